From an optimization exercise on the open Yosys and OpenROAD flow, aimed at small area, a short achievable clock period and few clock cycles; shortcuts taken in it are not production practice.
RTL that was checked went through simulation tests only; none was proved equivalent to the original.
Runs are listed by start time; runs that overlapped did not see each other's results, and the first one shown may already differ from the original design.
Some runs may be left out. An edit can pass the tests and still lose a function that they never use.
No functional check of the RTL was part of runs 1 to 4 and 7.

[flow/config.mk]
export PLATFORM = sky130hd
export DESIGN_NAME = sparse_mac_row
export DESIGN_NICKNAME = sparse_mac_row
export VERILOG_FILES = /design/flow/design.v
export SDC_FILE = /design/flow/constraint.sdc
export NUM_CORES = 4
export LEC_CHECK = 0
export CAP_MARGIN = 20
export CORE_MARGIN = 2
export CORE_UTILIZATION = 40
export SLEW_MARGIN = 20
[flow/constraint.sdc]
create_clock -name core_clock -period 12.0 [get_ports {Clk}]
set_input_delay 2.4000 -clock core_clock [delete_from_list [all_inputs] [get_ports {Clk}]]
set_output_delay 2.4000 -clock core_clock [all_outputs]
set_load 0.01 [all_outputs]
[flow/design.v]
module sparse_mac_row #(
  parameter int DATA_WIDTH = 8,
  parameter int ACC_WIDTH  = 32,
  parameter int BLOCK_SIZE = 4,
  parameter int NUM_PE     = 4,
  parameter int IDX_WIDTH  = 4,
  localparam int OUT_IDX_WIDTH = (NUM_PE > 1) ? $clog2(NUM_PE) : 1
) (
  input  logic                                       Clk,
  input  logic                                       rst,
  input  logic [BLOCK_SIZE*BLOCK_SIZE*DATA_WIDTH-1:0] act_block,
  input  logic [DATA_WIDTH-1:0]                      weight_in,
  input  logic [NUM_PE*IDX_WIDTH-1:0]                idx_in,
  input  logic [NUM_PE*ACC_WIDTH-1:0]                bias_in,
  input  logic                                       is_signed,
  input  logic                                       block_last,
  input  logic                                       in_valid,
  output logic                                       in_ready,
  output logic [ACC_WIDTH-1:0]                       out_data,
  output logic [OUT_IDX_WIDTH-1:0]                   out_idx,
  output logic                                       out_last,
  output logic                                       out_valid,
  input  logic                                       out_ready
);
  localparam int NE = BLOCK_SIZE * BLOCK_SIZE;
  localparam int PW = 2 * DATA_WIDTH + 2;    
  logic                         first_q;    
  logic                         v1;         
  logic                         last1;      
  logic                         in_rdy_q;
  logic [NE*DATA_WIDTH-1:0]     act_q, act_d;
  logic                         signed_q, signed_d;
  logic [DATA_WIDTH-1:0]        w1;
  logic                         s1;
  logic [DATA_WIDTH-1:0]        a1   [NUM_PE];
  logic [ACC_WIDTH-1:0]         acc  [NUM_PE];
  logic [ACC_WIDTH-1:0]         obuf [NUM_PE];
  logic [ACC_WIDTH-1:0]         sum  [NUM_PE];
  logic accept, obuf_free, hold1, out_take;
  assign in_ready  = in_rdy_q;
  assign accept    = in_valid && in_rdy_q;
  assign out_take  = out_valid && out_ready;
  assign obuf_free = !out_valid || (out_take && out_idx == OUT_IDX_WIDTH'(NUM_PE - 1));
  assign hold1     = v1 && last1 && !obuf_free;
  assign act_d    = first_q ? act_block : act_q;
  assign signed_d = first_q ? is_signed : signed_q;
  for (genvar k = 0; k < NUM_PE; k++) begin : g_pe
    smr_mac u_mac (.acc(acc[k]), .a(a1[k]), .b(w1), .s(s1), .sum(sum[k]));
  end
  always_comb begin
    out_data = obuf[0];
    for (int k = 1; k < NUM_PE; k++)
      if (out_idx == OUT_IDX_WIDTH'(k)) out_data = obuf[k];
  end
  assign out_last = out_valid && (out_idx == OUT_IDX_WIDTH'(NUM_PE - 1));
  always_ff @(posedge Clk or posedge rst) begin
    if (rst) begin
      first_q   <= 1'b1;
      v1        <= 1'b0;
      last1     <= 1'b0;
      in_rdy_q  <= 1'b1;
      out_valid <= 1'b0;
      out_idx   <= '0;
    end else begin
      logic nv1, nlast1, nov;
      nv1    = hold1 ? v1    : accept;
      nlast1 = hold1 ? last1 : block_last;
      v1    <= nv1;
      last1 <= nlast1;
      if (accept) first_q <= block_last;
      nov = out_valid;
      if (v1 && last1 && !hold1) begin
        nov = 1'b1;
        out_idx <= '0;
      end else if (out_take) begin
        if (out_idx == OUT_IDX_WIDTH'(NUM_PE - 1)) nov = 1'b0;
        out_idx <= out_idx + 1'b1;
      end
      out_valid <= nov;
      in_rdy_q  <= !(nv1 && nlast1 && nov);
    end
  end
  always_ff @(posedge Clk) begin
    act_q    <= act_d;
    signed_q <= signed_d;
    if (!hold1) begin
      w1 <= weight_in;
      s1 <= signed_d;
      for (int k = 0; k < NUM_PE; k++)
        a1[k] <= act_d[idx_in[k*IDX_WIDTH +: IDX_WIDTH]*DATA_WIDTH +: DATA_WIDTH];
    end
    for (int k = 0; k < NUM_PE; k++) begin
      if (v1 && !last1)
        acc[k] <= sum[k];
      else if (first_q && !hold1)
        acc[k] <= bias_in[k*ACC_WIDTH +: ACC_WIDTH];
      if (v1 && last1 && !hold1)
        obuf[k] <= sum[k];
    end
  end
endmodule
module smr_mac (
  input  logic [31:0] acc,
  input  logic [7:0]  a,
  input  logic [7:0]  b,
  input  logic        s,
  output logic [31:0] sum
);
  logic pp_0_0;
  logic pp_0_1;
  logic pp_0_2;
  logic pp_0_3;
  logic pp_0_4;
  logic pp_0_5;
  logic pp_0_6;
  logic pp_1_0;
  logic pp_1_1;
  logic pp_1_2;
  logic pp_1_3;
  logic pp_1_4;
  logic pp_1_5;
  logic pp_1_6;
  logic pp_2_0;
  logic pp_2_1;
  logic pp_2_2;
  logic pp_2_3;
  logic pp_2_4;
  logic pp_2_5;
  logic pp_2_6;
  logic pp_3_0;
  logic pp_3_1;
  logic pp_3_2;
  logic pp_3_3;
  logic pp_3_4;
  logic pp_3_5;
  logic pp_3_6;
  logic pp_4_0;
  logic pp_4_1;
  logic pp_4_2;
  logic pp_4_3;
  logic pp_4_4;
  logic pp_4_5;
  logic pp_4_6;
  logic pp_5_0;
  logic pp_5_1;
  logic pp_5_2;
  logic pp_5_3;
  logic pp_5_4;
  logic pp_5_5;
  logic pp_5_6;
  logic pp_6_0;
  logic pp_6_1;
  logic pp_6_2;
  logic pp_6_3;
  logic pp_6_4;
  logic pp_6_5;
  logic pp_6_6;
  logic pa_0;
  logic pb_0;
  logic pa_1;
  logic pb_1;
  logic pa_2;
  logic pb_2;
  logic pa_3;
  logic pb_3;
  logic pa_4;
  logic pb_4;
  logic pa_5;
  logic pb_5;
  logic pa_6;
  logic pb_6;
  logic pab;
  logic hs0;
  logic hc0;
  logic fs1;
  logic fc1;
  logic hs2;
  logic hc2;
  logic fs3;
  logic fc3;
  logic fs4;
  logic fc4;
  logic hs5;
  logic hc5;
  logic fs6;
  logic fc6;
  logic fs7;
  logic fc7;
  logic fs8;
  logic fc8;
  logic fs9;
  logic fc9;
  logic fs10;
  logic fc10;
  logic fs11;
  logic fc11;
  logic hs12;
  logic hc12;
  logic fs13;
  logic fc13;
  logic hs14;
  logic hc14;
  logic fs15;
  logic fc15;
  logic fs16;
  logic fc16;
  logic fs17;
  logic fc17;
  logic fs18;
  logic fc18;
  logic fs19;
  logic fc19;
  logic fs20;
  logic fc20;
  logic fs21;
  logic fc21;
  logic fs22;
  logic fc22;
  logic fs23;
  logic fc23;
  logic fs24;
  logic fc24;
  logic fs25;
  logic fc25;
  logic fs26;
  logic fc26;
  logic fs27;
  logic fc27;
  logic fs28;
  logic fc28;
  logic fs29;
  logic fc29;
  logic hs30;
  logic hc30;
  logic fs31;
  logic fc31;
  logic fs32;
  logic fc32;
  logic fs33;
  logic fc33;
  logic fs34;
  logic fc34;
  logic fs35;
  logic fc35;
  logic fs36;
  logic fc36;
  logic fs37;
  logic fc37;
  logic fs38;
  logic fc38;
  logic fs39;
  logic fc39;
  logic fs40;
  logic fc40;
  logic fs41;
  logic fc41;
  logic hs42;
  logic hc42;
  logic fs43;
  logic fc43;
  logic fs44;
  logic fc44;
  logic fs45;
  logic fc45;
  logic fs46;
  logic fc46;
  logic fs47;
  logic fc47;
  logic fs48;
  logic fc48;
  logic fs49;
  logic fc49;
  logic fs50;
  logic fc50;
  logic fs51;
  logic fc51;
  logic fs52;
  logic fc52;
  logic fs53;
  logic fc53;
  logic fs54;
  logic fc54;
  logic fs55;
  logic fc55;
  logic hs56;
  logic hc56;
  logic hs57;
  logic hc57;
  logic hs58;
  logic hc58;
  logic hs59;
  logic hc59;
  logic hs60;
  logic hc60;
  logic hs61;
  logic hc61;
  logic hs62;
  logic hc62;
  logic hs63;
  logic hc63;
  logic hs64;
  logic hc64;
  logic hs65;
  logic hc65;
  logic hs66;
  logic hc66;
  logic hs67;
  logic hc67;
  logic hs68;
  logic hc68;
  logic hs69;
  logic hc69;
  logic hs70;
  logic hc70;
  logic hs71;
  logic hc71;
  logic hs72;
  logic hc72;
  assign pp_0_0 = a[0] & b[0];
  assign pp_0_1 = a[0] & b[1];
  assign pp_0_2 = a[0] & b[2];
  assign pp_0_3 = a[0] & b[3];
  assign pp_0_4 = a[0] & b[4];
  assign pp_0_5 = a[0] & b[5];
  assign pp_0_6 = a[0] & b[6];
  assign pp_1_0 = a[1] & b[0];
  assign pp_1_1 = a[1] & b[1];
  assign pp_1_2 = a[1] & b[2];
  assign pp_1_3 = a[1] & b[3];
  assign pp_1_4 = a[1] & b[4];
  assign pp_1_5 = a[1] & b[5];
  assign pp_1_6 = a[1] & b[6];
  assign pp_2_0 = a[2] & b[0];
  assign pp_2_1 = a[2] & b[1];
  assign pp_2_2 = a[2] & b[2];
  assign pp_2_3 = a[2] & b[3];
  assign pp_2_4 = a[2] & b[4];
  assign pp_2_5 = a[2] & b[5];
  assign pp_2_6 = a[2] & b[6];
  assign pp_3_0 = a[3] & b[0];
  assign pp_3_1 = a[3] & b[1];
  assign pp_3_2 = a[3] & b[2];
  assign pp_3_3 = a[3] & b[3];
  assign pp_3_4 = a[3] & b[4];
  assign pp_3_5 = a[3] & b[5];
  assign pp_3_6 = a[3] & b[6];
  assign pp_4_0 = a[4] & b[0];
  assign pp_4_1 = a[4] & b[1];
  assign pp_4_2 = a[4] & b[2];
  assign pp_4_3 = a[4] & b[3];
  assign pp_4_4 = a[4] & b[4];
  assign pp_4_5 = a[4] & b[5];
  assign pp_4_6 = a[4] & b[6];
  assign pp_5_0 = a[5] & b[0];
  assign pp_5_1 = a[5] & b[1];
  assign pp_5_2 = a[5] & b[2];
  assign pp_5_3 = a[5] & b[3];
  assign pp_5_4 = a[5] & b[4];
  assign pp_5_5 = a[5] & b[5];
  assign pp_5_6 = a[5] & b[6];
  assign pp_6_0 = a[6] & b[0];
  assign pp_6_1 = a[6] & b[1];
  assign pp_6_2 = a[6] & b[2];
  assign pp_6_3 = a[6] & b[3];
  assign pp_6_4 = a[6] & b[4];
  assign pp_6_5 = a[6] & b[5];
  assign pp_6_6 = a[6] & b[6];
  assign pa_0 = (a[7] & b[0]) ^ s;
  assign pb_0 = (b[7] & a[0]) ^ s;
  assign pa_1 = (a[7] & b[1]) ^ s;
  assign pb_1 = (b[7] & a[1]) ^ s;
  assign pa_2 = (a[7] & b[2]) ^ s;
  assign pb_2 = (b[7] & a[2]) ^ s;
  assign pa_3 = (a[7] & b[3]) ^ s;
  assign pb_3 = (b[7] & a[3]) ^ s;
  assign pa_4 = (a[7] & b[4]) ^ s;
  assign pb_4 = (b[7] & a[4]) ^ s;
  assign pa_5 = (a[7] & b[5]) ^ s;
  assign pb_5 = (b[7] & a[5]) ^ s;
  assign pa_6 = (a[7] & b[6]) ^ s;
  assign pb_6 = (b[7] & a[6]) ^ s;
  assign pab = a[7] & b[7];
  assign hs0 = pp_0_5 ^ pp_1_4;
  assign hc0 = pp_0_5 & pp_1_4;
  assign fs1 = pp_0_6 ^ pp_1_5 ^ pp_2_4;
  assign fc1 = (pp_0_6 & pp_1_5) | (pp_0_6 & pp_2_4) | (pp_1_5 & pp_2_4);
  assign hs2 = pp_3_3 ^ pp_4_2;
  assign hc2 = pp_3_3 & pp_4_2;
  assign fs3 = pp_1_6 ^ pp_2_5 ^ pp_3_4;
  assign fc3 = (pp_1_6 & pp_2_5) | (pp_1_6 & pp_3_4) | (pp_2_5 & pp_3_4);
  assign fs4 = pp_4_3 ^ pp_5_2 ^ pp_6_1;
  assign fc4 = (pp_4_3 & pp_5_2) | (pp_4_3 & pp_6_1) | (pp_5_2 & pp_6_1);
  assign hs5 = pa_0 ^ pb_0;
  assign hc5 = pa_0 & pb_0;
  assign fs6 = pp_2_6 ^ pp_3_5 ^ pp_4_4;
  assign fc6 = (pp_2_6 & pp_3_5) | (pp_2_6 & pp_4_4) | (pp_3_5 & pp_4_4);
  assign fs7 = pp_5_3 ^ pp_6_2 ^ pa_1;
  assign fc7 = (pp_5_3 & pp_6_2) | (pp_5_3 & pa_1) | (pp_6_2 & pa_1);
  assign fs8 = pb_1 ^ s ^ acc[8];
  assign fc8 = (pb_1 & s) | (pb_1 & acc[8]) | (s & acc[8]);
  assign fs9 = pp_3_6 ^ pp_4_5 ^ pp_5_4;
  assign fc9 = (pp_3_6 & pp_4_5) | (pp_3_6 & pp_5_4) | (pp_4_5 & pp_5_4);
  assign fs10 = pp_6_3 ^ pa_2 ^ pb_2;
  assign fc10 = (pp_6_3 & pa_2) | (pp_6_3 & pb_2) | (pa_2 & pb_2);
  assign fs11 = pp_4_6 ^ pp_5_5 ^ pp_6_4;
  assign fc11 = (pp_4_6 & pp_5_5) | (pp_4_6 & pp_6_4) | (pp_5_5 & pp_6_4);
  assign hs12 = pp_0_3 ^ pp_1_2;
  assign hc12 = pp_0_3 & pp_1_2;
  assign fs13 = pp_0_4 ^ pp_1_3 ^ pp_2_2;
  assign fc13 = (pp_0_4 & pp_1_3) | (pp_0_4 & pp_2_2) | (pp_1_3 & pp_2_2);
  assign hs14 = pp_3_1 ^ pp_4_0;
  assign hc14 = pp_3_1 & pp_4_0;
  assign fs15 = pp_2_3 ^ pp_3_2 ^ pp_4_1;
  assign fc15 = (pp_2_3 & pp_3_2) | (pp_2_3 & pp_4_1) | (pp_3_2 & pp_4_1);
  assign fs16 = pp_5_0 ^ acc[5] ^ hs0;
  assign fc16 = (pp_5_0 & acc[5]) | (pp_5_0 & hs0) | (acc[5] & hs0);
  assign fs17 = pp_5_1 ^ pp_6_0 ^ acc[6];
  assign fc17 = (pp_5_1 & pp_6_0) | (pp_5_1 & acc[6]) | (pp_6_0 & acc[6]);
  assign fs18 = hc0 ^ fs1 ^ hs2;
  assign fc18 = (hc0 & fs1) | (hc0 & hs2) | (fs1 & hs2);
  assign fs19 = acc[7] ^ fc1 ^ hc2;
  assign fc19 = (acc[7] & fc1) | (acc[7] & hc2) | (fc1 & hc2);
  assign fs20 = fs3 ^ fs4 ^ hs5;
  assign fc20 = (fs3 & fs4) | (fs3 & hs5) | (fs4 & hs5);
  assign fs21 = fc3 ^ fc4 ^ hc5;
  assign fc21 = (fc3 & fc4) | (fc3 & hc5) | (fc4 & hc5);
  assign fs22 = fs6 ^ fs7 ^ fs8;
  assign fc22 = (fs6 & fs7) | (fs6 & fs8) | (fs7 & fs8);
  assign fs23 = acc[9] ^ fc6 ^ fc7;
  assign fc23 = (acc[9] & fc6) | (acc[9] & fc7) | (fc6 & fc7);
  assign fs24 = fc8 ^ fs9 ^ fs10;
  assign fc24 = (fc8 & fs9) | (fc8 & fs10) | (fs9 & fs10);
  assign fs25 = pa_3 ^ pb_3 ^ acc[10];
  assign fc25 = (pa_3 & pb_3) | (pa_3 & acc[10]) | (pb_3 & acc[10]);
  assign fs26 = fc9 ^ fc10 ^ fs11;
  assign fc26 = (fc9 & fc10) | (fc9 & fs11) | (fc10 & fs11);
  assign fs27 = pp_5_6 ^ pp_6_5 ^ pa_4;
  assign fc27 = (pp_5_6 & pp_6_5) | (pp_5_6 & pa_4) | (pp_6_5 & pa_4);
  assign fs28 = pb_4 ^ acc[11] ^ fc11;
  assign fc28 = (pb_4 & acc[11]) | (pb_4 & fc11) | (acc[11] & fc11);
  assign fs29 = pp_6_6 ^ pa_5 ^ pb_5;
  assign fc29 = (pp_6_6 & pa_5) | (pp_6_6 & pb_5) | (pa_5 & pb_5);
  assign hs30 = pp_0_2 ^ pp_1_1;
  assign hc30 = pp_0_2 & pp_1_1;
  assign fs31 = pp_2_1 ^ pp_3_0 ^ acc[3];
  assign fc31 = (pp_2_1 & pp_3_0) | (pp_2_1 & acc[3]) | (pp_3_0 & acc[3]);
  assign fs32 = acc[4] ^ hc12 ^ fs13;
  assign fc32 = (acc[4] & hc12) | (acc[4] & fs13) | (hc12 & fs13);
  assign fs33 = fc13 ^ hc14 ^ fs15;
  assign fc33 = (fc13 & hc14) | (fc13 & fs15) | (hc14 & fs15);
  assign fs34 = fc15 ^ fc16 ^ fs17;
  assign fc34 = (fc15 & fc16) | (fc15 & fs17) | (fc16 & fs17);
  assign fs35 = fc17 ^ fc18 ^ fs19;
  assign fc35 = (fc17 & fc18) | (fc17 & fs19) | (fc18 & fs19);
  assign fs36 = fc19 ^ fc20 ^ fs21;
  assign fc36 = (fc19 & fc20) | (fc19 & fs21) | (fc20 & fs21);
  assign fs37 = fc21 ^ fc22 ^ fs23;
  assign fc37 = (fc21 & fc22) | (fc21 & fs23) | (fc22 & fs23);
  assign fs38 = fc23 ^ fc24 ^ fs25;
  assign fc38 = (fc23 & fc24) | (fc23 & fs25) | (fc24 & fs25);
  assign fs39 = fc25 ^ fc26 ^ fs27;
  assign fc39 = (fc25 & fc26) | (fc25 & fs27) | (fc26 & fs27);
  assign fs40 = acc[12] ^ fc27 ^ fc28;
  assign fc40 = (acc[12] & fc27) | (acc[12] & fc28) | (fc27 & fc28);
  assign fs41 = pa_6 ^ pb_6 ^ acc[13];
  assign fc41 = (pa_6 & pb_6) | (pa_6 & acc[13]) | (pb_6 & acc[13]);
  assign hs42 = pp_0_1 ^ pp_1_0;
  assign hc42 = pp_0_1 & pp_1_0;
  assign fs43 = pp_2_0 ^ acc[2] ^ hs30;
  assign fc43 = (pp_2_0 & acc[2]) | (pp_2_0 & hs30) | (acc[2] & hs30);
  assign fs44 = hs12 ^ hc30 ^ fs31;
  assign fc44 = (hs12 & hc30) | (hs12 & fs31) | (hc30 & fs31);
  assign fs45 = hs14 ^ fc31 ^ fs32;
  assign fc45 = (hs14 & fc31) | (hs14 & fs32) | (fc31 & fs32);
  assign fs46 = fs16 ^ fc32 ^ fs33;
  assign fc46 = (fs16 & fc32) | (fs16 & fs33) | (fc32 & fs33);
  assign fs47 = fs18 ^ fc33 ^ fs34;
  assign fc47 = (fs18 & fc33) | (fs18 & fs34) | (fc33 & fs34);
  assign fs48 = fs20 ^ fc34 ^ fs35;
  assign fc48 = (fs20 & fc34) | (fs20 & fs35) | (fc34 & fs35);
  assign fs49 = fs22 ^ fc35 ^ fs36;
  assign fc49 = (fs22 & fc35) | (fs22 & fs36) | (fc35 & fs36);
  assign fs50 = fs24 ^ fc36 ^ fs37;
  assign fc50 = (fs24 & fc36) | (fs24 & fs37) | (fc36 & fs37);
  assign fs51 = fs26 ^ fc37 ^ fs38;
  assign fc51 = (fs26 & fc37) | (fs26 & fs38) | (fc37 & fs38);
  assign fs52 = fs28 ^ fc38 ^ fs39;
  assign fc52 = (fs28 & fc38) | (fs28 & fs39) | (fc38 & fs39);
  assign fs53 = fs29 ^ fc39 ^ fs40;
  assign fc53 = (fs29 & fc39) | (fs29 & fs40) | (fc39 & fs40);
  assign fs54 = fc29 ^ fc40 ^ fs41;
  assign fc54 = (fc29 & fc40) | (fc29 & fs41) | (fc40 & fs41);
  assign fs55 = pab ^ acc[14] ^ fc41;
  assign fc55 = (pab & acc[14]) | (pab & fc41) | (acc[14] & fc41);
  assign hs56 = s ^ acc[15];
  assign hc56 = s & acc[15];
  assign hs57 = s ^ acc[16];
  assign hc57 = s & acc[16];
  assign hs58 = s ^ acc[17];
  assign hc58 = s & acc[17];
  assign hs59 = s ^ acc[18];
  assign hc59 = s & acc[18];
  assign hs60 = s ^ acc[19];
  assign hc60 = s & acc[19];
  assign hs61 = s ^ acc[20];
  assign hc61 = s & acc[20];
  assign hs62 = s ^ acc[21];
  assign hc62 = s & acc[21];
  assign hs63 = s ^ acc[22];
  assign hc63 = s & acc[22];
  assign hs64 = s ^ acc[23];
  assign hc64 = s & acc[23];
  assign hs65 = s ^ acc[24];
  assign hc65 = s & acc[24];
  assign hs66 = s ^ acc[25];
  assign hc66 = s & acc[25];
  assign hs67 = s ^ acc[26];
  assign hc67 = s & acc[26];
  assign hs68 = s ^ acc[27];
  assign hc68 = s & acc[27];
  assign hs69 = s ^ acc[28];
  assign hc69 = s & acc[28];
  assign hs70 = s ^ acc[29];
  assign hc70 = s & acc[29];
  assign hs71 = s ^ acc[30];
  assign hc71 = s & acc[30];
  assign hs72 = s ^ acc[31];
  assign hc72 = s & acc[31];
  logic [31:0] r0, r1;
  assign r0 = {hc71, hc70, hc69, hc68, hc67, hc66, hc65, hc64, hc63, hc62, hc61, hc60, hc59, hc58, hc57, hc56, fc55, fc54, fc53, fc52, fc51, fc50, fc49, fc48, fc47, fc46, fc45, fc44, fc43, hc42, acc[1], pp_0_0};
  assign r1 = {hs72, hs71, hs70, hs69, hs68, hs67, hs66, hs65, hs64, hs63, hs62, hs61, hs60, hs59, hs58, hs57, hs56, fs55, fs54, fs53, fs52, fs51, fs50, fs49, fs48, fs47, fs46, fs45, fs44, fs43, hs42, acc[0]};
  assign sum = r0 + r1;
endmodule
[flow/run.sh]
#!/bin/bash
# synth_recipe.tcl (not shown) runs the flow's synth.tcl, then flattens the netlist and writes it again
# the make line also repeats each setting of config.mk as NAME=value (left out here)
make -C /OpenROAD-flow-scripts/flow DESIGN_CONFIG=/design/flow/config.mk WORK_HOME=/design/flow/orfs CLKGATE_MAP_FILE= SYNTH_SCRIPT=/design/flow/synth_recipe.tcl finish
==> results of run 1 <==
-- cell families (layout without fill, tap and decap cells) --
| logic type | count (synthesis) | count (layout) |
|---|---|---|
| adder cells (fa/ha/maj) | 415 | 415 |
| AND/OR/NAND/NOR | 880 | 880 |
| XOR/XNOR | 180 | 180 |
| flip-flops | 433 | 433 |
| multiplexers | 381 | 381 |
| buffers and inverters | 493 | 764 |
| AO/OA/AOI/OAI | 515 | 515 |
| other | 0 | 9 |
-- flip-flops by register name (all words and copies together), names as in the netlist --
signal / count
out_valid: 1
out_idx: 2
in_rdy_q: 1
last1: 1
s1: 1
first_q: 1
obuf: 128
w1: 8
signed_q: 1
a1: 32
acc: 128
v1: 1
act_q: 128
-- routing by layer --
metal	track usage, %	up-vias
met5	0	-
met2	38.8	824
met3	4.47	171
met1	32.2	13100
li1	-	12100
met4	8.24	0
-- placed cells by master, fill, tap and decap left out, drive strengths merged, types with 45 or more instances in the layout --
cell type | synthesis | final
clkbuf | 142 | 66
inv | 310 | 314
edfxtp | 297 | 297
clkdlybuf4s50 | 0 | 318
xnor2 | 105 | 105
xor2 | 75 | 75
mux2i | 45 | 45
nand2 | 492 | 492
a21o | 62 | 62
mux4 | 160 | 160
nor2 | 122 | 122
mux2 | 176 | 176
ha | 219 | 219
and2 | 95 | 95
o21ai | 112 | 112
dfxtp | 129 | 129
fa | 196 | 196
a21oi | 174 | 174
-- layout make-up --
class	instances	area (sq um)
Fill cell	8157	45700
Multi-Input combinational cell	2371	21500
Sequential cell	433	11700
Timing Repair Buffer	354	3440
Tap cell	1155	1450
Clock buffer	66	1440
Inverter	310	1160
Clock inverter	34	340
Antenna cell	9	22.5
-- metrics by stage --
stage / hold slack (ps) / utilization [%] / setup slack [ps] / instances
finish: 515 / 47.3 / 5680 / 4732
global route: 529 / 47.3 / 5340 / 4731
CTS: 514 / 47.3 / 5720 / 4723
detailed placement: 499 / 45.3 / 5700 / 4623
global placement: 494 / 45.3 / 5760 / 4623
floorplan: 447 / - / 3450 / 3297
-- final timing paths --
path | startpoint | to | slack (ps) | cells after the start
worst max register to register | s1 | acc[2][20] | 5680 | 17
worst min-delay path | act_q[60] | act_q[60] | 510 | 1
worst min register to register | act_q[60] | act_q[60] | 510 | 1
max in group asynchronous | rst | in_rdy_q | 9740 | 2
worst max-delay path | s1 | acc[2][20] | 5680 | 17
min in group asynchronous | rst | out_valid | 1990 | 2
-- critical path, cell delays in order (launching register included) --
cell      delay, ps
edfxtp_1        340
buf_4           650
buf_4           630
xor2_1          190
fa_1            560
inv_1            50
fa_1            530
inv_1            50
fa_1            530
inv_1            40
ha_1            360
a21oi_1         160
o21ai_0         110
a31o_2          240
o21ai_0         710
o211ai_1        280
and4_1          260
or3_1           350
==> impl_metrics.yaml, run 1 <==
synth:
  synthTopCellsByArea: "edfxtp_1 25%, fa_1 11%, mux4_2 10%"
  synth_xor_area_share_pct: 4.50
  yosysTopAreaCellShare_pct: 25.5
  ys.flop_type: "edfxtp_1"
  yosysTopAreaCell: "edfxtp_1"
  ys_seq_area_share_pct: 33.3
  syn_inst: 3297
  synth-simple-area-share_pct: 11.3
  synth_most_common_cell: "nand2_1"
  synth_edf_count: 297
  syn_area_sq_um: 35000
  avgSynthCellArea_sq_um: 10.6
  synth_comb_area_leader: "adder cells"
  synth_nets: 3998
  synth_compound_area_share_pct: 9.30
  ys_warn_count: 8
  synthAdderAreaFrac_pct: 19.0
  ys_seq_elements: 433
  netlist_top_cells_count: "491 x nand2_1, 310 x inv_1, 297 x edfxtp_1, 219 x ha_1, 196 x fa_1"
  ys_types: 72
  async_reset_ff_share_pct: 1.62
  synthMuxAreaShare_pct: 17.2
drt:
  drt-wirelength-per-cell_microns: 22.7
  drt_iter0_drc: 1997
  maxUsedRoutingLayer: "met4"
  firstDrtPassIters: 5
  vias_per_cell: 5.53
  wl_met2_mm: 50.5
  routed_wl_mm: 107
  ant_nets: 0
  routed-via-count: 26200
  met3WireLength_mm: 7.24
  wl_met1_mm: 46.0
  drc: 0
grt:
  grtUsageTotal_pct: 23.9
  grt_max_degree: 67
  antenna_found_initial: 11
  grt-ovfl-total: 0
  grt_pass1_vias: 27000
  grt_pass1_wl_mm: 164
finish:
  syn2layout_area_growth_pct: 17.3
  drive_above_1_share_pct: 13.6
  nets: 4224
  design_area_sq_um: 41100
critical_path:
  cp-start-kind: "flop"
  critPathArrivalTime_ps: 6700
  worstPathRequired_ps: 12380
  cp-end-kind: "flop"
  critPathKind: "flop to flop"
  cp_max_fo: 57
run_status:
  outcome: "timing/DRC/antenna clean"
timing:
  fmax_ghz: 0.158
  final_hold_viol_count: 0
  report.final.slew_viol_count: 0
  period_needed_ps: 6320
  rsz0062_at_grt: "false"
  relSlewSlack_pct: 30.3
  clock_skew_ps: 44.4
  period_share_pct: 52.7
  worstMarginPinSlew_ps: 1040
  setup_tns_ps: 0
  setup_viol: 0
job:
  drv_cap: 0
die:
  coreArea_sq_um: 86800
  row_count: 108
  die_w_microns: 300
  die_h_microns: 300
  start_util_pct: 40.4
  die_area_sq_um: 89900
  num_io_pins: 323
clocking:
  clock-sinks: 433
  htree_levels: 2
  clockBufferDepth: 3
  cts_root_buf: "clkbuf_16"
  cts_tree: "built"
  path_clk_slew_ps: 60
  cts_made_buffers: 53
  cts.repair.resized: 0
  holdBufCountCts: 0
  insertion_delay_ps: 640
  cts_setup_buffers: 0
min_path:
  hp-class: "flop to flop"
placement:
  portBuffers: 322
  globalplace.congestion: 0.913
  dp_hpwl_mm: 80.4
  placed_area_sq_um: 39300
Power of run 1 is left out: the tool's default activity adds up to more than one toggle a clock period on the data nets, which glitch-free logic cannot reach.
==> run 2: changes to the inputs <==
--- a/flow/design.v
+++ b/flow/design.v
@@ -31,7 +31,7 @@
   logic [NE*DATA_WIDTH-1:0]     act_q, act_d;
   logic                         signed_q, signed_d;
   logic [DATA_WIDTH-1:0]        w1;
-  logic                         s1;
+  logic [NUM_PE-1:0]            s1;          
   logic [DATA_WIDTH-1:0]        a1   [NUM_PE];
   logic [ACC_WIDTH-1:0]         acc  [NUM_PE];
   logic [ACC_WIDTH-1:0]         obuf [NUM_PE];
@@ -45,7 +45,7 @@
   assign act_d    = first_q ? act_block : act_q;
   assign signed_d = first_q ? is_signed : signed_q;
   for (genvar k = 0; k < NUM_PE; k++) begin : g_pe
-    smr_mac u_mac (.acc(acc[k]), .a(a1[k]), .b(w1), .s(s1), .sum(sum[k]));
+    smr_mac u_mac (.acc(acc[k]), .a(a1[k]), .b(w1), .s(s1[k]), .sum(sum[k]));
   end
   always_comb begin
     out_data = obuf[0];
@@ -83,9 +83,12 @@
   always_ff @(posedge Clk) begin
     act_q    <= act_d;
     signed_q <= signed_d;
+    if (!hold1)               s1[0] <= signed_d;
+    if (first_q && !hold1)    s1[1] <= signed_d;
+    if (accept)               s1[2] <= signed_d;
+    if (accept && first_q)    s1[3] <= signed_d;
     if (!hold1) begin
       w1 <= weight_in;
-      s1 <= signed_d;
       for (int k = 0; k < NUM_PE; k++)
         a1[k] <= act_d[idx_in[k*IDX_WIDTH +: IDX_WIDTH]*DATA_WIDTH +: DATA_WIDTH];
     end
--- a/flow/config.mk
+++ b/flow/config.mk
@@ -5,6 +5,7 @@
 export SDC_FILE = /design/flow/constraint.sdc
 export NUM_CORES = 4
 export LEC_CHECK = 0
+export ABC_AREA = 1
 export CAP_MARGIN = 20
 export CORE_MARGIN = 2
 export CORE_UTILIZATION = 40
==> impl_metrics.yaml, run 2 <==
critical_path:
  critPathKind: "flop to output pin"
  path_cells: "inv_1 > ha_2 > buf_4 > mux2i_1 > or2_2 > a21oi_1 > clkdlybuf4s50_1"
  cp-end-kind: "output pin"
  critPathArrivalTime_ps: 3300
  cp-start-kind: "flop"
  cp-startpoint: "out_idx[1]"
  max_stage_delay_ps: 640
  cp_max_fo: 32
  cp_top_family: "buffers and inverters"
  worst-path-buf-inv: 3
  worstPathRequired_ps: 9600
  critPathSlowestCell: "clkdlybuf4s50_1"
  r2r_start: "w1[1]"
synth:
  syn_inst: 5423
  avgSynthCellArea_sq_um: 7.10
  ys_seq_elements: 436
  synthTopCellsByArea: "edfxtp_1 23%, nand2_1 20%, fa_1 10%"
  synth_nets: 6124
  syn_area_sq_um: 38500
  ys_seq_area_share_pct: 30.6
  synth_edf_count: 300
  yosysTopAreaCell: "edfxtp_1"
  yosysTopAreaCellShare_pct: 23.4
  synth_most_common_cell: "nand2_1"
  ys_types: 32
  ys.flop_type: "edfxtp_1"
  async_reset_ff_share_pct: 1.61
  ys_warn_count: 8
  netlist_top_cells_count: "2010 x nand2_1, 922 x inv_1, 322 x nor2_1, 300 x edfxtp_1, 274 x nand3_1"
timing:
  rsz0062_at_grt: "false"
  period_share_pct: 47.5
  period_needed_ps: 5700
  setup_viol: 0
  worstMarginPinSlew_ps: 939
  fmax_ghz: 0.176
  final_hold_viol_count: 0
  relSlewSlack_pct: 37.4
  timing.final.ws_setup_ps: 6300
  report.final.slew_viol_count: 0
  clock_skew_ps: 30.3
  setup_tns_ps: 0
grt:
  grtUsageMet3_pct: 5.16
  antenna_found_initial: 15
  grt-ovfl-total: 0
  grt_pass1_vias: 34100
  grt_pass1_wl_mm: 204
  top_usage_layer: "met2"
  met2_usage_pct: 43.5
  grt_max_degree: 100
  grt.met1_usage_pct: 37.2
  grtUsageTotal_pct: 27.3
die:
  die_area_sq_um: 98700
  start_util_pct: 40.4
  die_w_microns: 314
  num_io_pins: 323
  row_count: 113
  coreArea_sq_um: 95200
  die_h_microns: 314
drt:
  routed-via-count: 35100
  routed_wl_mm: 135
  ant_nets: 0
  drc: 0
  firstDrtPassIters: 7
  drt-wirelength-per-cell_microns: 19.5
  drt_iter0_drc: 3331
  vias_per_cell: 5.08
clocking:
  cts_setup_buffers: 0
  clockBufferDepth: 3
  cts_root_buf: "clkbuf_16"
  cts.repair.resized: 0
  clock-sinks: 436
  cts_tree: "built"
  holdBufCountCts: 0
  path_clk_slew_ps: 60
  cts_made_buffers: 51
  htree_levels: 2
  insertion_delay_ps: 650
finish:
  layout.cells.non_filler: 6921
  nFillCells: 9713
  syn2layout_area_growth_pct: 15.5
  drive_above_1_share_pct: 3.19
  top_regs: "acc x128, act_q x128, obuf x128"
  nets: 6312
  mostFrequentLayoutCells: "2010 x nand2_1, 919 x inv_1, 320 x nor2_1"
  final_common_cell: "nand2_1"
min_path:
  hp-class: "flop to flop"
  hold_start: "act_q[54]"
run_status:
  outcome: "timing/DRC/antenna clean"
placement:
  dp.cells: 6822
  pre_cts_slack_ps: 6270
  dp_hpwl_mm: 103
  globalplace.congestion: 0.955
  portBuffers: 322
job:
  drv_cap: 0
## run 2: worst reg2reg max path, stage by stage (launching register included)
cell and delay, ps:
edfxtp_1 320, buf_4 430, nand2_1 140, xor2_1 180
fa_1 470, fa_1 500, fa_1 550, inv_1 50
fa_1 470, ha_1 360, nand2_1 140, nor2_1 210
and2_1 160, nand2_1 50, nand2_1 160, nand2_1 130
nand2_1 80, nand2_1 50, and2_1 220
## run 2: layout make-up
type	instances	area, sq um	area share [%]
multi-input combinational	3824	22300	50.1
sequential	436	11800	26.5
timing repair buffer	370	3580	8.06
inverter	928	3490	7.85
tap	1265	1580	3.56
clock buffer	75	1510	3.40
clock inverter	17	205	0.462
antenna	6	15.0	0.0338
## run 2: through the flow
step / cell area (sq um) / util, % / hold slack, ps
floorplan: 38500 / - / 416
global placement: 42700 / 44.9 / 460
detailed placement: 42700 / 44.9 / 463
CTS: 44400 / 46.7 / 479
global route: 44400 / 46.7 / 514
finish: 44400 / 46.7 / 474
## run 2: worst paths after layout
check	to	slack (ps)	cells after the start
min	act_q[54]	470	2
max	out_data[7]	6300	7
max reg2reg	obuf[0][21]	7040	18
min in group asynchronous	last1	2000	2
min reg2reg	act_q[54]	470	2
max in group asynchronous	in_rdy_q	9720	2
## run 2: metal layers
layer	vias up	part of all wire, %
li1	17300	-
met1	16400	44
met2	1272	44
met3	220	8.0
met4	4	3.4
met5	-	0.022
## run 2: logic make-up after synthesis
family / Yosys count / share of synthesized area [%]
xor gates and xnor gates: 125 / 2.85
muxes: 36 / 0.949
DFF: 436 / 30.6
buffers and inverters: 1163 / 11.6
adders and majority gates: 415 / 17.3
and+or+nand+nor: 2762 / 28.9
AOI/OAI and AO/OA: 486 / 7.84
Power of run 2 is left out for the same reason.
==> run 3: changes to the inputs <==
--- a/flow/config.mk
+++ b/flow/config.mk
@@ -5,7 +5,6 @@
 export SDC_FILE = /design/flow/constraint.sdc
 export NUM_CORES = 4
 export LEC_CHECK = 0
-export ABC_AREA = 1
 export CAP_MARGIN = 20
 export CORE_MARGIN = 2
 export CORE_UTILIZATION = 40
==> impl_metrics.yaml, run 3 <==
die:
  coreArea_sq_um: 85400
  die_w_microns: 298
  num_io_pins: 323
  die_area_sq_um: 88700
  die_h_microns: 298
  row_count: 107
  start_util_pct: 40.4
drt:
  wl_met2_mm: 47.7
  maxUsedRoutingLayer: "met5"
  vias_per_cell: 5.40
  drt_iter0_drc: 1871
  drc: 0
  ant_nets: 0
  routed_wl_mm: 100
  wl_met1_mm: 45.1
  firstDrtPassIters: 5
  met3WireLength_mm: 4.94
  routed-via-count: 25000
  drt-wirelength-per-cell_microns: 21.6
critical_path:
  cp_max_fo: 32
  critPathSlowestCell: "clkdlybuf4s50_1"
  critPathArrivalTime_ps: 3550
  cp-start-kind: "flop"
  cp_top_family: "buffers and inverters"
  worst-path-buf-inv: 3
  cp-end-kind: "output pin"
  worstPathRequired_ps: 9600
  path_cells: "inv_1 > ha_2 > buf_4 > mux2i_1 > nor2_1 > a21oi_1 > o21ai_0 > clkdlybuf4s50_1"
  critPathKind: "flop to output pin"
  max_stage_delay_ps: 650
synth:
  ys_warn_count: 8
  ys_seq_area_share_pct: 34.1
  avgSynthCellArea_sq_um: 10.8
  synth_nets: 3892
  async_reset_ff_share_pct: 1.61
  synth_edf_count: 300
  synth_most_common_cell: "nand2_1"
  syn_area_sq_um: 34500
  syn_inst: 3191
  netlist_top_cells_count: "513 x nand2_1, 314 x inv_1, 300 x edfxtp_1, 219 x ha_1, 196 x fa_1"
  synthTopCellsByArea: "edfxtp_1 26%, fa_1 11%, mux4_2 10%"
  ys.flop_type: "edfxtp_1"
  ys_types: 89
  yosysTopAreaCell: "edfxtp_1"
  ys_seq_elements: 436
  yosysTopAreaCellShare_pct: 26.1
timing:
  period_needed_ps: 5950
  timing.final.ws_setup_ps: 6050
  fmax_ghz: 0.168
  relSlewSlack_pct: 33.1
  rsz0062_at_grt: "false"
  setup_viol: 0
  period_share_pct: 49.6
  setup_tns_ps: 0
  worstMarginPinSlew_ps: 1000
  report.final.slew_viol_count: 0
  final_hold_viol_count: 0
  clock_skew_ps: 39.0
grt:
  grtUsageTotal_pct: 22.5
  grt-ovfl-total: 0
  antenna_found_initial: 8
  grt_pass1_wl_mm: 154
  grt_max_degree: 131
  grt_pass1_vias: 25300
clocking:
  cts.repair.resized: 0
  cts_root_buf: "clkbuf_16"
  htree_levels: 2
  insertion_delay_ps: 630
  cts_setup_buffers: 0
  clockBufferDepth: 3
  cts_tree: "built"
  holdBufCountCts: 0
  cts_made_buffers: 54
  path_clk_slew_ps: 60
  clock-sinks: 436
placement:
  globalplace.congestion: 0.894
  pre_cts_slack_ps: 6100
  dp_hpwl_mm: 73.9
  portBuffers: 322
finish:
  top_regs: "acc x128, act_q x128, obuf x128"
  final_common_cell: "nand2_1"
  syn2layout_area_growth_pct: 17.5
  mostFrequentLayoutCells: "513 x nand2_1, 318 x clkdlybuf4s50_1, 314 x inv_1"
  nets: 4135
  drive_above_1_share_pct: 13.8
run_status:
  outcome: "timing/DRC/antenna clean"
job:
  drv_cap: 0
min_path:
  hp-class: "flop to flop"
## run 3: cell count changes in the layout (fill, tap and decap cells not counted), moves of 45 or more
cell	before	now
a21o_1	4	73
inv_1	919	314
mux2_2	4	169
mux4_2	0	160
nand2_1	2010	513
nand3_1	274	21
nor2_1	320	100
o211ai_1	125	6
o21ai_0	142	94
o221ai_1	66	3
xnor2_1	8	104
xor2_1	117	72
## run 3: worst reg2reg max path, stage by stage (launching register included)
cell	delay [ps]
edfxtp_1	670
buf_4	350
nand2_1	110
xnor2_1	160
ha_1	170
inv_1	50
fa_1	530
inv_1	50
fa_1	530
inv_1	50
fa_1	530
inv_1	40
ha_1	380
a21oi_1	110
o21ai_0	200
a41oi_1	180
o21ai_0	270
nor2_1	130
o41ai_1	750
o21ai_0	250
xnor2_1	170
## run 3: cell families (layout without fill, tap and decap cells)
family                   after synthesis  in the layout  share of synthesized area [%]
AO/OA/AOI/OAI                        476            476                           8.85
buffers and inverters                480            767                           5.46
other                                  0              5                              0
flip-flops                           436            436                           34.1
adder cells (fa/ha/maj)              415            415                           19.3
AND/OR/NAND/NOR                      841            841                           10.8
multiplexers                         367            367                           17.1
XOR/XNOR                             176            176                           4.46
## run 3: layer usage
| layer | vias to the layer above | global-route usage [%] |
|---|---|---|
| li1 | 11700 | - |
| met1 | 12500 | 31.6 |
| met2 | 688 | 37.0 |
| met3 | 125 | 2.76 |
| met4 | 2 | 5.84 |
| met5 | - | 0 |
## run 3: cell type report
cell class                 count  area (sq um)
timing repair buffer         353          3450
multi-input combinational   2275         20900
clock buffer                  69          1450
tap                         1144          1430
inverter                     314          1180
antenna                        5          12.5
sequential                   436         11800
clock inverter                31           357
fill                        8002         44900
## run 3: worst paths after layout
check	cells past startpoint	slack (ps)	end	from
worst max-delay path	8	6050	out_data[13]	out_idx[1]
worst min-delay path	1	510	act_q[26]	act_q[26]
worst max register to register	20	6070	obuf[1][31]	w1[7]
worst min register to register	1	510	act_q[26]	act_q[26]
max in group asynchronous	2	9690	in_rdy_q	rst
min in group asynchronous	2	2020	out_idx[0]	rst
## run 3: stage by stage
stage / instances / cell area [sq um] / util [%] / hold WS (ps)
after detailed placement: 4522 / 38700 / 45.4 / 499
after global placement: 4522 / 38700 / 45.4 / 493
after global routing: 4627 / 40600 / 47.5 / 526
after floorplan: 3191 / 34500 / - / 477
after CTS: 4622 / 40500 / 47.5 / 514
final: 4627 / 40600 / 47.5 / 513
Power of run 3 is left out for the same reason.
==> run 4: changes to the inputs <==
--- a/flow/config.mk
+++ b/flow/config.mk
@@ -7,5 +7,5 @@
 export LEC_CHECK = 0
 export CAP_MARGIN = 20
 export CORE_MARGIN = 2
-export CORE_UTILIZATION = 40
+export CORE_UTILIZATION = 65
 export SLEW_MARGIN = 20
==> impl_metrics.yaml, run 4 <==
run_status:
  outcome: "timing/DRC/antenna clean"
grt:
  antenna_found_initial: 10
  grt_pass1_wl_mm: 149
  grtUsageTotal_pct: 35.5
  grt_max_degree: 89
  grt-ovfl-total: 0
  grt_pass1_vias: 26900
clocking:
  clockBufferDepth: 3
  clock-sinks: 436
  cts_made_buffers: 50
  cts_setup_buffers: 0
  insertion_delay_ps: 620
  path_clk_slew_ps: 60
  cts.repair.resized: 0
  htree_levels: 2
  cts_root_buf: "clkbuf_16"
  cts_tree: "built"
  holdBufCountCts: 0
timing:
  fmax_ghz: 0.162
  period_share_pct: 51.4
  final_hold_viol_count: 0
  worstMarginPinSlew_ps: 1050
  relSlewSlack_pct: 29.7
  rsz0062_at_grt: "false"
  report.final.slew_viol_count: 0
  timing.final.ws_setup_ps: 5830
  clock_skew_ps: 28.7
  setup_tns_ps: 0
  setup_viol: 0
  period_needed_ps: 6170
synth:
  avgSynthCellArea_sq_um: 10.8
  synth_nets: 3892
  synth_edf_count: 300
  ys.flop_type: "edfxtp_1"
  ys_seq_area_share_pct: 34.1
  ys_seq_elements: 436
  syn_inst: 3191
  ys_warn_count: 8
  yosysTopAreaCellShare_pct: 26.1
  netlist_top_cells_count: "513 x nand2_1, 314 x inv_1, 300 x edfxtp_1, 219 x ha_1, 196 x fa_1"
  ys_types: 89
  async_reset_ff_share_pct: 1.61
  syn_area_sq_um: 34500
  synthTopCellsByArea: "edfxtp_1 26%, fa_1 11%, mux4_2 10%"
  synth_most_common_cell: "nand2_1"
  yosysTopAreaCell: "edfxtp_1"
die:
  row_count: 84
  start_util_pct: 65.7
  die_w_microns: 234
  coreArea_sq_um: 52600
  die_h_microns: 234
  die_area_sq_um: 55000
  num_io_pins: 323
finish:
  final_common_cell: "nand2_1"
  mostFrequentLayoutCells: "513 x nand2_1, 318 x clkdlybuf4s50_1, 314 x inv_1"
  nets: 4130
  top_regs: "acc x128, act_q x128, obuf x128"
  drive_above_1_share_pct: 13.7
  syn2layout_area_growth_pct: 15.4
critical_path:
  critPathArrivalTime_ps: 6530
  worstPathRequired_ps: 12360
  cp_max_fo: 17
  cp-end-kind: "flop"
  cp-start-kind: "flop"
  critPathKind: "flop to flop"
  r2r_start: "w1[0]"
  cp-startpoint: "w1[0]"
  worstRegToRegCells: 20
  r2r_slack_ps: 5830
placement:
  dp_hpwl_mm: 70.8
  portBuffers: 322
  pre_cts_slack_ps: 5780
  globalplace.congestion: 0.957
min_path:
  hold_start: "act_q[13]"
  hp-class: "flop to flop"
  hold_path_depth: 1
drt:
  firstDrtPassIters: 8
  drc: 0
  vias_per_cell: 6.26
  routed_wl_mm: 95.8
  routed-via-count: 26000
  drt-wirelength-per-cell_microns: 23.0
  drt_iter0_drc: 2353
  ant_nets: 0
job:
  drv_cap: 0
[run 4: cell types whose count changed in the layout (fill, tap and decap cells not counted), moves of 2 or more]
cell,delta
clkbuf_16,-3
clkinv_1,-4
clkinvlp_4,+3
clkinv_8,-2
[run 4: cells by family after synthesis]
family	after synthesis	synth area share, %
compound gates	476	8.85
xor+xnor	176	4.46
fa+ha+maj	415	19.3
buf+inv	480	5.46
flops	436	34.1
mux	367	17.1
simple gates	841	10.8
[run 4: metal layers]
metal	vias to the layer above	routed length, microns	GRT usage [%]
met5	-	32	0
met3	247	8020	5.61
met2	1254	46400	59.3
li1	11700	-	-
met4	4	3820	13.9
met1	12900	37400	46.9
[run 4: critical path, cell delays in order, from the launching register on]
cell and delay (ps):
edfxtp_1 720, buf_4 350, nand2_1 110, xnor2_1 190
ha_1 190, inv_1 60, fa_1 540, inv_1 60
fa_1 530, inv_1 50, fa_1 530, inv_1 50
ha_1 400, a21oi_1 130, o21ai_0 230, a41oi_1 190
o21ai_0 310, nor2_1 130, o41ai_1 690, o21ai_0 280
xnor2_1 180
[run 4: final cells by class]
| cell class | count | area, sq um |
|---|---|---|
| Inverter | 314 | 1180 |
| Clock buffer | 66 | 1370 |
| Timing Repair Buffer | 352 | 3430 |
| Sequential cell | 436 | 11800 |
| Antenna cell | 5 | 12.5 |
| Multi-Input combinational cell | 2275 | 20900 |
| Clock inverter | 27 | 290 |
| Fill cell | 3525 | 12700 |
| Tap cell | 688 | 861 |
[run 4: final timing paths]
kind,endpoint
worst min-delay path,act_q[13]
min in group asynchronous,out_valid
max in group asynchronous,in_rdy_q
worst max-delay path,obuf[1][31]
worst min register to register,act_q[13]
worst max register to register,obuf[1][31]
[run 4: stage by stage]
| step | std cells | utilization [%] | hold slack, ps | area [sq um] |
|---|---|---|---|---|
| after global routing | 4163 | 75.8 | 527 | 39800 |
| after floorplan | 3191 | - | 477 | 34500 |
| final | 4163 | 75.8 | 516 | 39800 |
| after CTS | 4158 | 75.8 | 514 | 39800 |
| after detailed placement | 4065 | 72.6 | 501 | 38200 |
| after global placement | 4065 | 72.6 | 487 | 38200 |
Power of run 4 is left out for the same reason.
==> run 5: changes to the inputs <==
==> flow/design.v (replaced) <==
module sparse_mac_row #(
  parameter int DATA_WIDTH = 8,
  parameter int ACC_WIDTH  = 32,
  parameter int BLOCK_SIZE = 4,
  parameter int NUM_PE     = 4,
  parameter int IDX_WIDTH  = 4,
  localparam int OUT_IDX_WIDTH = (NUM_PE > 1) ? $clog2(NUM_PE) : 1
) (
  input  logic                                       Clk,
  input  logic                                       rst,
  input  logic [BLOCK_SIZE*BLOCK_SIZE*DATA_WIDTH-1:0] act_block,
  input  logic [DATA_WIDTH-1:0]                      weight_in,
  input  logic [NUM_PE*IDX_WIDTH-1:0]                idx_in,
  input  logic [NUM_PE*ACC_WIDTH-1:0]                bias_in,
  input  logic                                       is_signed,
  input  logic                                       block_last,
  input  logic                                       in_valid,
  output logic                                       in_ready,
  output logic [ACC_WIDTH-1:0]                       out_data,
  output logic [OUT_IDX_WIDTH-1:0]                   out_idx,
  output logic                                       out_last,
  output logic                                       out_valid,
  input  logic                                       out_ready
);
  localparam int NE = BLOCK_SIZE * BLOCK_SIZE;
  localparam int RW = 2 * DATA_WIDTH + 1;    
  logic                         first_q;     
  logic                         v1, l1;      
  logic                         x2;          
  logic                         in_rdy_q;    
  logic                         fin_free_q;  
  logic                         fin_has;     
  logic [OUT_IDX_WIDTH-1:0]     fin_ptr;
  logic                         out_last_q;
  logic [NE*DATA_WIDTH-1:0]     act_q, act_d;
  logic                         signed_q, signed_d;
  logic [DATA_WIDTH-1:0]        w1, w1e;
  logic [NUM_PE-1:0]            s1;
  logic [DATA_WIDTH-1:0]        a1   [NUM_PE];
  logic [RW-1:0]                r0   [NUM_PE];
  logic [RW-1:0]                r1   [NUM_PE];
  logic [RW-1:0]                r0d  [NUM_PE];
  logic [RW-1:0]                r1d  [NUM_PE];
  logic [ACC_WIDTH-1:0]         acc  [NUM_PE];
  logic [ACC_WIDTH-1:0]         fin  [NUM_PE];
  logic [ACC_WIDTH-1:0]         sum  [NUM_PE];
  logic [ACC_WIDTH-1:0]         out_q;
  logic accept, xfer, load_bias, oq_free;
  assign in_ready  = in_rdy_q;
  assign out_data  = out_q;
  assign out_last  = out_last_q;
  assign accept    = in_valid && in_rdy_q;
  assign xfer      = v1 && l1 && fin_free_q;
  assign load_bias = first_q && (!v1 || in_rdy_q);
  assign oq_free   = !out_valid || out_ready;
  assign act_d    = first_q ? act_block : act_q;
  assign signed_d = first_q ? is_signed : signed_q;
  assign w1e = w1 & {DATA_WIDTH{in_rdy_q}};
  for (genvar k = 0; k < NUM_PE; k++) begin : g_pe
    smr_tree u_tree (.a(a1[k]), .b(w1e), .s(s1[k]), .r0(r0d[k]), .r1(r1d[k]));
    logic [ACC_WIDTH-1:0] x, y, z, cs, cc;
    assign x  = x2 ? fin[k] : acc[k];
    assign y  = {{(ACC_WIDTH-RW){1'b0}}, r0[k]};
    assign z  = {{(ACC_WIDTH-RW+1){~r1[k][RW-1]}}, r1[k][RW-2:0]};
    assign cs = x ^ y ^ z;
    assign cc = (x & y) | (x & z) | (y & z);
    assign sum[k] = cs + {cc[ACC_WIDTH-2:0], 1'b0};
  end
  always_ff @(posedge Clk or posedge rst) begin
    if (rst) begin
      first_q    <= 1'b1;
      v1         <= 1'b0;
      l1         <= 1'b0;
      x2         <= 1'b0;
      in_rdy_q   <= 1'b1;
      fin_free_q <= 1'b1;
      fin_has    <= 1'b0;
      fin_ptr    <= '0;
      out_valid  <= 1'b0;
      out_idx    <= '0;
      out_last_q <= 1'b0;
      w1         <= '0;
    end else begin
      logic nv1, nl1, nfin_has;
      nv1 = in_rdy_q ? accept     : v1;
      nl1 = in_rdy_q ? block_last : l1;
      v1 <= nv1;
      l1 <= nl1;
      x2 <= xfer;
      if (accept) first_q <= block_last;
      if (in_rdy_q) w1 <= accept ? weight_in : '0;
      nfin_has = fin_has;
      if (x2) begin
        if (oq_free) begin
          out_valid  <= 1'b1;
          out_idx    <= '0;
          out_last_q <= 1'b0;
          fin_ptr    <= OUT_IDX_WIDTH'(1);
        end else begin
          fin_ptr    <= '0;
        end
        nfin_has = 1'b1;
      end else if (fin_has && oq_free) begin
        out_valid  <= 1'b1;
        out_idx    <= fin_ptr;
        out_last_q <= (fin_ptr == OUT_IDX_WIDTH'(NUM_PE - 1));
        fin_ptr    <= fin_ptr + 1'b1;
        if (fin_ptr == OUT_IDX_WIDTH'(NUM_PE - 1)) nfin_has = 1'b0;
      end else if (out_ready) begin
        out_valid  <= 1'b0;
      end
      fin_has    <= nfin_has;
      fin_free_q <= !nfin_has && !xfer;
      in_rdy_q   <= !(nv1 && nl1 && (nfin_has || xfer));
    end
  end
  always_ff @(posedge Clk) begin
    act_q    <= act_d;
    signed_q <= signed_d;
    if (in_rdy_q) begin
      for (int k = 0; k < NUM_PE; k++) begin
        a1[k] <= act_d[idx_in[k*IDX_WIDTH +: IDX_WIDTH]*DATA_WIDTH +: DATA_WIDTH];
        s1[k] <= signed_d;
      end
    end
    for (int k = 0; k < NUM_PE; k++) begin
      r0[k] <= r0d[k];
      r1[k] <= r1d[k];
      if (load_bias)
        acc[k] <= bias_in[k*ACC_WIDTH +: ACC_WIDTH];
      else if (!x2)
        acc[k] <= sum[k];
      if (xfer || x2)
        fin[k] <= sum[k];
    end
    if (x2 && oq_free)
      out_q <= sum[0];
    else if (fin_has && oq_free)
      out_q <= fin[fin_ptr];
  end
endmodule
module smr_tree (
  input  logic [7:0]  a,
  input  logic [7:0]  b,
  input  logic        s,
  output logic [16:0] r0,
  output logic [16:0] r1
);
  logic pp_0_0;
  logic pp_0_1;
  logic pp_0_2;
  logic pp_0_3;
  logic pp_0_4;
  logic pp_0_5;
  logic pp_0_6;
  logic pp_1_0;
  logic pp_1_1;
  logic pp_1_2;
  logic pp_1_3;
  logic pp_1_4;
  logic pp_1_5;
  logic pp_1_6;
  logic pp_2_0;
  logic pp_2_1;
  logic pp_2_2;
  logic pp_2_3;
  logic pp_2_4;
  logic pp_2_5;
  logic pp_2_6;
  logic pp_3_0;
  logic pp_3_1;
  logic pp_3_2;
  logic pp_3_3;
  logic pp_3_4;
  logic pp_3_5;
  logic pp_3_6;
  logic pp_4_0;
  logic pp_4_1;
  logic pp_4_2;
  logic pp_4_3;
  logic pp_4_4;
  logic pp_4_5;
  logic pp_4_6;
  logic pp_5_0;
  logic pp_5_1;
  logic pp_5_2;
  logic pp_5_3;
  logic pp_5_4;
  logic pp_5_5;
  logic pp_5_6;
  logic pp_6_0;
  logic pp_6_1;
  logic pp_6_2;
  logic pp_6_3;
  logic pp_6_4;
  logic pp_6_5;
  logic pp_6_6;
  logic pa_0;
  logic pb_0;
  logic pa_1;
  logic pb_1;
  logic pa_2;
  logic pb_2;
  logic pa_3;
  logic pb_3;
  logic pa_4;
  logic pb_4;
  logic pa_5;
  logic pb_5;
  logic pa_6;
  logic pb_6;
  logic pab;
  logic ns;
  logic hs0;
  logic hc0;
  logic fs1;
  logic fc1;
  logic hs2;
  logic hc2;
  logic fs3;
  logic fc3;
  logic fs4;
  logic fc4;
  logic fs5;
  logic fc5;
  logic hs6;
  logic hc6;
  logic fs7;
  logic fc7;
  logic hs8;
  logic hc8;
  logic fs9;
  logic fc9;
  logic fs10;
  logic fc10;
  logic fs11;
  logic fc11;
  logic fs12;
  logic fc12;
  logic fs13;
  logic fc13;
  logic fs14;
  logic fc14;
  logic fs15;
  logic fc15;
  logic fs16;
  logic fc16;
  logic fs17;
  logic fc17;
  logic fs18;
  logic fc18;
  logic fs19;
  logic fc19;
  logic hs20;
  logic hc20;
  logic fs21;
  logic fc21;
  logic fs22;
  logic fc22;
  logic fs23;
  logic fc23;
  logic fs24;
  logic fc24;
  logic fs25;
  logic fc25;
  logic fs26;
  logic fc26;
  logic fs27;
  logic fc27;
  logic fs28;
  logic fc28;
  logic fs29;
  logic fc29;
  logic hs30;
  logic hc30;
  logic fs31;
  logic fc31;
  logic fs32;
  logic fc32;
  logic fs33;
  logic fc33;
  logic fs34;
  logic fc34;
  logic fs35;
  logic fc35;
  logic fs36;
  logic fc36;
  logic fs37;
  logic fc37;
  logic fs38;
  logic fc38;
  logic fs39;
  logic fc39;
  logic fs40;
  logic fc40;
  logic fs41;
  logic fc41;
  assign pp_0_0 = a[0] & b[0];
  assign pp_0_1 = a[0] & b[1];
  assign pp_0_2 = a[0] & b[2];
  assign pp_0_3 = a[0] & b[3];
  assign pp_0_4 = a[0] & b[4];
  assign pp_0_5 = a[0] & b[5];
  assign pp_0_6 = a[0] & b[6];
  assign pp_1_0 = a[1] & b[0];
  assign pp_1_1 = a[1] & b[1];
  assign pp_1_2 = a[1] & b[2];
  assign pp_1_3 = a[1] & b[3];
  assign pp_1_4 = a[1] & b[4];
  assign pp_1_5 = a[1] & b[5];
  assign pp_1_6 = a[1] & b[6];
  assign pp_2_0 = a[2] & b[0];
  assign pp_2_1 = a[2] & b[1];
  assign pp_2_2 = a[2] & b[2];
  assign pp_2_3 = a[2] & b[3];
  assign pp_2_4 = a[2] & b[4];
  assign pp_2_5 = a[2] & b[5];
  assign pp_2_6 = a[2] & b[6];
  assign pp_3_0 = a[3] & b[0];
  assign pp_3_1 = a[3] & b[1];
  assign pp_3_2 = a[3] & b[2];
  assign pp_3_3 = a[3] & b[3];
  assign pp_3_4 = a[3] & b[4];
  assign pp_3_5 = a[3] & b[5];
  assign pp_3_6 = a[3] & b[6];
  assign pp_4_0 = a[4] & b[0];
  assign pp_4_1 = a[4] & b[1];
  assign pp_4_2 = a[4] & b[2];
  assign pp_4_3 = a[4] & b[3];
  assign pp_4_4 = a[4] & b[4];
  assign pp_4_5 = a[4] & b[5];
  assign pp_4_6 = a[4] & b[6];
  assign pp_5_0 = a[5] & b[0];
  assign pp_5_1 = a[5] & b[1];
  assign pp_5_2 = a[5] & b[2];
  assign pp_5_3 = a[5] & b[3];
  assign pp_5_4 = a[5] & b[4];
  assign pp_5_5 = a[5] & b[5];
  assign pp_5_6 = a[5] & b[6];
  assign pp_6_0 = a[6] & b[0];
  assign pp_6_1 = a[6] & b[1];
  assign pp_6_2 = a[6] & b[2];
  assign pp_6_3 = a[6] & b[3];
  assign pp_6_4 = a[6] & b[4];
  assign pp_6_5 = a[6] & b[5];
  assign pp_6_6 = a[6] & b[6];
  assign pa_0 = (a[7] & b[0]) ^ s;
  assign pb_0 = (b[7] & a[0]) ^ s;
  assign pa_1 = (a[7] & b[1]) ^ s;
  assign pb_1 = (b[7] & a[1]) ^ s;
  assign pa_2 = (a[7] & b[2]) ^ s;
  assign pb_2 = (b[7] & a[2]) ^ s;
  assign pa_3 = (a[7] & b[3]) ^ s;
  assign pb_3 = (b[7] & a[3]) ^ s;
  assign pa_4 = (a[7] & b[4]) ^ s;
  assign pb_4 = (b[7] & a[4]) ^ s;
  assign pa_5 = (a[7] & b[5]) ^ s;
  assign pb_5 = (b[7] & a[5]) ^ s;
  assign pa_6 = (a[7] & b[6]) ^ s;
  assign pb_6 = (b[7] & a[6]) ^ s;
  assign pab = a[7] & b[7];
  assign ns = ~s;
  assign hs0 = pp_0_6 ^ pp_1_5;
  assign hc0 = pp_0_6 & pp_1_5;
  assign fs1 = pp_1_6 ^ pp_2_5 ^ pp_3_4;
  assign fc1 = (pp_1_6 & pp_2_5) | (pp_1_6 & pp_3_4) | (pp_2_5 & pp_3_4);
  assign hs2 = pp_4_3 ^ pp_5_2;
  assign hc2 = pp_4_3 & pp_5_2;
  assign fs3 = pp_2_6 ^ pp_3_5 ^ pp_4_4;
  assign fc3 = (pp_2_6 & pp_3_5) | (pp_2_6 & pp_4_4) | (pp_3_5 & pp_4_4);
  assign fs4 = pp_5_3 ^ pp_6_2 ^ pa_1;
  assign fc4 = (pp_5_3 & pp_6_2) | (pp_5_3 & pa_1) | (pp_6_2 & pa_1);
  assign fs5 = pp_3_6 ^ pp_4_5 ^ pp_5_4;
  assign fc5 = (pp_3_6 & pp_4_5) | (pp_3_6 & pp_5_4) | (pp_4_5 & pp_5_4);
  assign hs6 = pp_0_4 ^ pp_1_3;
  assign hc6 = pp_0_4 & pp_1_3;
  assign fs7 = pp_0_5 ^ pp_1_4 ^ pp_2_3;
  assign fc7 = (pp_0_5 & pp_1_4) | (pp_0_5 & pp_2_3) | (pp_1_4 & pp_2_3);
  assign hs8 = pp_3_2 ^ pp_4_1;
  assign hc8 = pp_3_2 & pp_4_1;
  assign fs9 = pp_2_4 ^ pp_3_3 ^ pp_4_2;
  assign fc9 = (pp_2_4 & pp_3_3) | (pp_2_4 & pp_4_2) | (pp_3_3 & pp_4_2);
  assign fs10 = pp_5_1 ^ pp_6_0 ^ hs0;
  assign fc10 = (pp_5_1 & pp_6_0) | (pp_5_1 & hs0) | (pp_6_0 & hs0);
  assign fs11 = pp_6_1 ^ pa_0 ^ pb_0;
  assign fc11 = (pp_6_1 & pa_0) | (pp_6_1 & pb_0) | (pa_0 & pb_0);
  assign fs12 = hc0 ^ fs1 ^ hs2;
  assign fc12 = (hc0 & fs1) | (hc0 & hs2) | (fs1 & hs2);
  assign fs13 = pb_1 ^ s ^ fc1;
  assign fc13 = (pb_1 & s) | (pb_1 & fc1) | (s & fc1);
  assign fs14 = hc2 ^ fs3 ^ fs4;
  assign fc14 = (hc2 & fs3) | (hc2 & fs4) | (fs3 & fs4);
  assign fs15 = pp_6_3 ^ pa_2 ^ pb_2;
  assign fc15 = (pp_6_3 & pa_2) | (pp_6_3 & pb_2) | (pa_2 & pb_2);
  assign fs16 = fc3 ^ fc4 ^ fs5;
  assign fc16 = (fc3 & fc4) | (fc3 & fs5) | (fc4 & fs5);
  assign fs17 = pp_4_6 ^ pp_5_5 ^ pp_6_4;
  assign fc17 = (pp_4_6 & pp_5_5) | (pp_4_6 & pp_6_4) | (pp_5_5 & pp_6_4);
  assign fs18 = pa_3 ^ pb_3 ^ fc5;
  assign fc18 = (pa_3 & pb_3) | (pa_3 & fc5) | (pb_3 & fc5);
  assign fs19 = pp_5_6 ^ pp_6_5 ^ pa_4;
  assign fc19 = (pp_5_6 & pp_6_5) | (pp_5_6 & pa_4) | (pp_6_5 & pa_4);
  assign hs20 = pp_0_3 ^ pp_1_2;
  assign hc20 = pp_0_3 & pp_1_2;
  assign fs21 = pp_2_2 ^ pp_3_1 ^ pp_4_0;
  assign fc21 = (pp_2_2 & pp_3_1) | (pp_2_2 & pp_4_0) | (pp_3_1 & pp_4_0);
  assign fs22 = pp_5_0 ^ hc6 ^ fs7;
  assign fc22 = (pp_5_0 & hc6) | (pp_5_0 & fs7) | (hc6 & fs7);
  assign fs23 = fc7 ^ hc8 ^ fs9;
  assign fc23 = (fc7 & hc8) | (fc7 & fs9) | (hc8 & fs9);
  assign fs24 = fc9 ^ fc10 ^ fs11;
  assign fc24 = (fc9 & fc10) | (fc9 & fs11) | (fc10 & fs11);
  assign fs25 = fc11 ^ fc12 ^ fs13;
  assign fc25 = (fc11 & fc12) | (fc11 & fs13) | (fc12 & fs13);
  assign fs26 = fc13 ^ fc14 ^ fs15;
  assign fc26 = (fc13 & fc14) | (fc13 & fs15) | (fc14 & fs15);
  assign fs27 = fc15 ^ fc16 ^ fs17;
  assign fc27 = (fc15 & fc16) | (fc15 & fs17) | (fc16 & fs17);
  assign fs28 = pb_4 ^ fc17 ^ fc18;
  assign fc28 = (pb_4 & fc17) | (pb_4 & fc18) | (fc17 & fc18);
  assign fs29 = pp_6_6 ^ pa_5 ^ pb_5;
  assign fc29 = (pp_6_6 & pa_5) | (pp_6_6 & pb_5) | (pa_5 & pb_5);
  assign hs30 = pp_0_2 ^ pp_1_1;
  assign hc30 = pp_0_2 & pp_1_1;
  assign fs31 = pp_2_1 ^ pp_3_0 ^ hs20;
  assign fc31 = (pp_2_1 & pp_3_0) | (pp_2_1 & hs20) | (pp_3_0 & hs20);
  assign fs32 = hs6 ^ hc20 ^ fs21;
  assign fc32 = (hs6 & hc20) | (hs6 & fs21) | (hc20 & fs21);
  assign fs33 = hs8 ^ fc21 ^ fs22;
  assign fc33 = (hs8 & fc21) | (hs8 & fs22) | (fc21 & fs22);
  assign fs34 = fs10 ^ fc22 ^ fs23;
  assign fc34 = (fs10 & fc22) | (fs10 & fs23) | (fc22 & fs23);
  assign fs35 = fs12 ^ fc23 ^ fs24;
  assign fc35 = (fs12 & fc23) | (fs12 & fs24) | (fc23 & fs24);
  assign fs36 = fs14 ^ fc24 ^ fs25;
  assign fc36 = (fs14 & fc24) | (fs14 & fs25) | (fc24 & fs25);
  assign fs37 = fs16 ^ fc25 ^ fs26;
  assign fc37 = (fs16 & fc25) | (fs16 & fs26) | (fc25 & fs26);
  assign fs38 = fs18 ^ fc26 ^ fs27;
  assign fc38 = (fs18 & fc26) | (fs18 & fs27) | (fc26 & fs27);
  assign fs39 = fs19 ^ fc27 ^ fs28;
  assign fc39 = (fs19 & fc27) | (fs19 & fs28) | (fc27 & fs28);
  assign fs40 = fc19 ^ fc28 ^ fs29;
  assign fc40 = (fc19 & fc28) | (fc19 & fs29) | (fc28 & fs29);
  assign fs41 = pa_6 ^ pb_6 ^ fc29;
  assign fc41 = (pa_6 & pb_6) | (pa_6 & fc29) | (pb_6 & fc29);
  assign r0 = {ns, s, pab, fc40, fc39, fc38, fc37, fc36, fc35, fc34, fc33, fc32, fc31, hc30, pp_2_0, pp_0_1, pp_0_0};
  assign r1 = {1'b0, 1'b0, fc41, fs41, fs40, fs39, fs38, fs37, fs36, fs35, fs34, fs33, fs32, fs31, hs30, pp_1_0, 1'b0};
endmodule
==> flow/flow/run.sh (new file) <==
#!/bin/bash
# The standard layout (standard.sh, unchanged synthesis and steps), with the
# port buffers that global placement inserts made from the plain buffer buf_1.
set -uo pipefail
export BUFFER_PORTS_ARGS="-buffer_cell sky130_fd_sc_hd__buf_1"
bash standard.sh > standard.log 2>&1
==> flow/standard.sh (new file) <==
#!/bin/bash
# synth_recipe.tcl (not shown) runs the flow's synth.tcl, then flattens the netlist and writes it again
# the make line also repeats each setting of config.mk as NAME=value (left out here)
make -C /OpenROAD-flow-scripts/flow DESIGN_CONFIG=/design/flow/config.mk WORK_HOME=/design/flow/orfs CLKGATE_MAP_FILE= SYNTH_SCRIPT=/design/flow/synth_recipe.tcl "${@:-finish}"
--- a/flow/config.mk
+++ b/flow/config.mk
@@ -7,5 +7,5 @@
 export LEC_CHECK = 0
 export CAP_MARGIN = 20
 export CORE_MARGIN = 2
-export CORE_UTILIZATION = 65
+export CORE_UTILIZATION = 40
 export SLEW_MARGIN = 20
removed: flow/run.sh
==> impl_metrics.yaml, run 5 <==
run_status:
  outcome: "timing/DRC/antenna clean"
finish:
  nFillCells: 8948
  syn2layout_area_growth_pct: 12.5
  mostFrequentLayoutCells: "453 x nand2_1, 321 x edfxtp_1, 314 x buf_1"
  top_regs: "acc x128, act_q x128, fin x128"
  multi_input_area_sq_um: 21700
  fin_util_pct: 45.5
  drive_above_1_share_pct: 15.6
  nets: 4273
  final_common_cell: "nand2_1"
  seqCellArea_sq_um: 15100
critical_path:
  worstPathRequired_ps: 12390
  cp_max_fo: 50
  r2r_slack_ps: 6120
  max_stage_delay_ps: 930
  cp-start-kind: "flop"
  critPathArrivalTime_ps: 6270
  cp-end-kind: "flop"
  critPathKind: "flop to flop"
  path_cells: "buf_4 > mux2_2 > fa_1 > ha_1 > fa_1 > a21o_1 > a41o_1 > o31ai_2 > o21ai_1 > a31o_2 > a2111oi_1 > a311oi_2 > mux2_2"
  critPathSlowestCell: "dfrtp_4"
timing:
  setup_viol: 0
  whs_ps: 483
  rsz0062_at_grt: "false"
  setup_tns_ps: 0
  relSlewSlack_pct: 26.1
  final_hold_viol_count: 0
  report.final.slew_viol_count: 0
  worstMarginPinSlew_ps: 1110
  fmax_ghz: 0.170
  clock_skew_ps: 40.7
  period_needed_ps: 5880
  period_share_pct: 49.0
grt:
  grt_max_degree: 108
  grt_pass1_vias: 27400
  grt_pass1_wl_mm: 172
  grtUsageTotal_pct: 23.2
  antenna_found_initial: 23
  grt-ovfl-total: 0
synth:
  avgSynthCellArea_sq_um: 11.3
  ys.flop_type: "edfxtp_1"
  synthTopCellsByArea: "edfxtp_1 25%, dfxtp_1 13%, fa_1 10%"
  ys_seq_area_share_pct: 39.3
  ys_warn_count: 15
  synth_edf_count: 321
  netlist_top_cells_count: "456 x nand2_1, 321 x edfxtp_1, 257 x inv_1, 247 x dfxtp_1, 224 x mux2_2"
  syn_area_sq_um: 38500
  syn_inst: 3395
  async_reset_ff_share_pct: 3.57
  ys_seq_elements: 589
  synth_nets: 4041
  synth_most_common_cell: "nand2_1"
  yosysTopAreaCell: "edfxtp_1"
  yosysTopAreaCellShare_pct: 25.1
  ys_types: 76
drt:
  drt_iter0_drc: 2477
  routed-via-count: 27500
  routed_wl_mm: 116
  ant_nets: 0
  firstDrtPassIters: 10
  drc: 0
  vias_per_cell: 5.55
  drt-wirelength-per-cell_microns: 23.3
job:
  drv_cap: 0
clocking:
  path_clk_slew_ps: 60
  clockBufferDepth: 3
  cts.repair.resized: 0
  cts_tree: "built"
  insertion_delay_ps: 650
  holdBufCountCts: 0
  htree_levels: 3
  cts_setup_buffers: 0
  clock-sinks: 589
  cts_made_buffers: 72
  cts_root_buf: "clkbuf_16"
die:
  die_h_microns: 314
  die_area_sq_um: 98700
  coreArea_sq_um: 95200
  die_w_microns: 314
  num_io_pins: 323
  row_count: 113
  start_util_pct: 40.4
placement:
  globalplace.congestion: 0.933
  dp_hpwl_mm: 86.4
  portBuffers: 322
min_path:
  hp-class: "flop to flop"
## run 5: cell types whose count changed after synthesis, sizes merged, moves of 32 or more
cell and change:
inv -56, and3 +139, xor2 -41, nand2 -57
dfxtp +118, and2 -81, a222oi +32, ha -59
mux2 +55, clkbuf +44
## run 5: worst max-delay path: cells and delay by family, from the launching register on
family | cells | cell delay [ps]
AOI/OAI and AO/OA | 7 | 1960
adders and majority gates | 3 | 1160
DFF | 1 | 930
buffers and inverters | 1 | 800
muxes | 2 | 710
## run 5: worst paths after layout
path | from | end | cells after the start
max | x2 | acc[0][29] | 13
min reg2reg | signed_q | signed_q | 1
max in group asynchronous | rst | x2 | 2
min in group asynchronous | rst | x2 | 2
max reg2reg | x2 | acc[0][29] | 13
min | signed_q | signed_q | 1
## run 5: kinds of logic after synthesis
group,count (synthesis),synth area share [%]
AO/OA/AOI/OAI,540,9.35
XOR/XNOR,160,3.64
adder cells (fa/ha/maj),360,15.6
buffers and inverters,446,4.35
flip-flops,589,39.3
multiplexers,449,17.6
AND/OR/NAND/NOR,851,10.1
## run 5: metrics by stage
| step | instances | cell area, sq um | setup WS (ps) |
|---|---|---|---|
| 2_1_floorplan | 3395 | 38500 | 6870 |
| 6_report | 4958 | 43300 | 6120 |
| 5_1_grt | 4952 | 43300 | 5880 |
| 4_1_cts | 4950 | 43200 | 6140 |
| 3_5_place_dp | 4817 | 40800 | 6190 |
| 3_3_place_gp | 4817 | 40800 | 6240 |
## run 5: per-layer routing
layer  wire, microns  share of wire [%]  track usage, %
met1           46600                 40            29.3
met2           55100                 48            38.3
met3            8150                7.1            5.18
met4            5470                4.7            10.1
met5             204               0.18               0
## run 5: final cells by class
type | count | share of cell area, %
multi-input combinational | 2360 | 50.2
clock buffer | 106 | 4.98
timing repair buffer | 346 | 3.28
inverter | 258 | 2.24
clock inverter | 27 | 0.708
antenna | 7 | 0.0405
tap | 1265 | 3.66
sequential | 589 | 34.9
Testbench counts for the RTL of run 5, summed over its fixed seeds: cycles 2,918.
Power of run 5 is not shown: the default activity estimate is doubtful for this run.
==> run 6: changes to the inputs <==
==> flow/run.sh (new file) <==
#!/bin/bash
# synth_recipe.tcl (not shown) runs the flow's synth.tcl, then flattens the netlist and writes it again
# the make line also repeats each setting of config.mk as NAME=value (left out here)
make -C /OpenROAD-flow-scripts/flow DESIGN_CONFIG=/design/flow/config.mk WORK_HOME=/design/flow/orfs CLKGATE_MAP_FILE= SYNTH_SCRIPT=/design/flow/synth_recipe.tcl finish
removed: flow/flow/run.sh
removed: flow/standard.sh
==> impl_metrics.yaml, run 6 <==
clocking:
  cts_tree: "built"
  cts.repair.resized: 0
  cts_setup_buffers: 0
  path_clk_slew_ps: 60
  clock-sinks: 589
  cts_root_buf: "clkbuf_16"
  holdBufCountCts: 0
  clockBufferDepth: 3
  cts_made_buffers: 71
  insertion_delay_ps: 640
  htree_levels: 3
timing:
  rsz0062_at_grt: "false"
  period_share_pct: 50.2
  clock_skew_ps: 29.4
  whs_ps: 475
  relSlewSlack_pct: 29.7
  final_hold_viol_count: 0
  fmax_ghz: 0.166
  setup_tns_ps: 0
  period_needed_ps: 6020
  setup_viol: 0
  report.final.slew_viol_count: 0
  worstMarginPinSlew_ps: 1050
synth:
  yosysTopAreaCellShare_pct: 25.1
  syn_inst: 3395
  yosysTopAreaCell: "edfxtp_1"
  ys_types: 76
  ys_seq_elements: 589
  synth_edf_count: 321
  synthTopCellsByArea: "edfxtp_1 25%, dfxtp_1 13%, fa_1 10%"
  async_reset_ff_share_pct: 3.57
  avgSynthCellArea_sq_um: 11.3
  synth_nets: 4041
  synth_most_common_cell: "nand2_1"
  ys.flop_type: "edfxtp_1"
  netlist_top_cells_count: "456 x nand2_1, 321 x edfxtp_1, 257 x inv_1, 247 x dfxtp_1, 224 x mux2_2"
  ys_seq_area_share_pct: 39.3
  syn_area_sq_um: 38500
  ys_warn_count: 15
critical_path:
  cp_max_fo: 52
  critPathSlowestCell: "dfrtp_4"
  critPathKind: "flop to flop"
  path_cells: "buf_4 > buf_4 > mux2_2 > fa_1 > ha_1 > o21a_1 > a2111oi_4 > o31ai_2 > a211o_2 > and2_1 > o21a_1 > a2111o_1 > o221a_2"
  cp-startpoint: "x2"
  max_stage_delay_ps: 830
  cp-end-kind: "flop"
  cp-start-kind: "flop"
  critPathArrivalTime_ps: 6400
  worstPathRequired_ps: 12390
  r2r_start: "x2"
die:
  coreArea_sq_um: 95200
  die_area_sq_um: 98700
  start_util_pct: 40.4
  die_w_microns: 314
  row_count: 113
  die_h_microns: 314
  num_io_pins: 323
min_path:
  hp-class: "flop to flop"
  hold_start: "signed_q"
finish:
  nets: 4274
  final_common_cell: "nand2_1"
  multi_input_area_sq_um: 21700
  nFillCells: 8774
  mostFrequentLayoutCells: "453 x nand2_1, 321 x edfxtp_1, 318 x clkdlybuf4s50_1"
  drive_above_1_share_pct: 15.4
  seqCellArea_sq_um: 15100
  layout.cells.non_filler: 4960
  syn2layout_area_growth_pct: 17.4
  top_regs: "acc x128, act_q x128, fin x128"
grt:
  grt-ovfl-total: 0
  grt_pass1_vias: 27200
  grt_pass1_wl_mm: 173
  grt_max_degree: 97
  antenna_found_initial: 21
  grtUsageTotal_pct: 23.3
drt:
  routed-via-count: 27400
  routed_wl_mm: 116
  ant_nets: 0
  drt-wirelength-per-cell_microns: 23.4
  drt_iter0_drc: 2362
  vias_per_cell: 5.53
  drc: 0
  firstDrtPassIters: 9
job:
  drv_cap: 0
placement:
  globalplace.congestion: 0.881
  portBuffers: 322
  dp_hpwl_mm: 86.9
  dp.cells: 4819
run_status:
  outcome: "timing/DRC/antenna clean"
==> run 6: cell counts after synthesis <==
Identical to the previous run, type by type.
==> run 6: path summary, 6_finish.rpt <==
| path | slack, ps | cells past startpoint | endpoint |
|---|---|---|---|
| max reg2reg | 5980 | 13 | acc[1][26] |
| max | 5980 | 13 | acc[1][26] |
| min in group asynchronous | 2010 | 2 | w1[4] |
| min reg2reg | 480 | 1 | signed_q |
| min | 480 | 1 | signed_q |
| max in group asynchronous | 9520 | 3 | fin_free_q |
==> run 6: layout make-up <==
| cell class | count | area share [%] |
|---|---|---|
| diodes | 9 | 0.0499 |
| flip-flops and latches | 589 | 33.5 |
| clock inverters | 22 | 0.512 |
| inverters | 258 | 2.14 |
| well taps | 1265 | 3.50 |
| repair buffers | 348 | 7.57 |
| multi-input cells | 2360 | 48.1 |
| clock buffers | 109 | 4.68 |
==> run 6: cell families (layout without fill, tap and decap cells) <==
| family | after synthesis | in the layout | share of synthesized area (%) |
|---|---|---|---|
| DFF | 589 | 589 | 39.3 |
| muxes | 449 | 449 | 17.6 |
| adders and majority gates | 360 | 360 | 15.6 |
| other | 0 | 9 | 0 |
| AOI/OAI and AO/OA | 540 | 540 | 9.35 |
| buffers and inverters | 446 | 737 | 4.35 |
| xor gates and xnor gates | 160 | 160 | 3.64 |
| and+or+nand+nor | 851 | 851 | 10.1 |
==> run 6: per-stage QoR <==
step	util, %	worst slack [ps]	instance area, sq um
global route	47.5	5740	45200
global placement	45.0	6050	42800
finish	47.5	5980	45200
CTS	47.4	5980	45100
floorplan	-	6870	38500
detailed placement	45.0	6010	42800
==> run 6: worst max-delay path, delay by kind of cell (launching register included) <==
family          cells  cell delay (ps)
compound gates      7             1870
fa+ha+maj           2              790
buf+inv             2             1630
flops               1              830
mux                 1              420
simple gates        1              170
==> run 6: per-layer routing <==
metal | track usage, % | routed length (microns) | vias up
met1 | 29.3 | 46900 | 13500
met4 | 9.41 | 4760 | 20
met5 | 0 | 143 | -
met3 | 4.95 | 8290 | 200
li1 | - | - | 12700
met2 | 39.0 | 56100 | 941
Power of run 6 is not shown: the default activity estimate is doubtful for this run.
==> run 7: changes to the inputs <==
==> flow/design.v: back to that of run 2 <==
==> flow/flow/run.sh (new file) <==
#!/bin/bash
# The standard layout (standard.sh, unchanged synthesis and steps), with the
# port buffers made from the plain buffer buf_1, and timing repair asked to reach
# a setup slack of 7 ns.
set -uo pipefail
export BUFFER_PORTS_ARGS="-buffer_cell sky130_fd_sc_hd__buf_1"
bash standard.sh SETUP_SLACK_MARGIN=7 finish > standard.log 2>&1
==> flow/standard.sh (new file) <==
#!/bin/bash
# synth_recipe.tcl (not shown) runs the flow's synth.tcl, then flattens the netlist and writes it again
# the make line also repeats each setting of config.mk as NAME=value (left out here)
make -C /OpenROAD-flow-scripts/flow DESIGN_CONFIG=/design/flow/config.mk WORK_HOME=/design/flow/orfs CLKGATE_MAP_FILE= SYNTH_SCRIPT=/design/flow/synth_recipe.tcl "${@:-finish}"
removed: flow/run.sh
==> impl_metrics.yaml, run 7 <==
run_status:
  outcome: "timing/DRC/antenna clean"
grt:
  grt_max_degree: 131
  grtUsageTotal_pct: 22.9
  grt_pass1_wl_mm: 156
  grt-ovfl-total: 0
  grt_pass1_vias: 25900
  antenna_found_initial: 10
synth:
  avgSynthCellArea_sq_um: 10.8
  yosysTopAreaCell: "edfxtp_1"
  synth_most_common_cell: "nand2_1"
  ys_seq_elements: 436
  synth_edf_count: 300
  syn_area_sq_um: 34500
  async_reset_ff_share_pct: 1.61
  syn_inst: 3191
  ys.flop_type: "edfxtp_1"
  netlist_top_cells_count: "513 x nand2_1, 314 x inv_1, 300 x edfxtp_1, 219 x ha_1, 196 x fa_1"
  yosysTopAreaCellShare_pct: 26.1
  synthTopCellsByArea: "edfxtp_1 26%, fa_1 11%, mux4_2 10%"
  synth_nets: 3892
  ys_warn_count: 8
  ys_types: 89
  ys_seq_area_share_pct: 34.1
finish:
  mostFrequentLayoutCells: "500 x nand2_1, 318 x buf_1, 300 x edfxtp_1"
  final_common_cell: "nand2_1"
  top_regs: "acc x128, act_q x128, obuf x128"
  nets: 4247
  multi_input_area_sq_um: 22400
  drive_above_1_share_pct: 23.3
  seqCellArea_sq_um: 11800
  syn2layout_area_growth_pct: 20.1
  nFillCells: 7918
die:
  die_w_microns: 298
  die_area_sq_um: 88700
  row_count: 107
  start_util_pct: 40.4
  coreArea_sq_um: 85400
  die_h_microns: 298
  num_io_pins: 323
clocking:
  cts_tree: "built"
  path_clk_slew_ps: 60
  cts_root_buf: "clkbuf_16"
  htree_levels: 2
  insertion_delay_ps: 660
  cts_made_buffers: 55
  holdBufCountCts: 0
  clockBufferDepth: 3
  clock-sinks: 436
min_path:
  hold_start: "act_q[23]"
  hp-class: "flop to flop"
timing:
  worstMarginPinSlew_ps: 1130
  relSlewSlack_pct: 24.6
  period_needed_ps: 5110
  period_share_pct: 42.6
  setup_viol: 0
  report.final.slew_viol_count: 0
  fmax_ghz: 0.196
  rsz0062_at_grt: "true"
  clock_skew_ps: 66.5
  setup_tns_ps: 0
  final_hold_viol_count: 0
drt:
  drc: 0
  routed_wl_mm: 106
  ant_nets: 0
  vias_per_cell: 5.43
  routed-via-count: 25800
  drt-wirelength-per-cell_microns: 22.3
  firstDrtPassIters: 5
  drt_iter0_drc: 1865
critical_path:
  cp_common_cell: "fa_1"
  critPathKind: "flop to flop"
  critPathArrivalTime_ps: 5580
  path_cells: "buf_12 > nand2_1 > fa_2 > fa_1 > inv_1 > fa_1 > fa_1 > ha_4 > and2_4 > a32oi_2 > o31a_1 > o211ai_1 > buf_4 > a311oi_2 > buf_4 > o31ai_4 > or4_1 > nand3_1"
  cp_max_fo: 8
  worstPathRequired_ps: 12470
  r2r_start: "w1[4]"
  cp-end-kind: "flop"
  max_stage_delay_ps: 550
  critPathSlowestCell: "fa_1"
  cp-startpoint: "w1[4]"
  cp-start-kind: "flop"
job:
  drv_cap: 0
placement:
  dp_hpwl_mm: 74.2
  globalplace.congestion: 0.899
  portBuffers: 322
## run 7: critical path, delay by kind of cell, from the launching register on
family / cells / cell delay (ps)
adder cells (fa/ha/maj): 5 / 2140
AO/OA/AOI/OAI: 5 / 940
AND/OR/NAND/NOR: 4 / 810
buffers and inverters: 4 / 610
flip-flops: 1 / 500
## run 7: kinds of logic after synthesis
group	synth area share (%)
AND/OR/NAND/NOR	10.8
buffers and inverters	5.46
AO/OA/AOI/OAI	8.85
flip-flops	34.1
adder cells (fa/ha/maj)	19.3
XOR/XNOR	4.46
multiplexers	17.1
## run 7: final cells by class
cell class,count,area share [%]
Clock buffer,77,3.86
Timing Repair Buffer,463,6.44
Multi-Input combinational cell,2276,54.0
Antenna cell,6,0.0362
Clock inverter,27,0.956
Tap cell,1144,3.45
Inverter,314,2.84
Sequential cell,436,28.4
## run 7: per-stage QoR
step | utilization [%] | hold slack (ps) | cells | setup slack [ps] | cell area (sq um)
2_1_floorplan | - | 477 | 3191 | 6970 | 34900
3_3_place_gp | 43.2 | 492 | 4521 | 6490 | 36900
3_5_place_dp | 43.2 | 498 | 4521 | 6440 | 36900
4_1_cts | 46.6 | 513 | 4675 | 6850 | 39800
5_1_grt | 48.6 | 526 | 4742 | 6750 | 41500
6_report | 48.6 | 509 | 4743 | 6890 | 41500
## run 7: worst paths after layout
path / endpoint / slack [ps] / depth (start not counted)
max in group asynchronous: in_rdy_q / 10070 / 2
hold / removal: act_q[23] / 510 / 1
hold reg to reg: act_q[23] / 510 / 1
min in group asynchronous: last1 / 1650 / 2
setup reg to reg: acc[0][31] / 6890 / 18
setup / recovery: acc[0][31] / 6890 / 18
## run 7: layer usage
metal / global-route usage [%] / share of wire (%) / up-vias
met4: 6.22 / 3.0 / 2
met3: 3.27 / 6.0 / 177
met1: 31.4 / 44 / 12900
li1: - / - / 11900
met2: 38.0 / 47 / 782
met5: 0 / 0.012 / -
## run 7: repair_timing
| item | CTS | global route |
|---|---|---|
| setup buffers | 48 | 53 |
| pin swaps | 16 | 95 |
| resized for setup | 115 | 240 |
| gates cloned | 2 | 9 |
| hold endpoints to repair | 0 | 0 |
| setup endpoints to repair | 142 | 166 |
Power of run 7 is not shown: default switching activity piles up to over one toggle a cycle in this logic, so the estimate is an artifact.
==> run 8: changes to the inputs <==
==> flow/design.v: back to that of run 5 <==
==> flow/flow/run.sh (replaced) <==
#!/bin/bash
# The standard layout (standard.sh, unchanged synthesis and steps), with the
# port buffers made from the plain buffer buf_1, and timing repair asked to reach
# a setup slack of 8.4 ns.
set -uo pipefail
export BUFFER_PORTS_ARGS="-buffer_cell sky130_fd_sc_hd__buf_1"
bash standard.sh SETUP_SLACK_MARGIN=8.4 finish > standard.log 2>&1
--- a/flow/config.mk
+++ b/flow/config.mk
@@ -5,6 +5,7 @@
 export SDC_FILE = /design/flow/constraint.sdc
 export NUM_CORES = 4
 export LEC_CHECK = 0
+export ABC_CLOCK_PERIOD_IN_PS = 3500
 export CAP_MARGIN = 20
 export CORE_MARGIN = 2
 export CORE_UTILIZATION = 40
==> impl_metrics.yaml, run 8 <==
drt:
  routed-via-count: 28800
  drt-wirelength-per-cell_microns: 24.4
  wl_met2_mm: 59.5
  drt_iter0_drc: 2279
  ant_nets: 0
  maxUsedRoutingLayer: "met5"
  wl_met1_mm: 48.2
  firstDrtPassIters: 9
  routed_wl_mm: 124
  met3WireLength_mm: 9.58
  drc: 0
  vias_per_cell: 5.67
clocking:
  holdBufCountCts: 0
  cts_tree: "built"
  htree_levels: 3
  insertion_delay_ps: 650
  clockBufferDepth: 3
  cts_made_buffers: 70
  path_clk_slew_ps: 60
  clock-sinks: 589
  cts_root_buf: "clkbuf_16"
die:
  die_h_microns: 314
  row_count: 113
  die_w_microns: 314
  die_area_sq_um: 98700
  num_io_pins: 323
  coreArea_sq_um: 95200
  start_util_pct: 40.4
critical_path:
  cp-start-kind: "flop"
  cp_top_family: "compound AO/OA/AOI/OAI gates"
  critPathKind: "flop to flop"
  max_stage_delay_ps: 570
  worst-path-buf-inv: 1
  cp-end-kind: "flop"
  cp_max_fo: 7
  r2r_slack_ps: 7760
  path_cells: "buf_16 > mux2_4 > fa_1 > ha_1 > a211o_1 > a2111oi_4 > o31ai_4 > a211o_4 > and2_4 > o21a_4 > a2111o_1 > o221a_2"
  critPathArrivalTime_ps: 4620
  critPathSlowestCell: "dfrtp_4"
  worstPathRequired_ps: 12380
synth:
  avgSynthCellArea_sq_um: 11.3
  ys_seq_elements: 589
  synthTopCellsByArea: "edfxtp_1 25%, dfxtp_1 13%, fa_1 10%"
  ys_warn_count: 15
  syn_inst: 3395
  yosysTopAreaCellShare_pct: 25.1
  synth_most_common_cell: "nand2_1"
  async_reset_ff_share_pct: 3.57
  ys_seq_area_share_pct: 39.3
  yosysTopAreaCell: "edfxtp_1"
  synth_edf_count: 321
  netlist_top_cells_count: "456 x nand2_1, 321 x edfxtp_1, 257 x inv_1, 247 x dfxtp_1, 224 x mux2_2"
  ys_types: 76
  synth_nets: 4041
  syn_area_sq_um: 38500
  ys.flop_type: "edfxtp_1"
timing:
  fmax_ghz: 0.236
  relSlewSlack_pct: 25.4
  report.final.slew_viol_count: 0
  period_needed_ps: 4240
  rsz0062_at_grt: "true"
  period_share_pct: 35.3
  clock_skew_ps: 31.8
  setup_tns_ps: 0
  worstMarginPinSlew_ps: 1120
  setup_viol: 0
  final_hold_viol_count: 0
job:
  drv_cap: 0
grt:
  grt_max_degree: 78
  grtUsageTotal_pct: 24.5
  antenna_found_initial: 23
  grt_pass1_wl_mm: 181
  grt-ovfl-total: 0
  grt_pass1_vias: 28700
placement:
  portBuffers: 322
  placed_area_sq_um: 41100
  dp_hpwl_mm: 87.4
  globalplace.congestion: 0.914
finish:
  syn2layout_area_growth_pct: 21.8
  top_regs: "acc x128, act_q x128, fin x128"
  fin_util_pct: 49.2
  nets: 4403
  drive_above_1_share_pct: 26.4
  final_common_cell: "nand2_1"
  design_area_sq_um: 46900
  mostFrequentLayoutCells: "449 x nand2_1, 321 x edfxtp_1, 299 x buf_1"
  nFillCells: 8539
run_status:
  outcome: "timing/DRC/antenna clean"
min_path:
  hp-class: "flop to flop"
run 8: changes by cell type in the layout (fill, tap and decap cells not counted), moves of 40 or more:
cell | before | now
nand2_1 | 500 | 449
mux2_2 | 168 | 213
dfxtp_1 | 129 | 247
xor2_1 | 64 | 20
ha_1 | 182 | 109
and2_1 | 89 | 5
inv_1 | 295 | 255
and3_1 | 14 | 151
run 8: what timing repair did:
item,in CTS,in global routing
cloned,10,5
setup buffers,75,43
pin swaps,71,99
endpoints found under the setup margin,474,324
resized for setup,232,205
run 8: path summary, 6_finish.rpt:
| kind | to | depth (start not counted) | startpoint |
|---|---|---|---|
| max | acc[1][26] | 12 | x2 |
| min | signed_q | 1 | signed_q |
| max reg2reg | acc[1][26] | 12 | x2 |
| min reg2reg | signed_q | 1 | signed_q |
| max in group asynchronous | fin_free_q | 3 | rst |
| min in group asynchronous | x2 | 3 | rst |
run 8: final cells by class:
type | instances | area, sq um | area share, %
Antenna cell | 4 | 10.0 | 0.0214
Clock buffer | 95 | 2000 | 4.27
Sequential cell | 589 | 15100 | 32.3
Clock inverter | 34 | 309 | 0.659
Multi-Input combinational cell | 2361 | 23800 | 50.8
Inverter | 258 | 972 | 2.07
Tap cell | 1265 | 1580 | 3.38
Timing Repair Buffer | 476 | 3060 | 6.53
Timing Repair inverter | 1 | 7.51 | 0.0160
run 8: metrics by stage:
step | setup slack [ps] | hold WS, ps | cells
3_3_place_gp | 6490 | 454 | 4817
2_1_floorplan | 7770 | 346 | 3395
6_report | 7760 | 473 | 5083
4_1_cts | 7790 | 479 | 5031
3_5_place_dp | 6460 | 463 | 4817
5_1_grt | 7690 | 494 | 5079
run 8: worst register-to-register path, delay by kind of cell (launching register included):
kind	cells	cell delay, ps
AOI/OAI and AO/OA	7	1980
adders and majority gates	2	770
buffers and inverters	1	190
DFF	1	570
muxes	1	300
and+or+nand+nor	1	160
run 8: cell families after synthesis:
| family | share of synthesized area (%) |
|---|---|
| xor gates and xnor gates | 3.64 |
| DFF | 39.3 |
| AOI/OAI and AO/OA | 9.35 |
| and+or+nand+nor | 10.1 |
| adders and majority gates | 15.6 |
| buffers and inverters | 4.35 |
| muxes | 17.6 |
run 8: per-layer routing:
metal	vias up	track usage, %
met5	-	0
met4	36	10.9
met3	286	5.42
met2	1174	40.5
met1	14400	30.7
li1	13000	-
Testbench counts for the RTL of run 8, summed over its fixed seeds: cycles 2,918.
Power of run 8 is left out for the same reason.
==> run 9: changes to the inputs <==
==> flow/flow/run.sh (replaced) <==
#!/bin/bash
# The standard layout (standard.sh, unchanged synthesis and steps), with the
# port buffers made from the plain buffer buf_1, and timing repair asked to reach
# a setup slack of 8.6 ns.
set -uo pipefail
export BUFFER_PORTS_ARGS="-buffer_cell sky130_fd_sc_hd__buf_1"
bash standard.sh SETUP_SLACK_MARGIN=8.6 finish > standard.log 2>&1
--- a/flow/config.mk
+++ b/flow/config.mk
@@ -5,7 +5,7 @@
 export SDC_FILE = /design/flow/constraint.sdc
 export NUM_CORES = 4
 export LEC_CHECK = 0
-export ABC_CLOCK_PERIOD_IN_PS = 3500
+export ABC_CLOCK_PERIOD_IN_PS = 2500
 export CAP_MARGIN = 20
 export CORE_MARGIN = 2
 export CORE_UTILIZATION = 40
==> impl_metrics.yaml, run 9 <==
grt:
  grt-ovfl-total: 0
  grt_pass1_vias: 28800
  met2_usage_pct: 41.9
  antenna_found_initial: 26
  grt_max_degree: 77
  grt.met1_usage_pct: 30.5
  grtUsageMet3_pct: 5.16
  top_usage_layer: "met2"
  grt_pass1_wl_mm: 182
  grtUsageTotal_pct: 24.8
clocking:
  holdBufCountCts: 0
  path_clk_slew_ps: 60
  cts_tree: "built"
  htree_levels: 3
  insertion_delay_ps: 650
  cts_root_buf: "clkbuf_16"
  cts_made_buffers: 74
  clockBufferDepth: 3
  clock-sinks: 589
critical_path:
  worstRegToRegCells: 15
  worstPathRequired_ps: 12390
  critPathKind: "flop to flop"
  cp_top_family: "compound AO/OA/AOI/OAI gates"
  rr_endpoint: "acc[2][29]"
  worstSetupPathDepth: 15
  cp-end-kind: "flop"
  cp_max_fo: 8
  cp-start-kind: "flop"
  max_stage_delay_ps: 540
  path_cells: "buf_12 > buf_16 > buf_12 > mux2_2 > fa_1 > ha_1 > inv_1 > a211oi_2 > a211oi_2 > buf_4 > o31ai_4 > a21oi_2 > a31oi_1 > xor2_1 > mux2_4"
  r2r_slack_ps: 7840
  critPathSlowestCell: "dfrtp_4"
  critPathCapture: "acc[2][29]"
  critPathArrivalTime_ps: 4560
  cp-startpoint: "x2"
  r2r_start: "x2"
  worst-path-buf-inv: 5
synth:
  synth_edf_count: 321
  ys_types: 76
  avgSynthCellArea_sq_um: 11.3
  ys.flop_type: "edfxtp_1"
  netlist_top_cells_count: "456 x nand2_1, 321 x edfxtp_1, 257 x inv_1, 247 x dfxtp_1, 224 x mux2_2"
  ys_warn_count: 15
  syn_area_sq_um: 38500
  yosysTopAreaCellShare_pct: 25.1
  syn_inst: 3395
  ys_seq_elements: 589
  async_reset_ff_share_pct: 3.57
  synth_most_common_cell: "nand2_1"
  yosysTopAreaCell: "edfxtp_1"
  synthTopCellsByArea: "edfxtp_1 25%, dfxtp_1 13%, fa_1 10%"
  ys_seq_area_share_pct: 39.3
  synth_nets: 4041
finish:
  seqCellArea_sq_um: 15100
  layout.cells.non_filler: 5142
  drive_above_1_share_pct: 29.4
  nets: 4454
  mostFrequentLayoutCells: "437 x nand2_1, 321 x edfxtp_1, 265 x buf_1"
  syn2layout_area_growth_pct: 26.4
  multi_input_area_sq_um: 24500
  final_common_cell: "nand2_1"
  nFillCells: 8329
  top_regs: "acc x128, act_q x128, fin x128"
die:
  coreArea_sq_um: 95200
  start_util_pct: 40.4
  row_count: 113
  die_h_microns: 314
  die_w_microns: 314
  num_io_pins: 323
  die_area_sq_um: 98700
placement:
  dp.cells: 4818
  globalplace.congestion: 0.936
  pre_cts_slack_ps: 6820
  portBuffers: 322
  dp_hpwl_mm: 86.4
min_path:
  hp-class: "flop to flop"
drt:
  drc: 0
  vias_per_cell: 5.64
  firstDrtPassIters: 8
  ant_nets: 0
  routed_wl_mm: 126
  drt-wirelength-per-cell_microns: 24.5
  routed-via-count: 29000
  drt_iter0_drc: 2502
timing:
  setup_tns_ps: 0
  fmax_ghz: 0.240
  final_hold_viol_count: 0
  period_share_pct: 34.7
  relSlewSlack_pct: 31.9
  period_needed_ps: 4160
  worstMarginPinSlew_ps: 1010
  setup_viol: 0
  clock_skew_ps: 31.7
  timing.final.ws_setup_ps: 7840
  rsz0062_at_grt: "true"
  report.final.slew_viol_count: 0
run_status:
  outcome: "timing/DRC/antenna clean"
job:
  drv_cap: 0
==> run 9: cell counts after synthesis <==
Identical to the previous run, type by type.
==> run 9: worst min path at each step <==
| stage | from | to | slack (ps) | cells past startpoint |
|---|---|---|---|---|
| 6_report | signed_q | signed_q | 470 | 1 |
| 3_3_place_gp | signed_q | signed_q | 450 | 1 |
| 5_1_grt | act_q[56] | act_q[56] | 510 | 1 |
| 3_5_place_dp | signed_q | signed_q | 470 | 1 |
| 4_1_cts | signed_q | signed_q | 480 | 1 |
| 2_1_floorplan | s1[0] | r0[3][15] | 350 | 0 |
==> run 9: per-layer routing <==
| metal | vias to the layer above | share of wire [%] |
|---|---|---|
| met5 | - | 0.21 |
| met4 | 38 | 5.0 |
| li1 | 13100 | - |
| met3 | 279 | 7.1 |
| met1 | 14400 | 39 |
| met2 | 1127 | 49 |
==> run 9: cell families (layout without fill, tap and decap cells) <==
| family | count (synthesis) | after routing | synth area share, % |
|---|---|---|---|
| AOI/OAI and AO/OA | 540 | 540 | 9.35 |
| other | 0 | 8 | 0 |
| and+or+nand+nor | 851 | 853 | 10.1 |
| muxes | 449 | 449 | 17.6 |
| adders and majority gates | 360 | 360 | 15.6 |
| xor gates and xnor gates | 160 | 160 | 3.64 |
| buffers and inverters | 446 | 918 | 4.35 |
| DFF | 589 | 589 | 39.3 |
==> run 9: stage by stage <==
stage / utilization [%] / hold slack, ps / area [sq um]
after floorplan: - / 346 / 39600
after CTS: 49.7 / 479 / 47300
after global routing: 51.1 / 507 / 48600
after global placement: 43.4 / 453 / 41300
after detailed placement: 43.4 / 465 / 41300
final: 51.1 / 472 / 48600
==> run 9: cell type report <==
type	count	area share, %
Timing Repair inverter	1	0.0154
Inverter	258	2.00
Timing Repair Buffer	522	8.03
Multi-Input combinational cell	2362	50.3
Clock inverter	23	0.473
Tap cell	1265	3.25
Sequential cell	589	31.1
Antenna cell	8	0.0412
Clock buffer	114	4.75
==> run 9: worst register-to-register path, cell delays in order (launching register included) <==
cell	delay, ps
dfrtp_4	540
buf_12	170
buf_16	160
buf_12	140
mux2_2	280
fa_1	450
ha_1	370
inv_1	160
a211oi_2	310
a211oi_2	110
buf_4	160
o31ai_4	290
a21oi_2	130
a31oi_1	250
xor2_1	110
mux2_4	270
==> run 9: what timing repair did <==
action / CTS / global route
pin swaps: 136 / 111
cloned: 21 / 3
gates resized for setup: 416 / 212
setup buffers: 108 / 46
endpoints found under the setup margin: 545 / 388
Power of run 9 is left out for the same reason.
==> run 10: changes to the inputs <==
==> flow/flow/run.sh (replaced) <==
#!/bin/bash
# The standard layout (standard.sh, unchanged synthesis and steps), with the
# port buffers made from the plain buffer buf_1, and timing repair asked to reach
# a setup slack of 8.4 ns.
set -uo pipefail
export BUFFER_PORTS_ARGS="-buffer_cell sky130_fd_sc_hd__buf_1"
bash standard.sh SETUP_SLACK_MARGIN=8.4 finish > standard.log 2>&1
--- a/flow/config.mk
+++ b/flow/config.mk
@@ -5,7 +5,6 @@
 export SDC_FILE = /design/flow/constraint.sdc
 export NUM_CORES = 4
 export LEC_CHECK = 0
-export ABC_CLOCK_PERIOD_IN_PS = 2500
 export CAP_MARGIN = 20
 export CORE_MARGIN = 2
 export CORE_UTILIZATION = 40
==> impl_metrics.yaml, run 10 <==
run_status:
  outcome: "timing/DRC/antenna clean"
drt:
  firstDrtPassIters: 9
  drt-wirelength-per-cell_microns: 24.4
  drc: 0
  routed-via-count: 28800
  routed_wl_mm: 124
  vias_per_cell: 5.67
  drt_iter0_drc: 2279
  ant_nets: 0
critical_path:
  worstPathRequired_ps: 12380
  r2r_slack_ps: 7760
  worstRegToRegCells: 12
  cp_max_fo: 7
  cp-start-kind: "flop"
  critPathArrivalTime_ps: 4620
  critPathKind: "flop to flop"
  rr_endpoint: "acc[1][26]"
  r2r_start: "x2"
  cp-end-kind: "flop"
synth:
  syn_area_sq_um: 38500
  synthTopCellsByArea: "edfxtp_1 25%, dfxtp_1 13%, fa_1 10%"
  synth_edf_count: 321
  async_reset_ff_share_pct: 3.57
  netlist_top_cells_count: "456 x nand2_1, 321 x edfxtp_1, 257 x inv_1, 247 x dfxtp_1, 224 x mux2_2"
  ys.flop_type: "edfxtp_1"
  ys_seq_elements: 589
  ys_types: 76
  syn_inst: 3395
  ys_warn_count: 15
  yosysTopAreaCellShare_pct: 25.1
  synth_nets: 4041
  synth_most_common_cell: "nand2_1"
  yosysTopAreaCell: "edfxtp_1"
  ys_seq_area_share_pct: 39.3
  avgSynthCellArea_sq_um: 11.3
timing:
  setup_tns_ps: 0
  rsz0062_at_grt: "true"
  period_needed_ps: 4240
  report.final.slew_viol_count: 0
  final_hold_viol_count: 0
  clock_skew_ps: 31.8
  whs_ps: 473
  timing.final.ws_setup_ps: 7760
  setup_viol: 0
  worstMarginPinSlew_ps: 1120
  relSlewSlack_pct: 25.4
  fmax_ghz: 0.236
  period_share_pct: 35.3
die:
  num_io_pins: 323
  start_util_pct: 40.4
  die_w_microns: 314
  die_area_sq_um: 98700
  row_count: 113
  coreArea_sq_um: 95200
  die_h_microns: 314
grt:
  antenna_found_initial: 23
  grt-ovfl-total: 0
  grt_pass1_vias: 28700
  grtUsageTotal_pct: 24.5
  grt_pass1_wl_mm: 181
  grt_max_degree: 78
min_path:
  hold_start: "signed_q"
  hp-class: "flop to flop"
  hold_end: "signed_q"
  hold_path_depth: 1
job:
  drv_cap: 0
finish:
  drive_above_1_share_pct: 26.4
  layout.cells.non_filler: 5083
  syn2layout_area_growth_pct: 21.8
  nets: 4403
  final_common_cell: "nand2_1"
  top_regs: "acc x128, act_q x128, fin x128"
  mostFrequentLayoutCells: "449 x nand2_1, 321 x edfxtp_1, 299 x buf_1"
clocking:
  clockBufferDepth: 3
  insertion_delay_ps: 650
  holdBufCountCts: 0
  path_clk_slew_ps: 60
  htree_levels: 3
  cts_root_buf: "clkbuf_16"
  cts_made_buffers: 70
  clock-sinks: 589
  cts_tree: "built"
placement:
  globalplace.congestion: 0.914
  portBuffers: 322
  dp_hpwl_mm: 87.4
  dp.cells: 4817
  pre_cts_slack_ps: 6460
-- run 10: cell counts after synthesis --
No cell type changed its count.
-- run 10: area by class of cell --
type                       count  area, sq um
fill                        8539        48300
multi-input combinational   2361        23800
antenna                        4         10.0
sequential                   589        15100
clock inverter                34          309
clock buffer                  95         2000
tap                         1265         1580
timing repair inverter         1         7.51
timing repair buffer         476         3060
inverter                     258          972
-- run 10: worst max path at each step --
stage,start,end,slack [ps]
after floorplan,x2,acc[1][26],7770
after global placement,x2,acc[1][31],6490
after detailed placement,x2,acc[1][31],6460
after CTS,x2,acc[1][26],7790
after global routing,x2,acc[1][26],7690
final,x2,acc[1][26],7760
-- run 10: per-layer routing --
layer	vias up	track usage, %	share of wire, %
met1	14400	30.7	39
met2	1174	40.5	48
met4	36	10.9	5.1
met3	286	5.42	7.7
met5	-	0	0.20
li1	13000	-	-
-- run 10: kinds of logic after synthesis --
| family | Yosys count | share of synthesized area, % |
|---|---|---|
| buffers and inverters | 446 | 4.35 |
| DFF | 589 | 39.3 |
| and+or+nand+nor | 851 | 10.1 |
| xor gates and xnor gates | 160 | 3.64 |
| muxes | 449 | 17.6 |
| adders and majority gates | 360 | 15.6 |
| AOI/OAI and AO/OA | 540 | 9.35 |
-- run 10: what timing repair did --
| item | 4_1_cts | 5_1_grt |
|---|---|---|
| pin swaps | 71 | 99 |
| setup endpoints to repair | 474 | 324 |
| gates cloned | 10 | 5 |
| gates resized for setup | 232 | 205 |
| endpoints found under the hold margin | 0 | 0 |
| setup buffers | 75 | 43 |
-- run 10: metrics by stage --
stage	utilization [%]	cell area, sq um
final	49.2	46900
after global placement	43.2	41100
after floorplan	-	39300
after global routing	49.2	46900
after CTS	47.8	45500
after detailed placement	43.2	41100
-- run 10: worst max-delay path, cell delays in order, from the launching register on --
cell	delay, ps
dfrtp_4	570
buf_16	180
mux2_4	300
fa_1	460
ha_1	310
a211o_1	310
a2111oi_4	490
o31ai_4	120
a211o_4	370
and2_4	160
o21a_4	210
a2111o_1	360
o221a_2	120
Power of run 10 is left out for the same reason.
==> run 11: changes to the inputs <==
--- a/flow/config.mk
+++ b/flow/config.mk
@@ -7,5 +7,5 @@
 export LEC_CHECK = 0
 export CAP_MARGIN = 20
 export CORE_MARGIN = 2
-export CORE_UTILIZATION = 40
+export CORE_UTILIZATION = 60
 export SLEW_MARGIN = 20
==> impl_metrics.yaml, run 11 <==
synth:
  synth_most_common_cell: "nand2_1"
  ys_warn_count: 15
  ys.flop_type: "edfxtp_1"
  ys_seq_area_share_pct: 39.3
  ys_seq_elements: 589
  synthTopCellsByArea: "edfxtp_1 25%, dfxtp_1 13%, fa_1 10%"
  yosysTopAreaCellShare_pct: 25.1
  synth_nets: 4041
  syn_inst: 3395
  yosysTopAreaCell: "edfxtp_1"
  async_reset_ff_share_pct: 3.57
  ys_types: 76
  syn_area_sq_um: 38500
  avgSynthCellArea_sq_um: 11.3
  synth_edf_count: 321
  netlist_top_cells_count: "456 x nand2_1, 321 x edfxtp_1, 257 x inv_1, 247 x dfxtp_1, 224 x mux2_2"
finish:
  top_regs: "acc x128, act_q x128, fin x128"
  syn2layout_area_growth_pct: 23.7
  multi_input_area_sq_um: 24300
  final_common_cell: "nand2_1"
  mostFrequentLayoutCells: "448 x nand2_1, 321 x edfxtp_1, 310 x buf_1"
  nets: 4473
  drive_above_1_share_pct: 28.2
  seqCellArea_sq_um: 15100
  fin_util_pct: 75.3
  nFillCells: 4171
clocking:
  cts_root_buf: "clkbuf_16"
  insertion_delay_ps: 620
  htree_levels: 3
  path_clk_slew_ps: 60
  cts_made_buffers: 67
  clock-sinks: 589
  cts_tree: "built"
  clockBufferDepth: 3
drt:
  vias_per_cell: 6.39
  drt_iter0_drc: 3054
  routed_wl_mm: 127
  ant_nets: 0
  drc: 0
  drt-wirelength-per-cell_microns: 26.8
  firstDrtPassIters: 12
  routed-via-count: 30300
placement:
  portBuffers: 322
  globalplace.congestion: 0.944
  dp_hpwl_mm: 84.4
job:
  drv_cap: 0
grt:
  grt-ovfl-total: 0
  grt_max_degree: 74
  grtUsageTotal_pct: 37.1
  grt_pass1_wl_mm: 186
  antenna_found_initial: 16
  grt_pass1_vias: 31000
critical_path:
  rr_endpoint: "acc[0][29]"
  critPathKind: "flop to flop"
  cp-end-kind: "flop"
  critPathCapture: "acc[0][29]"
  critPathArrivalTime_ps: 4580
  r2r_start: "x2"
  worstRegToRegCells: 14
  worstPathRequired_ps: 12360
  cp-start-kind: "flop"
  cp_max_fo: 6
  r2r_slack_ps: 7780
  cp-startpoint: "x2"
timing:
  relSlewSlack_pct: 16.8
  report.final.slew_viol_count: 0
  period_share_pct: 35.2
  worstMarginPinSlew_ps: 1250
  clock_skew_ps: 30.8
  setup_viol: 0
  rsz0062_at_grt: "true"
  period_needed_ps: 4220
  setup_tns_ps: 0
  final_hold_viol_count: 0
  fmax_ghz: 0.237
run_status:
  outcome: "timing/DRC/antenna clean"
min_path:
  hp-class: "flop to flop"
  hold_start: "out_idx[1]"
die:
  die_w_microns: 257
  row_count: 92
  die_h_microns: 257
  coreArea_sq_um: 63200
  num_io_pins: 323
  die_area_sq_um: 66200
  start_util_pct: 60.9
==> run 11: area by class of cell <==
class	count	area share, %
diodes	6	0.0316
clock buffers	91	4.06
clock inverters	31	0.744
inverters	258	2.05
multi-input cells	2363	51.2
flip-flops and latches	589	31.8
well taps	846	2.22
repair buffers	547	7.88
repair inverters	1	0.0158
==> run 11: cells by family (layout without fill, tap and decap cells) <==
logic type | count (synthesis) | in the layout | synth area share, %
AO/OA/AOI/OAI | 540 | 540 | 9.35
XOR/XNOR | 160 | 160 | 3.64
adder cells (fa/ha/maj) | 360 | 360 | 15.6
buffers and inverters | 446 | 928 | 4.35
flip-flops | 589 | 589 | 39.3
multiplexers | 449 | 449 | 17.6
other | 0 | 6 | 0
AND/OR/NAND/NOR | 851 | 854 | 10.1
==> run 11: worst min-delay path by stage <==
stage,endpoint,cells after the start
final,out_idx[1],1
after global routing,act_q[38],1
after CTS,out_idx[1],1
after detailed placement,out_last_q,1
after global placement,out_idx[0],1
after floorplan,r0[3][15],0
==> run 11: timing repair <==
| action | 4_1_cts | 5_1_grt |
|---|---|---|
| hold endpoints to repair | 0 | 0 |
| pin swaps | 134 | 126 |
| resized for setup | 370 | 188 |
| hold buffers | 0 | 0 |
| cloned | 15 | 4 |
| setup endpoints to repair | 410 | 312 |
| setup buffers | 117 | 68 |
==> run 11: critical path, stage by stage (launching register included) <==
cell and delay (ps):
dfrtp_4 500, buf_12 160, buf_16 140, mux2_4 300
fa_1 480, ha_4 180, fa_2 350, a21o_1 190
a41o_1 220, o31ai_4 320, o21ai_2 120, a31o_4 270
a2111oi_4 370, a311oi_4 90, mux2_4 290
==> run 11: per-layer routing <==
metal / global-route usage, % / up-vias / share of wire (%)
met2: 60.7 / 1716 / 48
met4: 19.0 / 14 / 5.9
met3: 6.95 / 431 / 9.3
met5: 0 / - / 0.082
met1: 47.4 / 15000 / 37
li1: - / 13100 / -
==> run 11: stage by stage <==
stage,instances,instance area (sq um),hold slack (ps),worst slack (ps)
2_1_floorplan,3395,39300,346,7770
3_3_place_gp,4397,40600,483,7000
3_5_place_dp,4400,40600,488,6940
4_1_cts,4654,46000,503,7860
5_1_grt,4730,47600,526,7700
6_report,4732,47600,504,7780
Power of run 11 is left out for the same reason.
==> run 12: changes to the inputs <==
--- a/flow/design.v
+++ b/flow/design.v
@@ -27,7 +27,9 @@
   logic                         first_q;     
   logic                         v1, l1;      
   logic                         x2;          
+  logic                         park_q;      
   logic                         in_rdy_q;    
+  logic                         in_rdy_o;    
   logic                         fin_free_q;  
   logic                         fin_has;     
   logic [OUT_IDX_WIDTH-1:0]     fin_ptr;
@@ -45,13 +47,13 @@
   logic [ACC_WIDTH-1:0]         fin  [NUM_PE];
   logic [ACC_WIDTH-1:0]         sum  [NUM_PE];
   logic [ACC_WIDTH-1:0]         out_q;
-  logic accept, xfer, load_bias, oq_free;
-  assign in_ready  = in_rdy_q;
+  logic accept, xfer, park_en, oq_free;
+  assign in_ready  = in_rdy_o;
   assign out_data  = out_q;
   assign out_last  = out_last_q;
   assign accept    = in_valid && in_rdy_q;
   assign xfer      = v1 && l1 && fin_free_q;
-  assign load_bias = first_q && (!v1 || in_rdy_q);
+  assign park_en   = first_q && fin_free_q;    
   assign oq_free   = !out_valid || out_ready;
   assign act_d    = first_q ? act_block : act_q;
   assign signed_d = first_q ? is_signed : signed_q;
@@ -59,7 +61,7 @@
   for (genvar k = 0; k < NUM_PE; k++) begin : g_pe
     smr_tree u_tree (.a(a1[k]), .b(w1e), .s(s1[k]), .r0(r0d[k]), .r1(r1d[k]));
     logic [ACC_WIDTH-1:0] x, y, z, cs, cc;
-    assign x  = x2 ? fin[k] : acc[k];
+    assign x  = acc[k];
     assign y  = {{(ACC_WIDTH-RW){1'b0}}, r0[k]};
     assign z  = {{(ACC_WIDTH-RW+1){~r1[k][RW-1]}}, r1[k][RW-2:0]};
     assign cs = x ^ y ^ z;
@@ -72,7 +74,9 @@
       v1         <= 1'b0;
       l1         <= 1'b0;
       x2         <= 1'b0;
+      park_q     <= 1'b0;
       in_rdy_q   <= 1'b1;
+      in_rdy_o   <= 1'b1;
       fin_free_q <= 1'b1;
       fin_has    <= 1'b0;
       fin_ptr    <= '0;
@@ -87,6 +91,7 @@
       v1 <= nv1;
       l1 <= nl1;
       x2 <= xfer;
+      park_q <= accept && first_q;
       if (accept) first_q <= block_last;
       if (in_rdy_q) w1 <= accept ? weight_in : '0;
       nfin_has = fin_has;
@@ -111,7 +116,8 @@
       end
       fin_has    <= nfin_has;
       fin_free_q <= !nfin_has && !xfer;
-      in_rdy_q   <= !(nv1 && nl1 && (nfin_has || xfer));
+      in_rdy_q   <= !((accept ? block_last : first_q) && (nfin_has || xfer));
+      in_rdy_o   <= !(accept ? block_last : first_q) || (!nfin_has && !xfer);
     end
   end
   always_ff @(posedge Clk) begin
@@ -126,12 +132,11 @@
     for (int k = 0; k < NUM_PE; k++) begin
       r0[k] <= r0d[k];
       r1[k] <= r1d[k];
-      if (load_bias)
-        acc[k] <= bias_in[k*ACC_WIDTH +: ACC_WIDTH];
-      else if (!x2)
-        acc[k] <= sum[k];
-      if (xfer || x2)
+      acc[k] <= park_q ? fin[k] : sum[k];
+      if (x2)
         fin[k] <= sum[k];
+      else if (park_en)
+        fin[k] <= bias_in[k*ACC_WIDTH +: ACC_WIDTH];
     end
     if (x2 && oq_free)
       out_q <= sum[0];
==> flow/flow/run.sh (replaced) <==
#!/bin/bash
# The standard layout (standard.sh, unchanged synthesis and steps), with the
# port buffers made from the plain buffer buf_1, and timing repair asked to reach
# a setup slack of 8.7 ns.
set -uo pipefail
export BUFFER_PORTS_ARGS="-buffer_cell sky130_fd_sc_hd__buf_1"
bash standard.sh SETUP_SLACK_MARGIN=8.7 finish > standard.log 2>&1
--- a/flow/config.mk
+++ b/flow/config.mk
@@ -7,5 +7,5 @@
 export LEC_CHECK = 0
 export CAP_MARGIN = 20
 export CORE_MARGIN = 2
-export CORE_UTILIZATION = 60
+export CORE_UTILIZATION = 40
 export SLEW_MARGIN = 20
==> impl_metrics.yaml, run 12 <==
run_status:
  outcome: "timing/DRC/antenna clean"
finish:
  design_area_sq_um: 45200
  drive_above_1_share_pct: 30.2
  top_regs: "acc x128, act_q x128, fin x128"
  mostFrequentLayoutCells: "366 x dfxtp_1, 294 x nand2_1, 246 x buf_1"
  final_common_cell: "dfxtp_1"
  syn2layout_area_growth_pct: 22.2
  nets: 4246
placement:
  dp_hpwl_mm: 82.3
  placed_area_sq_um: 39400
  portBuffers: 322
  globalplace.congestion: 0.911
  pre_cts_slack_ps: 7380
min_path:
  hold_path_depth: 2
  hold_start: "fin[0][16]"
  hold_end: "acc[0][16]"
  hp-class: "flop to flop"
drt:
  drc: 0
  drt-wirelength-per-cell_microns: 24.4
  drt_iter0_drc: 2187
  vias_per_cell: 5.63
  routed_wl_mm: 118
  routed-via-count: 27300
  firstDrtPassIters: 7
  ant_nets: 0
grt:
  grt-ovfl-total: 0
  grt_max_degree: 74
  grt_pass1_wl_mm: 172
  grt_pass1_vias: 27200
  grtUsageTotal_pct: 24.3
  antenna_found_initial: 17
critical_path:
  max_stage_delay_ps: 650
  cp-end-kind: "output pin"
  worstPathRequired_ps: 9600
  critPathSlowestCell: "dfstp_4"
  critPathKind: "flop to output pin"
  cp-startpoint: "in_rdy_q"
  worst-path-buf-inv: 1
  cp_top_family: "flip-flops"
  path_cells: "buf_6"
  r2r_slack_ps: 8360
  r2r_start: "in_rdy_q"
  cp-start-kind: "flop"
  worstRegToRegCells: 17
  rr_endpoint: "g_pe[2].z[9]"
  cp_max_fo: 2
  critPathArrivalTime_ps: 1410
clocking:
  cts_tree: "built"
  holdBufCountCts: 0
  clock-sinks: 590
  clockBufferDepth: 3
  cts_made_buffers: 71
  insertion_delay_ps: 650
  path_clk_slew_ps: 60
  cts_root_buf: "clkbuf_16"
  htree_levels: 3
synth:
  avgSynthCellArea_sq_um: 11.3
  yosysTopAreaCellShare_pct: 20.3
  ys_seq_area_share_pct: 37.4
  synth_edf_count: 193
  synth_most_common_cell: "dfxtp_1"
  ys_seq_elements: 590
  netlist_top_cells_count: "375 x dfxtp_1, 332 x nand2_1, 319 x mux2_2, 264 x inv_1, 200 x fa_1"
  ys_warn_count: 15
  synthTopCellsByArea: "dfxtp_1 20%, edfxtp_1 16%, fa_1 11%"
  ys.flop_type: "dfxtp_1"
  yosysTopAreaCell: "dfxtp_1"
  ys_types: 78
  syn_area_sq_um: 37000
  synth_nets: 3915
  async_reset_ff_share_pct: 3.73
  syn_inst: 3269
timing:
  final_hold_viol_count: 0
  setup_viol: 0
  rsz0062_at_grt: "true"
  report.final.slew_viol_count: 0
  period_needed_ps: 3810
  whs_ps: 475
  worstMarginPinSlew_ps: 1070
  relSlewSlack_pct: 29.0
  timing.final.ws_setup_ps: 8190
  period_share_pct: 31.7
  setup_tns_ps: 0
  clock_skew_ps: 24.1
  fmax_ghz: 0.263
die:
  die_w_microns: 308
  start_util_pct: 40.4
  die_h_microns: 308
  row_count: 111
  num_io_pins: 323
  coreArea_sq_um: 91700
  die_area_sq_um: 95000
job:
  drv_cap: 0
## run 12: changes by cell type after synthesis, moves of 13 or more
cell | previous run | this run
dfxtp_1 | 247 | 375
mux2_2 | 224 | 319
nand2_1 | 456 | 332
nor3_1 | 30 | 11
buf_2 | 0 | 15
and3_1 | 155 | 120
o211ai_1 | 18 | 32
o21ai_0 | 116 | 129
edfxtp_1 | 321 | 193
mux2i_1 | 64 | 6
## run 12: area by class of cell
| class | instances | area (sq um) |
|---|---|---|
| inverter | 266 | 1000 |
| antenna | 5 | 12.5 |
| tap | 1186 | 1480 |
| multi-input combinational | 2219 | 23200 |
| fill | 8166 | 46400 |
| timing repair inverter | 1 | 7.51 |
| sequential | 590 | 13900 |
| clock buffer | 99 | 1990 |
| clock inverter | 31 | 355 |
| timing repair buffer | 451 | 3270 |
## run 12: cell families after synthesis
| family | Yosys count | share of synthesized area, % |
|---|---|---|
| xor+xnor | 163 | 3.86 |
| mux | 485 | 19.6 |
| flops | 590 | 37.4 |
| simple gates | 677 | 8.56 |
| compound gates | 530 | 9.50 |
| buf+inv | 464 | 4.79 |
| fa+ha+maj | 360 | 16.2 |
## run 12: through the flow
step / utilization (%) / std cells
finish: 49.3 / 4848
global route: 49.3 / 4843
global placement: 42.9 / 4599
detailed placement: 42.9 / 4599
CTS: 48.0 / 4810
floorplan: - / 3269
## run 12: what timing repair did
item / CTS / global route
gates resized for setup: 316 / 273
setup endpoints to repair: 336 / 194
pin swaps: 91 / 86
setup buffers: 61 / 31
cloned: 20 / 2
## run 12: how the worst max path moves through the flow
stage | cells past startpoint | end
floorplan | 4 | a1[0][0]
global placement | 10 | g_pe[3].z[7]
detailed placement | 10 | g_pe[1].z[7]
CTS | 1 | in_ready
global route | 1 | in_ready
finish | 1 | in_ready
## run 12: per-layer routing
layer | wire [microns] | vias to the layer above | global-route usage (%) | share of wire, %
met4 | 6650 | 22 | 12.8 | 5.6
met2 | 56000 | 1137 | 40.2 | 47
li1 | - | 12400 | - | -
met1 | 47000 | 13500 | 30.2 | 40
met3 | 8400 | 282 | 4.61 | 7.1
met5 | 143 | - | 0 | 0.12
Testbench counts for the RTL of run 12, summed over its fixed seeds: cycles 2,918.
Power of run 12 is not shown: the default activity estimate is doubtful for this run.
==> run 13: changes to the inputs <==
==> flow/flow/run.sh (replaced) <==
#!/bin/bash
# The standard layout (standard.sh, unchanged synthesis and steps), with the
# port buffers made from the plain buffer buf_1, and timing repair asked to reach
# a setup slack of 8.4 ns.
set -uo pipefail
export BUFFER_PORTS_ARGS="-buffer_cell sky130_fd_sc_hd__buf_1"
bash standard.sh SETUP_SLACK_MARGIN=8.4 finish > standard.log 2>&1
==> impl_metrics.yaml, run 13 <==
run_status:
  outcome: "timing/DRC/antenna clean"
finish:
  seqCellArea_sq_um: 13900
  nFillCells: 8541
  mostFrequentLayoutCells: "374 x dfxtp_1, 330 x nand2_1, 317 x mux2_2"
  layout.cells.non_filler: 4763
  top_regs: "acc x128, act_q x128, fin x128"
  nets: 4164
  drive_above_1_share_pct: 21.1
  syn2layout_area_growth_pct: 14.0
  final_common_cell: "dfxtp_1"
  multi_input_area_sq_um: 21700
synth:
  synth_nets: 3915
  ys_seq_area_share_pct: 37.4
  synth_most_common_cell: "dfxtp_1"
  ys_types: 78
  ys.flop_type: "dfxtp_1"
  async_reset_ff_share_pct: 3.73
  syn_area_sq_um: 37000
  ys_warn_count: 15
  avgSynthCellArea_sq_um: 11.3
  synth_edf_count: 193
  synthTopCellsByArea: "dfxtp_1 20%, edfxtp_1 16%, fa_1 11%"
  ys_seq_elements: 590
  netlist_top_cells_count: "375 x dfxtp_1, 332 x nand2_1, 319 x mux2_2, 264 x inv_1, 200 x fa_1"
  yosysTopAreaCellShare_pct: 20.3
  yosysTopAreaCell: "dfxtp_1"
  syn_inst: 3269
die:
  start_util_pct: 40.4
  row_count: 111
  die_h_microns: 308
  die_w_microns: 308
  coreArea_sq_um: 91700
  die_area_sq_um: 95000
  num_io_pins: 323
drt:
  firstDrtPassIters: 8
  drc: 0
  ant_nets: 0
  routed_wl_mm: 112
  vias_per_cell: 5.58
  drt_iter0_drc: 2251
  drt-wirelength-per-cell_microns: 23.4
  routed-via-count: 26600
placement:
  dp_hpwl_mm: 83.1
  globalplace.congestion: 0.914
  dp.cells: 4606
  portBuffers: 322
timing:
  setup_viol: 0
  clock_skew_ps: 27.2
  period_needed_ps: 3880
  relSlewSlack_pct: 22.0
  rsz0062_at_grt: "true"
  report.final.slew_viol_count: 0
  period_share_pct: 32.3
  worstMarginPinSlew_ps: 1170
  final_hold_viol_count: 0
  setup_tns_ps: 0
  fmax_ghz: 0.258
clocking:
  cts_root_buf: "clkbuf_16"
  insertion_delay_ps: 630
  clockBufferDepth: 3
  htree_levels: 3
  cts_made_buffers: 69
  cts_tree: "built"
  path_clk_slew_ps: 60
  clock-sinks: 590
min_path:
  hp-class: "flop to flop"
critical_path:
  cp-end-kind: "output pin"
  cp_max_fo: 8
  critPathKind: "flop to output pin"
  critPathSlowestCell: "dfstp_4"
  critPathArrivalTime_ps: 1480
  max_stage_delay_ps: 700
  cp_top_family: "flip-flops"
  cp-start-kind: "flop"
  worst-path-buf-inv: 1
  worstPathRequired_ps: 9600
  path_cells: "buf_6"
job:
  drv_cap: 0
grt:
  grtUsageTotal_pct: 23.3
  grt_pass1_wl_mm: 166
  grt_pass1_vias: 26800
  grt_max_degree: 80
  antenna_found_initial: 13
  grt-ovfl-total: 0
==> run 13: cell counts after synthesis <==
No cell type changed its count.
==> run 13: timing repair <==
action,CTS,global route
hold buffers,0,0
resized for setup,45,72
setup buffers,17,8
cloned,2,0
pin swaps,11,30
setup endpoints to repair,145,123
==> run 13: path summary, 6_finish.rpt <==
| check | depth (start not counted) | to | startpoint | slack (ps) |
|---|---|---|---|---|
| setup / recovery | 1 | in_ready | in_rdy_q | 8120 |
| hold / removal | 2 | acc[2][5] | fin[2][5] | 470 |
| setup reg to reg | 9 | g_pe[1].z[8] | in_rdy_q | 8310 |
| hold reg to reg | 2 | acc[2][5] | fin[2][5] | 470 |
| max in group asynchronous | 3 | first_q | rst | 9870 |
| min in group asynchronous | 3 | w1[5] | rst | 1810 |
==> run 13: worst register-to-register path: stages (launching register included) <==
cell      delay, ps
dfstp_4         700
clkbuf_8        470
buf_6           450
and3_1          270
ha_1            130
inv_1            50
fa_1            440
fa_1            520
inv_1            60
fa_1            490
==> run 13: through the flow <==
| step | instance area [sq um] | hold WS, ps | worst slack [ps] | utilization, % |
|---|---|---|---|---|
| floorplan | 37400 | 346 | 8110 | - |
| global placement | 39200 | 452 | 7570 | 42.8 |
| detailed placement | 39200 | 463 | 7530 | 42.8 |
| CTS | 41900 | 473 | 8070 | 45.7 |
| global route | 42200 | 501 | 8080 | 46.0 |
| finish | 42200 | 472 | 8120 | 46.0 |
==> run 13: cell families after synthesis <==
group           Yosys count  share of synthesized area (%)
buf+inv                 464                           4.79
mux                     485                           19.6
fa+ha+maj               360                           16.2
flops                   590                           37.4
simple gates            677                           8.56
compound gates          530                           9.50
xor+xnor                163                           3.86
==> run 13: per-layer routing <==
layer | part of all wire, % | global-route usage [%] | vias to the layer above | wire [microns]
li1 | - | - | 12200 | -
met1 | 40 | 29.2 | 13000 | 45200
met2 | 48 | 39.2 | 1053 | 53600
met3 | 6.9 | 4.53 | 239 | 7670
met4 | 4.5 | 9.84 | 16 | 5070
met5 | 0.090 | 0 | - | 100
==> run 13: cell type report <==
type	count	share of cell area (%)
multi-input combinational	2216	51.4
sequential	590	32.9
clock buffer	99	4.78
timing repair buffer	374	4.14
tap	1186	3.52
inverter	266	2.38
clock inverter	28	0.913
timing repair inverter	1	0.0178
antenna	3	0.0178
Power of run 13 is not shown: the default activity estimate is doubtful for this run.
==> run 14: changes to the inputs <==
--- a/flow/design.v
+++ b/flow/design.v
@@ -36,7 +36,8 @@
   logic                         out_last_q;
   logic [NE*DATA_WIDTH-1:0]     act_q, act_d;
   logic                         signed_q, signed_d;
-  logic [DATA_WIDTH-1:0]        w1, w1e;
+  logic [DATA_WIDTH-1:0]        w1;          
+  logic [DATA_WIDTH-1:0]        wh;          
   logic [NUM_PE-1:0]            s1;
   logic [DATA_WIDTH-1:0]        a1   [NUM_PE];
   logic [RW-1:0]                r0   [NUM_PE];
@@ -51,15 +52,14 @@
   assign in_ready  = in_rdy_o;
   assign out_data  = out_q;
   assign out_last  = out_last_q;
-  assign accept    = in_valid && in_rdy_q;
+  assign accept    = in_valid && in_rdy_o;
   assign xfer      = v1 && l1 && fin_free_q;
   assign park_en   = first_q && fin_free_q;    
   assign oq_free   = !out_valid || out_ready;
   assign act_d    = first_q ? act_block : act_q;
   assign signed_d = first_q ? is_signed : signed_q;
-  assign w1e = w1 & {DATA_WIDTH{in_rdy_q}};
   for (genvar k = 0; k < NUM_PE; k++) begin : g_pe
-    smr_tree u_tree (.a(a1[k]), .b(w1e), .s(s1[k]), .r0(r0d[k]), .r1(r1d[k]));
+    smr_tree u_tree (.a(a1[k]), .b(w1), .s(s1[k]), .r0(r0d[k]), .r1(r1d[k]));
     logic [ACC_WIDTH-1:0] x, y, z, cs, cc;
     assign x  = acc[k];
     assign y  = {{(ACC_WIDTH-RW){1'b0}}, r0[k]};
@@ -76,7 +76,7 @@
       x2         <= 1'b0;
       park_q     <= 1'b0;
       in_rdy_q   <= 1'b1;
-      in_rdy_o   <= 1'b1;
+      in_rdy_o   <= 1'b0;
       fin_free_q <= 1'b1;
       fin_has    <= 1'b0;
       fin_ptr    <= '0;
@@ -84,8 +84,9 @@
       out_idx    <= '0;
       out_last_q <= 1'b0;
       w1         <= '0;
+      wh         <= '0;
     end else begin
-      logic nv1, nl1, nfin_has;
+      logic nv1, nl1, nfin_has, nrdy;
       nv1 = in_rdy_q ? accept     : v1;
       nl1 = in_rdy_q ? block_last : l1;
       v1 <= nv1;
@@ -93,7 +94,6 @@
       x2 <= xfer;
       park_q <= accept && first_q;
       if (accept) first_q <= block_last;
-      if (in_rdy_q) w1 <= accept ? weight_in : '0;
       nfin_has = fin_has;
       if (x2) begin
         if (oq_free) begin
@@ -116,8 +116,15 @@
       end
       fin_has    <= nfin_has;
       fin_free_q <= !nfin_has && !xfer;
-      in_rdy_q   <= !((accept ? block_last : first_q) && (nfin_has || xfer));
-      in_rdy_o   <= !(accept ? block_last : first_q) || (!nfin_has && !xfer);
+      nrdy = !((accept ? block_last : first_q) && (nfin_has || xfer));
+      in_rdy_q   <= nrdy;
+      in_rdy_o   <= nrdy;
+      if (in_rdy_q) begin
+        wh <= weight_in;
+        w1 <= (accept && nrdy) ? weight_in : '0;
+      end else begin
+        w1 <= (nrdy && v1) ? wh : '0;
+      end
     end
   end
   always_ff @(posedge Clk) begin
==> impl_metrics.yaml, run 14 <==
run_status:
  outcome: "timing/DRC/antenna clean"
synth:
  ys_seq_area_share_pct: 37.5
  yosysTopAreaCell: "dfxtp_1"
  async_reset_ff_share_pct: 5.18
  ys_warn_count: 15
  ys.flop_type: "dfxtp_1"
  netlist_top_cells_count: "426 x nand2_1, 375 x dfxtp_1, 253 x inv_1, 205 x mux2_2, 200 x fa_1"
  synthTopCellsByArea: "dfxtp_1 20%, edfxtp_1 15%, fa_1 11%"
  yosysTopAreaCellShare_pct: 20.0
  synth_most_common_cell: "nand2_1"
  ys_seq_elements: 599
  synth_nets: 3993
  synth_edf_count: 193
  avgSynthCellArea_sq_um: 11.2
  syn_inst: 3347
  ys_types: 79
  syn_area_sq_um: 37500
timing:
  setup_tns_ps: 0
  relSlewSlack_pct: 25.5
  worstMarginPinSlew_ps: 1120
  fmax_ghz: 0.275
  period_share_pct: 30.3
  report.final.slew_viol_count: 0
  period_needed_ps: 3640
  final_hold_viol_count: 0
  setup_viol: 0
  clock_skew_ps: 35.3
  rsz0062_at_grt: "true"
drt:
  drt_iter0_drc: 2294
  vias_per_cell: 5.37
  routed_wl_mm: 107
  drt-wirelength-per-cell_microns: 21.8
  firstDrtPassIters: 6
  ant_nets: 0
  routed-via-count: 26400
  drc: 0
die:
  die_h_microns: 310
  row_count: 112
  coreArea_sq_um: 93200
  die_area_sq_um: 96300
  die_w_microns: 310
  start_util_pct: 40.3
  num_io_pins: 323
critical_path:
  r2r_start: "r0[3][1]"
  critPathSlowestCell: "edfxtp_1"
  worstSetupPathDepth: 1
  r2r_slack_ps: 8480
  path_cells: "clkbuf_2"
  worstRegToRegCells: 12
  critPathArrivalTime_ps: 1240
  worst-path-buf-inv: 1
  worstPathRequired_ps: 9600
  cp-end-kind: "output pin"
  rr_endpoint: "fin[3][31]"
  cp_top_family: "flip-flops"
  critPathKind: "flop to output pin"
  cp-start-kind: "flop"
  max_stage_delay_ps: 440
  cp_max_fo: 1
clocking:
  cts_made_buffers: 72
  clockBufferDepth: 3
  cts_root_buf: "clkbuf_16"
  cts_tree: "built"
  htree_levels: 3
  clock-sinks: 599
  path_clk_slew_ps: 70
  insertion_delay_ps: 650
grt:
  grt-ovfl-total: 0
  grtUsageTotal_pct: 22.2
  grt_pass1_vias: 26500
  grt_max_degree: 84
  grt_pass1_wl_mm: 162
  antenna_found_initial: 10
finish:
  top_regs: "acc x128, act_q x128, fin x128"
  mostFrequentLayoutCells: "424 x nand2_1, 375 x dfxtp_1, 286 x buf_1"
  nets: 4235
  syn2layout_area_growth_pct: 13.7
  final_common_cell: "nand2_1"
  drive_above_1_share_pct: 18.9
min_path:
  hold_path_depth: 2
  hold_end: "acc[2][17]"
  hold_start: "fin[2][17]"
  hp-class: "flop to flop"
job:
  drv_cap: 0
placement:
  dp_hpwl_mm: 80.7
  portBuffers: 322
  globalplace.congestion: 0.936
run 14: cell type report:
type | count | area (sq um)
clock inverter | 35 | 546
inverter | 254 | 963
tap | 1254 | 1570
multi-input combinational | 2303 | 21900
sequential | 599 | 14100
fill | 8728 | 50500
clock buffer | 97 | 2040
antenna | 3 | 7.51
timing repair buffer | 359 | 1590
run 14: how the worst max path moves through the flow:
stage,to,slack (ps),start
finish,out_data[12],8360,out_q[12]
detailed placement,a1[3][7],7550,idx_in[12]
CTS,out_data[13],8320,out_q[13]
floorplan,a1[0][0],8110,idx_in[1]
global route,out_data[13],8320,out_q[13]
global placement,a1[3][7],7590,idx_in[12]
run 14: repair_timing:
item | 4_1_cts | 5_1_grt
pin swaps | 7 | 14
setup endpoints to repair | 81 | 114
hold buffers | 0 | 0
setup buffers | 5 | 4
resized for setup | 27 | 51
run 14: routing by layer:
metal / up-vias / track usage [%] / wire, microns
met3: 207 / 3.65 / 6000
met4: 16 / 10.2 / 4990
met5: - / 0 / 103
met1: 13000 / 29.0 / 45800
met2: 887 / 36.0 / 50100
li1: 12300 / - / -
run 14: logic make-up (layout without fill, tap and decap cells):
kind of cell               Yosys count  in the layout  share of synthesized area [%]
and+or+nand+nor                    805            805                           9.80
DFF                                599            599                           37.5
AOI/OAI and AO/OA                  528            528                           9.23
buffers and inverters              445            745                           4.74
muxes                              441            441                           18.8
adders and majority gates          360            360                           16.0
xor gates and xnor gates           169            169                           3.94
other                                0              3                              0
run 14: stage by stage:
| step | util [%] | hold slack, ps | std cells | worst slack (ps) | area (sq um) |
|---|---|---|---|---|---|
| 2_1_floorplan | - | 346 | 3347 | 8110 | 37900 |
| 3_3_place_gp | 42.7 | 442 | 4759 | 7590 | 39800 |
| 3_5_place_dp | 42.7 | 450 | 4759 | 7550 | 39800 |
| 4_1_cts | 45.6 | 457 | 4896 | 8320 | 42500 |
| 5_1_grt | 45.8 | 488 | 4901 | 8320 | 42700 |
| 6_report | 45.8 | 460 | 4904 | 8360 | 42700 |
Testbench counts for the RTL of run 14, summed over its fixed seeds: cycles 2,918.
Power of run 14 is not shown: the default activity estimate is doubtful for this run.
==> run 15: changes to the inputs <==
==> flow/flow/run.sh (replaced) <==
#!/bin/bash
# The standard layout (standard.sh, unchanged synthesis and steps), with the
# port buffers made from the plain buffer buf_1, and timing repair asked to reach
# a setup slack of 8.2 ns.
set -uo pipefail
export BUFFER_PORTS_ARGS="-buffer_cell sky130_fd_sc_hd__buf_1"
bash standard.sh SETUP_SLACK_MARGIN=8.2 finish > standard.log 2>&1
==> impl_metrics.yaml, run 15 <==
finish:
  multi_input_area_sq_um: 21800
  final_common_cell: "nand2_1"
  top_regs: "acc x128, act_q x128, fin x128"
  syn2layout_area_growth_pct: 12.5
  nFillCells: 8733
  nets: 4229
  mostFrequentLayoutCells: "424 x nand2_1, 375 x dfxtp_1, 313 x buf_1"
  drive_above_1_share_pct: 17.6
  seqCellArea_sq_um: 14100
die:
  coreArea_sq_um: 93200
  die_h_microns: 310
  row_count: 112
  die_area_sq_um: 96300
  start_util_pct: 40.3
  die_w_microns: 310
  num_io_pins: 323
grt:
  grt_pass1_wl_mm: 164
  antenna_found_initial: 6
  grt_max_degree: 85
  grt_pass1_vias: 26900
  grt-ovfl-total: 0
  grtUsageTotal_pct: 22.5
synth:
  netlist_top_cells_count: "426 x nand2_1, 375 x dfxtp_1, 253 x inv_1, 205 x mux2_2, 200 x fa_1"
  syn_area_sq_um: 37500
  synth_nets: 3993
  synth-simple-area-share_pct: 9.80
  yosysTopAreaCell: "dfxtp_1"
  avgSynthCellArea_sq_um: 11.2
  synth_compound_area_share_pct: 9.23
  yosysTopAreaCellShare_pct: 20.0
  synth_edf_count: 193
  synthMuxAreaShare_pct: 18.8
  synthTopCellsByArea: "dfxtp_1 20%, edfxtp_1 15%, fa_1 11%"
  ys_types: 79
  async_reset_ff_share_pct: 5.18
  ys_seq_elements: 599
  ys_warn_count: 15
  synth_most_common_cell: "nand2_1"
  synth_xor_area_share_pct: 3.94
  syn_inst: 3347
  ys_seq_area_share_pct: 37.5
  synthAdderAreaFrac_pct: 16.0
  synth_comb_area_leader: "multiplexers"
  ys.flop_type: "dfxtp_1"
min_path:
  hp-class: "flop to flop"
  hold_end: "acc[0][26]"
  hold_start: "fin[0][26]"
  hold_path_depth: 2
drt:
  vias_per_cell: 5.35
  firstDrtPassIters: 7
  drc: 0
  drt-wirelength-per-cell_microns: 21.9
  routed-via-count: 26200
  ant_nets: 0
  drt_iter0_drc: 2023
  routed_wl_mm: 108
job:
  drv_cap: 0
placement:
  portBuffers: 322
  globalplace.congestion: 0.931
  dp_hpwl_mm: 81.2
critical_path:
  worstRegToRegCells: 12
  critPathArrivalTime_ps: 4180
  r2r_slack_ps: 8300
  r2r_start: "r0[1][1]"
  cp-start-kind: "input pin"
  critPathKind: "input pin to flop"
  rr_endpoint: "fin[1][29]"
  cp-end-kind: "flop"
  worstPathRequired_ps: 12380
  cp_max_fo: 32
clocking:
  holdBufCountCts: 0
  cts_made_buffers: 72
  htree_levels: 3
  clockBufferDepth: 3
  path_clk_slew_ps: 60
  cts_root_buf: "clkbuf_16"
  cts_tree: "built"
  clock-sinks: 599
  insertion_delay_ps: 640
timing:
  whs_ps: 452
  period_needed_ps: 3800
  relSlewSlack_pct: 24.5
  clock_skew_ps: 31.3
  worstMarginPinSlew_ps: 1130
  setup_tns_ps: 0
  final_hold_viol_count: 0
  setup_viol: 0
  period_share_pct: 31.7
  rsz0062_at_grt: "true"
  report.final.slew_viol_count: 0
  fmax_ghz: 0.263
run_status:
  outcome: "timing/DRC/antenna clean"
run 15: cell counts after synthesis:
No cell type changed its count.
run 15: cells by family after synthesis:
logic type,Yosys count
xor gates and xnor gates,169
DFF,599
and+or+nand+nor,805
muxes,441
AOI/OAI and AO/OA,528
buffers and inverters,445
adders and majority gates,360
run 15: layout make-up:
cell class                 count  share of cell area, %
clock buffer                  98                   4.89
clock inverter                33                  0.676
inverter                     254                   2.28
timing repair buffer         353                   3.49
multi-input combinational   2303                   51.5
antenna                        6                 0.0356
sequential                   599                   33.4
tap                         1254                   3.72
run 15: worst max-delay path, stage by stage:
cell,delay (ps)
clkbuf_2,680
mux4_2,590
mux4_2,470
run 15: per-layer routing:
| metal | vias up | GRT usage, % | part of all wire, % |
|---|---|---|---|
| li1 | 12300 | - | - |
| met1 | 12900 | 29.0 | 42 |
| met2 | 851 | 37.1 | 47 |
| met3 | 206 | 3.44 | 5.8 |
| met4 | 8 | 10.6 | 4.8 |
| met5 | - | 0 | 0.062 |
run 15: worst max-delay path by stage:
stage,from,to,slack (ps),cells past startpoint
2_1_floorplan,idx_in[1],a1[0][0],8110,4
3_3_place_gp,idx_in[8],a1[2][7],7600,3
3_5_place_dp,idx_in[8],a1[2][7],7570,3
4_1_cts,r0[1][1],fin[1][29],8220,12
5_1_grt,r0[1][1],fin[1][29],8110,12
6_report,idx_in[0],a1[0][7],8200,3
run 15: metrics by stage:
step	instances	worst slack [ps]	instance area (sq um)	utilization, %
floorplan	3347	8110	37800	-
global placement	4759	7600	39700	42.6
detailed placement	4759	7570	39700	42.6
CTS	4894	8220	42100	45.2
global route	4894	8110	42200	45.3
finish	4900	8200	42200	45.3
run 15: repair_timing:
| action | CTS | global route |
|---|---|---|
| endpoints found under the setup margin | 41 | 44 |
| gates resized for setup | 7 | 14 |
| pin swaps | 3 | 4 |
| setup buffers | 4 | 0 |
Power of run 15 is not shown: the default activity estimate is doubtful for this run.
==> run 16: changes to the inputs <==
==> flow/flow/run.sh (replaced) <==
#!/bin/bash
# The standard layout (standard.sh, unchanged synthesis and steps), with the
# port buffers made from the plain buffer buf_1, and timing repair asked to reach
# a setup slack of 8.4 ns.
set -uo pipefail
export BUFFER_PORTS_ARGS="-buffer_cell sky130_fd_sc_hd__buf_1"
bash standard.sh SETUP_SLACK_MARGIN=8.4 finish > standard.log 2>&1
--- a/flow/config.mk
+++ b/flow/config.mk
@@ -8,4 +8,5 @@
 export CAP_MARGIN = 20
 export CORE_MARGIN = 2
 export CORE_UTILIZATION = 40
+export CTS_BUF_LIST = sky130_fd_sc_hd__clkbuf_8
 export SLEW_MARGIN = 20
==> impl_metrics.yaml, run 16 <==
finish:
  layout.cells.non_filler: 4978
  nets: 4275
  syn2layout_area_growth_pct: 13.1
  final_common_cell: "nand2_1"
  top_regs: "acc x128, act_q x128, fin x128"
  design_area_sq_um: 42500
  mostFrequentLayoutCells: "424 x nand2_1, 375 x dfxtp_1, 288 x inv_1"
  drive_above_1_share_pct: 20.2
synth:
  async_reset_ff_share_pct: 5.18
  synth_nets: 3993
  synth_most_common_cell: "nand2_1"
  ys.flop_type: "dfxtp_1"
  ys_warn_count: 15
  ys_seq_area_share_pct: 37.5
  avgSynthCellArea_sq_um: 11.2
  synth_edf_count: 193
  yosysTopAreaCell: "dfxtp_1"
  syn_inst: 3347
  syn_area_sq_um: 37500
  netlist_top_cells_count: "426 x nand2_1, 375 x dfxtp_1, 253 x inv_1, 205 x mux2_2, 200 x fa_1"
  ys_seq_elements: 599
  ys_types: 79
  yosysTopAreaCellShare_pct: 20.0
  synthTopCellsByArea: "dfxtp_1 20%, edfxtp_1 15%, fa_1 11%"
die:
  die_area_sq_um: 96300
  die_w_microns: 310
  start_util_pct: 40.3
  coreArea_sq_um: 93200
  num_io_pins: 323
  row_count: 112
  die_h_microns: 310
critical_path:
  worstRegToRegCells: 4
  path_cells: "clkbuf_2"
  r2r_slack_ps: 8480
  cp-end-kind: "output pin"
  critPathSlowestCell: "edfxtp_1"
  critPathArrivalTime_ps: 1350
  worstSetupPathDepth: 1
  max_stage_delay_ps: 430
  worst-path-buf-inv: 1
  cp_max_fo: 1
  worstPathRequired_ps: 9600
  critPathKind: "flop to output pin"
  cp_top_family: "flip-flops"
  cp-start-kind: "flop"
drt:
  ant_nets: 0
  firstDrtPassIters: 8
  routed-via-count: 26500
  routed_wl_mm: 108
  drt-wirelength-per-cell_microns: 21.6
  drc: 0
  drt_iter0_drc: 2116
  vias_per_cell: 5.33
timing:
  clock_skew_ps: 73.4
  rsz0062_at_grt: "true"
  period_share_pct: 31.3
  worstMarginPinSlew_ps: 1220
  setup_tns_ps: 0
  timing.final.ws_setup_ps: 8250
  relSlewSlack_pct: 18.5
  final_hold_viol_count: 0
  period_needed_ps: 3750
  setup_viol: 0
  fmax_ghz: 0.266
  report.final.slew_viol_count: 0
clocking:
  holdBufCountCts: 0
  path_clk_slew_ps: 60
  clockBufferDepth: 3
  cts_root_buf: "clkbuf_8"
  htree_levels: 3
  insertion_delay_ps: 810
  cts_made_buffers: 109
  clock-sinks: 599
  cts_tree: "built"
grt:
  grt_pass1_vias: 26900
  grt-ovfl-total: 0
  grt_max_degree: 84
  grt_pass1_wl_mm: 163
  antenna_found_initial: 10
  grtUsageTotal_pct: 22.3
placement:
  globalplace.congestion: 0.936
  placed_area_sq_um: 39800
  pre_cts_slack_ps: 7550
  dp.cells: 4759
  dp_hpwl_mm: 80.7
  portBuffers: 322
min_path:
  hp-class: "flop to flop"
  hold_path_depth: 2
run_status:
  outcome: "timing/DRC/antenna clean"
job:
  drv_cap: 0
-- run 16: cell count changes in the layout (fill, tap and decap cells not counted), sizes merged --
cell and delta:
clkbuf +62, inv +40, buf -20, diode -4
clkinv -3, bufinv +2, clkinvlp +1
-- run 16: kinds of logic after synthesis --
family,synth area share (%)
xor gates and xnor gates,3.94
and+or+nand+nor,9.80
adders and majority gates,16.0
buffers and inverters,4.74
muxes,18.8
DFF,37.5
AOI/OAI and AO/OA,9.23
-- run 16: per-layer routing --
| metal | GRT usage [%] | share of wire (%) | up-vias |
|---|---|---|---|
| li1 | - | - | 12400 |
| met4 | 10.8 | 5.0 | 16 |
| met1 | 28.8 | 42 | 12900 |
| met5 | 0 | 0.098 | - |
| met2 | 36.0 | 46 | 976 |
| met3 | 4.09 | 6.2 | 247 |
-- run 16: path summary, 6_finish.rpt --
kind                             from            to
max in group asynchronous         rst    fin_free_q
min in group asynchronous         rst            x2
max                         out_q[13]  out_data[13]
max reg2reg                   first_q      a1[0][2]
min                        fin[2][17]    acc[2][17]
min reg2reg                fin[2][17]    acc[2][17]
-- run 16: final cells by class --
| cell class | count | area, sq um |
|---|---|---|
| Clock buffer | 131 | 1800 |
| Antenna cell | 2 | 5.00 |
| Sequential cell | 599 | 14100 |
| Timing Repair Buffer | 362 | 1620 |
| Clock inverter | 73 | 512 |
| Multi-Input combinational cell | 2303 | 21900 |
| Tap cell | 1254 | 1570 |
| Fill cell | 8824 | 50700 |
| Inverter | 254 | 963 |
-- run 16: timing repair --
item,in CTS,in global routing
endpoints found under the hold margin,0,0
setup buffers,8,5
endpoints found under the setup margin,70,135
pin swaps,6,13
resized for setup,28,56
-- run 16: through the flow --
stage / hold slack [ps] / util [%]
2_1_floorplan: 346 / -
3_3_place_gp: 442 / 42.7
3_5_place_dp: 450 / 42.7
4_1_cts: 462 / 45.3
5_1_grt: 483 / 45.6
6_report: 443 / 45.6
Power of run 16 is not shown: the default activity estimate is doubtful for this run.
==> run 17: changes to the inputs <==
==> flow/flow/run.sh (replaced) <==
#!/bin/bash
# The standard layout (standard.sh, unchanged synthesis and steps), with the
# port buffers made from the plain buffer buf_1, and timing repair asked to reach
# a setup slack of 8.55 ns.
set -uo pipefail
export BUFFER_PORTS_ARGS="-buffer_cell sky130_fd_sc_hd__buf_1"
bash standard.sh SETUP_SLACK_MARGIN=8.55 finish > standard.log 2>&1
--- a/flow/config.mk
+++ b/flow/config.mk
@@ -8,5 +8,4 @@
 export CAP_MARGIN = 20
 export CORE_MARGIN = 2
 export CORE_UTILIZATION = 40
-export CTS_BUF_LIST = sky130_fd_sc_hd__clkbuf_8
 export SLEW_MARGIN = 20
==> impl_metrics.yaml, run 17 <==
finish:
  mostFrequentLayoutCells: "423 x nand2_1, 374 x dfxtp_1, 277 x buf_1"
  multi_input_area_sq_um: 22000
  seqCellArea_sq_um: 14100
  nFillCells: 8680
  drive_above_1_share_pct: 20.2
  final_common_cell: "nand2_1"
  syn2layout_area_growth_pct: 14.5
  fin_util_pct: 46.1
  top_regs: "acc x128, act_q x128, fin x128"
  nets: 4251
critical_path:
  r2r_slack_ps: 8580
  rr_endpoint: "fin[1][29]"
  critPathArrivalTime_ps: 1220
  critPathKind: "flop to output pin"
  path_cells: "clkbuf_2"
  max_stage_delay_ps: 410
  worstPathRequired_ps: 9600
  worstRegToRegCells: 12
  worst-path-buf-inv: 1
  cp_top_family: "flip-flops"
  r2r_start: "r0[1][1]"
  cp_max_fo: 1
  cp-end-kind: "output pin"
  critPathSlowestCell: "edfxtp_1"
  cp-start-kind: "flop"
synth:
  yosysTopAreaCellShare_pct: 20.0
  synth_edf_count: 193
  netlist_top_cells_count: "426 x nand2_1, 375 x dfxtp_1, 253 x inv_1, 205 x mux2_2, 200 x fa_1"
  ys.flop_type: "dfxtp_1"
  ys_seq_elements: 599
  ys_seq_area_share_pct: 37.5
  yosysTopAreaCell: "dfxtp_1"
  syn_inst: 3347
  synth_nets: 3993
  ys_types: 79
  syn_area_sq_um: 37500
  ys_warn_count: 15
  synth_most_common_cell: "nand2_1"
  avgSynthCellArea_sq_um: 11.2
  async_reset_ff_share_pct: 5.18
  synthTopCellsByArea: "dfxtp_1 20%, edfxtp_1 15%, fa_1 11%"
timing:
  final_hold_viol_count: 0
  fmax_ghz: 0.276
  report.final.slew_viol_count: 0
  relSlewSlack_pct: 21.4
  setup_viol: 0
  clock_skew_ps: 36.4
  period_needed_ps: 3620
  worstMarginPinSlew_ps: 1180
  setup_tns_ps: 0
  rsz0062_at_grt: "true"
  period_share_pct: 30.2
clocking:
  cts_tree: "built"
  htree_levels: 3
  path_clk_slew_ps: 60
  insertion_delay_ps: 670
  clock-sinks: 599
  cts_made_buffers: 71
  cts_root_buf: "clkbuf_16"
  clockBufferDepth: 3
die:
  coreArea_sq_um: 93200
  die_area_sq_um: 96300
  die_w_microns: 310
  num_io_pins: 323
  die_h_microns: 310
  start_util_pct: 40.3
  row_count: 112
drt:
  routed-via-count: 26400
  drc: 0
  drt-wirelength-per-cell_microns: 22.1
  ant_nets: 0
  routed_wl_mm: 109
  vias_per_cell: 5.36
  firstDrtPassIters: 9
  drt_iter0_drc: 2359
grt:
  grt_pass1_vias: 26400
  grt.met1_usage_pct: 28.9
  top_usage_layer: "met2"
  antenna_found_initial: 8
  grtUsageMet3_pct: 3.40
  met2_usage_pct: 36.8
  grt_max_degree: 81
  grt-ovfl-total: 0
  grt_pass1_wl_mm: 161
  grtUsageTotal_pct: 22.1
run_status:
  outcome: "timing/DRC/antenna clean"
min_path:
  hp-class: "flop to flop"
  hold_start: "fin[0][19]"
  hold_path_depth: 2
  hold_end: "acc[0][19]"
job:
  drv_cap: 0
placement:
  portBuffers: 322
  dp_hpwl_mm: 80.5
  globalplace.congestion: 0.940
-- run 17: cell families after synthesis --
family          synth area share (%)
mux                             18.8
simple gates                    9.80
fa+ha+maj                       16.0
buf+inv                         4.74
xor+xnor                        3.94
flops                           37.5
compound gates                  9.23
-- run 17: what timing repair did --
item | CTS | global route
setup buffers | 11 | 6
hold buffers | 0 | 0
endpoints found under the setup margin | 128 | 119
gates cloned | 0 | 9
pin swaps | 13 | 26
resized for setup | 50 | 81
-- run 17: worst register-to-register path: cells and delay by family (launching register included) --
family / cells / cell delay (ps)
AOI/OAI and AO/OA: 5 / 1180
xor gates and xnor gates: 1 / 180
adders and majority gates: 3 / 1030
buffers and inverters: 1 / 50
DFF: 1 / 310
muxes: 1 / 260
and+or+nand+nor: 1 / 160
-- run 17: routing by layer --
layer / up-vias / share of wire, %
met3: 199 / 5.6
met4: 10 / 4.1
met5: - / 0.060
met1: 13000 / 43
li1: 12300 / -
met2: 884 / 48
-- run 17: worst max-delay path by stage --
stage	startpoint	endpoint	slack [ps]	depth (start not counted)
after floorplan	idx_in[1]	a1[0][0]	8110	4
after global placement	idx_in[0]	a1[0][7]	7620	3
after detailed placement	idx_in[0]	a1[0][7]	7530	3
after CTS	out_q[10]	out_data[10]	8340	1
after global routing	out_q[10]	out_data[10]	8360	1
final	out_q[10]	out_data[10]	8380	1
-- run 17: final cells by class --
type,count,share of cell area (%)
Timing Repair Buffer,376,4.42
Sequential cell,599,32.8
Multi-Input combinational cell,2303,51.3
Antenna cell,3,0.0175
Clock buffer,95,4.68
Clock inverter,36,0.937
Inverter,254,2.24
Tap cell,1254,3.65
-- run 17: through the flow --
stage,instances,setup WS (ps),hold slack [ps],cell area [sq um]
after global routing,4917,8360,496,43000
after detailed placement,4760,7530,455,39800
final,4920,8380,466,43000
after floorplan,3347,8110,346,37900
after CTS,4902,8340,471,42500
after global placement,4760,7620,440,39800
Power of run 17 is not shown: the default activity estimate is doubtful for this run.
==> run 18: changes to the inputs <==
==> flow/flow/run.sh (replaced) <==
#!/bin/bash
# The standard layout (standard.sh, unchanged synthesis and steps), with the
# port buffers made from the plain buffer buf_1, and timing repair asked to reach
# a setup slack of 8.4 ns.
set -uo pipefail
export BUFFER_PORTS_ARGS="-buffer_cell sky130_fd_sc_hd__buf_1"
bash standard.sh SETUP_SLACK_MARGIN=8.4 finish > standard.log 2>&1
--- a/flow/config.mk
+++ b/flow/config.mk
@@ -8,4 +8,5 @@
 export CAP_MARGIN = 20
 export CORE_MARGIN = 2
 export CORE_UTILIZATION = 40
+export PLACE_DENSITY = 0.85
 export SLEW_MARGIN = 20
==> impl_metrics.yaml, run 18 <==
critical_path:
  cp-start-kind: "flop"
  worstPathRequired_ps: 9600
  critPathArrivalTime_ps: 1260
  worstRegToRegCells: 13
  cp-end-kind: "output pin"
  r2r_slack_ps: 8500
  rr_endpoint: "fin[0][13]"
  critPathKind: "flop to output pin"
  worst-path-buf-inv: 1
  r2r_start: "r0[0][1]"
  max_stage_delay_ps: 470
  cp_max_fo: 1
  path_cells: "clkbuf_2"
  critPathSlowestCell: "edfxtp_1"
  cp_top_family: "flip-flops"
grt:
  grt-ovfl-total: 0
  grt_max_degree: 129
  antenna_found_initial: 15
  grt_pass1_vias: 28200
  grtUsageTotal_pct: 22.7
  grt_pass1_wl_mm: 167
synth:
  netlist_top_cells_count: "426 x nand2_1, 375 x dfxtp_1, 253 x inv_1, 205 x mux2_2, 200 x fa_1"
  synth_nets: 3993
  synth_edf_count: 193
  yosysTopAreaCell: "dfxtp_1"
  ys_seq_area_share_pct: 37.5
  avgSynthCellArea_sq_um: 11.2
  ys_warn_count: 15
  synth_most_common_cell: "nand2_1"
  yosysTopAreaCellShare_pct: 20.0
  ys_seq_elements: 599
  ys_types: 79
  ys.flop_type: "dfxtp_1"
  syn_inst: 3347
  syn_area_sq_um: 37500
  async_reset_ff_share_pct: 5.18
  synthTopCellsByArea: "dfxtp_1 20%, edfxtp_1 15%, fa_1 11%"
finish:
  syn2layout_area_growth_pct: 13.1
  nFillCells: 8254
  drive_above_1_share_pct: 18.5
  nets: 4233
  final_common_cell: "nand2_1"
  top_regs: "acc x128, act_q x128, fin x128"
  design_area_sq_um: 42400
  fin_util_pct: 45.6
  mostFrequentLayoutCells: "424 x nand2_1, 375 x dfxtp_1, 300 x buf_1"
  layout.cells.non_filler: 4903
die:
  row_count: 112
  num_io_pins: 323
  die_h_microns: 310
  start_util_pct: 40.3
  die_area_sq_um: 96300
  coreArea_sq_um: 93200
  die_w_microns: 310
clocking:
  insertion_delay_ps: 630
  path_clk_slew_ps: 60
  cts_tree: "built"
  cts_made_buffers: 67
  cts_root_buf: "clkbuf_16"
  htree_levels: 3
  clock-sinks: 599
  clockBufferDepth: 3
timing:
  relSlewSlack_pct: 24.5
  period_share_pct: 30.5
  setup_viol: 0
  worstMarginPinSlew_ps: 1130
  fmax_ghz: 0.273
  period_needed_ps: 3660
  rsz0062_at_grt: "true"
  report.final.slew_viol_count: 0
  setup_tns_ps: 0
  clock_skew_ps: 27.1
  final_hold_viol_count: 0
run_status:
  outcome: "timing/DRC/antenna clean"
placement:
  dp_hpwl_mm: 80.9
  dp.cells: 4754
  portBuffers: 322
  globalplace.congestion: 0.957
  placed_area_sq_um: 39700
drt:
  drc: 0
  firstDrtPassIters: 13
  vias_per_cell: 5.61
  routed-via-count: 27500
  drt-wirelength-per-cell_microns: 22.6
  ant_nets: 0
  drt_iter0_drc: 2720
  routed_wl_mm: 111
min_path:
  hold_end: "acc[0][23]"
  hold_path_depth: 2
  hp-class: "flop to flop"
  hold_start: "fin[0][23]"
job:
  drv_cap: 0
-- run 18: cell counts after synthesis --
No cell type changed its count.
-- run 18: routing by layer --
metal  routed length [microns]  global-route usage, %  vias up
met5                        97                      0        -
met4                      5800                   11.0       16
met3                     10500                   5.48      304
met2                     51700                   37.5     1464
met1                     42500                   27.9    13500
li1                          -                      -    12300
-- run 18: cells by family (layout without fill, tap and decap cells) --
kind of cell / count (synthesis) / count (layout) / synth area share (%)
buffers and inverters: 445 / 737 / 4.74
other: 0 / 10 / 0
flip-flops: 599 / 599 / 37.5
multiplexers: 441 / 441 / 18.8
AO/OA/AOI/OAI: 528 / 528 / 9.23
XOR/XNOR: 169 / 169 / 3.94
adder cells (fa/ha/maj): 360 / 360 / 16.0
AND/OR/NAND/NOR: 805 / 805 / 9.80
-- run 18: repair_timing --
item,4_1_cts,5_1_grt
pin swaps,4,14
endpoints found under the setup margin,86,78
setup buffers,10,6
hold buffers,0,0
gates cloned,1,0
resized for setup,37,36
-- run 18: worst max path at each step --
stage / from / end / cells after the start / slack [ps]
floorplan: idx_in[1] / a1[0][0] / 4 / 8110
global placement: idx_in[0] / a1[0][7] / 3 / 7640
detailed placement: idx_in[0] / a1[0][7] / 3 / 7540
finish: out_q[12] / out_data[12] / 1 / 8340
CTS: out_q[12] / out_data[12] / 1 / 8330
global route: r0[0][1] / out_q[13] / 13 / 8350
-- run 18: layout make-up --
class                           count  area [sq um]  area share (%)
Multi-Input combinational cell   2303         21900            51.5
Sequential cell                   599         14100            33.2
Clock buffer                       90          1900            4.49
Timing Repair Buffer              361          1650            3.89
Tap cell                         1254          1570            3.70
Inverter                          254           962            2.27
Clock inverter                     31           359           0.846
Antenna cell                       10          25.0          0.0590
Timing Repair inverter              1          5.00          0.0118
-- run 18: through the flow --
step | setup slack [ps] | hold slack (ps)
after floorplan | 8110 | 346
after global placement | 7640 | 439
after detailed placement | 7540 | 451
after CTS | 8330 | 470
after global routing | 8350 | 492
final | 8340 | 467
Power of run 18 is not shown: the default activity estimate is doubtful for this run.
==> run 19: changes to the inputs <==
--- a/flow/config.mk
+++ b/flow/config.mk
@@ -8,5 +8,5 @@
 export CAP_MARGIN = 20
 export CORE_MARGIN = 2
 export CORE_UTILIZATION = 40
-export PLACE_DENSITY = 0.85
+export PLACE_DENSITY = 0.75
 export SLEW_MARGIN = 20
==> impl_metrics.yaml, run 19 <==
grt:
  grt_pass1_wl_mm: 162
  grtUsageTotal_pct: 22.2
  met2_usage_pct: 36.2
  antenna_found_initial: 7
  grtUsageMet3_pct: 4.33
  grt.met1_usage_pct: 28.1
  grt_pass1_vias: 27100
  grt-ovfl-total: 0
  grt_max_degree: 129
  top_usage_layer: "met2"
min_path:
  hp-class: "flop to flop"
synth:
  ys.flop_type: "dfxtp_1"
  avgSynthCellArea_sq_um: 11.2
  syn_inst: 3347
  ys_types: 79
  synth_comb_area_leader: "multiplexers"
  ys_seq_elements: 599
  synthTopCellsByArea: "dfxtp_1 20%, edfxtp_1 15%, fa_1 11%"
  ys_seq_area_share_pct: 37.5
  yosysTopAreaCellShare_pct: 20.0
  syn_area_sq_um: 37500
  synth-simple-area-share_pct: 9.80
  synth_nets: 3993
  synthAdderAreaFrac_pct: 16.0
  synth_xor_area_share_pct: 3.94
  async_reset_ff_share_pct: 5.18
  yosysTopAreaCell: "dfxtp_1"
  synth_edf_count: 193
  netlist_top_cells_count: "426 x nand2_1, 375 x dfxtp_1, 253 x inv_1, 205 x mux2_2, 200 x fa_1"
  synth_compound_area_share_pct: 9.23
  ys_warn_count: 15
  synthMuxAreaShare_pct: 18.8
  synth_most_common_cell: "nand2_1"
clocking:
  cts_root_buf: "clkbuf_16"
  htree_levels: 3
  clockBufferDepth: 3
  cts_tree: "built"
  path_clk_slew_ps: 60
  insertion_delay_ps: 630
  cts_made_buffers: 68
  clock-sinks: 599
die:
  row_count: 112
  die_w_microns: 310
  die_area_sq_um: 96300
  coreArea_sq_um: 93200
  num_io_pins: 323
  die_h_microns: 310
  start_util_pct: 40.3
drt:
  routed-via-count: 26900
  vias_per_cell: 5.49
  ant_nets: 0
  drt_iter0_drc: 2641
  routed_wl_mm: 108
  drt-wirelength-per-cell_microns: 22.0
  firstDrtPassIters: 7
  drc: 0
placement:
  portBuffers: 322
  placed_area_sq_um: 39700
  globalplace.congestion: 0.944
  dp_hpwl_mm: 79.9
timing:
  period_needed_ps: 3630
  rsz0062_at_grt: "true"
  relSlewSlack_pct: 24.6
  setup_viol: 0
  report.final.slew_viol_count: 0
  clock_skew_ps: 33.9
  whs_ps: 462
  worstMarginPinSlew_ps: 1130
  period_share_pct: 30.2
  fmax_ghz: 0.276
  setup_tns_ps: 0
  final_hold_viol_count: 0
critical_path:
  critPathArrivalTime_ps: 1230
  max_stage_delay_ps: 450
  cp-end-kind: "output pin"
  worstPathRequired_ps: 9600
  critPathKind: "flop to output pin"
  worst-path-buf-inv: 1
  path_cells: "clkbuf_2"
  critPathSlowestCell: "edfxtp_1"
  cp_top_family: "flip-flops"
  cp-start-kind: "flop"
  cp_max_fo: 1
finish:
  nFillCells: 8441
  nets: 4231
  syn2layout_area_growth_pct: 13.0
  drive_above_1_share_pct: 18.7
  design_area_sq_um: 42400
  final_common_cell: "nand2_1"
  mostFrequentLayoutCells: "424 x nand2_1, 374 x dfxtp_1, 295 x buf_1"
  top_regs: "acc x128, act_q x128, fin x128"
job:
  drv_cap: 0
run_status:
  outcome: "timing/DRC/antenna clean"
==> run 19: through the flow <==
step | util [%] | setup WS (ps) | instances
global route | 45.5 | 8350 | 4892
global placement | 42.6 | 7620 | 4756
floorplan | - | 8110 | 3347
detailed placement | 42.6 | 7540 | 4756
CTS | 45.3 | 8340 | 4885
finish | 45.5 | 8370 | 4898
==> run 19: cell type report <==
| type | count | area [sq um] | area share, % |
|---|---|---|---|
| Tap cell | 1254 | 1570 | 3.70 |
| Sequential cell | 599 | 14100 | 33.2 |
| Clock inverter | 35 | 333 | 0.785 |
| Multi-Input combinational cell | 2303 | 21900 | 51.5 |
| Antenna cell | 6 | 15.0 | 0.0354 |
| Inverter | 254 | 962 | 2.27 |
| Timing Repair Buffer | 359 | 1630 | 3.83 |
| Clock buffer | 88 | 1950 | 4.61 |
==> run 19: metal layers <==
layer / vias to the layer above / wire [microns]
met5: - / 65
met4: 10 / 5730
met3: 240 / 8190
met2: 1179 / 50400
met1: 13200 / 43300
li1: 12300 / -
==> run 19: timing repair <==
| item | CTS | global route |
|---|---|---|
| gates cloned | 0 | 1 |
| gates resized for setup | 31 | 40 |
| setup buffers | 6 | 6 |
| pin swaps | 6 | 12 |
| setup endpoints to repair | 70 | 80 |
| hold buffers | 0 | 0 |
==> run 19: cells by family (layout without fill, tap and decap cells) <==
| family | Yosys count | after routing |
|---|---|---|
| other | 0 | 6 |
| AO/OA/AOI/OAI | 528 | 528 |
| buffers and inverters | 445 | 736 |
| adder cells (fa/ha/maj) | 360 | 360 |
| AND/OR/NAND/NOR | 805 | 805 |
| flip-flops | 599 | 599 |
| XOR/XNOR | 169 | 169 |
| multiplexers | 441 | 441 |
==> run 19: final timing paths <==
kind / from / depth (start not counted) / slack [ps] / end
max: out_q[12] / 1 / 8370 / out_data[12]
min: fin[0][23] / 2 / 460 / acc[0][23]
max reg2reg: r0[3][1] / 12 / 8520 / fin[3][31]
min reg2reg: fin[0][23] / 2 / 460 / acc[0][23]
max in group asynchronous: rst / 3 / 9760 / x2
min in group asynchronous: rst / 3 / 1860 / wh[2]
Power of run 19 is not shown: the default activity estimate is doubtful for this run.
==> run 20: changes to the inputs <==
--- a/flow/config.mk
+++ b/flow/config.mk
@@ -8,5 +8,7 @@
 export CAP_MARGIN = 20
 export CORE_MARGIN = 2
 export CORE_UTILIZATION = 40
+export CTS_CLUSTER_DIAMETER = 100
+export CTS_CLUSTER_SIZE = 30
 export PLACE_DENSITY = 0.75
 export SLEW_MARGIN = 20
==> impl_metrics.yaml, run 20 <==
placement:
  dp_hpwl_mm: 79.9
  portBuffers: 322
  globalplace.congestion: 0.944
  dp.cells: 4756
synth:
  synth_most_common_cell: "nand2_1"
  yosysTopAreaCellShare_pct: 20.0
  syn_area_sq_um: 37500
  syn_inst: 3347
  avgSynthCellArea_sq_um: 11.2
  ys.flop_type: "dfxtp_1"
  ys_types: 79
  async_reset_ff_share_pct: 5.18
  ys_seq_area_share_pct: 37.5
  yosysTopAreaCell: "dfxtp_1"
  synth_edf_count: 193
  netlist_top_cells_count: "426 x nand2_1, 375 x dfxtp_1, 253 x inv_1, 205 x mux2_2, 200 x fa_1"
  synth_nets: 3993
  ys_seq_elements: 599
  synthTopCellsByArea: "dfxtp_1 20%, edfxtp_1 15%, fa_1 11%"
  ys_warn_count: 15
clocking:
  cts_tree: "built"
  clock-sinks: 599
  clockBufferDepth: 3
  holdBufCountCts: 0
  htree_levels: 1
  cts_made_buffers: 28
  path_clk_slew_ps: 120
  insertion_delay_ps: 660
  cts_root_buf: "clkbuf_16"
finish:
  top_regs: "acc x128, act_q x128, fin x128"
  nets: 4190
  drive_above_1_share_pct: 17.5
  mostFrequentLayoutCells: "424 x nand2_1, 373 x dfxtp_1, 280 x buf_1"
  final_common_cell: "nand2_1"
  nFillCells: 8590
  syn2layout_area_growth_pct: 9.61
  layout.cells.non_filler: 4827
  fin_util_pct: 44.2
critical_path:
  max_stage_delay_ps: 460
  path_cells: "clkbuf_2"
  critPathSlowestCell: "edfxtp_1"
  critPathKind: "flop to output pin"
  cp_max_fo: 1
  critPathArrivalTime_ps: 1280
  rr_endpoint: "fin[1][29]"
  cp-end-kind: "output pin"
  worstPathRequired_ps: 9600
  worst-path-buf-inv: 1
  cp_top_family: "flip-flops"
  r2r_slack_ps: 8490
  worstRegToRegCells: 12
  cp-start-kind: "flop"
  r2r_start: "acc[1][1]"
drt:
  routed-via-count: 26500
  drt_iter0_drc: 2578
  ant_nets: 0
  routed_wl_mm: 106
  drc: 0
  drt-wirelength-per-cell_microns: 21.9
  firstDrtPassIters: 6
  vias_per_cell: 5.49
grt:
  grt_pass1_vias: 26700
  antenna_found_initial: 8
  grtUsageTotal_pct: 21.6
  grt_pass1_wl_mm: 159
  grt-ovfl-total: 0
  grt_max_degree: 129
die:
  die_h_microns: 310
  start_util_pct: 40.3
  row_count: 112
  num_io_pins: 323
  die_w_microns: 310
  coreArea_sq_um: 93200
  die_area_sq_um: 96300
min_path:
  hp-class: "flop to flop"
  hold_path_depth: 2
  hold_end: "acc[0][23]"
  hold_start: "fin[0][23]"
timing:
  report.final.slew_viol_count: 0
  period_needed_ps: 3680
  final_hold_viol_count: 0
  worstMarginPinSlew_ps: 1130
  fmax_ghz: 0.272
  setup_viol: 0
  period_share_pct: 30.6
  relSlewSlack_pct: 24.4
  rsz0062_at_grt: "true"
  setup_tns_ps: 0
  clock_skew_ps: 37.2
run_status:
  outcome: "timing/DRC/antenna clean"
job:
  drv_cap: 0
[run 20: what timing repair did]
action / 4_1_cts / 5_1_grt
hold endpoints to repair: 0 / 0
setup buffers: 6 / 6
setup endpoints to repair: 92 / 66
pin swaps: 7 / 14
resized for setup: 37 / 50
[run 20: routing by layer]
layer  share of wire (%)  routed length, microns  GRT usage (%)  up-vias
met1                  41                   43000           27.9    13000
met4                 5.8                    6100           10.4       10
met5               0.065                      69              0        -
met2                  46                   48900           35.6     1097
met3                 7.1                    7560           3.43      259
li1                    -                       -              -    12100
[run 20: per-stage QoR]
| stage | instance area (sq um) | setup slack (ps) | hold WS [ps] |
|---|---|---|---|
| global route | 41100 | 8300 | 509 |
| floorplan | 37900 | 8110 | 346 |
| detailed placement | 39700 | 7540 | 448 |
| CTS | 41000 | 8290 | 479 |
| global placement | 39700 | 7620 | 442 |
| finish | 41100 | 8320 | 481 |
[run 20: how the worst max path moves through the flow]
| stage | from | to | slack [ps] | cells after the start |
|---|---|---|---|---|
| 2_1_floorplan | idx_in[1] | a1[0][0] | 8110 | 4 |
| 3_3_place_gp | idx_in[8] | a1[2][7] | 7620 | 3 |
| 3_5_place_dp | idx_in[12] | a1[3][7] | 7540 | 3 |
| 4_1_cts | out_q[12] | out_data[12] | 8290 | 1 |
| 5_1_grt | out_q[12] | out_data[12] | 8300 | 1 |
| 6_report | out_q[13] | out_data[13] | 8320 | 1 |
[run 20: final cells by class]
class,count,area (sq um),area share [%]
clock inverter,11,191,0.465
tap,1254,1570,3.81
inverter,254,962,2.34
clock buffer,41,823,2.00
multi-input combinational,2303,21900,53.1
antenna,7,17.5,0.0426
timing repair buffer,358,1620,3.95
sequential,599,14100,34.3
[run 20: cell families after synthesis]
group	Yosys count	share of synthesized area, %
compound gates	528	9.23
xor+xnor	169	3.94
fa+ha+maj	360	16.0
buf+inv	445	4.74
flops	599	37.5
mux	441	18.8
simple gates	805	9.80
Power of run 20 is not shown: the default activity estimate is doubtful for this run.
==> run 21: changes to the inputs <==
--- a/flow/config.mk
+++ b/flow/config.mk
@@ -8,7 +8,7 @@
 export CAP_MARGIN = 20
 export CORE_MARGIN = 2
 export CORE_UTILIZATION = 40
-export CTS_CLUSTER_DIAMETER = 100
-export CTS_CLUSTER_SIZE = 30
+export CTS_CLUSTER_DIAMETER = 60
+export CTS_CLUSTER_SIZE = 20
 export PLACE_DENSITY = 0.75
 export SLEW_MARGIN = 20
==> impl_metrics.yaml, run 21 <==
critical_path:
  worstPathRequired_ps: 9600
  path_cells: "clkbuf_2"
  cp_top_family: "flip-flops"
  worst-path-buf-inv: 1
  cp-start-kind: "flop"
  critPathSlowestCell: "edfxtp_1"
  cp_max_fo: 1
  critPathCapture: "out_data[13]"
  rr_endpoint: "fin[2][31]"
  r2r_slack_ps: 8490
  worstRegToRegCells: 12
  r2r_start: "r0[2][1]"
  max_stage_delay_ps: 450
  critPathArrivalTime_ps: 1260
  cp-end-kind: "output pin"
  critPathKind: "flop to output pin"
  worstSetupPathDepth: 1
  cp-startpoint: "out_q[13]"
synth:
  netlist_top_cells_count: "426 x nand2_1, 375 x dfxtp_1, 253 x inv_1, 205 x mux2_2, 200 x fa_1"
  synth_nets: 3993
  synth_most_common_cell: "nand2_1"
  async_reset_ff_share_pct: 5.18
  ys_seq_elements: 599
  syn_inst: 3347
  ys_seq_area_share_pct: 37.5
  avgSynthCellArea_sq_um: 11.2
  synthTopCellsByArea: "dfxtp_1 20%, edfxtp_1 15%, fa_1 11%"
  yosysTopAreaCellShare_pct: 20.0
  ys_types: 79
  ys_warn_count: 15
  yosysTopAreaCell: "dfxtp_1"
  ys.flop_type: "dfxtp_1"
  syn_area_sq_um: 37500
  synth_edf_count: 193
die:
  row_count: 112
  die_h_microns: 310
  num_io_pins: 323
  start_util_pct: 40.3
  die_w_microns: 310
  coreArea_sq_um: 93200
  die_area_sq_um: 96300
clocking:
  cts_root_buf: "clkbuf_16"
  clockBufferDepth: 3
  htree_levels: 2
  holdBufCountCts: 0
  insertion_delay_ps: 660
  cts_tree: "built"
  cts_made_buffers: 51
  path_clk_slew_ps: 80
  clock-sinks: 599
timing:
  fmax_ghz: 0.273
  report.final.slew_viol_count: 0
  relSlewSlack_pct: 24.0
  clock_skew_ps: 39.8
  setup_viol: 0
  period_share_pct: 30.5
  period_needed_ps: 3660
  whs_ps: 465
  worstMarginPinSlew_ps: 1140
  rsz0062_at_grt: "true"
  final_hold_viol_count: 0
  setup_tns_ps: 0
drt:
  drt-wirelength-per-cell_microns: 22.0
  ant_nets: 0
  routed-via-count: 26800
  drt_iter0_drc: 2832
  vias_per_cell: 5.50
  firstDrtPassIters: 7
  drc: 0
  routed_wl_mm: 107
grt:
  grt_pass1_vias: 26900
  grt_pass1_wl_mm: 161
  grt-ovfl-total: 0
  grt_max_degree: 129
  antenna_found_initial: 9
  grtUsageTotal_pct: 22.0
finish:
  top_regs: "acc x128, act_q x128, fin x128"
  fin_util_pct: 45.0
  nets: 4214
  drive_above_1_share_pct: 18.4
  layout.cells.non_filler: 4870
  syn2layout_area_growth_pct: 11.6
  final_common_cell: "nand2_1"
  mostFrequentLayoutCells: "424 x nand2_1, 374 x dfxtp_1, 282 x buf_1"
placement:
  dp_hpwl_mm: 79.9
  globalplace.congestion: 0.944
  portBuffers: 322
  dp.cells: 4756
min_path:
  hold_path_depth: 2
  hp-class: "flop to flop"
job:
  drv_cap: 0
run_status:
  outcome: "timing/DRC/antenna clean"
[run 21: changes by cell type in the layout (fill, tap and decap cells not counted), sizes merged]
cell	before	now
diode	7	5
clkbuf	78	94
buf	321	323
inv	254	272
clkinv	8	16
clkinvlp	2	3
[run 21: cells by family (layout without fill, tap and decap cells)]
logic type | after synthesis | after routing | share of synthesized area, %
compound gates | 528 | 528 | 9.23
flops | 599 | 599 | 37.5
mux | 441 | 441 | 18.8
buf+inv | 445 | 709 | 4.74
simple gates | 805 | 805 | 9.80
fa+ha+maj | 360 | 360 | 16.0
xor+xnor | 169 | 169 | 3.94
other cells | 0 | 5 | 0
[run 21: worst reg2reg max path, cell delays in order, from the launching register on]
cell	delay (ps)
dfxtp_1	320
fa_1	540
ha_1	170
inv_1	70
fa_1	470
nor2b_1	210
o31ai_2	130
a211oi_2	370
a31oi_2	180
o21ai_2	230
a31oi_1	150
xnor2_1	160
mux2_2	270
[run 21: how the worst min path moves through the flow]
stage	endpoint	slack, ps	startpoint
after global placement	acc[0][19]	440	fin[0][19]
after detailed placement	acc[0][19]	450	fin[0][19]
after CTS	acc[0][19]	470	fin[0][19]
after global routing	acc[0][23]	500	fin[0][23]
after floorplan	r0[3][15]	350	s1[0]
final	acc[0][19]	460	fin[0][19]
[run 21: timing repair]
action | in CTS | in global routing
cloned | 0 | 1
pin swaps | 6 | 15
setup buffers | 5 | 7
endpoints found under the setup margin | 83 | 73
hold endpoints to repair | 0 | 0
resized for setup | 36 | 47
[run 21: final cells by class]
class	instances	area, sq um
antenna	5	12.5
clock buffer	58	1310
clock inverter	38	457
fill	8531	51300
inverter	254	962
multi-input combinational	2303	21800
sequential	599	14100
tap	1254	1570
timing repair buffer	359	1650
[run 21: through the flow]
| step | worst slack, ps | area (sq um) |
|---|---|---|
| after floorplan | 8110 | 37900 |
| after global placement | 7620 | 39700 |
| after detailed placement | 7540 | 39700 |
| after CTS | 8300 | 41700 |
| after global routing | 8300 | 41900 |
| final | 8340 | 41900 |
[run 21: layer usage]
layer	GRT usage [%]	part of all wire, %
met1	28.0	40
met2	35.6	46
met3	4.24	7.7
met4	11.3	5.6
met5	0	0.088
Power of run 21 is not shown: the default activity estimate is doubtful for this run.
==> run 22: changes to the inputs <==
--- a/flow/config.mk
+++ b/flow/config.mk
@@ -8,7 +8,7 @@
 export CAP_MARGIN = 20
 export CORE_MARGIN = 2
 export CORE_UTILIZATION = 40
-export CTS_CLUSTER_DIAMETER = 60
-export CTS_CLUSTER_SIZE = 20
+export CTS_CLUSTER_DIAMETER = 80
+export CTS_CLUSTER_SIZE = 25
 export PLACE_DENSITY = 0.75
 export SLEW_MARGIN = 20
==> impl_metrics.yaml, run 22 <==
finish:
  mostFrequentLayoutCells: "424 x nand2_1, 373 x dfxtp_1, 299 x buf_1"
  seqCellArea_sq_um: 14100
  syn2layout_area_growth_pct: 10.1
  drive_above_1_share_pct: 17.3
  final_common_cell: "nand2_1"
  nets: 4198
  multi_input_area_sq_um: 21900
  layout.cells.non_filler: 4841
  nFillCells: 8588
  top_regs: "acc x128, act_q x128, fin x128"
drt:
  drc: 0
  vias_per_cell: 5.48
  routed-via-count: 26500
  drt_iter0_drc: 2707
  drt-wirelength-per-cell_microns: 22.0
  firstDrtPassIters: 7
  routed_wl_mm: 106
  ant_nets: 0
synth:
  synth_comb_area_leader: "multiplexers"
  synth_nets: 3993
  synth_xor_area_share_pct: 3.94
  ys_types: 79
  ys_seq_elements: 599
  synth_compound_area_share_pct: 9.23
  syn_inst: 3347
  ys_seq_area_share_pct: 37.5
  netlist_top_cells_count: "426 x nand2_1, 375 x dfxtp_1, 253 x inv_1, 205 x mux2_2, 200 x fa_1"
  synthMuxAreaShare_pct: 18.8
  ys_warn_count: 15
  yosysTopAreaCellShare_pct: 20.0
  async_reset_ff_share_pct: 5.18
  yosysTopAreaCell: "dfxtp_1"
  synth_most_common_cell: "nand2_1"
  synth_edf_count: 193
  ys.flop_type: "dfxtp_1"
  avgSynthCellArea_sq_um: 11.2
  synthAdderAreaFrac_pct: 16.0
  synth-simple-area-share_pct: 9.80
  syn_area_sq_um: 37500
  synthTopCellsByArea: "dfxtp_1 20%, edfxtp_1 15%, fa_1 11%"
critical_path:
  worst-path-buf-inv: 1
  critPathSlowestCell: "dfrtp_1"
  cp_max_fo: 2
  path_cells: "buf_2"
  critPathKind: "flop to output pin"
  cp-start-kind: "flop"
  critPathArrivalTime_ps: 1210
  worstPathRequired_ps: 9600
  cp_top_family: "flip-flops"
  max_stage_delay_ps: 440
  cp-end-kind: "output pin"
placement:
  dp_hpwl_mm: 79.9
  dp.cells: 4756
  pre_cts_slack_ps: 7540
  globalplace.congestion: 0.944
  portBuffers: 322
clocking:
  clock-sinks: 599
  cts_made_buffers: 36
  clockBufferDepth: 3
  insertion_delay_ps: 620
  cts_root_buf: "clkbuf_16"
  path_clk_slew_ps: 110
  cts_tree: "built"
  htree_levels: 2
timing:
  setup_tns_ps: 0
  report.final.slew_viol_count: 0
  timing.final.ws_setup_ps: 8390
  clock_skew_ps: 56.0
  period_share_pct: 30.1
  relSlewSlack_pct: 24.8
  setup_viol: 0
  period_needed_ps: 3610
  worstMarginPinSlew_ps: 1130
  rsz0062_at_grt: "true"
  final_hold_viol_count: 0
  fmax_ghz: 0.277
grt:
  grtUsageTotal_pct: 21.8
  grt_pass1_wl_mm: 160
  antenna_found_initial: 8
  grt_pass1_vias: 26600
  grt-ovfl-total: 0
  grt_max_degree: 129
die:
  start_util_pct: 40.3
  row_count: 112
  num_io_pins: 323
  die_w_microns: 310
  coreArea_sq_um: 93200
  die_area_sq_um: 96300
  die_h_microns: 310
job:
  drv_cap: 0
run_status:
  outcome: "timing/DRC/antenna clean"
min_path:
  hp-class: "flop to flop"
[run 22: cell counts after synthesis]
Identical to the previous run, type by type.
[run 22: area by class of cell]
| type | count | share of cell area [%] |
|---|---|---|
| clock inverters | 18 | 0.527 |
| flip-flops and latches | 599 | 34.1 |
| inverters | 254 | 2.33 |
| diodes | 9 | 0.0545 |
| repair buffers | 358 | 3.92 |
| well taps | 1254 | 3.80 |
| clock buffers | 46 | 2.37 |
| multi-input cells | 2303 | 52.9 |
[run 22: routing by layer]
metal / wire length, microns / GRT usage (%) / vias to the layer above / part of all wire (%)
li1: - / - / 12200 / -
met1: 43000 / 28.3 / 12900 / 40
met2: 49400 / 35.6 / 1160 / 46
met3: 8190 / 3.48 / 227 / 7.7
met4: 5720 / 10.8 / 12 / 5.4
met5: 77 / 0 / - / 0.072
[run 22: logic make-up after synthesis]
kind of cell    Yosys count
simple gates            805
buf+inv                 445
fa+ha+maj               360
flops                   599
xor+xnor                169
compound gates          528
mux                     441
[run 22: stage by stage]
step / utilization (%) / hold slack [ps] / area [sq um]
6_report: 44.4 / 468 / 41300
2_1_floorplan: - / 346 / 37900
3_5_place_dp: 42.6 / 448 / 39700
4_1_cts: 44.1 / 472 / 41100
5_1_grt: 44.3 / 506 / 41300
3_3_place_gp: 42.6 / 442 / 39700
[run 22: what timing repair did]
action | in CTS | in global routing
pin swaps | 6 | 15
cloned | 0 | 1
hold buffers | 0 | 0
setup endpoints to repair | 74 | 85
setup buffers | 5 | 6
resized for setup | 30 | 41
[run 22: final timing paths]
kind / from / to / slack (ps) / depth (start not counted)
hold reg to reg: fin[0][19] / acc[0][19] / 470 / 2
max in group asynchronous: rst / park_q / 9730 / 3
setup reg to reg: acc[1][1] / fin[1][29] / 8510 / 12
setup / recovery: out_idx[0] / out_idx[0] / 8390 / 1
hold / removal: fin[0][19] / acc[0][19] / 470 / 2
min in group asynchronous: rst / out_idx[0] / 1870 / 3
Power of run 22 is not shown: the default activity estimate is doubtful for this run.
==> run 23: changes to the inputs <==
--- a/flow/config.mk
+++ b/flow/config.mk
@@ -8,7 +8,7 @@
 export CAP_MARGIN = 20
 export CORE_MARGIN = 2
 export CORE_UTILIZATION = 40
-export CTS_CLUSTER_DIAMETER = 80
-export CTS_CLUSTER_SIZE = 25
+export CTS_CLUSTER_DIAMETER = 60
+export CTS_CLUSTER_SIZE = 30
 export PLACE_DENSITY = 0.75
 export SLEW_MARGIN = 20
==> impl_metrics.yaml, run 23 <==
run_status:
  outcome: "timing/DRC/antenna clean"
timing:
  final_hold_viol_count: 0
  worstMarginPinSlew_ps: 1110
  period_share_pct: 30.4
  setup_tns_ps: 0
  timing.final.ws_setup_ps: 8350
  whs_ps: 467
  period_needed_ps: 3650
  clock_skew_ps: 58.7
  setup_viol: 0
  report.final.slew_viol_count: 0
  relSlewSlack_pct: 26.2
  fmax_ghz: 0.274
  rsz0062_at_grt: "true"
grt:
  antenna_found_initial: 9
  grt_pass1_vias: 26700
  grt-ovfl-total: 0
  grtUsageTotal_pct: 21.9
  grt_max_degree: 129
  grt_pass1_wl_mm: 161
drt:
  routed_wl_mm: 107
  drt-wirelength-per-cell_microns: 22.0
  drc: 0
  ant_nets: 0
  drt_iter0_drc: 2648
  routed-via-count: 26700
  vias_per_cell: 5.48
  firstDrtPassIters: 8
finish:
  nFillCells: 8472
  top_regs: "acc x128, act_q x128, fin x128"
  drive_above_1_share_pct: 18.7
  syn2layout_area_growth_pct: 12.4
  nets: 4215
  final_common_cell: "nand2_1"
  mostFrequentLayoutCells: "424 x nand2_1, 375 x dfxtp_1, 281 x buf_1"
clocking:
  clockBufferDepth: 3
  cts_made_buffers: 50
  cts_root_buf: "clkbuf_16"
  htree_levels: 2
  holdBufCountCts: 0
  clock-sinks: 599
  cts_tree: "built"
  path_clk_slew_ps: 90
  insertion_delay_ps: 650
critical_path:
  critPathArrivalTime_ps: 1250
  critPathKind: "flop to output pin"
  critPathSlowestCell: "edfxtp_1"
  cp-end-kind: "output pin"
  cp_max_fo: 1
  worst-path-buf-inv: 1
  cp-start-kind: "flop"
  worstPathRequired_ps: 9600
  cp_top_family: "flip-flops"
  max_stage_delay_ps: 450
  path_cells: "clkbuf_2"
synth:
  yosysTopAreaCell: "dfxtp_1"
  netlist_top_cells_count: "426 x nand2_1, 375 x dfxtp_1, 253 x inv_1, 205 x mux2_2, 200 x fa_1"
  ys.flop_type: "dfxtp_1"
  ys_seq_elements: 599
  async_reset_ff_share_pct: 5.18
  syn_inst: 3347
  synthTopCellsByArea: "dfxtp_1 20%, edfxtp_1 15%, fa_1 11%"
  synth_edf_count: 193
  ys_types: 79
  ys_seq_area_share_pct: 37.5
  synth_most_common_cell: "nand2_1"
  syn_area_sq_um: 37500
  ys_warn_count: 15
  avgSynthCellArea_sq_um: 11.2
  synth_nets: 3993
  yosysTopAreaCellShare_pct: 20.0
die:
  die_h_microns: 310
  row_count: 112
  die_area_sq_um: 96300
  die_w_microns: 310
  num_io_pins: 323
  coreArea_sq_um: 93200
  start_util_pct: 40.3
placement:
  pre_cts_slack_ps: 7540
  dp_hpwl_mm: 79.9
  globalplace.congestion: 0.944
  portBuffers: 322
min_path:
  hp-class: "flop to flop"
job:
  drv_cap: 0
-- run 23: cell counts after synthesis --
Identical to the previous run, type by type.
-- run 23: cell families (layout without fill, tap and decap cells) --
family,count (synthesis),count (layout),share of synthesized area [%]
compound gates,528,528,9.23
xor+xnor,169,169,3.94
fa+ha+maj,360,360,16.0
buf+inv,445,709,4.74
flops,599,599,37.5
mux,441,441,18.8
other cells,0,4,0
simple gates,805,805,9.80
-- run 23: metal layers --
| layer | wire length (microns) | track usage (%) | vias to the layer above |
|---|---|---|---|
| met3 | 8130 | 4.03 | 250 |
| met4 | 5850 | 10.8 | 14 |
| met2 | 49700 | 35.8 | 1217 |
| met5 | 91 | 0 | - |
| met1 | 43100 | 28.0 | 13000 |
| li1 | - | - | 12200 |
-- run 23: stage by stage --
| stage | utilization, % | cells | area [sq um] |
|---|---|---|---|
| 3_3_place_gp | 42.6 | 4756 | 39700 |
| 4_1_cts | 45.0 | 4856 | 41900 |
| 5_1_grt | 45.3 | 4865 | 42200 |
| 3_5_place_dp | 42.6 | 4756 | 39700 |
| 6_report | 45.3 | 4869 | 42200 |
| 2_1_floorplan | - | 3347 | 37900 |
-- run 23: cell type report --
class	instances	area [sq um]	share of cell area, %
Inverter	254	958	2.27
Multi-Input combinational cell	2303	21900	51.9
Tap cell	1254	1570	3.72
Clock buffer	55	1320	3.13
Antenna cell	4	10.0	0.0237
Sequential cell	599	14100	33.4
Timing Repair Buffer	361	1670	3.97
Clock inverter	39	664	1.57
-- run 23: what timing repair did --
action / in CTS / in global routing
endpoints found under the setup margin: 84 / 90
hold endpoints to repair: 0 / 0
resized for setup: 35 / 57
setup buffers: 6 / 8
pin swaps: 6 / 15
-- run 23: worst paths after layout --
check                      startpoint  slack, ps      endpoint  depth (start not counted)
max in group asynchronous         rst       9780        park_q                          3
min                        fin[0][19]        470    acc[0][19]                          2
min in group asynchronous         rst       1840    out_idx[0]                          3
max reg2reg                  r0[2][1]       8510    fin[2][27]                         12
min reg2reg                fin[0][19]        470    acc[0][19]                          2
max                         out_q[12]       8350  out_data[12]                          1
-- run 23: worst register-to-register path, stage by stage (launching register included) --
cell and delay (ps):
dfxtp_1 330, fa_1 540, ha_1 170, inv_1 70
fa_1 480, nor2b_2 180, o31ai_2 110, a211oi_2 380
a31oi_2 180, o21ai_2 230, a31oi_1 130, xnor2_1 180
mux2_2 280
Power of run 23 is not shown: the default activity estimate is doubtful for this run.
==> run 24: changes to the inputs <==
--- a/flow/design.v
+++ b/flow/design.v
@@ -66,7 +66,7 @@
     assign z  = {{(ACC_WIDTH-RW+1){~r1[k][RW-1]}}, r1[k][RW-2:0]};
     assign cs = x ^ y ^ z;
     assign cc = (x & y) | (x & z) | (y & z);
-    assign sum[k] = cs + {cc[ACC_WIDTH-2:0], 1'b0};
+    smr_add u_add (.a(cs), .b({cc[ACC_WIDTH-2:0], 1'b0}), .s(sum[k]));
   end
   always_ff @(posedge Clk or posedge rst) begin
     if (rst) begin
@@ -459,3 +459,269 @@
   assign r0 = {ns, s, pab, fc40, fc39, fc38, fc37, fc36, fc35, fc34, fc33, fc32, fc31, hc30, pp_2_0, pp_0_1, pp_0_0};
   assign r1 = {1'b0, 1'b0, fc41, fs41, fs40, fs39, fs38, fs37, fs36, fs35, fs34, fs33, fs32, fs31, hs30, pp_1_0, 1'b0};
 endmodule
+module smr_add (
+  input  logic [31:0] a,
+  input  logic [31:0] b,
+  output logic [31:0] s
+);
+  logic [31:0] p0, g0;
+  assign p0 = a ^ b;
+  assign g0 = a & b;
+  logic gn0, pn0;
+  assign gn0 = g0[1] | (p0[1] & g0[0]);
+  assign pn0 = p0[1] & p0[0];
+  logic gn1, pn1;
+  assign gn1 = g0[3] | (p0[3] & g0[2]);
+  assign pn1 = p0[3] & p0[2];
+  logic gn2, pn2;
+  assign gn2 = g0[5] | (p0[5] & g0[4]);
+  assign pn2 = p0[5] & p0[4];
+  logic gn3, pn3;
+  assign gn3 = g0[7] | (p0[7] & g0[6]);
+  assign pn3 = p0[7] & p0[6];
+  logic gn4, pn4;
+  assign gn4 = g0[9] | (p0[9] & g0[8]);
+  assign pn4 = p0[9] & p0[8];
+  logic gn5, pn5;
+  assign gn5 = g0[11] | (p0[11] & g0[10]);
+  assign pn5 = p0[11] & p0[10];
+  logic gn6, pn6;
+  assign gn6 = g0[13] | (p0[13] & g0[12]);
+  assign pn6 = p0[13] & p0[12];
+  logic gn7, pn7;
+  assign gn7 = g0[15] | (p0[15] & g0[14]);
+  assign pn7 = p0[15] & p0[14];
+  logic gn8, pn8;
+  assign gn8 = g0[17] | (p0[17] & g0[16]);
+  assign pn8 = p0[17] & p0[16];
+  logic gn9, pn9;
+  assign gn9 = g0[19] | (p0[19] & g0[18]);
+  assign pn9 = p0[19] & p0[18];
+  logic gn10, pn10;
+  assign gn10 = g0[21] | (p0[21] & g0[20]);
+  assign pn10 = p0[21] & p0[20];
+  logic gn11, pn11;
+  assign gn11 = g0[23] | (p0[23] & g0[22]);
+  assign pn11 = p0[23] & p0[22];
+  logic gn12, pn12;
+  assign gn12 = g0[25] | (p0[25] & g0[24]);
+  assign pn12 = p0[25] & p0[24];
+  logic gn13, pn13;
+  assign gn13 = g0[27] | (p0[27] & g0[26]);
+  assign pn13 = p0[27] & p0[26];
+  logic gn14, pn14;
+  assign gn14 = g0[29] | (p0[29] & g0[28]);
+  assign pn14 = p0[29] & p0[28];
+  logic gn15, pn15;
+  assign gn15 = g0[2] | (p0[2] & gn0);
+  assign pn15 = p0[2] & pn0;
+  logic gn16, pn16;
+  assign gn16 = gn1 | (pn1 & gn0);
+  assign pn16 = pn1 & pn0;
+  logic gn17, pn17;
+  assign gn17 = g0[6] | (p0[6] & gn2);
+  assign pn17 = p0[6] & pn2;
+  logic gn18, pn18;
+  assign gn18 = gn3 | (pn3 & gn2);
+  assign pn18 = pn3 & pn2;
+  logic gn19, pn19;
+  assign gn19 = g0[10] | (p0[10] & gn4);
+  assign pn19 = p0[10] & pn4;
+  logic gn20, pn20;
+  assign gn20 = gn5 | (pn5 & gn4);
+  assign pn20 = pn5 & pn4;
+  logic gn21, pn21;
+  assign gn21 = g0[14] | (p0[14] & gn6);
+  assign pn21 = p0[14] & pn6;
+  logic gn22, pn22;
+  assign gn22 = gn7 | (pn7 & gn6);
+  assign pn22 = pn7 & pn6;
+  logic gn23, pn23;
+  assign gn23 = g0[18] | (p0[18] & gn8);
+  assign pn23 = p0[18] & pn8;
+  logic gn24, pn24;
+  assign gn24 = gn9 | (pn9 & gn8);
+  assign pn24 = pn9 & pn8;
+  logic gn25, pn25;
+  assign gn25 = g0[22] | (p0[22] & gn10);
+  assign pn25 = p0[22] & pn10;
+  logic gn26, pn26;
+  assign gn26 = gn11 | (pn11 & gn10);
+  assign pn26 = pn11 & pn10;
+  logic gn27, pn27;
+  assign gn27 = g0[26] | (p0[26] & gn12);
+  assign pn27 = p0[26] & pn12;
+  logic gn28, pn28;
+  assign gn28 = gn13 | (pn13 & gn12);
+  assign pn28 = pn13 & pn12;
+  logic gn29, pn29;
+  assign gn29 = g0[30] | (p0[30] & gn14);
+  assign pn29 = p0[30] & pn14;
+  logic gn30, pn30;
+  assign gn30 = g0[4] | (p0[4] & gn16);
+  assign pn30 = p0[4] & pn16;
+  logic gn31, pn31;
+  assign gn31 = gn2 | (pn2 & gn16);
+  assign pn31 = pn2 & pn16;
+  logic gn32, pn32;
+  assign gn32 = gn17 | (pn17 & gn16);
+  assign pn32 = pn17 & pn16;
+  logic gn33, pn33;
+  assign gn33 = gn18 | (pn18 & gn16);
+  assign pn33 = pn18 & pn16;
+  logic gn34, pn34;
+  assign gn34 = g0[12] | (p0[12] & gn20);
+  assign pn34 = p0[12] & pn20;
+  logic gn35, pn35;
+  assign gn35 = gn6 | (pn6 & gn20);
+  assign pn35 = pn6 & pn20;
+  logic gn36, pn36;
+  assign gn36 = gn21 | (pn21 & gn20);
+  assign pn36 = pn21 & pn20;
+  logic gn37, pn37;
+  assign gn37 = gn22 | (pn22 & gn20);
+  assign pn37 = pn22 & pn20;
+  logic gn38, pn38;
+  assign gn38 = g0[20] | (p0[20] & gn24);
+  assign pn38 = p0[20] & pn24;
+  logic gn39, pn39;
+  assign gn39 = gn10 | (pn10 & gn24);
+  assign pn39 = pn10 & pn24;
+  logic gn40, pn40;
+  assign gn40 = gn25 | (pn25 & gn24);
+  assign pn40 = pn25 & pn24;
+  logic gn41, pn41;
+  assign gn41 = gn26 | (pn26 & gn24);
+  assign pn41 = pn26 & pn24;
+  logic gn42, pn42;
+  assign gn42 = g0[28] | (p0[28] & gn28);
+  assign pn42 = p0[28] & pn28;
+  logic gn43, pn43;
+  assign gn43 = gn14 | (pn14 & gn28);
+  assign pn43 = pn14 & pn28;
+  logic gn44, pn44;
+  assign gn44 = gn29 | (pn29 & gn28);
+  assign pn44 = pn29 & pn28;
+  logic gn45, pn45;
+  assign gn45 = g0[8] | (p0[8] & gn33);
+  assign pn45 = p0[8] & pn33;
+  logic gn46, pn46;
+  assign gn46 = gn4 | (pn4 & gn33);
+  assign pn46 = pn4 & pn33;
+  logic gn47, pn47;
+  assign gn47 = gn19 | (pn19 & gn33);
+  assign pn47 = pn19 & pn33;
+  logic gn48, pn48;
+  assign gn48 = gn20 | (pn20 & gn33);
+  assign pn48 = pn20 & pn33;
+  logic gn49, pn49;
+  assign gn49 = gn34 | (pn34 & gn33);
+  assign pn49 = pn34 & pn33;
+  logic gn50, pn50;
+  assign gn50 = gn35 | (pn35 & gn33);
+  assign pn50 = pn35 & pn33;
+  logic gn51, pn51;
+  assign gn51 = gn36 | (pn36 & gn33);
+  assign pn51 = pn36 & pn33;
+  logic gn52, pn52;
+  assign gn52 = gn37 | (pn37 & gn33);
+  assign pn52 = pn37 & pn33;
+  logic gn53, pn53;
+  assign gn53 = g0[24] | (p0[24] & gn41);
+  assign pn53 = p0[24] & pn41;
+  logic gn54, pn54;
+  assign gn54 = gn12 | (pn12 & gn41);
+  assign pn54 = pn12 & pn41;
+  logic gn55, pn55;
+  assign gn55 = gn27 | (pn27 & gn41);
+  assign pn55 = pn27 & pn41;
+  logic gn56, pn56;
+  assign gn56 = gn28 | (pn28 & gn41);
+  assign pn56 = pn28 & pn41;
+  logic gn57, pn57;
+  assign gn57 = gn42 | (pn42 & gn41);
+  assign pn57 = pn42 & pn41;
+  logic gn58, pn58;
+  assign gn58 = gn43 | (pn43 & gn41);
+  assign pn58 = pn43 & pn41;
+  logic gn59, pn59;
+  assign gn59 = gn44 | (pn44 & gn41);
+  assign pn59 = pn44 & pn41;
+  logic gn60, pn60;
+  assign gn60 = g0[16] | (p0[16] & gn52);
+  assign pn60 = p0[16] & pn52;
+  logic gn61, pn61;
+  assign gn61 = gn8 | (pn8 & gn52);
+  assign pn61 = pn8 & pn52;
+  logic gn62, pn62;
+  assign gn62 = gn23 | (pn23 & gn52);
+  assign pn62 = pn23 & pn52;
+  logic gn63, pn63;
+  assign gn63 = gn24 | (pn24 & gn52);
+  assign pn63 = pn24 & pn52;
+  logic gn64, pn64;
+  assign gn64 = gn38 | (pn38 & gn52);
+  assign pn64 = pn38 & pn52;
+  logic gn65, pn65;
+  assign gn65 = gn39 | (pn39 & gn52);
+  assign pn65 = pn39 & pn52;
+  logic gn66, pn66;
+  assign gn66 = gn40 | (pn40 & gn52);
+  assign pn66 = pn40 & pn52;
+  logic gn67, pn67;
+  assign gn67 = gn41 | (pn41 & gn52);
+  assign pn67 = pn41 & pn52;
+  logic gn68, pn68;
+  assign gn68 = gn53 | (pn53 & gn52);
+  assign pn68 = pn53 & pn52;
+  logic gn69, pn69;
+  assign gn69 = gn54 | (pn54 & gn52);
+  assign pn69 = pn54 & pn52;
+  logic gn70, pn70;
+  assign gn70 = gn55 | (pn55 & gn52);
+  assign pn70 = pn55 & pn52;
+  logic gn71, pn71;
+  assign gn71 = gn56 | (pn56 & gn52);
+  assign pn71 = pn56 & pn52;
+  logic gn72, pn72;
+  assign gn72 = gn57 | (pn57 & gn52);
+  assign pn72 = pn57 & pn52;
+  logic gn73, pn73;
+  assign gn73 = gn58 | (pn58 & gn52);
+  assign pn73 = pn58 & pn52;
+  logic gn74, pn74;
+  assign gn74 = gn59 | (pn59 & gn52);
+  assign pn74 = pn59 & pn52;
+  assign s[0] = p0[0];
+  assign s[1] = p0[1] ^ g0[0];
+  assign s[2] = p0[2] ^ gn0;
+  assign s[3] = p0[3] ^ gn15;
+  assign s[4] = p0[4] ^ gn16;
+  assign s[5] = p0[5] ^ gn30;
+  assign s[6] = p0[6] ^ gn31;
+  assign s[7] = p0[7] ^ gn32;
+  assign s[8] = p0[8] ^ gn33;
+  assign s[9] = p0[9] ^ gn45;
+  assign s[10] = p0[10] ^ gn46;
+  assign s[11] = p0[11] ^ gn47;
+  assign s[12] = p0[12] ^ gn48;
+  assign s[13] = p0[13] ^ gn49;
+  assign s[14] = p0[14] ^ gn50;
+  assign s[15] = p0[15] ^ gn51;
+  assign s[16] = p0[16] ^ gn52;
+  assign s[17] = p0[17] ^ gn60;
+  assign s[18] = p0[18] ^ gn61;
+  assign s[19] = p0[19] ^ gn62;
+  assign s[20] = p0[20] ^ gn63;
+  assign s[21] = p0[21] ^ gn64;
+  assign s[22] = p0[22] ^ gn65;
+  assign s[23] = p0[23] ^ gn66;
+  assign s[24] = p0[24] ^ gn67;
+  assign s[25] = p0[25] ^ gn68;
+  assign s[26] = p0[26] ^ gn69;
+  assign s[27] = p0[27] ^ gn70;
+  assign s[28] = p0[28] ^ gn71;
+  assign s[29] = p0[29] ^ gn72;
+  assign s[30] = p0[30] ^ gn73;
+  assign s[31] = p0[31] ^ gn74;
+endmodule
--- a/flow/config.mk
+++ b/flow/config.mk
@@ -8,7 +8,5 @@
 export CAP_MARGIN = 20
 export CORE_MARGIN = 2
 export CORE_UTILIZATION = 40
-export CTS_CLUSTER_DIAMETER = 60
-export CTS_CLUSTER_SIZE = 30
 export PLACE_DENSITY = 0.75
 export SLEW_MARGIN = 20
==> impl_metrics.yaml, run 24 <==
run_status:
  outcome: "timing/DRC/antenna clean"
critical_path:
  path_cells: "buf_6"
  critPathKind: "flop to output pin"
  max_stage_delay_ps: 450
  critPathArrivalTime_ps: 1230
  worstPathRequired_ps: 9600
  cp-end-kind: "output pin"
  cp_top_family: "flip-flops"
  worst-path-buf-inv: 1
  worstRegToRegCells: 14
  cp-start-kind: "flop"
  r2r_slack_ps: 8420
  critPathSlowestCell: "edfxtp_1"
  cp_max_fo: 1
  rr_endpoint: "fin[3][31]"
  worstSetupPathDepth: 1
  r2r_start: "acc[3][4]"
grt:
  top_usage_layer: "met2"
  grt.met1_usage_pct: 26.5
  grt-ovfl-total: 0
  antenna_found_initial: 12
  grt_pass1_wl_mm: 147
  grt_max_degree: 129
  grtUsageTotal_pct: 21.2
  met2_usage_pct: 35.4
  grtUsageMet3_pct: 3.97
  grt_pass1_vias: 24700
timing:
  period_needed_ps: 3630
  rsz0062_at_grt: "true"
  final_hold_viol_count: 0
  setup_viol: 0
  clock_skew_ps: 30.5
  setup_tns_ps: 0
  relSlewSlack_pct: 29.3
  report.final.slew_viol_count: 0
  period_share_pct: 30.3
  fmax_ghz: 0.275
  worstMarginPinSlew_ps: 1060
finish:
  multi_input_area_sq_um: 20000
  drive_above_1_share_pct: 21.7
  nFillCells: 7829
  seqCellArea_sq_um: 14100
  final_common_cell: "dfxtp_1"
  syn2layout_area_growth_pct: 14.8
  mostFrequentLayoutCells: "374 x dfxtp_1, 326 x mux2_2, 303 x buf_1"
  design_area_sq_um: 40900
  nets: 3901
  top_regs: "acc x128, act_q x128, fin x128"
min_path:
  hold_start: "fin[0][30]"
  hp-class: "flop to flop"
  hold_path_depth: 2
  hold_end: "acc[0][30]"
synth:
  syn_inst: 2953
  syn_area_sq_um: 35600
  ys_warn_count: 14
  synthTopCellsByArea: "dfxtp_1 21%, edfxtp_1 16%, fa_1 12%"
  yosysTopAreaCellShare_pct: 21.1
  ys.flop_type: "dfxtp_1"
  ys_seq_area_share_pct: 39.5
  netlist_top_cells_count: "375 x dfxtp_1, 326 x mux2_2, 303 x inv_1, 222 x nand2_1, 212 x fa_1"
  async_reset_ff_share_pct: 5.18
  ys_types: 63
  yosysTopAreaCell: "dfxtp_1"
  ys_seq_elements: 599
  synth_edf_count: 193
  synth_nets: 3611
  avgSynthCellArea_sq_um: 12.1
  synth_most_common_cell: "dfxtp_1"
placement:
  placed_area_sq_um: 38000
  globalplace.congestion: 0.922
  dp_hpwl_mm: 71.6
  portBuffers: 322
die:
  die_w_microns: 302
  coreArea_sq_um: 88200
  start_util_pct: 40.4
  row_count: 109
  die_area_sq_um: 91400
  die_h_microns: 302
  num_io_pins: 323
drt:
  vias_per_cell: 5.38
  drc: 0
  routed-via-count: 24000
  routed_wl_mm: 97.1
  drt-wirelength-per-cell_microns: 21.7
  drt_iter0_drc: 2162
  ant_nets: 0
  firstDrtPassIters: 7
clocking:
  insertion_delay_ps: 630
  cts_root_buf: "clkbuf_16"
  cts_tree: "built"
  path_clk_slew_ps: 60
  cts_made_buffers: 72
  clockBufferDepth: 3
  htree_levels: 3
  clock-sinks: 599
job:
  drv_cap: 0
[run 24: cell count changes in the layout (fill, tap and decap cells not counted), sizes merged, moves of 18 or more]
cell	delta
clkbuf	+25
mux2	+48
a21oi	-46
inv	+36
nand2	-204
o211ai	-22
nand3	-18
o21ai	-58
buf	+25
[run 24: repair_timing]
item	CTS	global route
setup endpoints to repair	66	89
cloned	0	1
gates resized for setup	29	45
pin swaps	5	17
setup buffers	5	12
hold buffers	0	0
[run 24: metal layers]
metal	vias up	part of all wire, %
li1	10900	-
met1	11900	39
met2	987	48
met3	231	7.4
met4	16	5.2
met5	-	0.11
[run 24: how the worst max path moves through the flow]
stage | startpoint | endpoint | slack (ps)
final | out_q[11] | out_data[11] | 8370
after detailed placement | idx_in[12] | a1[3][1] | 7570
after CTS | out_q[11] | out_data[11] | 8340
after global routing | acc[3][4] | fin[3][31] | 8310
after floorplan | idx_in[1] | a1[0][0] | 8110
after global placement | idx_in[4] | a1[1][1] | 7660
[run 24: through the flow]
step	utilization, %	setup WS [ps]	hold WS, ps	cells
CTS	46.0	8340	473	4452
detailed placement	43.0	7570	459	4315
global route	46.3	8310	490	4467
finish	46.3	8370	471	4469
floorplan	-	8110	346	2953
global placement	43.0	7660	460	4314
[run 24: cell type report]
cell class                      instances  area share [%]
Inverter                              306            2.83
Antenna cell                            3          0.0184
Clock inverter                         32           0.921
Timing Repair Buffer                  366            4.16
Sequential cell                       599            34.5
Tap cell                             1165            3.56
Multi-Input combinational cell       1898            49.0
Clock buffer                          100            5.06
[run 24: cells by family after synthesis]
group / Yosys count / synth area share (%)
flip-flops: 599 / 39.5
AND/OR/NAND/NOR: 522 / 6.98
multiplexers: 506 / 21.0
buffers and inverters: 456 / 4.82
adder cells (fa/ha/maj): 372 / 17.5
AO/OA/AOI/OAI: 342 / 6.27
XOR/XNOR: 156 / 3.84
[run 24: worst reg2reg max path, cell delays in order (launching register included)]
cell and delay [ps]:
dfxtp_2 320, inv_2 40, fa_1 580, inv_2 60
ha_4 220, a21o_1 160, a21oi_2 190, a32oi_4 160
a211oi_4 390, or3_4 230, o21ai_4 100, a211o_1 360
a21oi_2 190, xnor2_2 90, mux2_2 270
Testbench counts for the RTL of run 24, summed over its fixed seeds: cycles 2,918.
Power of run 24 is not shown: the default activity estimate is doubtful for this run.
==> run 25: changes to the inputs <==
--- a/flow/config.mk
+++ b/flow/config.mk
@@ -8,5 +8,7 @@
 export CAP_MARGIN = 20
 export CORE_MARGIN = 2
 export CORE_UTILIZATION = 40
+export CTS_CLUSTER_DIAMETER = 80
+export CTS_CLUSTER_SIZE = 25
 export PLACE_DENSITY = 0.75
 export SLEW_MARGIN = 20
==> impl_metrics.yaml, run 25 <==
finish:
  drive_above_1_share_pct: 20.4
  nets: 3863
  mostFrequentLayoutCells: "375 x dfxtp_1, 326 x mux2_2, 300 x buf_1"
  nFillCells: 7967
  layout.cells.non_filler: 4405
  final_common_cell: "dfxtp_1"
  top_regs: "acc x128, act_q x128, fin x128"
  syn2layout_area_growth_pct: 11.5
drt:
  drt_iter0_drc: 1996
  drc: 0
  drt-wirelength-per-cell_microns: 21.6
  routed-via-count: 23700
  ant_nets: 0
  firstDrtPassIters: 8
  routed_wl_mm: 95.4
  vias_per_cell: 5.37
timing:
  setup_tns_ps: 0
  period_share_pct: 30.3
  report.final.slew_viol_count: 0
  final_hold_viol_count: 0
  clock_skew_ps: 49.7
  whs_ps: 483
  rsz0062_at_grt: "true"
  relSlewSlack_pct: 29.3
  worstMarginPinSlew_ps: 1060
  period_needed_ps: 3640
  setup_viol: 0
  fmax_ghz: 0.275
critical_path:
  critPathArrivalTime_ps: 1240
  rr_endpoint: "fin[3][31]"
  max_stage_delay_ps: 460
  worstRegToRegCells: 14
  critPathSlowestCell: "edfxtp_1"
  cp_top_family: "flip-flops"
  worstPathRequired_ps: 9600
  r2r_start: "acc[3][4]"
  cp-end-kind: "output pin"
  critPathKind: "flop to output pin"
  cp-start-kind: "flop"
  path_cells: "buf_6"
  worst-path-buf-inv: 1
  cp_max_fo: 1
  r2r_slack_ps: 8520
job:
  drv_cap: 0
clocking:
  cts_made_buffers: 37
  cts_tree: "built"
  path_clk_slew_ps: 100
  cts_root_buf: "clkbuf_16"
  insertion_delay_ps: 630
  clockBufferDepth: 3
  clock-sinks: 599
  holdBufCountCts: 0
  htree_levels: 2
synth:
  synth_edf_count: 193
  ys_warn_count: 14
  async_reset_ff_share_pct: 5.18
  synthMuxAreaShare_pct: 21.0
  netlist_top_cells_count: "375 x dfxtp_1, 326 x mux2_2, 303 x inv_1, 222 x nand2_1, 212 x fa_1"
  synth_compound_area_share_pct: 6.27
  ys_seq_elements: 599
  syn_inst: 2953
  synthTopCellsByArea: "dfxtp_1 21%, edfxtp_1 16%, fa_1 12%"
  synth_comb_area_leader: "multiplexers"
  ys_seq_area_share_pct: 39.5
  synth-simple-area-share_pct: 6.98
  avgSynthCellArea_sq_um: 12.1
  synth_most_common_cell: "dfxtp_1"
  synth_nets: 3611
  ys_types: 63
  yosysTopAreaCellShare_pct: 21.1
  syn_area_sq_um: 35600
  synth_xor_area_share_pct: 3.84
  yosysTopAreaCell: "dfxtp_1"
  synthAdderAreaFrac_pct: 17.5
  ys.flop_type: "dfxtp_1"
grt:
  grt_pass1_vias: 24200
  antenna_found_initial: 10
  grt_max_degree: 129
  grtUsageTotal_pct: 20.8
  grt_pass1_wl_mm: 144
  grt-ovfl-total: 0
placement:
  portBuffers: 322
  dp_hpwl_mm: 71.6
  dp.cells: 4315
  globalplace.congestion: 0.922
min_path:
  hold_end: "signed_q"
  hold_path_depth: 1
  hold_start: "signed_q"
  hp-class: "flop to flop"
run_status:
  outcome: "timing/DRC/antenna clean"
die:
  die_h_microns: 302
  coreArea_sq_um: 88200
  num_io_pins: 323
  die_w_microns: 302
  start_util_pct: 40.4
  die_area_sq_um: 91400
  row_count: 109
run 25: cell counts after synthesis:
Identical to the previous run, type by type.
run 25: what timing repair did:
| item | CTS | global route |
|---|---|---|
| cloned | 0 | 1 |
| setup endpoints to repair | 67 | 102 |
| pin swaps | 4 | 18 |
| setup buffers | 5 | 9 |
| gates resized for setup | 29 | 45 |
run 25: worst max-delay path by stage:
stage                               to  slack [ps]  startpoint  cells after the start
after floorplan               a1[0][0]        8110   idx_in[1]                      4
after global placement        a1[1][1]        7660   idx_in[4]                      3
after global routing      out_data[11]        8330   out_q[11]                      1
final                     out_data[11]        8360   out_q[11]                      1
after CTS                 out_data[11]        8320   out_q[11]                      1
after detailed placement      a1[3][1]        7570  idx_in[12]                      3
run 25: metrics by stage:
stage / util, % / area [sq um] / setup WS [ps]
after global routing: 45.0 / 39700 / 8330
after CTS: 44.6 / 39400 / 8320
after detailed placement: 43.0 / 38000 / 7570
after global placement: 43.0 / 38000 / 7660
final: 45.0 / 39700 / 8360
after floorplan: - / 36000 / 8110
run 25: final cells by class:
class / count / area [sq um] / area share [%]
tap: 1165 / 1460 / 3.67
multi-input combinational: 1898 / 20000 / 50.4
clock inverter: 26 / 330 / 0.832
inverter: 306 / 1160 / 2.91
sequential: 599 / 14100 / 35.5
timing repair buffer: 363 / 1690 / 4.26
clock buffer: 42 / 955 / 2.40
antenna: 6 / 15.0 / 0.0378
run 25: kinds of logic after synthesis:
| family | Yosys count |
|---|---|
| DFF | 599 |
| and+or+nand+nor | 522 |
| muxes | 506 |
| buffers and inverters | 456 |
| adders and majority gates | 372 |
| AOI/OAI and AO/OA | 342 |
| xor gates and xnor gates | 156 |
run 25: layer usage:
metal,GRT usage (%),wire length [microns],up-vias,part of all wire (%)
li1,-,-,10800,-
met1,26.4,38200,11800,40
met2,35.1,46500,931,49
met3,3.68,6680,180,7.0
met4,8.18,3930,14,4.1
met5,0,88,-,0.092
Power of run 25 is not shown: the default activity estimate is doubtful for this run.
==> run 26: changes to the inputs <==
==> flow/flow/run.sh (replaced) <==
#!/bin/bash
# The standard layout (standard.sh, unchanged synthesis and steps), with the
# port buffers made from the plain buffer buf_1, and timing repair asked to reach
# a setup slack of 8.3 ns.
set -uo pipefail
export BUFFER_PORTS_ARGS="-buffer_cell sky130_fd_sc_hd__buf_1"
bash standard.sh SETUP_SLACK_MARGIN=8.3 finish > standard.log 2>&1
==> impl_metrics.yaml, run 26 <==
run_status:
  outcome: "timing/DRC/antenna clean"
placement:
  dp_hpwl_mm: 72.0
  globalplace.congestion: 0.901
  portBuffers: 322
  placed_area_sq_um: 37900
timing:
  rsz0062_at_grt: "true"
  final_hold_viol_count: 0
  worstMarginPinSlew_ps: 1160
  report.final.slew_viol_count: 0
  period_needed_ps: 3640
  setup_viol: 0
  clock_skew_ps: 68.5
  period_share_pct: 30.3
  whs_ps: 483
  relSlewSlack_pct: 22.9
  setup_tns_ps: 0
  fmax_ghz: 0.275
die:
  coreArea_sq_um: 88200
  start_util_pct: 40.4
  die_w_microns: 302
  row_count: 109
  num_io_pins: 323
  die_h_microns: 302
  die_area_sq_um: 91400
grt:
  grtUsageTotal_pct: 20.7
  grt_pass1_wl_mm: 144
  grt-ovfl-total: 0
  grt_pass1_vias: 24500
  grt_max_degree: 77
  antenna_found_initial: 9
finish:
  nets: 3851
  top_regs: "acc x128, act_q x128, fin x128"
  mostFrequentLayoutCells: "374 x dfxtp_1, 326 x mux2_2, 310 x buf_1"
  syn2layout_area_growth_pct: 11.0
  design_area_sq_um: 39500
  drive_above_1_share_pct: 19.4
  fin_util_pct: 44.8
  final_common_cell: "dfxtp_1"
critical_path:
  critPathKind: "flop to output pin"
  path_cells: "buf_1"
  cp-start-kind: "flop"
  cp-end-kind: "output pin"
  critPathSlowestCell: "edfxtp_1"
  worst-path-buf-inv: 1
  cp_max_fo: 1
  cp_top_family: "flip-flops"
  worstPathRequired_ps: 9600
  max_stage_delay_ps: 440
  critPathArrivalTime_ps: 1240
synth:
  netlist_top_cells_count: "375 x dfxtp_1, 326 x mux2_2, 303 x inv_1, 222 x nand2_1, 212 x fa_1"
  synth_nets: 3611
  yosysTopAreaCell: "dfxtp_1"
  syn_area_sq_um: 35600
  ys_seq_elements: 599
  ys.flop_type: "dfxtp_1"
  ys_types: 63
  synth_edf_count: 193
  syn_inst: 2953
  async_reset_ff_share_pct: 5.18
  ys_seq_area_share_pct: 39.5
  avgSynthCellArea_sq_um: 12.1
  ys_warn_count: 14
  synthTopCellsByArea: "dfxtp_1 21%, edfxtp_1 16%, fa_1 12%"
  yosysTopAreaCellShare_pct: 21.1
  synth_most_common_cell: "dfxtp_1"
job:
  drv_cap: 0
clocking:
  path_clk_slew_ps: 100
  htree_levels: 2
  clockBufferDepth: 3
  cts_tree: "built"
  cts_root_buf: "clkbuf_16"
  clock-sinks: 599
  insertion_delay_ps: 630
  cts_made_buffers: 37
  holdBufCountCts: 0
drt:
  ant_nets: 0
  drt_iter0_drc: 2006
  vias_per_cell: 5.34
  firstDrtPassIters: 8
  routed_wl_mm: 94.9
  routed-via-count: 23500
  drc: 0
  drt-wirelength-per-cell_microns: 21.6
min_path:
  hp-class: "flop to flop"
==> run 26: cell counts after synthesis <==
Identical to the previous run, type by type.
==> run 26: path summary, 6_finish.rpt <==
check	start	endpoint	slack [ps]	cells past startpoint
max in group asynchronous	rst	x2	9780	3
max	out_q[11]	out_data[11]	8360	1
min in group asynchronous	rst	fin_has	1830	3
min reg2reg	signed_q	signed_q	480	1
min	signed_q	signed_q	480	1
max reg2reg	r0[3][4]	fin[3][29]	8420	14
==> run 26: through the flow <==
step | std cells | setup slack [ps]
6_report | 4395 | 8360
5_1_grt | 4387 | 8270
4_1_cts | 4383 | 8310
3_5_place_dp | 4315 | 7560
3_3_place_gp | 4315 | 7650
2_1_floorplan | 2953 | 8110
==> run 26: per-layer routing <==
metal  vias to the layer above  GRT usage, %  wire length (microns)
met4                        14          8.93                   4530
met5                         -             0                     90
met2                       904          35.2                  45400
met1                     11600          25.9                  37600
met3                       199          3.52                   7210
li1                      10700             -                      -
==> run 26: layout make-up <==
type | instances | area (sq um)
diodes | 8 | 20.0
fillers | 7992 | 48700
repair buffers | 351 | 1480
clock buffers | 45 | 1020
flip-flops and latches | 599 | 14100
clock inverters | 23 | 380
well taps | 1165 | 1460
multi-input cells | 1898 | 19900
inverters | 306 | 1150
==> run 26: kinds of logic after synthesis <==
kind of cell,Yosys count,share of synthesized area [%]
XOR/XNOR,156,3.84
AO/OA/AOI/OAI,342,6.27
AND/OR/NAND/NOR,522,6.98
multiplexers,506,21.0
buffers and inverters,456,4.82
adder cells (fa/ha/maj),372,17.5
flip-flops,599,39.5
==> run 26: repair_timing <==
item                       in CTS  in global routing
setup endpoints to repair      36                 30
pin swaps                       0                  8
setup buffers                   0                  3
resized for setup              14                 17
Power of run 26 is not shown: the default activity estimate is doubtful for this run.
==> run 27: changes to the inputs <==
==> flow/flow/run.sh (replaced) <==
#!/bin/bash
# The standard layout (standard.sh, unchanged synthesis and steps), with the
# port buffers made from the plain buffer buf_1, and timing repair asked to reach
# a setup slack of 8.4 ns.
set -uo pipefail
export BUFFER_PORTS_ARGS="-buffer_cell sky130_fd_sc_hd__buf_1"
bash standard.sh SETUP_SLACK_MARGIN=8.4 finish > standard.log 2>&1
--- a/flow/config.mk
+++ b/flow/config.mk
@@ -8,6 +8,7 @@
 export CAP_MARGIN = 20
 export CORE_MARGIN = 2
 export CORE_UTILIZATION = 40
+export CTS_BUF_LIST = sky130_fd_sc_hd__clkbuf_8 sky130_fd_sc_hd__clkbuf_16
 export CTS_CLUSTER_DIAMETER = 80
 export CTS_CLUSTER_SIZE = 25
 export PLACE_DENSITY = 0.75
==> impl_metrics.yaml, run 27 <==
critical_path:
  r2r_start: "acc[3][4]"
  worstPathRequired_ps: 9600
  cp-startpoint: "out_q[11]"
  worst-path-buf-inv: 1
  critPathCapture: "out_data[11]"
  rr_endpoint: "fin[3][31]"
  max_stage_delay_ps: 460
  critPathArrivalTime_ps: 1230
  cp-start-kind: "flop"
  worstRegToRegCells: 14
  cp_max_fo: 1
  critPathKind: "flop to output pin"
  r2r_slack_ps: 8520
  worstSetupPathDepth: 1
  critPathSlowestCell: "edfxtp_1"
  cp-end-kind: "output pin"
  cp_top_family: "flip-flops"
  path_cells: "buf_6"
timing:
  setup_tns_ps: 0
  worstMarginPinSlew_ps: 1060
  period_needed_ps: 3630
  final_hold_viol_count: 0
  clock_skew_ps: 50.8
  setup_viol: 0
  period_share_pct: 30.3
  report.final.slew_viol_count: 0
  fmax_ghz: 0.275
  relSlewSlack_pct: 29.3
  rsz0062_at_grt: "true"
finish:
  top_regs: "acc x128, act_q x128, fin x128"
  syn2layout_area_growth_pct: 11.5
  nFillCells: 7967
  design_area_sq_um: 39700
  final_common_cell: "dfxtp_1"
  drive_above_1_share_pct: 20.4
  mostFrequentLayoutCells: "375 x dfxtp_1, 326 x mux2_2, 303 x inv_1"
  layout.cells.non_filler: 4406
  nets: 3863
drt:
  routed-via-count: 23700
  drc: 0
  routed_wl_mm: 95.4
  firstDrtPassIters: 10
  drt_iter0_drc: 1997
  drt-wirelength-per-cell_microns: 21.6
  ant_nets: 0
  vias_per_cell: 5.37
synth:
  synthTopCellsByArea: "dfxtp_1 21%, edfxtp_1 16%, fa_1 12%"
  synth_nets: 3611
  ys_types: 63
  netlist_top_cells_count: "375 x dfxtp_1, 326 x mux2_2, 303 x inv_1, 222 x nand2_1, 212 x fa_1"
  syn_area_sq_um: 35600
  ys_warn_count: 14
  yosysTopAreaCellShare_pct: 21.1
  ys.flop_type: "dfxtp_1"
  synth_most_common_cell: "dfxtp_1"
  synth_edf_count: 193
  ys_seq_elements: 599
  yosysTopAreaCell: "dfxtp_1"
  syn_inst: 2953
  async_reset_ff_share_pct: 5.18
  avgSynthCellArea_sq_um: 12.1
  ys_seq_area_share_pct: 39.5
clocking:
  clockBufferDepth: 3
  insertion_delay_ps: 620
  cts_root_buf: "clkbuf_16"
  clock-sinks: 599
  cts_tree: "built"
  path_clk_slew_ps: 100
  htree_levels: 2
  cts_made_buffers: 37
min_path:
  hp-class: "flop to flop"
grt:
  grt_max_degree: 129
  antenna_found_initial: 10
  grt_pass1_vias: 24200
  grt_pass1_wl_mm: 144
  grt-ovfl-total: 0
  grtUsageTotal_pct: 20.8
die:
  coreArea_sq_um: 88200
  num_io_pins: 323
  die_w_microns: 302
  row_count: 109
  die_area_sq_um: 91400
  start_util_pct: 40.4
  die_h_microns: 302
job:
  drv_cap: 0
placement:
  portBuffers: 322
  dp.cells: 4315
  dp_hpwl_mm: 71.6
  placed_area_sq_um: 38000
  globalplace.congestion: 0.922
run_status:
  outcome: "timing/DRC/antenna clean"
[run 27: cell counts after synthesis]
No cell type changed its count.
[run 27: worst min-delay path by stage]
stage | slack (ps) | cells after the start | start | to
2_1_floorplan | 350 | 0 | s1[0] | r0[3][15]
4_1_cts | 480 | 1 | signed_q | signed_q
6_report | 480 | 1 | signed_q | signed_q
3_3_place_gp | 460 | 1 | signed_q | signed_q
5_1_grt | 500 | 1 | signed_q | signed_q
3_5_place_dp | 460 | 2 | fin[0][30] | acc[0][30]
[run 27: kinds of logic after synthesis]
logic type,synth area share [%]
AO/OA/AOI/OAI,6.27
AND/OR/NAND/NOR,6.98
XOR/XNOR,3.84
multiplexers,21.0
buffers and inverters,4.82
flip-flops,39.5
adder cells (fa/ha/maj),17.5
[run 27: layout make-up]
cell class              count  area (sq um)  share of cell area [%]
flip-flops and latches    599         14100                    35.5
clock buffers              38           940                    2.37
well taps                1165          1460                    3.67
multi-input cells        1898         20000                    50.4
repair buffers            363          1690                    4.26
clock inverters            30           345                   0.870
diodes                      7          17.5                  0.0441
inverters                 306          1160                    2.91
[run 27: layer usage]
layer / vias up / global-route usage, % / routed length (microns)
met1: 11800 / 26.4 / 38000
met5: - / 0 / 88
met3: 176 / 3.68 / 6840
met4: 14 / 8.18 / 3910
met2: 928 / 35.1 / 46500
li1: 10800 / - / -
[run 27: what timing repair did]
item,4_1_cts,5_1_grt
hold buffers,0,0
gates resized for setup,29,45
pin swaps,4,18
setup buffers,5,9
gates cloned,0,1
setup endpoints to repair,67,102
hold endpoints to repair,0,0
[run 27: metrics by stage]
step | setup slack [ps] | util [%] | hold WS, ps
2_1_floorplan | 8110 | - | 346
3_3_place_gp | 7660 | 43.0 | 460
3_5_place_dp | 7570 | 43.0 | 459
4_1_cts | 8320 | 44.6 | 484
5_1_grt | 8330 | 45.0 | 497
6_report | 8370 | 45.0 | 483
Power of run 27 is not shown: the default activity estimate is doubtful for this run.
==> run 28: changes to the inputs <==
--- a/flow/config.mk
+++ b/flow/config.mk
@@ -7,8 +7,7 @@
 export LEC_CHECK = 0
 export CAP_MARGIN = 20
 export CORE_MARGIN = 2
-export CORE_UTILIZATION = 40
-export CTS_BUF_LIST = sky130_fd_sc_hd__clkbuf_8 sky130_fd_sc_hd__clkbuf_16
+export CORE_UTILIZATION = 45
 export CTS_CLUSTER_DIAMETER = 80
 export CTS_CLUSTER_SIZE = 25
 export PLACE_DENSITY = 0.75
==> impl_metrics.yaml, run 28 <==
placement:
  portBuffers: 322
  dp.cells: 4200
  pre_cts_slack_ps: 7550
  dp_hpwl_mm: 69.3
  globalplace.congestion: 0.899
clocking:
  htree_levels: 2
  clock-sinks: 599
  cts_root_buf: "clkbuf_16"
  path_clk_slew_ps: 100
  insertion_delay_ps: 620
  clockBufferDepth: 3
  holdBufCountCts: 0
  cts_tree: "built"
  cts_made_buffers: 38
synth:
  yosysTopAreaCellShare_pct: 21.1
  avgSynthCellArea_sq_um: 12.1
  synthTopCellsByArea: "dfxtp_1 21%, edfxtp_1 16%, fa_1 12%"
  synth_most_common_cell: "dfxtp_1"
  ys_seq_elements: 599
  yosysTopAreaCell: "dfxtp_1"
  ys_types: 63
  async_reset_ff_share_pct: 5.18
  ys.flop_type: "dfxtp_1"
  syn_inst: 2953
  netlist_top_cells_count: "375 x dfxtp_1, 326 x mux2_2, 303 x inv_1, 222 x nand2_1, 212 x fa_1"
  ys_seq_area_share_pct: 39.5
  ys_warn_count: 14
  synth_edf_count: 193
  synth_nets: 3611
  syn_area_sq_um: 35600
drt:
  routed-via-count: 23700
  firstDrtPassIters: 6
  drt-wirelength-per-cell_microns: 21.6
  vias_per_cell: 5.51
  ant_nets: 0
  drt_iter0_drc: 1947
  drc: 0
  routed_wl_mm: 92.6
critical_path:
  path_cells: "clkbuf_2"
  cp-end-kind: "output pin"
  r2r_slack_ps: 8460
  worstSetupPathDepth: 1
  max_stage_delay_ps: 450
  critPathCapture: "out_data[10]"
  critPathArrivalTime_ps: 1230
  cp-startpoint: "out_q[10]"
  worst-path-buf-inv: 1
  worstRegToRegCells: 14
  critPathSlowestCell: "edfxtp_1"
  worstPathRequired_ps: 9600
  critPathKind: "flop to output pin"
  cp-start-kind: "flop"
  cp_top_family: "flip-flops"
  cp_max_fo: 1
  r2r_start: "r0[3][4]"
  rr_endpoint: "fin[3][31]"
timing:
  setup_viol: 0
  period_needed_ps: 3630
  fmax_ghz: 0.276
  clock_skew_ps: 52.5
  final_hold_viol_count: 0
  rsz0062_at_grt: "true"
  relSlewSlack_pct: 30.9
  period_share_pct: 30.2
  setup_tns_ps: 0
  worstMarginPinSlew_ps: 1040
  timing.final.ws_setup_ps: 8370
  report.final.slew_viol_count: 0
  whs_ps: 491
grt:
  grt_pass1_wl_mm: 142
  grt-ovfl-total: 0
  grt_pass1_vias: 24000
  grtUsageTotal_pct: 22.6
  grt_max_degree: 80
  antenna_found_initial: 7
run_status:
  outcome: "timing/DRC/antenna clean"
die:
  row_count: 103
  coreArea_sq_um: 78600
  die_w_microns: 285
  start_util_pct: 45.3
  die_h_microns: 285
  num_io_pins: 323
  die_area_sq_um: 81400
finish:
  layout.cells.non_filler: 4290
  nets: 3864
  mostFrequentLayoutCells: "374 x dfxtp_1, 326 x mux2_2, 301 x inv_1"
  final_common_cell: "dfxtp_1"
  drive_above_1_share_pct: 20.3
  nFillCells: 6870
  syn2layout_area_growth_pct: 11.1
  top_regs: "acc x128, act_q x128, fin x128"
min_path:
  hp-class: "flop to flop"
job:
  drv_cap: 0
-- run 28: changes by cell type in the layout (fill, tap and decap cells not counted), sizes merged --
cell | before | now
clkbuf | 54 | 67
inv | 321 | 314
buf | 347 | 344
clkinv | 10 | 13
diode | 7 | 4
bufinv | 2 | 0
clkinvlp | 3 | 1
-- run 28: how the worst min path moves through the flow --
stage / slack [ps] / endpoint / depth (start not counted) / start
after global placement: 460 / signed_q / 1 / signed_q
after CTS: 490 / signed_q / 1 / signed_q
after global routing: 510 / acc[1][22] / 1 / fin[1][22]
final: 490 / acc[0][30] / 2 / fin[0][30]
after floorplan: 350 / r0[3][15] / 0 / s1[0]
after detailed placement: 460 / signed_q / 1 / signed_q
-- run 28: routing by layer --
metal  global-route usage (%)  wire, microns
met3                     3.34           6230
met5                        0             60
met4                     9.83           4190
met2                     37.4          44300
met1                     29.6          37800
-- run 28: cell families (layout without fill, tap and decap cells) --
| family | count (synthesis) | after routing | synth area share [%] |
|---|---|---|---|
| XOR/XNOR | 156 | 156 | 3.84 |
| flip-flops | 599 | 599 | 39.5 |
| other | 0 | 4 | 0 |
| buffers and inverters | 456 | 739 | 4.82 |
| adder cells (fa/ha/maj) | 372 | 372 | 17.5 |
| multiplexers | 506 | 506 | 21.0 |
| AO/OA/AOI/OAI | 342 | 342 | 6.27 |
| AND/OR/NAND/NOR | 522 | 522 | 6.98 |
-- run 28: layout make-up --
class | count | area [sq um] | area share (%)
Clock inverter | 22 | 343 | 0.867
Timing Repair Buffer | 363 | 1620 | 4.09
Sequential cell | 599 | 14100 | 35.7
Antenna cell | 4 | 10.0 | 0.0253
Inverter | 306 | 1150 | 2.91
Clock buffer | 48 | 1020 | 2.58
Tap cell | 1050 | 1310 | 3.32
Multi-Input combinational cell | 1898 | 20000 | 50.6
-- run 28: what timing repair did --
action,in CTS,in global routing
pin swaps,3,20
gates resized for setup,21,47
setup buffers,5,11
endpoints found under the hold margin,0,0
cloned,0,0
endpoints found under the setup margin,59,79
-- run 28: per-stage QoR --
stage	utilization [%]	cell area, sq um
6_report	50.3	39500
5_1_grt	50.3	39500
4_1_cts	50.0	39300
3_5_place_dp	48.1	37800
3_3_place_gp	48.1	37800
2_1_floorplan	-	36000
Power of run 28 is not shown: the default activity estimate is doubtful for this run.

-- re-timing with driven ports --
The results above use ideal ports. As a check the final layouts listed here were re-extracted and re-timed, cells and wires unchanged. Step 1: set_driving_cell puts a clkbuf_16 on Clk and a buf_2 on each other input, an assumption about the parent block. Step 2 moves the port delays by t, midway between the first and last clock arrival at a register: inputs arrive t later, outputs are due t later. That takes back most of the time a late clock gives input paths. a / b / c = no drivers / after step 1 / after step 2; a / b = the first two.
run | t, ns | setup slack, ns | worst register clock-pin slew, ns
run 1 | 0.683 | 5.679 / 5.679 / 5.679 | 0.06 / 0.06
run 2 | 0.712 | 6.303 / 6.229 / 6.228 | 0.07 / 0.07
run 3 | 0.675 | 6.046 / 5.982 / 6.067 | 0.07 / 0.07
run 4 | 0.669 | 5.828 / 5.828 / 5.817 | 0.07 / 0.07
run 5 | 0.692 | 6.119 / 6.119 / 6.119 | 0.07 / 0.07
run 6 | 0.695 | 5.982 / 5.982 / 5.982 | 0.06 / 0.06
run 7 | 0.692 | 6.889 / 6.889 / 6.712 | 0.07 / 0.07
run 8 | 0.695 | 7.765 / 7.765 / 7.714 | 0.07 / 0.07
run 9 | 0.699 | 7.835 / 7.835 / 7.801 | 0.06 / 0.06
run 10 | 0.695 | 7.765 / 7.765 / 7.714 | 0.07 / 0.07
run 11 | 0.678 | 7.778 / 7.778 / 7.691 | 0.07 / 0.07
run 12 | 0.705 | 8.191 / 8.126 / 7.906 | 0.06 / 0.06
run 13 | 0.679 | 8.122 / 8.062 / 7.807 | 0.07 / 0.07
run 14 | 0.701 | 8.359 / 8.294 / 7.777 | 0.07 / 0.07
run 15 | 0.691 | 8.200 / 8.230 / 7.539 | 0.07 / 0.07
run 16 | 0.840 | 8.246 / 8.181 / 7.630 | 0.07 / 0.07
run 17 | 0.712 | 8.381 / 8.317 / 7.893 | 0.07 / 0.07
run 18 | 0.683 | 8.337 / 8.270 / 7.771 | 0.07 / 0.07
run 19 | 0.682 | 8.374 / 8.303 / 7.793 | 0.07 / 0.07
run 20 | 0.708 | 8.323 / 8.252 / 7.770 | 0.12 / 0.12
run 21 | 0.710 | 8.340 / 8.269 / 7.764 | 0.09 / 0.09
run 22 | 0.660 | 8.386 / 8.317 / 7.788 | 0.11 / 0.11
run 23 | 0.693 | 8.351 / 8.280 / 7.787 | 0.10 / 0.10
run 24 | 0.670 | 8.367 / 8.307 / 7.812 | 0.06 / 0.06
run 25 | 0.661 | 8.364 / 8.302 / 7.808 | 0.11 / 0.11
run 26 | 0.661 | 8.362 / 8.297 / 7.742 | 0.10 / 0.10
run 27 | 0.661 | 8.367 / 8.305 / 7.808 | 0.11 / 0.11
run 28 | 0.657 | 8.372 / 8.310 / 7.796 | 0.10 / 0.10
After both steps setup and hold are still met in every run listed. For run 15, which loses most, drivers alone change the setup slack by +0.030 ns; drivers and shift together by -0.661 ns.
